This is an optimization exercise on Yosys and OpenROAD, whose aim is small area, a short achievable clock period and few clock cycles per item, not a production implementation.
At most, simulation tests tie the RTL to the original design; equivalence was not proved.
The runs stand in the order in which they began. Some may have run side by side, so a run need not build on the results above it, and the first need not be the original design.
Not every run is shown, and edits may drop behaviour that the tests do not exercise.
The RTL of run 1 was laid out without a check of its function.
No activity file was given, so power comes from the tool's default toggle rates.

===== flow/run.sh =====
#!/bin/bash
# synth_recipe.tcl (not shown) runs the flow's synth.tcl, then flattens the netlist and writes it again
# the make line also repeats each setting of config.mk as NAME=value (left out here)
make -C /OpenROAD-flow-scripts/flow DESIGN_CONFIG=/design/flow/config.mk WORK_HOME=/design/flow/orfs CLKGATE_MAP_FILE= SYNTH_SCRIPT=/design/flow/synth_recipe.tcl finish

===== flow/config.mk =====
export PLATFORM = sky130hd
export DESIGN_NAME = l2_coh_top
export DESIGN_NICKNAME = l2_coh_top
export VERILOG_FILES = /design/flow/design.v
export SDC_FILE = /design/flow/constraint.sdc
export NUM_CORES = 4
export LEC_CHECK = 0
export CAP_MARGIN = 20
export CORE_MARGIN = 2
export CORE_UTILIZATION = 40
export PLACE_DENSITY = 0.6
export SLEW_MARGIN = 20

===== flow/constraint.sdc =====
create_clock -name core_clock -period 7.0 [get_ports {clk_i}]
set_input_delay 1.4000 -clock core_clock [delete_from_list [all_inputs] [get_ports {clk_i}]]
set_output_delay 1.4000 -clock core_clock [all_outputs]
set_load 0.01 [all_outputs]

===== flow/design.v =====
`timescale 1ns/10ps
package l2_coh_pkg;
    localparam int NUM_CORES  = 4;
    localparam int CORE_ID_W  = 2;
    localparam int NUM_WAYS   = 4;
    localparam int WAY_W      = 2;
    localparam int NUM_SETS   = 16;
    localparam int SET_W      = 4;
    localparam int LINE_OFS_W = 6;    
    localparam int ADDR_W     = 32;
    localparam int TAG_W      = ADDR_W - SET_W - LINE_OFS_W;
    localparam int SOURCE_W   = 6;    
    localparam int ENTRY_W    = 1 + TAG_W + NUM_CORES + 1 + CORE_ID_W;
    localparam logic [2:0] A_ACQUIRE_BLOCK = 3'd6;
    localparam logic [2:0] A_ACQUIRE_PERM  = 3'd7;
    localparam logic [2:0] B_PROBE_BLOCK   = 3'd6;
    localparam logic [2:0] B_PROBE_PERM    = 3'd7;
    localparam logic [2:0] C_PROBE_ACK     = 3'd4;
    localparam logic [2:0] D_GRANT         = 3'd4;
    localparam logic [2:0] D_GRANT_DATA    = 3'd5;
    localparam logic [2:0] GROW_NTOB = 3'd0;
    localparam logic [2:0] GROW_NTOT = 3'd1;
    localparam logic [2:0] GROW_BTOT = 3'd2;
    localparam logic [2:0] CAP_TO_T = 3'd0;
    localparam logic [2:0] CAP_TO_B = 3'd1;
    localparam logic [2:0] CAP_TO_N = 3'd2;
    typedef struct packed {
        logic [2:0]          opcode;
        logic [2:0]          param;
        logic [SOURCE_W-1:0] source;
        logic [ADDR_W-1:0]   address;
    } acq_req_t;
    typedef struct packed {
        logic                 valid;
        logic [TAG_W-1:0]     tag;
        logic [NUM_CORES-1:0] sharers;
        logic                 owner_valid;
        logic [CORE_ID_W-1:0] owner_id;
    } dir_entry_t;
    typedef struct packed {
        logic [2:0]           opcode;
        logic [2:0]           param;
        logic [ADDR_W-1:0]    address;
        logic [CORE_ID_W-1:0] dest;    
    } probe_t;
    typedef struct packed {
        logic [2:0]          opcode;
        logic [2:0]          param;
        logic [SOURCE_W-1:0] source;
    } grant_t;
endpackage
`timescale 1ns/10ps
module l2_dir_store (
    input  logic         clk_i,
    input  logic         rst_ni,
    input  logic [3:0]   rd_set_i,
    output logic [87:0]  rd_tag_o,     
    output logic [15:0]  rd_sh_o,      
    output logic [3:0]   rd_own_o,
    input  logic         wr_pend_i,    
    input  logic         we_i,
    input  logic [3:0]   wr_set_i,
    input  logic [1:0]   wr_way_i,
    input  logic [21:0]  wr_tag_i,
    input  logic [3:0]   wr_sh_i,
    input  logic         wr_own_i
);
    logic [21:0] tag_q [64];
    logic [3:0]  sh_q  [64];
    logic        own_q [64];
    for (genvar e = 0; e < 64; e++) begin : g_ent
        always_ff @(posedge clk_i or negedge rst_ni) begin
            if (!rst_ni) begin
                sh_q[e] <= '0;
            end else if (we_i && wr_set_i == 4'(e / 4) && wr_way_i == 2'(e % 4)) begin
                sh_q[e] <= wr_sh_i;
            end
        end
        always_ff @(posedge clk_i) begin
            if (we_i && wr_set_i == 4'(e / 4) && wr_way_i == 2'(e % 4)) begin
                tag_q[e] <= wr_tag_i;
                own_q[e] <= wr_own_i;
            end
        end
    end
    logic byp_set;
    assign byp_set = wr_pend_i && (wr_set_i == rd_set_i);
    for (genvar w = 0; w < 4; w++) begin : g_rd
        logic byp;
        assign byp = byp_set && (wr_way_i == 2'(w));
        assign rd_tag_o[w*22 +: 22] = byp ? wr_tag_i : tag_q[{rd_set_i, 2'(w)}];
        assign rd_sh_o[w*4 +: 4]    = byp ? wr_sh_i  : sh_q[{rd_set_i, 2'(w)}];
        assign rd_own_o[w]          = byp ? wr_own_i : own_q[{rd_set_i, 2'(w)}];
    end
endmodule
`timescale 1ns/10ps
module l2_dir_lookup (
    input  logic [87:0] tag_i,
    input  logic [15:0] sh_i,
    input  logic [3:0]  own_i,
    input  logic [1:0]  rr_i,         
    input  logic [21:0] req_tag_i,
    input  logic [1:0]  req_core_i,
    input  logic        ntob_i,       
    input  logic        perm_i,       
    output logic [1:0]  way_o,
    output logic        evict_o,
    output logic [3:0]  targets_o,
    output logic [21:0] ptag_o,       
    output logic        popc_perm_o,  
    output logic        ppar_tob_o,   
    output logic [3:0]  wsh_o,        
    output logic        wown_o
);
    logic [3:0] valid, match;
    logic       hit;
    logic [1:0] hit_way, free_way;
    logic [3:0] sh_hit, sh_sel, req_oh;
    logic       own_hit;
    for (genvar w = 0; w < 4; w++) begin : g_w
        assign valid[w] = |sh_i[w*4 +: 4];
        assign match[w] = valid[w] && (tag_i[w*22 +: 22] == req_tag_i);
    end
    assign hit      = |match;
    assign hit_way  = match[0] ? 2'd0 : match[1] ? 2'd1 : match[2] ? 2'd2 : 2'd3;
    assign free_way = !valid[0] ? 2'd0 : !valid[1] ? 2'd1 : !valid[2] ? 2'd2 : 2'd3;
    assign evict_o  = !hit && (&valid);
    assign way_o    = hit ? hit_way : (&valid) ? rr_i : free_way;
    always_comb begin
        sh_hit  = '0;
        own_hit = 1'b0;
        for (int w = 0; w < 4; w++) begin
            if (match[w]) begin
                sh_hit  = sh_hit | sh_i[w*4 +: 4];
                own_hit = own_hit | own_i[w];
            end
        end
    end
    assign req_oh = 4'b0001 << req_core_i;
    assign sh_sel = evict_o ? sh_i[rr_i*4 +: 4] : 4'b0000;
    assign targets_o   = hit ? (((ntob_i && !own_hit) ? 4'b0000 : sh_hit) & ~req_oh) : sh_sel;
    assign ptag_o      = hit ? req_tag_i : tag_i[rr_i*22 +: 22];
    assign popc_perm_o = hit && perm_i;
    assign ppar_tob_o  = hit && ntob_i;
    assign wsh_o       = ntob_i ? ((hit ? sh_hit : 4'b0000) | req_oh) : req_oh;
    assign wown_o      = !ntob_i;
endmodule
`timescale 1ns/10ps
`timescale 1ns/10ps
`timescale 1ns/10ps
module l2_coh_top #(
    parameter bit COMB_D = 1'b1    
) (
    input  logic                             clk_i,
    input  logic                             rst_ni,
    input  logic [43:0]                      a_req_i,
    input  logic                             a_valid_i,
    output logic                             a_ready_o,
    output logic [39:0]                      b_probe_o,
    output logic                             b_valid_o,
    input  logic                             b_ready_i,
    input  logic [2:0]                       c_opcode_i,
    input  logic [5:0]                       c_source_i,
    input  logic                             c_valid_i,
    output logic                             c_ready_o,
    output logic [11:0]                      d_grant_o,
    output logic                             d_valid_o,
    input  logic                             d_ready_i,
    input  logic                             e_valid_i
);
    localparam logic [1:0] IDLE   = 2'd0;
    localparam logic [1:0] PROBE  = 2'd1;
    localparam logic [1:0] GRANT  = 2'd2;
    localparam logic [1:0] WAIT_E = 2'd3;
    logic [1:0]  st_q;
    logic        row_ok_q;
    logic        rq_blk_q, rq_perm_q, rq_ntob_q;
    logic [5:0]  rq_src_q;
    logic [21:0] rq_tag_q;
    logic [3:0]  rq_set_q;
    logic [87:0] row_tag_q, rd_tag;
    logic [15:0] row_sh_q, rd_sh;
    logic [3:0]  row_own_q, rd_own;
    logic        lk_q;
    logic [3:0]  cur_set_q;
    logic [1:0]  cur_way_q;
    logic        cur_evict_q;
    logic [3:0]  send_q, pend_q;
    logic [21:0] cur_ptag_q;
    logic        cur_popc_q, cur_ppar_q;
    logic [21:0] cur_wtag_q;
    logic [3:0]  cur_wsh_q;
    logic        cur_wown_q;
    logic        cur_blk_q, cur_ntob_q;
    logic [5:0]  cur_src_q;
    logic [1:0]  rr_q, rr_eff;
    logic [1:0]  lk_way;
    logic        lk_evict;
    logic [3:0]  lk_targets;
    logic [21:0] lk_ptag;
    logic        lk_popc, lk_ppar;
    logic [3:0]  lk_wsh;
    logic        lk_wown;
    logic        wr_pend;
    logic        a_fire, b_fire, d_fire;
    logic        load;
    logic [1:0]  dest;
    logic [3:0]  b_oh, ack_oh, send_n, pend_n;
    logic        probes_done;
    logic [3:0]  acc_tgt;
    assign wr_pend = (st_q == PROBE) || (st_q == GRANT);
    l2_dir_store i_l2_dir_store (
        .clk_i, .rst_ni,
        .rd_set_i (a_req_i[9:6]),
        .rd_tag_o (rd_tag), .rd_sh_o (rd_sh), .rd_own_o (rd_own),
        .wr_pend_i(wr_pend),
        .we_i     (d_fire),
        .wr_set_i (cur_set_q), .wr_way_i (cur_way_q),
        .wr_tag_i (cur_wtag_q), .wr_sh_i (cur_wsh_q), .wr_own_i (cur_wown_q)
    );
    always_ff @(posedge clk_i) begin
        rq_blk_q  <= a_req_i[43:41] == l2_coh_pkg::A_ACQUIRE_BLOCK;
        rq_perm_q <= a_req_i[43:41] == l2_coh_pkg::A_ACQUIRE_PERM;
        rq_ntob_q <= a_req_i[43:41] == l2_coh_pkg::A_ACQUIRE_BLOCK &&
                     a_req_i[40:38] == l2_coh_pkg::GROW_NTOB;
        rq_src_q  <= a_req_i[37:32];
        rq_tag_q  <= a_req_i[31:10];
        rq_set_q  <= a_req_i[9:6];
        row_tag_q <= rd_tag;
        row_sh_q  <= rd_sh;
        row_own_q <= rd_own;
    end
    assign rr_eff = (wr_pend && cur_evict_q) ? rr_q + 2'd1 : rr_q;
    l2_dir_lookup i_l2_dir_lookup (
        .tag_i (row_tag_q), .sh_i (row_sh_q), .own_i (row_own_q), .rr_i (rr_eff),
        .req_tag_i (rq_tag_q), .req_core_i (rq_src_q[5:4]),
        .ntob_i (rq_ntob_q), .perm_i (rq_perm_q),
        .way_o (lk_way), .evict_o (lk_evict), .targets_o (lk_targets),
        .ptag_o (lk_ptag), .popc_perm_o (lk_popc), .ppar_tob_o (lk_ppar),
        .wsh_o (lk_wsh), .wown_o (lk_wown)
    );
    assign a_ready_o = row_ok_q && ((st_q == IDLE) || (st_q == WAIT_E && e_valid_i));
    assign a_fire    = a_valid_i && a_ready_o;
    assign load = row_ok_q && !lk_q && ((st_q == IDLE) || (st_q == WAIT_E) || d_fire);
    assign dest      = send_q[0] ? 2'd0 : send_q[1] ? 2'd1 : send_q[2] ? 2'd2 : 2'd3;
    assign b_valid_o = (|send_q) && ((st_q == PROBE) || (a_fire && lk_q));
    assign b_probe_o = {cur_popc_q ? l2_coh_pkg::B_PROBE_PERM : l2_coh_pkg::B_PROBE_BLOCK,
                        cur_ppar_q ? l2_coh_pkg::CAP_TO_B : l2_coh_pkg::CAP_TO_N,
                        cur_ptag_q, cur_set_q, 6'd0, dest};
    assign b_fire    = b_valid_o && b_ready_i;
    assign b_oh      = b_fire ? (4'b0001 << dest) : 4'b0000;
    assign c_ready_o = 1'b1;
    assign ack_oh    = (c_valid_i && c_opcode_i == l2_coh_pkg::C_PROBE_ACK) ?
                       (4'b0001 << c_source_i[5:4]) : 4'b0000;
    assign send_n    = send_q & ~b_oh;
    assign pend_n    = pend_q & ~ack_oh;
    assign probes_done = (send_n == 4'b0000) && (pend_n == 4'b0000);
    assign d_valid_o = (st_q == GRANT) ||
                       (COMB_D && st_q == PROBE && send_q == 4'b0000 && pend_n == 4'b0000);
    assign d_grant_o = {cur_blk_q ? l2_coh_pkg::D_GRANT_DATA : l2_coh_pkg::D_GRANT,
                        cur_ntob_q ? l2_coh_pkg::CAP_TO_B : l2_coh_pkg::CAP_TO_T,
                        cur_src_q};
    assign d_fire    = d_valid_o && d_ready_i;
    assign acc_tgt = lk_q ? pend_q : lk_targets;
    always_ff @(posedge clk_i or negedge rst_ni) begin
        if (!rst_ni) begin
            st_q     <= IDLE;
            row_ok_q <= 1'b0;
            lk_q     <= 1'b0;
            send_q   <= '0;
            pend_q   <= '0;
            rr_q     <= '0;
        end else begin
            row_ok_q <= a_valid_i && !a_fire;
            if (a_fire) begin
                lk_q <= 1'b0;
            end else if (load) begin
                lk_q <= 1'b1;
            end
            if (load) begin
                send_q <= lk_targets;
                pend_q <= lk_targets;
            end else begin
                send_q <= send_n;
                pend_q <= pend_n;
            end
            if (d_fire && cur_evict_q) begin
                rr_q <= rr_q + 2'd1;
            end
            case (st_q)
                IDLE: begin
                    if (a_fire) st_q <= (acc_tgt != 4'b0000) ? PROBE : GRANT;
                end
                PROBE: begin
                    if (d_fire)           st_q <= e_valid_i ? IDLE : WAIT_E;
                    else if (probes_done) st_q <= GRANT;
                end
                GRANT: begin
                    if (d_fire) st_q <= e_valid_i ? IDLE : WAIT_E;
                end
                default: begin
                    if (a_fire)         st_q <= (acc_tgt != 4'b0000) ? PROBE : GRANT;
                    else if (e_valid_i) st_q <= IDLE;
                end
            endcase
        end
    end
    always_ff @(posedge clk_i) begin
        if (load) begin
            cur_set_q   <= rq_set_q;
            cur_way_q   <= lk_way;
            cur_evict_q <= lk_evict;
            cur_ptag_q  <= lk_ptag;
            cur_popc_q  <= lk_popc;
            cur_ppar_q  <= lk_ppar;
            cur_wtag_q  <= rq_tag_q;
            cur_wsh_q   <= lk_wsh;
            cur_wown_q  <= lk_wown;
            cur_blk_q   <= rq_blk_q;
            cur_ntob_q  <= rq_ntob_q;
            cur_src_q   <= rq_src_q;
        end
    end
endmodule

==> flow_summary.json, run 1 <==
{
  "holdWs_ns": 0.402,
  "r2r.worst_path.cells": 8,
  "worstMarginPinSlew_ns": 1.08,
  "hold_path_end": "cur_set_q[2]",
  "cts.clk_slew.worst_paths_ns": 0.06,
  "synth_seq_area_share_pct": 75.9,
  "place_congestion": 0.928,
  "finalWirelength_um": 230000,
  "hold_path_class": "register to register",
  "clock-sinks": 1951,
  "cts_made_buffers": 186,
  "place_ws_ns": 1.58,
  "worstPathRequired_ns": 5.60,
  "outcome": "finished clean",
  "reg2reg_to": "row_tag_q[86]",
  "synth_ff_type": "edfxtp_1",
  "drive_gt1_share_pct": 17.2,
  "design_area_um2": 84100,
  "overflow": 0,
  "crit_family": "buffers and inverters",
  "maxSlewViolCount": 0,
  "grtUsageTotal_pct": 24.3,
  "cpMostUsedCell": "clkdlybuf4s50_1",
  "postSynthCellCount": 4349,
  "r2r_slack_ns": 3.21,
  "cts-root-buf": "clkbuf_16",
  "p_leak_nw": 28.6,
  "holdBufCountCts": 0,
  "cp-end-kind": "output port",
  "area_growth_pct": 14.4,
  "fin_crit_sh_pct": 72.1,
  "async_flop_share_pct": 13.8,
  "path_cells": "clkdlybuf4s50_1, nand4bb_1, o31ai_1, nor2b_1, o21a_1, and3_1, or2_2, clkdlybuf4s50_1",
  "crit_arrival_ns": 3.65,
  "core_um2": 183000,
  "synth_edf_count": 1538,
  "rows": 157,
  "ys_ff_latch": 1951,
  "synth_commonest_cells": "edfxtp_1, a22oi_1, mux2_2",
  "setup_viol": 0,
  "cts_tree": "done",
  "drtAntennaViolNets": 0,
  "startpoint_type": "input pin",
  "drt_iter0_drc": 5916,
  "die-area_um2": 187000,
  "crit_type": "input pin to output port",
  "yosys_warnings": 6,
  "cap_violations": 0,
  "crit_buf_inv": 2,
  "synth_top_area_share_pct": 62.8,
  "yosys.area.top_type": "edfxtp_1",
  "cp_slowest_stage_delay_ns": 0.53,
  "clock-skew-final_ns": 0.0299,
  "setup_slack_ns": 1.95,
  "hpwlAfterDp_um": 124000,
  "syn_area_per_cell_um2": 16.9,
  "crit_slowest_cell": "clkdlybuf4s50_1",
  "synthTopCellsByArea": "edfxtp_1, dfrtp_1, a22oi_1, mux2_2, dfxtp_1",
  "cts.path.max_buffers": 3,
  "wl_per_cell_um": 32.3,
  "initial_core_util_pct": 40.2,
  "placed_area_um2": 78100,
  "post_cts_buffers": 0,
  "port_buffers": 91,
  "vdd.ir_drop.worst_mv": 0.300,
  "cts-resized-gates": 0,
  "startpoint": "c_opcode_i[0]",
  "grt_pass1_vias": 42500,
  "viasPerCell": 6.13,
  "rr_startpoint": "st_q[0]",
  "power.total_mw": 27.0,
  "rsz0062_at_grt": "no",
  "place_inst": 6769,
  "hold_viol_final": 0,
  "die_w_um": 433,
  "die_height_um": 433,
  "slew_headroom_pct": 28.1,
  "finalSetupTns_ns": 0,
  "hold_start": "rq_set_q[2]",
  "synth_cell_types": 85,
  "grt_pass1_wl_um": 323000,
  "max_freq_mhz": 198,
  "cp_max_fo": 4,
  "clk_latency_ns": 0.85,
  "fin_nets": 4558,
  "syn_area_um2": 73500,
  "vias": 43600,
  "fin_crit_ns": 5.05,
  "utilization_pct": 46.0,
  "post-route-drc-count": 0,
  "yosysMostFrequentCell": "edfxtp_1",
  "io_pins": 116,
  "p_per_area_nw_per_um2": 321,
  "antenna_found_initial": 12,
  "final-instance-count-excl-fill": 7117,
  "drt-pass1-iter-count": 5,
  "holdPathStages": 0,
  "grt_max_degree": 131,
  "cts_htree_levels": 4
}
sequential cells by signal, summed over array words and instances, names as in the netlist, 6 cells and up:
register              flops
i_l2_dir_store.own_q     64
rq_tag_q                 22
cur_wtag_q               22
i_l2_dir_store.sh_q     256
row_tag_q                88
cur_ptag_q               22
row_sh_q                 16
cur_src_q                 6
i_l2_dir_store.tag_q   1408
rq_src_q                  6
cells in the final DEF (no fill, tap or decap), types with 6 or more instances in the layout:
cell type        Yosys  routed
o22ai_1             33      33
buf_12               0      24
nor3_1              29      22
clkbuf_16            0     189
dfrtp_1            270     270
buf_4               26     131
clkbuf_1           216      57
clkinv_8             0       6
a21oi_1             39      39
a22o_1             169     169
clkinv_2             0      29
conb_1               2      14
nand3_1            100      99
xor2_1              76      75
nand2_1             97      95
and3_1              10      10
o21ai_0             36      36
nor3_2               3       9
mux2_1               7       7
clkbuf_8             0      25
bufinv_16            0       9
inv_1               52      47
dfxtp_1            143     143
nand2b_1            14      14
clkinv_1             0      26
nor2_4               0      27
nor4_1              30      28
xnor2_1             20      19
clkdlybuf4s50_1      0      90
nand4_1            154     154
nor4_4               6       6
a221oi_1           169     169
edfxtp_1          1538    1538
nor2_1              61      34
mux4_2              23      23
mux2_2             271     271
a22oi_1            501     501
o22a_1              80      80
kinds of logic (layout without fill, tap and decap cells):
kind of cell,count (synthesis),count (layout),share of synthesized area [%]
buffers and inverters,357,647,2.00
XOR/XNOR,96,96,1.14
multiplexers,305,305,5.04
other,2,16,0.0102
flip-flops,1951,1951,75.9
AO/OA/AOI/OAI,1067,1067,11.3
adder cells (fa/ha/maj),6,6,0.0988
AND/OR/NAND/NOR,565,565,4.42
power by group:
part / internal (mW) / switching, mW / leakage [nW]
combinational: 1.20 / 1.91 / 6.94
sequential: 13.4 / 0.573 / 18.7
clock: 5.59 / 4.35 / 2.94
how the worst max path moves through the flow:
stage                                   end  slack (ns)  depth (start not counted)
6_report                          d_valid_o        1.95                          8
5_1_grt                           d_valid_o        1.76                          8
4_1_cts                           d_valid_o        1.95                          8
3_5_place_dp   i_l2_dir_store.tag_q[53][16]        1.58                         10
3_3_place_gp   i_l2_dir_store.tag_q[53][16]        1.56                         10
2_1_floorplan                     cur_blk_q        2.31                          9
cell type report:
| class | instances | area, µm² |
|---|---|---|
| Inverter | 52 | 196 |
| Multi-Input combinational cell | 2053 | 16600 |
| Antenna cell | 2 | 5.00 |
| Sequential cell | 1951 | 55800 |
| Clock buffer | 272 | 5300 |
| Tap cell | 2464 | 3080 |
| Timing Repair Buffer | 249 | 2420 |
| Clock inverter | 74 | 709 |
| Fill cell | 15600 | 98800 |
layer usage:
metal | track usage [%] | wire length, µm | up-vias
met5 | 0 | 27 | -
met4 | 7.94 | 7480 | 4
met3 | 4.28 | 19700 | 416
met2 | 39.0 | 108000 | 2180
met1 | 33.6 | 94700 | 23000
li1 | - | - | 18000
==> run 2: changes to the inputs <==
--- a/flow/design.v
+++ b/flow/design.v
@@ -207,5 +207,8 @@
     logic [1:0]  dest;
-    logic [3:0]  b_oh, ack_oh, send_n, pend_n;
+    logic [3:0]  b_oh, ack_oh, send_n, pend_n, send_d, pend_d;
     logic        probes_done;
     logic [3:0]  acc_tgt;
+    logic        last_q;      
+    logic [1:0]  last_id_q;   
+    logic [1:0]  st_n;
     assign wr_pend = (st_q == PROBE) || (st_q == GRANT);
@@ -256,5 +259,8 @@
     assign pend_n    = pend_q & ~ack_oh;
+    assign send_d    = load ? lk_targets : send_n;
+    assign pend_d    = load ? lk_targets : pend_n;
     assign probes_done = (send_n == 4'b0000) && (pend_n == 4'b0000);
     assign d_valid_o = (st_q == GRANT) ||
-                       (COMB_D && st_q == PROBE && send_q == 4'b0000 && pend_n == 4'b0000);
+                       (COMB_D && last_q && c_valid_i && c_opcode_i == l2_coh_pkg::C_PROBE_ACK &&
+                        c_source_i[5:4] == last_id_q);
     assign d_grant_o = {cur_blk_q ? l2_coh_pkg::D_GRANT_DATA : l2_coh_pkg::D_GRANT,
@@ -272,2 +278,3 @@
             rr_q     <= '0;
+            last_q   <= 1'b0;
         end else begin
@@ -279,9 +286,4 @@
             end
-            if (load) begin
-                send_q <= lk_targets;
-                pend_q <= lk_targets;
-            end else begin
-                send_q <= send_n;
-                pend_q <= pend_n;
-            end
+            send_q <= send_d;
+            pend_q <= pend_d;
             if (d_fire && cur_evict_q) begin
@@ -289,20 +291,28 @@
             end
-            case (st_q)
-                IDLE: begin
-                    if (a_fire) st_q <= (acc_tgt != 4'b0000) ? PROBE : GRANT;
-                end
-                PROBE: begin
-                    if (d_fire)           st_q <= e_valid_i ? IDLE : WAIT_E;
-                    else if (probes_done) st_q <= GRANT;
-                end
-                GRANT: begin
-                    if (d_fire) st_q <= e_valid_i ? IDLE : WAIT_E;
-                end
-                default: begin
-                    if (a_fire)         st_q <= (acc_tgt != 4'b0000) ? PROBE : GRANT;
-                    else if (e_valid_i) st_q <= IDLE;
-                end
-            endcase
+            st_q   <= st_n;
+            last_q <= st_n == PROBE && send_d == 4'b0000 && pend_d != 4'b0000 && (pend_d & (pend_d - 4'd1)) == 4'b0000;
         end
     end
+    always_comb begin
+        st_n = st_q;
+        case (st_q)
+            IDLE: begin
+                if (a_fire) st_n = (acc_tgt != 4'b0000) ? PROBE : GRANT;
+            end
+            PROBE: begin
+                if (d_fire)           st_n = e_valid_i ? IDLE : WAIT_E;
+                else if (probes_done) st_n = GRANT;
+            end
+            GRANT: begin
+                if (d_fire) st_n = e_valid_i ? IDLE : WAIT_E;
+            end
+            default: begin
+                if (a_fire)         st_n = (acc_tgt != 4'b0000) ? PROBE : GRANT;
+                else if (e_valid_i) st_n = IDLE;
+            end
+        endcase
+    end
+    always_ff @(posedge clk_i) begin
+        last_id_q <= pend_d[0] ? 2'd0 : pend_d[1] ? 2'd1 : pend_d[2] ? 2'd2 : 2'd3;
+    end
     always_ff @(posedge clk_i) begin
--- a/flow/config.mk
+++ b/flow/config.mk
@@ -11,2 +11,3 @@
 export PLACE_DENSITY = 0.6
+export SETUP_SLACK_MARGIN = 3.3
 export SLEW_MARGIN = 20
==> run 2 against run 1 <==
Against the previous run:
- sequential cell count increased by 3
- setup slack improved by 1.3 ns
- still clean on timing, DRC and antenna
- combinational power decreased by 13%
- total power decreased by 1.9%
- final cell count increased by 0.63%
- sequential share of layout area decreased by 0.68 points
- clock power about the same
- clock-buffer cell count increased by 7
- register-to-register slack improved by 0.33 ns
- global-route usage increased by 0.43 points
- critical path type unchanged
- area after synthesis decreased by 0.27%
- highest routed layer is now met4
- die area decreased by 0.27%
==> flow_summary.json, run 2 <==
{
  "grt_max_degree": 174,
  "synth_commonest_cells": "edfxtp_1, a22oi_1, dfrtp_1",
  "grt_pass1_wl_um": 327000,
  "p_comb_share_pct": 10.2,
  "dr_wl_met2_um": 111000,
  "cts-root-buf": "clkbuf_16",
  "place_congestion": 0.929,
  "vdd.ir_drop.worst_mv": 0.207,
  "hold_path_class": "register to register",
  "reg2reg_to": "i_l2_dir_store.tag_q[1][3]",
  "cts.clk_slew.worst_paths_ns": 0.06,
  "crit_family": "compound AO/OA/AOI/OAI gates",
  "yosysMostFrequentCell": "edfxtp_1",
  "cts_tree": "done",
  "cts_htree_levels": 4,
  "post-route-drc-count": 0,
  "switching_share_pct": 25.0,
  "drt_iter0_drc": 5856,
  "worstPathRequired_ns": 5.60,
  "core_um2": 182000,
  "fin_crit_sh_pct": 53.2,
  "top_regs": "i_l2_dir_store.tag_q (1408), i_l2_dir_store.sh_q (256), row_tag_q (88)",
  "drive_gt1_share_pct": 19.2,
  "seq_power_share_pct": 51.7,
  "wl_met1_um": 96000,
  "setup_slack_ns": 3.27,
  "maxSlewViolCount": 0,
  "rr_startpoint": "st_q[0]",
  "synth_cell_types": 69,
  "r2r_slack_ns": 3.54,
  "setup_viol": 0,
  "crit_type": "input pin to output port",
  "clock-skew-final_ns": 0.0296,
  "cp-end-kind": "output port",
  "utilization_pct": 46.6,
  "synth_top_area_share_pct": 63.0,
  "vias": 44100,
  "max_freq_mhz": 268,
  "finalWirelength_um": 236000,
  "final-instance-count-excl-fill": 7162,
  "antenna_found_initial": 4,
  "place_ws_ns": 1.91,
  "async_flop_share_pct": 13.9,
  "finalSetupTns_ns": 0,
  "die_height_um": 432,
  "die-area_um2": 187000,
  "rsz0062_at_grt": "yes",
  "final_common_cell": "edfxtp_1",
  "internal_power_mw": 19.9,
  "crit_buf_inv": 2,
  "drtAntennaViolNets": 0,
  "power_frac_clock_pct": 38.1,
  "hpwlAfterDp_um": 125000,
  "outcome": "finished clean",
  "synth_seq_area_share_pct": 76.2,
  "top_layer_used": "met4",
  "p_per_area_nw_per_um2": 311,
  "port_buffers": 91,
  "drt-pass1-iter-count": 6,
  "fin_crit_ns": 3.73,
  "crit_arrival_ns": 2.33,
  "wl_per_cell_um": 32.9,
  "layout_common_cells": "edfxtp_1, a22oi_1, dfrtp_1",
  "startpoint_type": "input pin",
  "path_cells": "dlygate4sd2_1, a21oi_2, nor2_1, o22a_1, clkbuf_2",
  "hold_viol_final": 0,
  "hold_start": "rq_set_q[0]",
  "synth_edf_count": 1538,
  "cp_slowest_stage_delay_ns": 0.28,
  "syn_area_per_cell_um2": 16.7,
  "p_leak_nw": 29.5,
  "cap_violations": 0,
  "largest_reg_flops": 1408,
  "yosys_warnings": 6,
  "overflow": 0,
  "slew_headroom_pct": 24.0,
  "wl_met3_um": 21500,
  "clk_latency_ns": 0.86,
  "postSynthCellCount": 4379,
  "initial_core_util_pct": 40.2,
  "hold_path_end": "cur_set_q[0]",
  "ys_ff_latch": 1954,
  "viasPerCell": 6.16,
  "holdBufCountCts": 0,
  "cp_max_fo": 3,
  "io_pins": 116,
  "grt_pass1_vias": 42100,
  "crit_slowest_cell": "dlygate4sd2_1",
  "cts_made_buffers": 191,
  "grtUsageTotal_pct": 24.7,
  "fin_nets": 4680,
  "yosys.area.top_type": "edfxtp_1",
  "synth_ff_type": "edfxtp_1",
  "syn_area_um2": 73300,
  "rows": 157,
  "regMostFlops": "i_l2_dir_store.tag_q",
  "p_sw_mw": 6.63,
  "synthTopCellsByArea": "edfxtp_1, dfrtp_1, a22oi_1, mux2_2, dfxtp_1",
  "die_w_um": 432,
  "holdPathStages": 0,
  "worstMarginPinSlew_ns": 1.14,
  "cts.path.max_buffers": 3,
  "area_growth_pct": 16.1,
  "place_inst": 6721,
  "clock-sinks": 1954,
  "r2r.worst_path.cells": 9
}
==> run 2: cell types whose count changed in the layout (fill, tap and decap cells not counted), sizes merged, moves of 14 or more <==
cell | before | now
xor2 | 76 | 91
buf | 159 | 241
mux2 | 278 | 258
clkdlybuf4s50 | 90 | 76
nand3 | 101 | 115
nand4 | 154 | 138
nand2 | 98 | 161
==> run 2: logic make-up after synthesis <==
| kind of cell | share of synthesized area, % |
|---|---|
| and+or+nand+nor | 4.34 |
| AOI/OAI and AO/OA | 11.5 |
| other | 0.0102 |
| buffers and inverters | 1.98 |
| muxes | 4.72 |
| DFF | 76.2 |
| xor gates and xnor gates | 1.17 |
| adders and majority gates | 0.0854 |
==> run 2: power groups by stage <==
stage | Combinational [mW] | Sequential, mW | Clock [mW]
after detailed placement | 2.59 | 13.9 | 0
final | 2.69 | 13.7 | 10.1
after global placement | 2.57 | 13.9 | 0
after global routing | 2.85 | 13.7 | 10.6
after CTS | 2.62 | 13.7 | 10.2
after floorplan | 1.40 | 13.8 | 0
==> run 2: worst max-delay path by stage <==
stage	from	to	slack, ns	depth (start not counted)
final	e_valid_i	b_valid_o	3.27	5
after global routing	st_q[0]	b_valid_o	3.22	6
after CTS	a_valid_i	b_valid_o	2.96	5
after detailed placement	c_opcode_i[2]	i_l2_dir_store.tag_q[45][9]	1.91	10
after global placement	c_source_i[4]	i_l2_dir_store.tag_q[8][18]	1.94	9
after floorplan	c_opcode_i[1]	last_q	2.78	13
==> run 2: final cells by class <==
type | count | area [µm²]
timing repair buffer | 330 | 3230
sequential | 1954 | 55900
clock inverter | 75 | 832
fill | 15500 | 97400
tap | 2385 | 2980
inverter | 50 | 199
antenna | 1 | 2.50
clock buffer | 279 | 5280
multi-input combinational | 2088 | 16700
==> run 2: metrics by stage <==
| step | total power [mW] | hold slack (ns) | cell area [µm²] |
|---|---|---|---|
| 2_1_floorplan | 15.2 | 0.386 | 73700 |
| 3_3_place_gp | 16.5 | 0.386 | 77800 |
| 3_5_place_dp | 16.5 | 0.394 | 77900 |
| 4_1_cts | 26.5 | 0.408 | 84600 |
| 5_1_grt | 27.2 | 0.410 | 85100 |
| 6_report | 26.5 | 0.406 | 85100 |
==> run 2: what timing repair did <==
action / CTS / global route
cloned: 3 / 1
resized for setup: 58 / 61
pin swaps: 16 / 11
setup buffers: 48 / 33
endpoints found under the setup margin: 1149 / 448
==> run 2: routing by layer <==
metal | GRT usage (%) | up-vias
li1 | - | 18200
met1 | 34.3 | 23100
met2 | 39.8 | 2411
met3 | 4.38 | 375
met4 | 7.52 | 0
met5 | 0 | -
Testbench counts for the RTL of run 2, summed over its fixed seeds: cycles 23,845, items 8,000.
==> run 3: changes to the inputs <==
--- a/flow/design.v
+++ b/flow/design.v
@@ -210,5 +210,9 @@
     logic [3:0]  acc_tgt;
-    logic        last_q;      
-    logic [1:0]  last_id_q;   
     logic [1:0]  st_n;
+    logic        row_ok_d, lk_d;
+    logic        ar_idle_q, ar_wait_q;    
+    logic        bl_idle_q, bl_wait_q;    
+    logic        bp_q;                    
+    logic        gr_q;                    
+    logic [3:0]  lastv_q;                 
     assign wr_pend = (st_q == PROBE) || (st_q == GRANT);
@@ -244,3 +248,3 @@
     );
-    assign a_ready_o = row_ok_q && ((st_q == IDLE) || (st_q == WAIT_E && e_valid_i));
+    assign a_ready_o = ar_idle_q || (ar_wait_q && e_valid_i);
     assign a_fire    = a_valid_i && a_ready_o;
@@ -248,3 +252,3 @@
     assign dest      = send_q[0] ? 2'd0 : send_q[1] ? 2'd1 : send_q[2] ? 2'd2 : 2'd3;
-    assign b_valid_o = (|send_q) && ((st_q == PROBE) || (a_fire && lk_q));
+    assign b_valid_o = bp_q || (a_valid_i && (bl_idle_q || (bl_wait_q && e_valid_i)));
     assign b_probe_o = {cur_popc_q ? l2_coh_pkg::B_PROBE_PERM : l2_coh_pkg::B_PROBE_BLOCK,
@@ -262,5 +266,5 @@
     assign probes_done = (send_n == 4'b0000) && (pend_n == 4'b0000);
-    assign d_valid_o = (st_q == GRANT) ||
-                       (COMB_D && last_q && c_valid_i && c_opcode_i == l2_coh_pkg::C_PROBE_ACK &&
-                        c_source_i[5:4] == last_id_q);
+    assign d_valid_o = gr_q ||
+                       (COMB_D && c_valid_i && c_opcode_i == l2_coh_pkg::C_PROBE_ACK &&
+                        lastv_q[c_source_i[5:4]]);
     assign d_grant_o = {cur_blk_q ? l2_coh_pkg::D_GRANT_DATA : l2_coh_pkg::D_GRANT,
@@ -278,9 +282,20 @@
             rr_q     <= '0;
-            last_q   <= 1'b0;
+            ar_idle_q <= 1'b0;
+            ar_wait_q <= 1'b0;
+            bl_idle_q <= 1'b0;
+            bl_wait_q <= 1'b0;
+            bp_q     <= 1'b0;
+            gr_q     <= 1'b0;
+            lastv_q  <= '0;
         end else begin
-            row_ok_q <= a_valid_i && !a_fire;
-            if (a_fire) begin
-                lk_q <= 1'b0;
-            end else if (load) begin
-                lk_q <= 1'b1;
+            row_ok_q <= row_ok_d;
+            lk_q     <= lk_d;
+            ar_idle_q <= row_ok_d && st_n == IDLE;
+            ar_wait_q <= row_ok_d && st_n == WAIT_E;
+            bl_idle_q <= row_ok_d && st_n == IDLE && lk_d && send_d != 4'b0000;
+            bl_wait_q <= row_ok_d && st_n == WAIT_E && lk_d && send_d != 4'b0000;
+            bp_q     <= st_n == PROBE && send_d != 4'b0000;
+            gr_q     <= st_n == GRANT;
+            for (int k = 0; k < 4; k++) begin
+                lastv_q[k] <= st_n == PROBE && send_d == 4'b0000 && pend_d == (4'b0001 << k);
             end
@@ -292,3 +307,2 @@
             st_q   <= st_n;
-            last_q <= st_n == PROBE && send_d == 4'b0000 && pend_d != 4'b0000 && (pend_d & (pend_d - 4'd1)) == 4'b0000;
         end
@@ -314,5 +328,4 @@
     end
-    always_ff @(posedge clk_i) begin
-        last_id_q <= pend_d[0] ? 2'd0 : pend_d[1] ? 2'd1 : pend_d[2] ? 2'd2 : 2'd3;
-    end
+    assign row_ok_d = a_valid_i && !a_fire;
+    assign lk_d     = !a_fire && (lk_q || load);
     always_ff @(posedge clk_i) begin
--- a/flow/config.mk
+++ b/flow/config.mk
@@ -11,3 +11,3 @@
 export PLACE_DENSITY = 0.6
-export SETUP_SLACK_MARGIN = 3.3
+export SETUP_SLACK_MARGIN = 3.7
 export SLEW_MARGIN = 20
==> run 3 against run 2 <==
Against the previous run:
- critical path depth fell by 1
- area after synthesis hardly changed
- clock-buffer cell count decreased by 5
- sequential share of layout area decreased by 2.5 points
- global-route usage increased by 1.4 points
- critical path type unchanged
- largest cell class unchanged
==> flow_summary.json, run 3 <==
{
  "outcome": "finished clean",
  "finalSetupTns_ns": 0,
  "final_common_cell": "edfxtp_1",
  "fin_crit_ns": 3.69,
  "setup_viol": 0,
  "grt_pass1_vias": 43900,
  "startpoint_type": "input pin",
  "die_height_um": 432,
  "wl_per_cell_um": 33.8,
  "overflow": 0,
  "hold_path_class": "register to register",
  "cts.path.max_buffers": 3,
  "core_um2": 183000,
  "fin_nets": 4869,
  "place_inst": 6701,
  "cts_tree": "done",
  "clock-skew-final_ns": 0.0323,
  "layout_common_cells": "edfxtp_1, a22oi_1, buf_4",
  "p_per_area_nw_per_um2": 303,
  "worstPathRequired_ns": 5.60,
  "final-instance-count-excl-fill": 7363,
  "top_regs": "i_l2_dir_store.tag_q (1408), i_l2_dir_store.sh_q (256), row_tag_q (88)",
  "cts-root-buf": "clkbuf_16",
  "cts_htree_levels": 4,
  "synth_ff_type": "edfxtp_1",
  "p_leak_nw": 30.5,
  "cp_slowest_stage_delay_ns": 0.48,
  "crit_type": "input pin to output port",
  "synthTopCellsByArea": "edfxtp_1, dfrtp_1, a22oi_1, dfxtp_1, mux2_2",
  "slew_headroom_pct": 24.7,
  "syn_area_um2": 73300,
  "fillers": 15100,
  "syn_area_per_cell_um2": 16.9,
  "maxSlewViolCount": 0,
  "grtUsageTotal_pct": 26.2,
  "drt_iter0_drc": 6636,
  "rows": 157,
  "synth_cell_types": 75,
  "postSynthCellCount": 4342,
  "crit_slowest_cell": "mux4_2",
  "cp_max_fo": 3,
  "vias": 46400,
  "max_freq_mhz": 271,
  "cts_made_buffers": 192,
  "cp-end-kind": "output port",
  "async_flop_share_pct": 14.3,
  "area_growth_pct": 21.1,
  "clk_latency_ns": 0.85,
  "grt_pass1_wl_um": 344000,
  "grt_max_degree": 146,
  "yosysMostFrequentCell": "edfxtp_1",
  "port_buffers": 91,
  "viasPerCell": 6.30,
  "place_congestion": 0.901,
  "die_w_um": 432,
  "yosys_warnings": 6,
  "hpwlAfterDp_um": 128000,
  "die-area_um2": 187000,
  "io_pins": 116,
  "vdd.ir_drop.worst_mv": 0.205,
  "finalWirelength_um": 249000,
  "rsz0062_at_grt": "yes",
  "worstMarginPinSlew_ns": 1.13,
  "cap_violations": 0,
  "largest_reg_flops": 1408,
  "clock-sinks": 1961,
  "holdWs_ns": 0.403,
  "crit_family": "multiplexers",
  "synth_edf_count": 1538,
  "cts.clk_slew.worst_paths_ns": 0.06,
  "ys_ff_latch": 1961,
  "path_cells": "buf_12, mux4_2, a21o_1, buf_6",
  "synth_seq_area_share_pct": 76.4,
  "post-route-drc-count": 0,
  "drtAntennaViolNets": 0,
  "synth_commonest_cells": "edfxtp_1, a22oi_1, dfrtp_1",
  "crit_arrival_ns": 2.29,
  "antenna_found_initial": 17,
  "initial_core_util_pct": 40.1,
  "drive_gt1_share_pct": 24.9,
  "crit_buf_inv": 2,
  "drt-pass1-iter-count": 6,
  "yosys.area.top_type": "edfxtp_1",
  "synth_top_area_share_pct": 63.0,
  "hold_viol_final": 0,
  "fin_crit_sh_pct": 52.7,
  "regMostFlops": "i_l2_dir_store.tag_q"
}
==> run 3: layer usage <==
metal  GRT usage [%]  vias up  part of all wire [%]
li1                -    18700                     -
met5               0        -                 0.022
met4            9.99        8                   4.2
met2            40.4     2994                    46
met1            35.6    24200                    39
met3            6.62      542                    12
==> run 3: worst register-to-register path: stages, from the launching register on <==
cell and delay [ns]:
dfxtp_2 0.41, nor4_2 0.06, buf_4 0.15, or4_1 0.52
or4_4 0.48, or3_4 0.39, nand3_4 0.16, o2111ai_2 0.16
a22o_1 0.23, or4_4 0.55, nor4_4 0.13
==> run 3: cells by family after synthesis <==
group	Yosys count	share of synthesized area [%]
AO/OA/AOI/OAI	1064	11.3
XOR/XNOR	98	1.17
adder cells (fa/ha/maj)	4	0.0683
buffers and inverters	317	1.75
flip-flops	1961	76.4
multiplexers	290	4.87
other	2	0.0102
AND/OR/NAND/NOR	606	4.38
==> run 3: layout make-up <==
type	instances	area [µm²]	area share, %
antenna	5	12.5	0.0141
clock buffer	274	5370	6.05
clock inverter	88	827	0.932
inverter	22	131	0.148
multi-input combinational	2098	17700	19.9
sequential	1961	56100	63.2
tap	2385	2980	3.36
timing repair buffer	520	5570	6.28
timing repair inverter	10	77.6	0.0874
==> run 3: worst paths after layout <==
kind                                     from                          to  slack [ns]  depth (start not counted)
worst max-delay path            c_source_i[4]                   d_valid_o        3.31                          4
worst min-delay path              rq_set_q[0]                cur_set_q[0]        0.40                          0
worst max register to register   row_sh_q[15]                  lastv_q[0]        3.69                         10
worst min register to register    rq_set_q[0]                cur_set_q[0]        0.40                          0
max in group asynchronous              rst_ni  i_l2_dir_store.sh_q[55][0]        5.15                          2
min in group asynchronous              rst_ni   i_l2_dir_store.sh_q[8][0]        0.52                          1
==> run 3: timing repair <==
item | in CTS | in global routing
gates cloned | 32 | 3
setup buffers | 226 | 34
pin swaps | 74 | 27
endpoints found under the setup margin | 1955 | 688
hold buffers | 0 | 0
resized for setup | 160 | 80
==> run 3: power breakdown <==
group          internal (mW)  leakage, nW  switching, mW
clock                   5.82         3.03           4.41
combinational           1.09         8.56           1.95
sequential              13.3         18.9          0.360
==> run 3: per-stage QoR <==
step / area (µm²) / util (%) / setup WS, ns / power (mW)
finish: 88800 / 48.6 / 3.31 / 26.9
global route: 88800 / 48.6 / 3.29 / 27.5
CTS: 88100 / 48.2 / 3.25 / 26.8
detailed placement: 78500 / 43.0 / 1.56 / 16.5
global placement: 78500 / 43.0 / 1.59 / 16.5
floorplan: 74200 / - / 3.28 / 15.3
Testbench counts for the RTL of run 3, summed over its fixed seeds: cycles 23,845, items 8,000.
==> run 4: changes to the inputs <==
--- a/flow/config.mk
+++ b/flow/config.mk
@@ -11,3 +11,3 @@
 export PLACE_DENSITY = 0.6
-export SETUP_SLACK_MARGIN = 3.7
+export SETUP_SLACK_MARGIN = 3.5
 export SLEW_MARGIN = 20
==> run 4 against run 3 <==
Against the previous run:
- utilization shrank 0.83 points
- highest routed layer unchanged
- combinational power shrank 6.6%
- clock skew grew 0.0082 ns
- area after synthesis is the same
==> flow_summary.json, run 4 <==
{
  "fin_crit_ns": 3.72,
  "max_freq_mhz": 269,
  "hold_viol_final": 0,
  "synth_seq_area_share_pct": 76.4,
  "fin_crit_sh_pct": 53.1,
  "hpwlAfterDp_um": 128000,
  "place_inst": 6697,
  "overflow": 0,
  "cp-end-kind": "output port",
  "area_growth_pct": 19.0,
  "syn_area_um2": 73300,
  "cp_slowest_stage_delay_ns": 0.48,
  "crit_arrival_ns": 2.32,
  "fin_nets": 4783,
  "startpoint_type": "input pin",
  "synth_compound_area_share_pct": 11.3,
  "antenna_found_initial": 15,
  "die_w_um": 432,
  "final_common_cell": "edfxtp_1",
  "busiest_layer": "met2",
  "synth_fa_ha_area_share_pct": 0.0683,
  "cts-root-buf": "clkbuf_16",
  "synth-xor-area-share_pct": 1.17,
  "post-route-drc-count": 0,
  "cap_violations": 0,
  "cp_max_fo": 3,
  "regMostFlops": "i_l2_dir_store.tag_q",
  "crit_slowest_cell": "mux4_2",
  "place_congestion": 0.927,
  "synth_edf_count": 1538,
  "port_buffers": 91,
  "yosysMostFrequentCell": "edfxtp_1",
  "io_pins": 116,
  "design_area_um2": 87300,
  "cts_tree": "done",
  "die_height_um": 432,
  "met2_usage_pct": 41.5,
  "place_ws_ns": 1.44,
  "crit_type": "input pin to output port",
  "postSynthCellCount": 4342,
  "cts.path.max_buffers": 3,
  "clock-skew-final_ns": 0.0405,
  "top_regs": "i_l2_dir_store.tag_q (1408), i_l2_dir_store.sh_q (256), row_tag_q (88)",
  "cts_htree_levels": 4,
  "drtAntennaViolNets": 0,
  "worstPathRequired_ns": 5.60,
  "drt_iter0_drc": 6163,
  "grt_pass1_vias": 43700,
  "synth.mux.area_fraction_pct": 4.87,
  "synth_commonest_cells": "edfxtp_1, a22oi_1, dfrtp_1",
  "async_flop_share_pct": 14.3,
  "ys_ff_latch": 1961,
  "drive_gt1_share_pct": 22.9,
  "grt_util_met3_pct": 5.75,
  "initial_core_util_pct": 40.1,
  "worstMarginPinSlew_ns": 1.17,
  "grt_pass1_wl_um": 342000,
  "vias": 45600,
  "syn_area_per_cell_um2": 16.9,
  "crit_buf_inv": 2,
  "synth_top_area_share_pct": 63.0,
  "synthSimpleGateAreaFrac_pct": 4.38,
  "met1_usage_pct": 34.9,
  "yosys_warnings": 6,
  "outcome": "finished clean",
  "largest_reg_flops": 1408,
  "viasPerCell": 6.26,
  "rows": 157,
  "drt-pass1-iter-count": 5,
  "hold_path_class": "register to register",
  "maxSlewViolCount": 0,
  "p_per_area_nw_per_um2": 305,
  "core_um2": 183000,
  "wl_per_cell_um": 33.9,
  "setup_viol": 0,
  "setup_slack_ns": 3.28,
  "clock-sinks": 1961,
  "synth_comb_area_leader": "compound AO/OA/AOI/OAI gates",
  "slew_headroom_pct": 21.7,
  "grt_max_degree": 144,
  "yosys.area.top_type": "edfxtp_1",
  "synthTopCellsByArea": "edfxtp_1, dfrtp_1, a22oi_1, dfxtp_1, mux2_2",
  "placed_area_um2": 78500,
  "synth_cell_types": 75,
  "crit_family": "multiplexers",
  "synth_ff_type": "edfxtp_1",
  "cts.clk_slew.worst_paths_ns": 0.06,
  "die-area_um2": 187000,
  "finalWirelength_um": 246000,
  "cts_made_buffers": 191,
  "layout_common_cells": "edfxtp_1, a22oi_1, dfrtp_1",
  "p_leak_nw": 29.8,
  "path_cells": "buf_8, mux4_2, a21o_1, buf_6",
  "vdd.ir_drop.worst_mv": 0.274,
  "finalSetupTns_ns": 0,
  "final-instance-count-excl-fill": 7275,
  "clk_latency_ns": 0.87,
  "rsz0062_at_grt": "yes",
  "grtUsageTotal_pct": 26.0
}
==> run 4: logic make-up (layout without fill, tap and decap cells) <==
logic type | after synthesis | after routing
compound gates | 1064 | 1064
mux | 290 | 290
flops | 1961 | 1961
buf+inv | 317 | 834
xor+xnor | 98 | 99
fa+ha+maj | 4 | 4
other cells | 2 | 17
simple gates | 606 | 621
==> run 4: routing by layer <==
layer  wire length [µm]  share of wire, %
met5                 59             0.024
met4               9580               3.9
met3              26700                11
met2             116000                47
met1              94500                38
==> run 4: per-stage QoR <==
| step | power [mW] | hold WS, ns | util, % |
|---|---|---|---|
| 3_5_place_dp | 16.5 | 0.389 | 43.0 |
| 5_1_grt | 27.3 | 0.411 | 47.8 |
| 3_3_place_gp | 16.5 | 0.386 | 42.9 |
| 4_1_cts | 26.6 | 0.403 | 47.4 |
| 6_report | 26.6 | 0.403 | 47.8 |
| 2_1_floorplan | 15.3 | 0.386 | - |
==> run 4: area by class of cell <==
| type | count | area (µm²) |
|---|---|---|
| repair inverters | 6 | 42.5 |
| clock inverters | 86 | 798 |
| fillers | 15400 | 95400 |
| flip-flops and latches | 1961 | 56100 |
| repair buffers | 445 | 4640 |
| multi-input cells | 2092 | 17300 |
| well taps | 2385 | 2980 |
| clock buffers | 275 | 5300 |
| inverters | 22 | 125 |
| diodes | 3 | 7.51 |
==> run 4: report_power, final <==
part           switching (mW)  internal [mW]
logic                    1.84           1.01
registers               0.405           13.3
clock network            4.49           5.61
==> run 4: final timing paths <==
check / from / end / slack, ns / cells past startpoint
min reg2reg: rq_set_q[0] / cur_set_q[0] / 0.40 / 0
min: rq_set_q[0] / cur_set_q[0] / 0.40 / 0
max in group asynchronous: rst_ni / i_l2_dir_store.sh_q[17][2] / 5.24 / 2
max reg2reg: row_sh_q[12] / lastv_q[1] / 3.57 / 10
max: c_source_i[4] / d_valid_o / 3.28 / 4
min in group asynchronous: rst_ni / ar_wait_q / 0.47 / 1
==> run 4: what timing repair did <==
item	4_1_cts	5_1_grt
setup endpoints to repair	1730	333
gates resized for setup	90	44
pin swaps	61	16
endpoints found under the hold margin	0	0
hold buffers	0	0
gates cloned	22	2
setup buffers	147	42
==> run 5: changes to the inputs <==
--- a/flow/design.v
+++ b/flow/design.v
@@ -216,3 +216,4 @@
     logic        gr_q;                    
-    logic [3:0]  lastv_q;                 
+    logic        lv_any_q;                
+    logic [1:0]  lv_id_q;                 
     assign wr_pend = (st_q == PROBE) || (st_q == GRANT);
@@ -267,4 +268,4 @@
     assign d_valid_o = gr_q ||
-                       (COMB_D && c_valid_i && c_opcode_i == l2_coh_pkg::C_PROBE_ACK &&
-                        lastv_q[c_source_i[5:4]]);
+                       (COMB_D && lv_any_q && c_valid_i && c_opcode_i == l2_coh_pkg::C_PROBE_ACK &&
+                        c_source_i[5:4] == lv_id_q);
     assign d_grant_o = {cur_blk_q ? l2_coh_pkg::D_GRANT_DATA : l2_coh_pkg::D_GRANT,
@@ -288,3 +289,4 @@
             gr_q     <= 1'b0;
-            lastv_q  <= '0;
+            lv_any_q <= 1'b0;
+            lv_id_q  <= '0;
         end else begin
@@ -298,5 +300,5 @@
             gr_q     <= st_n == GRANT;
-            for (int k = 0; k < 4; k++) begin
-                lastv_q[k] <= st_n == PROBE && send_d == 4'b0000 && pend_d == (4'b0001 << k);
-            end
+            lv_any_q <= st_n == PROBE && send_d == 4'b0000 &&
+                        (pend_d == 4'b0001 || pend_d == 4'b0010 || pend_d == 4'b0100 || pend_d == 4'b1000);
+            lv_id_q  <= {pend_d[3] | pend_d[2], pend_d[3] | pend_d[1]};
             send_q <= send_d;
==> run 5 against run 4 <==
Against the previous run:
- final cell count grew 1.7%
- first-iteration DRC count grew 3.1%
- area after synthesis grew 0.34%
- clock power is essentially flat
- critical path depth grew 2
- register-to-register slack gained 0.05 ns
- clock-buffer cell count shrank 15
- still clean on timing, DRC and antenna
- utilization grew 0.096 points
- wire length shrank 1.5%
- cell area grew 0.31%
- critical path type unchanged
- sequential cell count shrank 1
- worst hold slack gained 0.0010 ns
==> flow_summary.json, run 5 <==
{
  "clk_latency_ns": 0.85,
  "met1_usage_pct": 35.1,
  "fin_nets": 4838,
  "startpoint_type": "input pin",
  "initial_core_util_pct": 40.2,
  "place_inst": 6773,
  "grt_pass1_wl_um": 337000,
  "cts_htree_levels": 4,
  "cap_violations": 0,
  "antenna_found_initial": 14,
  "vdd.ir_drop.worst_mv": 0.281,
  "die-area_um2": 187000,
  "place_congestion": 0.936,
  "reg2reg_to": "lv_any_q",
  "final-instance-count-excl-fill": 7402,
  "p_leak_nw": 29.8,
  "hold_start": "rq_src_q[2]",
  "io_pins": 116,
  "drt-pass1-iter-count": 6,
  "yosys.area.top_type": "edfxtp_1",
  "drtAntennaViolNets": 0,
  "drive_gt1_share_pct": 24.1,
  "utilization_pct": 47.9,
  "grtUsageTotal_pct": 25.6,
  "r2r_slack_ns": 3.62,
  "p_comb_share_pct": 11.8,
  "slew_headroom_pct": 20.0,
  "grt_max_degree": 176,
  "yosys_warnings": 6,
  "seq_power_share_pct": 51.2,
  "outcome": "finished clean",
  "power_frac_clock_pct": 37.0,
  "post-route-drc-count": 0,
  "fin_crit_ns": 3.62,
  "synth_top_area_share_pct": 62.8,
  "hold_path_end": "cur_src_q[2]",
  "layout_common_cells": "edfxtp_1, a22oi_1, dfrtp_1",
  "vias": 45500,
  "die_height_um": 433,
  "busiest_layer": "met2",
  "synth_cell_types": 76,
  "maxSlewViolCount": 0,
  "p_sw_mw": 6.86,
  "clock-sinks": 1960,
  "cp-end-kind": "output port",
  "synth_commonest_cells": "edfxtp_1, a22oi_1, dfrtp_1",
  "cts_tree": "done",
  "met2_usage_pct": 40.3,
  "drt_iter0_drc": 6353,
  "clock-skew-final_ns": 0.0307,
  "crit_arrival_ns": 2.22,
  "cp_max_fo": 2,
  "fin_crit_sh_pct": 51.8,
  "area_growth_pct": 18.9,
  "hold_viol_final": 0,
  "fillers": 15400,
  "setup_viol": 0,
  "worstMarginPinSlew_ns": 1.20,
  "wl_per_cell_um": 32.8,
  "setup_slack_ns": 3.38,
  "rsz0062_at_grt": "yes",
  "final_common_cell": "edfxtp_1",
  "rr_startpoint": "rq_tag_q[7]",
  "max_freq_mhz": 276,
  "grt_util_met3_pct": 4.83,
  "die_w_um": 433,
  "regMostFlops": "i_l2_dir_store.tag_q",
  "syn_area_um2": 73600,
  "holdPathStages": 0,
  "cts-root-buf": "clkbuf_16",
  "worstPathRequired_ns": 5.60,
  "synth_ff_type": "edfxtp_1",
  "port_buffers": 91,
  "ys_ff_latch": 1960,
  "grt_pass1_vias": 43200,
  "hpwlAfterDp_um": 125000,
  "hold_path_class": "register to register",
  "holdBufCountCts": 0,
  "synth_seq_area_share_pct": 76.1,
  "place_ws_ns": 1.47,
  "internal_power_mw": 20.0,
  "rows": 157,
  "yosysMostFrequentCell": "edfxtp_1",
  "cts.clk_slew.worst_paths_ns": 0.06,
  "postSynthCellCount": 4380,
  "async_flop_share_pct": 14.2,
  "finalSetupTns_ns": 0,
  "syn_area_per_cell_um2": 16.8,
  "synth_edf_count": 1538,
  "cts.path.max_buffers": 3,
  "cts_made_buffers": 188,
  "core_um2": 183000,
  "crit_type": "input pin to output port",
  "viasPerCell": 6.15,
  "switching_share_pct": 25.6,
  "overflow": 0,
  "finalWirelength_um": 243000,
  "synthTopCellsByArea": "edfxtp_1, dfrtp_1, a22oi_1, mux2_2, dfxtp_1",
  "top_regs": "i_l2_dir_store.tag_q (1408), i_l2_dir_store.sh_q (256), row_tag_q (88)",
  "largest_reg_flops": 1408,
  "r2r.worst_path.cells": 9,
  "p_per_area_nw_per_um2": 307
}
[run 5: changes by cell type after synthesis, sizes merged, moves of 6 or more]
cell    delta
and2       -8
nand3     -16
o21ai      -6
xor2       +8
nor2      -21
mux2       -6
xnor2      -7
clkbuf     -9
buf       +11
nor3      +15
inv       +41
nand4      -9
a22oi      -8
nand2     +37
[run 5: how the worst max path moves through the flow]
stage	cells past startpoint	to	from	slack, ns
3_5_place_dp	8	i_l2_dir_store.tag_q[57][6]	c_source_i[4]	1.47
4_1_cts	6	d_valid_o	c_source_i[4]	3.29
6_report	6	d_valid_o	c_opcode_i[0]	3.38
3_3_place_gp	8	i_l2_dir_store.tag_q[57][6]	c_source_i[4]	1.48
5_1_grt	6	d_valid_o	c_opcode_i[0]	3.35
2_1_floorplan	12	lv_any_q	c_opcode_i[1]	2.65
[run 5: timing repair]
item                                    in CTS  in global routing
pin swaps                                   37                  7
cloned                                      43                  0
setup buffers                              214                 18
gates resized for setup                    177                 45
endpoints found under the setup margin    1911                455
[run 5: layout make-up]
class                           count  area (µm²)  area share, %
Clock buffer                      260        5250           6.00
Multi-Input combinational cell   2078       16900           19.3
Tap cell                         2464        3080           3.52
Sequential cell                  1960       56100           64.1
Clock inverter                     90         767          0.876
Inverter                           63         378          0.432
Timing Repair Buffer              447        4760           5.44
Antenna cell                        4        10.0         0.0114
Timing Repair inverter             36         270          0.309
[run 5: metal layers]
| layer | vias up | wire, µm |
|---|---|---|
| met3 | 496 | 23700 |
| met4 | 4 | 9720 |
| met5 | - | 63 |
| met2 | 2736 | 112000 |
| met1 | 23800 | 96600 |
| li1 | 18500 | - |
[run 5: power groups by stage]
stage                     clock (mW)  sequential (mW)  combinational (mW)
after CTS                       10.0             13.7                3.10
after detailed placement           0             14.0                2.91
after floorplan                    0             14.0                1.49
after global placement             0             14.0                2.88
final                           9.94             13.7                3.17
after global routing            10.5             13.8                3.34
[run 5: worst max-delay path, cell delays in order]
cell and delay [ns]:
buf_6 0.08, and4bb_4 0.34, a41oi_4 0.12, buf_6 0.14, inv_4 0.05, buf_6 0.09
[run 5: cell families (layout without fill, tap and decap cells)]
logic type               after synthesis  in the layout  share of synthesized area (%)
buffers and inverters                360            896                           2.11
AND/OR/NAND/NOR                      606            611                           4.32
multiplexers                         283            283                           4.73
flip-flops                          1960           1960                           76.1
XOR/XNOR                              99            100                           1.22
AO/OA/AOI/OAI                       1065           1065                           11.4
adder cells (fa/ha/maj)                5              5                         0.0816
other                                  2             18                         0.0102
[run 5: stage by stage]
step,cell area (µm²),hold slack (ns),total power [mW]
2_1_floorplan,74000,0.386,15.5
5_1_grt,87500,0.413,27.6
6_report,87500,0.404,26.8
3_5_place_dp,78100,0.389,16.9
3_3_place_gp,78000,0.387,16.8
4_1_cts,87200,0.404,26.8
Testbench counts for the RTL of run 5, summed over its fixed seeds: cycles 23,845, items 8,000.
==> run 6: changes to the inputs <==
--- a/flow/config.mk
+++ b/flow/config.mk
@@ -10,2 +10,4 @@
 export CORE_UTILIZATION = 40
+export CTS_CLUSTER_DIAMETER = 60
+export CTS_CLUSTER_SIZE = 30
 export PLACE_DENSITY = 0.6
==> run 6 against run 5 <==
Against the previous run:
- still clean on timing, DRC and antenna
- clock skew rose by 0.0040 ns
- setup slack worse by 0.062 ns
- global-route usage shrank 0.38 points
- sequential share of layout area increased by 1.1 points
- critical path type unchanged
- critical endpoint unchanged
- largest power group unchanged
==> flow_summary.json, run 6 <==
{
  "outcome": "finished clean",
  "postSynthCellCount": 4380,
  "regMostFlops": "i_l2_dir_store.tag_q",
  "post-route-drc-count": 0,
  "hold_path_class": "register to register",
  "cts_made_buffers": 119,
  "utilization_pct": 47.0,
  "crit_type": "input pin to output port",
  "final-instance-count-excl-fill": 7280,
  "antenna_found_initial": 13,
  "cp-end-kind": "output port",
  "vias": 45000,
  "rows": 157,
  "synth_ff_type": "edfxtp_1",
  "synth_fa_ha_area_share_pct": 0.0816,
  "rsz0062_at_grt": "yes",
  "syn_area_um2": 73600,
  "cp_max_fo": 3,
  "finalSetupTns_ns": 0,
  "r2r_slack_ns": 3.64,
  "clk_latency_ns": 0.80,
  "fin_crit_ns": 3.68,
  "fin_crit_sh_pct": 52.6,
  "cts_tree": "done",
  "p_leak_nw": 29.1,
  "synth-xor-area-share_pct": 1.22,
  "slew_headroom_pct": 25.5,
  "grt_pass1_wl_um": 333000,
  "synthSimpleGateAreaFrac_pct": 4.32,
  "cpMostUsedCell": "buf_6",
  "drive_gt1_share_pct": 23.4,
  "final_common_cell": "edfxtp_1",
  "cts.path.max_buffers": 3,
  "cts-root-buf": "clkbuf_16",
  "crit_buf_inv": 4,
  "synth_top_area_share_pct": 62.8,
  "yosysMostFrequentCell": "edfxtp_1",
  "die_w_um": 433,
  "crit_slowest_cell": "and4bb_4",
  "die-area_um2": 187000,
  "hold_viol_final": 0,
  "max_freq_mhz": 271,
  "fin_nets": 4769,
  "top_regs": "i_l2_dir_store.tag_q (1408), i_l2_dir_store.sh_q (256), row_tag_q (88)",
  "synthTopCellsByArea": "edfxtp_1, dfrtp_1, a22oi_1, mux2_2, dfxtp_1",
  "vdd.ir_drop.worst_mv": 0.216,
  "grtUsageTotal_pct": 25.2,
  "rr_startpoint": "rq_tag_q[1]",
  "finalWirelength_um": 240000,
  "yosys_warnings": 6,
  "synth_comb_area_leader": "compound AO/OA/AOI/OAI gates",
  "place_congestion": 0.936,
  "startpoint_type": "input pin",
  "cap_violations": 0,
  "crit_family": "buffers and inverters",
  "synth.mux.area_fraction_pct": 4.73,
  "port_buffers": 91,
  "synth_commonest_cells": "edfxtp_1, a22oi_1, dfrtp_1",
  "wl_per_cell_um": 33.0,
  "clock-sinks": 1960,
  "layout_common_cells": "edfxtp_1, a22oi_1, dfrtp_1",
  "hold_start": "rq_set_q[2]",
  "overflow": 0,
  "synth_seq_area_share_pct": 76.1,
  "maxSlewViolCount": 0,
  "worstPathRequired_ns": 5.60,
  "crit_arrival_ns": 2.28,
  "core_um2": 183000,
  "drt_iter0_drc": 6466,
  "worstMarginPinSlew_ns": 1.12,
  "yosys.area.top_type": "edfxtp_1",
  "path_cells": "buf_6, and4bb_4, a41oi_4, buf_6, inv_4, buf_6",
  "setup_viol": 0,
  "place_inst": 6773,
  "p_per_area_nw_per_um2": 291,
  "syn_area_per_cell_um2": 16.8,
  "cts_htree_levels": 3,
  "placed_area_um2": 78100,
  "synth_cell_types": 76,
  "synth_edf_count": 1538,
  "initial_core_util_pct": 40.2,
  "async_flop_share_pct": 14.2,
  "drtAntennaViolNets": 0,
  "setup_slack_ns": 3.32,
  "design_area_um2": 86000,
  "cp_slowest_stage_delay_ns": 0.34,
  "grt_pass1_vias": 42300,
  "holdPathStages": 0,
  "grt_max_degree": 176,
  "largest_reg_flops": 1408,
  "place_ws_ns": 1.47,
  "die_height_um": 433,
  "r2r.worst_path.cells": 11,
  "viasPerCell": 6.18,
  "reg2reg_to": "lv_any_q",
  "hpwlAfterDp_um": 125000,
  "clock-skew-final_ns": 0.0347,
  "io_pins": 116,
  "synth_compound_area_share_pct": 11.4,
  "cts.clk_slew.worst_paths_ns": 0.09,
  "area_growth_pct": 16.9,
  "drt-pass1-iter-count": 6,
  "ys_ff_latch": 1960,
  "hold_path_end": "cur_set_q[2]"
}
[run 6: kinds of logic (layout without fill, tap and decap cells)]
| kind of cell | Yosys count | count (layout) |
|---|---|---|
| adder cells (fa/ha/maj) | 5 | 5 |
| other | 2 | 19 |
| flip-flops | 1960 | 1960 |
| AND/OR/NAND/NOR | 606 | 611 |
| AO/OA/AOI/OAI | 1065 | 1065 |
| buffers and inverters | 360 | 773 |
| multiplexers | 283 | 283 |
| XOR/XNOR | 99 | 100 |
[run 6: metrics by stage]
stage | power, mW | hold slack (ns)
finish | 25.0 | 0.412
global route | 25.7 | 0.425
CTS | 25.0 | 0.411
global placement | 16.8 | 0.387
floorplan | 15.5 | 0.386
detailed placement | 16.9 | 0.389
[run 6: worst max path at each step]
stage | start | end | cells after the start
finish | c_opcode_i[0] | d_valid_o | 6
floorplan | c_opcode_i[1] | lv_any_q | 12
CTS | c_source_i[4] | d_valid_o | 6
global route | c_opcode_i[0] | d_valid_o | 6
detailed placement | c_source_i[4] | i_l2_dir_store.tag_q[57][6] | 8
global placement | c_source_i[4] | i_l2_dir_store.tag_q[57][6] | 8
[run 6: power by group]
| group | internal, mW | total (mW) | switching, mW | leakage [nW] |
|---|---|---|---|---|
| Sequential | 13.3 | 13.7 | 0.393 | 18.9 |
| Clock | 3.63 | 8.15 | 4.52 | 2.14 |
| Combinational | 1.11 | 3.18 | 2.07 | 8.05 |
| Total | 18.1 | 25.0 | 6.98 | 29.1 |
[run 6: cell type report]
class / count / area, µm²
diodes: 5 / 12.5
clock inverters: 101 / 1350
clock buffers: 126 / 3090
well taps: 2464 / 3080
fillers: 15500 / 96900
multi-input cells: 2078 / 16900
repair inverters: 36 / 270
flip-flops and latches: 1960 / 56100
inverters: 63 / 378
repair buffers: 447 / 4830
[run 6: worst reg2reg max path: stages (launching register included)]
cell      delay (ns)
dfxtp_4         0.41
xnor2_1         0.29
nand4_1         0.16
or4_4           0.63
nor2_8          0.18
nor4_4          0.07
buf_6           0.19
a21o_1          0.20
o21bai_1        0.31
a41oi_2         0.25
or2_2           0.36
a311oi_2        0.23
[run 6: metal layers]
metal  GRT usage (%)  part of all wire (%)  vias up
met4            9.00                   3.7        4
met3            3.99                    10      440
li1                -                     -    18400
met2            40.0                    46     2645
met5           0.234                 0.029        -
met1            35.2                    40    23500
[run 6: repair_timing]
action | CTS | global route
pin swaps | 39 | 6
endpoints found under the setup margin | 1914 | 194
hold buffers | 0 | 0
cloned | 39 | 4
gates resized for setup | 170 | 50
setup buffers | 222 | 10
==> run 7: changes to the inputs <==
==> flow/flow/run.sh (new file) <==
#!/bin/bash
# The standard layout, with the port buffers made of plain buffers
# (buf_4) instead of the delay cells buffer_ports picks by default.
set -euo pipefail
export BUFFER_PORTS_ARGS="-buffer_cell sky130_fd_sc_hd__buf_4"
bash standard.sh finish > standard.log 2>&1
==> flow/standard.sh (new file) <==
#!/bin/bash
# synth_recipe.tcl (not shown) runs the flow's synth.tcl, then flattens the netlist and writes it again
# the make line also repeats each setting of config.mk as NAME=value (left out here)
make -C /OpenROAD-flow-scripts/flow DESIGN_CONFIG=/design/flow/config.mk WORK_HOME=/design/flow/orfs CLKGATE_MAP_FILE= SYNTH_SCRIPT=/design/flow/synth_recipe.tcl "${@:-finish}"
--- a/flow/config.mk
+++ b/flow/config.mk
@@ -9,6 +9,6 @@
 export CORE_MARGIN = 2
-export CORE_UTILIZATION = 40
+export CORE_UTILIZATION = 55
 export CTS_CLUSTER_DIAMETER = 60
 export CTS_CLUSTER_SIZE = 30
-export PLACE_DENSITY = 0.6
+export PLACE_DENSITY = 0.7
 export SETUP_SLACK_MARGIN = 3.5
removed: flow/run.sh
==> run 7 against run 6 <==
Against the previous run:
- synthesized cell count unchanged
- register-to-register slack worse by 0.09 ns
- via count increased by 0.59%
- first-iteration DRC count increased by 15%
- utilization rose by 16 points
- die area down 27%
- critical endpoint unchanged
- largest cell class unchanged
==> flow_summary.json, run 7 <==
{
  "fin_nets": 4720,
  "cap_violations": 0,
  "p_comb_share_pct": 12.1,
  "cts_made_buffers": 119,
  "crit_arrival_ns": 2.21,
  "finalSetupTns_ns": 0,
  "rows": 134,
  "antenna_found_initial": 10,
  "clock-skew-final_ns": 0.0404,
  "p_leak_nw": 28.8,
  "die_w_um": 370,
  "rsz0062_at_grt": "yes",
  "hpwlAfterDp_um": 119000,
  "setup_viol": 0,
  "finalWirelength_um": 232000,
  "synth-xor-area-share_pct": 1.22,
  "yosys.area.top_type": "edfxtp_1",
  "startpoint_type": "input pin",
  "p_sw_mw": 6.94,
  "ys_ff_latch": 1960,
  "yosysMostFrequentCell": "edfxtp_1",
  "clock-sinks": 1960,
  "clk_latency_ns": 0.78,
  "fin_crit_sh_pct": 51.6,
  "yosys_warnings": 6,
  "postSynthCellCount": 4380,
  "worstMarginPinSlew_ns": 1.16,
  "cts.path.max_buffers": 3,
  "vdd.ir_drop.worst_mv": 0.222,
  "internal_power_mw": 18.1,
  "synth_edf_count": 1538,
  "synth.mux.area_fraction_pct": 4.73,
  "synth_compound_area_share_pct": 11.4,
  "synth_cell_types": 76,
  "syn_area_per_cell_um2": 16.8,
  "synthTopCellsByArea": "edfxtp_1, dfrtp_1, a22oi_1, mux2_2, dfxtp_1",
  "place_ws_ns": 2.05,
  "initial_core_util_pct": 55.3,
  "synth_top_area_share_pct": 62.8,
  "cts-root-buf": "clkbuf_16",
  "holdBufCountCts": 0,
  "place_congestion": 0.954,
  "fillers": 9139,
  "overflow": 0,
  "switching_share_pct": 27.7,
  "drive_gt1_share_pct": 24.3,
  "max_freq_mhz": 277,
  "setup_slack_ns": 3.39,
  "cp-end-kind": "output port",
  "drt-pass1-iter-count": 6,
  "viasPerCell": 6.93,
  "maxSlewViolCount": 0,
  "synth_seq_area_share_pct": 76.1,
  "die_height_um": 370,
  "p_per_area_nw_per_um2": 297,
  "grt_pass1_vias": 42700,
  "grt_pass1_wl_um": 322000,
  "cts.clk_slew.worst_paths_ns": 0.09,
  "hold_viol_final": 0,
  "layout_common_cells": "edfxtp_1, a22oi_1, buf_4",
  "top_regs": "i_l2_dir_store.tag_q (1408), i_l2_dir_store.sh_q (256), row_tag_q (88)",
  "hold_path_class": "register to register",
  "synthSimpleGateAreaFrac_pct": 4.32,
  "drt_iter0_drc": 7408,
  "core_um2": 133000,
  "power_frac_clock_pct": 33.0,
  "outcome": "finished clean",
  "cp_max_fo": 2,
  "wl_per_cell_um": 35.6,
  "port_buffers": 91,
  "largest_reg_flops": 1408,
  "slew_headroom_pct": 22.8,
  "crit_type": "input pin to output port",
  "final_common_cell": "edfxtp_1",
  "grtUsageTotal_pct": 33.5,
  "area_growth_pct": 14.7,
  "synth_comb_area_leader": "compound AO/OA/AOI/OAI gates",
  "syn_area_um2": 73600,
  "synth_fa_ha_area_share_pct": 0.0816,
  "synth_commonest_cells": "edfxtp_1, a22oi_1, dfrtp_1",
  "seq_power_share_pct": 54.9,
  "post-route-drc-count": 0,
  "regMostFlops": "i_l2_dir_store.tag_q",
  "grt_max_degree": 172,
  "synth_ff_type": "edfxtp_1",
  "async_flop_share_pct": 14.2,
  "fin_crit_ns": 3.61,
  "cts_tree": "done",
  "cts_htree_levels": 3,
  "die-area_um2": 137000,
  "vias": 45200,
  "io_pins": 116,
  "worstPathRequired_ns": 5.60,
  "drtAntennaViolNets": 0
}
## run 7: layout make-up
class	count	area, µm²	share of cell area (%)
Clock inverter	103	1540	1.82
Sequential cell	1960	56100	66.4
Timing Repair Buffer	393	4050	4.79
Timing Repair inverter	38	280	0.332
Tap cell	1768	2210	2.62
Inverter	63	375	0.445
Clock buffer	122	3030	3.59
Antenna cell	2	5.00	0.00593
Multi-Input combinational cell	2081	16800	19.9
## run 7: worst max-delay path: stages
cell and delay [ns]:
buf_6 0.09, and4bb_4 0.33, a41oi_2 0.10, buf_4 0.16, inv_2 0.04, buf_6 0.09
## run 7: worst paths after layout
| path | from | slack [ns] | depth (start not counted) | to |
|---|---|---|---|---|
| min reg2reg | rq_src_q[2] | 0.41 | 0 | cur_src_q[2] |
| min | rq_src_q[2] | 0.41 | 0 | cur_src_q[2] |
| min in group asynchronous | rst_ni | 0.66 | 1 | ar_wait_q |
| max reg2reg | row_tag_q[67] | 3.55 | 11 | bl_idle_q |
| max in group asynchronous | rst_ni | 4.84 | 2 | i_l2_dir_store.sh_q[56][0] |
| max | c_opcode_i[0] | 3.39 | 6 | d_valid_o |
## run 7: logic make-up (layout without fill, tap and decap cells)
kind of cell / count (synthesis) / in the layout
adder cells (fa/ha/maj): 5 / 5
other: 2 / 16
XOR/XNOR: 99 / 100
AND/OR/NAND/NOR: 606 / 614
multiplexers: 283 / 283
flip-flops: 1960 / 1960
buffers and inverters: 360 / 719
AO/OA/AOI/OAI: 1065 / 1065
## run 7: power by group through the flow
stage	Sequential [mW]	Clock, mW	Combinational (mW)
floorplan	14.0	0	1.49
global placement	14.0	0	2.70
detailed placement	14.0	0	2.75
CTS	13.8	8.31	2.88
global route	13.8	8.71	3.18
finish	13.8	8.27	3.04
## run 7: layer usage
layer  routed length [µm]  up-vias  track usage (%)  part of all wire (%)
met4                10600        2             13.9                   4.5
met5                   16        -                0                0.0069
met1                85200    23000             47.0                    37
met3                32600      537             8.27                    14
li1                     -    18300                -                     -
met2               104000     3420             50.4                    45
## run 7: what timing repair did
| item | 4_1_cts | 5_1_grt |
|---|---|---|
| pin swaps | 22 | 7 |
| setup buffers | 117 | 67 |
| setup endpoints to repair | 1509 | 855 |
| endpoints found under the hold margin | 0 | 0 |
| gates resized for setup | 116 | 59 |
| gates cloned | 42 | 5 |
## run 7: through the flow
stage | util (%) | area, µm² | hold slack (ns) | power [mW] | std cells
3_5_place_dp | 57.7 | 76800 | 0.390 | 16.8 | 6070
2_1_floorplan | - | 74000 | 0.386 | 15.5 | 4392
4_1_cts | 62.6 | 83300 | 0.407 | 25.0 | 6454
3_3_place_gp | 57.6 | 76700 | 0.387 | 16.7 | 6068
5_1_grt | 63.4 | 84400 | 0.410 | 25.7 | 6528
6_report | 63.4 | 84400 | 0.410 | 25.1 | 6530
==> run 8: changes to the inputs <==
--- a/flow/design.v
+++ b/flow/design.v
@@ -195,3 +195,13 @@
     logic [5:0]  cur_src_q;
+    logic [3:0]  lk_tgt_q;      
+    logic        g_blk_q, g_ntob_q;
+    logic [5:0]  g_src_q;
     logic [1:0]  rr_q, rr_eff;
+    logic        wr_go_q;
+    logic [3:0]  w_set_q;
+    logic [1:0]  w_way_q;
+    logic [21:0] w_tag_q;
+    logic [3:0]  w_sh_q;
+    logic        w_own_q;
+    logic        w_evict_q;
     logic [1:0]  lk_way;
@@ -207,3 +217,3 @@
     logic [1:0]  dest;
-    logic [3:0]  b_oh, ack_oh, send_n, pend_n, send_d, pend_d;
+    logic [3:0]  b_oh, ack_oh, send_n, pend_n, send_d, pend_d, lk_tgt_d, b_src;
     logic        probes_done;
@@ -218,3 +228,3 @@
     logic [1:0]  lv_id_q;                 
-    assign wr_pend = (st_q == PROBE) || (st_q == GRANT);
+    assign wr_pend = (st_q == PROBE) || (st_q == GRANT) || wr_go_q;
     l2_dir_store i_l2_dir_store (
@@ -224,5 +234,5 @@
         .wr_pend_i(wr_pend),
-        .we_i     (d_fire),
-        .wr_set_i (cur_set_q), .wr_way_i (cur_way_q),
-        .wr_tag_i (cur_wtag_q), .wr_sh_i (cur_wsh_q), .wr_own_i (cur_wown_q)
+        .we_i     (wr_go_q),
+        .wr_set_i (w_set_q), .wr_way_i (w_way_q),
+        .wr_tag_i (w_tag_q), .wr_sh_i (w_sh_q), .wr_own_i (w_own_q)
     );
@@ -240,3 +250,3 @@
     end
-    assign rr_eff = (wr_pend && cur_evict_q) ? rr_q + 2'd1 : rr_q;
+    assign rr_eff = (wr_pend && w_evict_q) ? rr_q + 2'd1 : rr_q;
     l2_dir_lookup i_l2_dir_lookup (
@@ -251,4 +261,5 @@
     assign a_fire    = a_valid_i && a_ready_o;
-    assign load = row_ok_q && !lk_q && ((st_q == IDLE) || (st_q == WAIT_E) || d_fire);
-    assign dest      = send_q[0] ? 2'd0 : send_q[1] ? 2'd1 : send_q[2] ? 2'd2 : 2'd3;
+    assign load = row_ok_q && !lk_q && ((st_q != PROBE) || (send_q == 4'b0000));
+    assign b_src     = (st_q == PROBE) ? send_q : lk_tgt_q;
+    assign dest      = b_src[0] ? 2'd0 : b_src[1] ? 2'd1 : b_src[2] ? 2'd2 : 2'd3;
     assign b_valid_o = bp_q || (a_valid_i && (bl_idle_q || (bl_wait_q && e_valid_i)));
@@ -264,4 +275,5 @@
     assign pend_n    = pend_q & ~ack_oh;
-    assign send_d    = load ? lk_targets : send_n;
-    assign pend_d    = load ? lk_targets : pend_n;
+    assign send_d    = a_fire ? (acc_tgt & ~b_oh) : send_n;
+    assign pend_d    = a_fire ? acc_tgt : pend_n;
+    assign lk_tgt_d  = load ? lk_targets : lk_tgt_q;
     assign probes_done = (send_n == 4'b0000) && (pend_n == 4'b0000);
@@ -270,7 +282,7 @@
                         c_source_i[5:4] == lv_id_q);
-    assign d_grant_o = {cur_blk_q ? l2_coh_pkg::D_GRANT_DATA : l2_coh_pkg::D_GRANT,
-                        cur_ntob_q ? l2_coh_pkg::CAP_TO_B : l2_coh_pkg::CAP_TO_T,
-                        cur_src_q};
+    assign d_grant_o = {g_blk_q ? l2_coh_pkg::D_GRANT_DATA : l2_coh_pkg::D_GRANT,
+                        g_ntob_q ? l2_coh_pkg::CAP_TO_B : l2_coh_pkg::CAP_TO_T,
+                        g_src_q};
     assign d_fire    = d_valid_o && d_ready_i;
-    assign acc_tgt = lk_q ? pend_q : lk_targets;
+    assign acc_tgt = lk_q ? lk_tgt_q : lk_targets;
     always_ff @(posedge clk_i or negedge rst_ni) begin
@@ -282,3 +294,5 @@
             pend_q   <= '0;
+            lk_tgt_q <= '0;
             rr_q     <= '0;
+            wr_go_q  <= 1'b0;
             ar_idle_q <= 1'b0;
@@ -296,4 +310,4 @@
             ar_wait_q <= row_ok_d && st_n == WAIT_E;
-            bl_idle_q <= row_ok_d && st_n == IDLE && lk_d && send_d != 4'b0000;
-            bl_wait_q <= row_ok_d && st_n == WAIT_E && lk_d && send_d != 4'b0000;
+            bl_idle_q <= row_ok_d && st_n == IDLE && lk_d && lk_tgt_d != 4'b0000;
+            bl_wait_q <= row_ok_d && st_n == WAIT_E && lk_d && lk_tgt_d != 4'b0000;
             bp_q     <= st_n == PROBE && send_d != 4'b0000;
@@ -305,3 +319,5 @@
             pend_q <= pend_d;
-            if (d_fire && cur_evict_q) begin
+            lk_tgt_q <= lk_tgt_d;
+            wr_go_q <= d_fire;
+            if (wr_go_q && w_evict_q) begin
                 rr_q <= rr_q + 2'd1;
@@ -333,2 +349,27 @@
     always_ff @(posedge clk_i) begin
+        if (a_fire) begin
+            if (lk_q) begin
+                w_set_q   <= cur_set_q;
+                w_way_q   <= cur_way_q;
+                w_tag_q   <= cur_wtag_q;
+                w_sh_q    <= cur_wsh_q;
+                w_own_q   <= cur_wown_q;
+                w_evict_q <= cur_evict_q;
+                g_blk_q   <= cur_blk_q;
+                g_ntob_q  <= cur_ntob_q;
+                g_src_q   <= cur_src_q;
+            end else begin
+                w_set_q   <= rq_set_q;
+                w_way_q   <= lk_way;
+                w_tag_q   <= rq_tag_q;
+                w_sh_q    <= lk_wsh;
+                w_own_q   <= lk_wown;
+                w_evict_q <= lk_evict;
+                g_blk_q   <= rq_blk_q;
+                g_ntob_q  <= rq_ntob_q;
+                g_src_q   <= rq_src_q;
+            end
+        end
+    end
+    always_ff @(posedge clk_i) begin
         if (load) begin
==> flow/run.sh (new file) <==
#!/bin/bash
# synth_recipe.tcl (not shown) runs the flow's synth.tcl, then flattens the netlist and writes it again
# the make line also repeats each setting of config.mk as NAME=value (left out here)
make -C /OpenROAD-flow-scripts/flow DESIGN_CONFIG=/design/flow/config.mk WORK_HOME=/design/flow/orfs CLKGATE_MAP_FILE= SYNTH_SCRIPT=/design/flow/synth_recipe.tcl finish
--- a/flow/config.mk
+++ b/flow/config.mk
@@ -9,7 +9,7 @@
 export CORE_MARGIN = 2
-export CORE_UTILIZATION = 55
+export CORE_UTILIZATION = 40
 export CTS_CLUSTER_DIAMETER = 60
 export CTS_CLUSTER_SIZE = 30
-export PLACE_DENSITY = 0.7
-export SETUP_SLACK_MARGIN = 3.5
+export PLACE_DENSITY = 0.6
+export SETUP_SLACK_MARGIN = 3.4
 export SLEW_MARGIN = 20
removed: flow/flow/run.sh
removed: flow/standard.sh
==> run 8 against run 7 <==
Against the previous run:
- total power grew 4.4%
- area after synthesis increased by 2.5%
- fmax fell by 3.7%
- global-route usage shrank 9.1 points
- sequential cell count up 47
- wire length rose by 2.6%
- register-to-register slack got worse by 0.23 ns
- utilization is 18 points lower
- critical endpoint is now row_sh_q[1]
- highest routed layer is now met4
==> flow_summary.json, run 8 <==
{
  "initial_core_util_pct": 40.2,
  "vias": 44900,
  "vdd.ir_drop.worst_mv": 0.278,
  "cts.clk_slew.worst_paths_ns": 0.10,
  "post-route-drc-count": 0,
  "path_cells": "clkdlybuf4s15_1, nand2b_2, nor3_2, buf_12, a22o_1, a221oi_1, nand3_1, o22ai_1, a21oi_1",
  "clk_latency_ns": 0.82,
  "die_w_um": 438,
  "viasPerCell": 6.22,
  "cts_tree": "done",
  "hold_path_class": "register to register",
  "core_um2": 188000,
  "drt_iter0_drc": 6270,
  "maxSlewViolCount": 0,
  "rsz0062_at_grt": "yes",
  "crit_arrival_ns": 4.41,
  "synth.mux.area_fraction_pct": 5.22,
  "clock-skew-final_ns": 0.0366,
  "overflow": 0,
  "fin_crit_ns": 3.75,
  "ys_ff_latch": 2007,
  "synth_seq_area_share_pct": 76.1,
  "die_height_um": 438,
  "grt_max_degree": 129,
  "hpwlAfterDp_um": 125000,
  "syn_area_per_cell_um2": 16.8,
  "postSynthCellCount": 4494,
  "cts.path.max_buffers": 3,
  "synth_top_area_share_pct": 62.9,
  "cap_violations": 0,
  "area_growth_pct": 13.3,
  "drive_gt1_share_pct": 19.1,
  "clock-sinks": 2007,
  "crit_type": "input pin to register",
  "synth_ff_type": "edfxtp_1",
  "holdBufCountCts": 0,
  "synth_cell_types": 86,
  "cts_htree_levels": 4,
  "port_buffers": 91,
  "grt_pass1_wl_um": 332000,
  "setup_viol": 0,
  "place_congestion": 0.923,
  "grt_pass1_vias": 42500,
  "crit_family": "compound AO/OA/AOI/OAI gates",
  "design_area_um2": 85400,
  "synth-xor-area-share_pct": 1.16,
  "cp-end-kind": "register",
  "fin_nets": 4673,
  "yosys_warnings": 6,
  "holdPathStages": 0,
  "wl_per_cell_um": 33.1,
  "die-area_um2": 192000,
  "synthTopCellsByArea": "edfxtp_1, dfrtp_1, a22oi_1, mux2_2, dfxtp_1",
  "cp_slowest_stage_delay_ns": 0.52,
  "cts_made_buffers": 131,
  "drtAntennaViolNets": 0,
  "finalWirelength_um": 239000,
  "synthSimpleGateAreaFrac_pct": 4.34,
  "fin_crit_sh_pct": 53.6,
  "yosysMostFrequentCell": "edfxtp_1",
  "synth_commonest_cells": "edfxtp_1, a22oi_1, mux2_2",
  "rows": 159,
  "drt-pass1-iter-count": 6,
  "synth_edf_count": 1580,
  "layout_common_cells": "edfxtp_1, a22oi_1, mux2_2",
  "top_regs": "i_l2_dir_store.tag_q (1408), i_l2_dir_store.sh_q (256), row_tag_q (88)",
  "yosys.area.top_type": "edfxtp_1",
  "syn_area_um2": 75400,
  "worstSetupPathDepth": 9,
  "largest_reg_flops": 1408,
  "slew_headroom_pct": 27.0,
  "regMostFlops": "i_l2_dir_store.tag_q",
  "cts-root-buf": "clkbuf_16",
  "p_leak_nw": 28.9,
  "crit_slowest_cell": "clkdlybuf4s15_1",
  "hold_viol_final": 0,
  "outcome": "finished clean",
  "worstPathRequired_ns": 7.65,
  "cp_max_fo": 80,
  "grtUsageTotal_pct": 24.4,
  "synth_fa_ha_area_share_pct": 0.0796,
  "antenna_found_initial": 7,
  "startpoint_type": "input pin",
  "crit_buf_inv": 2,
  "synth_comb_area_leader": "compound AO/OA/AOI/OAI gates",
  "finalSetupTns_ns": 0,
  "async_flop_share_pct": 14.2,
  "io_pins": 116,
  "worstMarginPinSlew_ns": 1.08,
  "placed_area_um2": 80200,
  "max_freq_mhz": 266,
  "p_per_area_nw_per_um2": 306,
  "final_common_cell": "edfxtp_1",
  "r2r.worst_path.cells": 12,
  "synth_compound_area_share_pct": 11.2
}
-- run 8: cell types whose count changed in the layout (fill, tap and decap cells not counted), moves of 22 or more --
cell / delta
a21oi_1: +30
clkinvlp_4: -60
clkdlybuf4s50_1: +73
buf_12: -48
mux2_2: +38
xnor2_1: -22
edfxtp_1: +42
buf_4: -143
xor2_1: +25
nand3_1: +24
nor2_1: +40
-- run 8: routing by layer --
metal / vias up / share of wire [%] / GRT usage [%]
met5: - / 0 / 0
met4: 0 / 3.5 / 8.33
met3: 382 / 9.2 / 3.98
met2: 2371 / 47 / 39.4
met1: 23800 / 40 / 33.6
li1: 18400 / - / -
-- run 8: cell type report --
class	instances	area, µm²
repair buffers	275	2740
flip-flops and latches	2007	57500
fillers	16000	102000
clock inverters	88	1120
multi-input cells	2151	17300
clock buffers	151	3520
inverters	43	164
diodes	6	15.0
well taps	2495	3120
-- run 8: worst paths after layout --
path,startpoint,slack (ns),end
max,a_req_i[9],3.25,row_sh_q[1]
min,rq_set_q[1],0.44,cur_set_q[1]
max reg2reg,row_tag_q[29],3.32,lv_any_q
min reg2reg,rq_set_q[1],0.44,cur_set_q[1]
max in group asynchronous,rst_ni,4.86,i_l2_dir_store.sh_q[37][0]
min in group asynchronous,rst_ni,0.54,ar_wait_q
-- run 8: stage by stage --
stage | std cells | util [%] | hold WS [ns] | power [mW] | setup WS (ns)
2_1_floorplan | 4506 | - | 0.403 | 16.2 | 3.47
3_3_place_gp | 6937 | 42.7 | 0.410 | 17.6 | 2.17
3_5_place_dp | 6939 | 42.7 | 0.416 | 17.6 | 2.18
4_1_cts | 7208 | 45.5 | 0.433 | 26.2 | 3.35
5_1_grt | 7210 | 45.5 | 0.445 | 26.9 | 3.25
6_report | 7216 | 45.5 | 0.436 | 26.2 | 3.25
-- run 8: worst register-to-register path: stages, from the launching register on --
cell and delay (ns):
dfxtp_1 0.59, xor2_1 0.15, nor4_2 0.45, nand4_1 0.34
o22ai_1 0.32, a221oi_4 0.15, nand2_2 0.20, inv_4 0.08
a31o_1 0.22, a311o_1 0.41, xor2_1 0.19, a211o_1 0.26
and4_1 0.21
-- run 8: what timing repair did --
item | in CTS | in global routing
gates cloned | 2 | 0
gates resized for setup | 81 | 29
pin swaps | 11 | 3
endpoints found under the setup margin | 106 | 39
setup buffers | 28 | 2
-- run 8: cells by family (layout without fill, tap and decap cells) --
| family | Yosys count | in the layout |
|---|---|---|
| AND/OR/NAND/NOR | 628 | 628 |
| flip-flops | 2007 | 2007 |
| buffers and inverters | 348 | 557 |
| XOR/XNOR | 99 | 99 |
| adder cells (fa/ha/maj) | 5 | 5 |
| other | 2 | 20 |
| AO/OA/AOI/OAI | 1081 | 1081 |
| multiplexers | 324 | 324 |
-- run 8: where the power goes --
part	total, mW	internal (mW)	switching [mW]
Sequential	14.3	13.8	0.556
Combinational	3.27	1.24	2.03
Clock	8.59	4.18	4.41
Testbench counts for the RTL of run 8, summed over its fixed seeds: cycles 23,845, items 8,000.
==> run 9: changes to the inputs <==
--- a/flow/design.v
+++ b/flow/design.v
@@ -195,13 +195,3 @@
     logic [5:0]  cur_src_q;
-    logic [3:0]  lk_tgt_q;      
-    logic        g_blk_q, g_ntob_q;
-    logic [5:0]  g_src_q;
     logic [1:0]  rr_q, rr_eff;
-    logic        wr_go_q;
-    logic [3:0]  w_set_q;
-    logic [1:0]  w_way_q;
-    logic [21:0] w_tag_q;
-    logic [3:0]  w_sh_q;
-    logic        w_own_q;
-    logic        w_evict_q;
     logic [1:0]  lk_way;
@@ -217,3 +207,3 @@
     logic [1:0]  dest;
-    logic [3:0]  b_oh, ack_oh, send_n, pend_n, send_d, pend_d, lk_tgt_d, b_src;
+    logic [3:0]  b_oh, ack_oh, send_n, pend_n, send_d, pend_d;
     logic        probes_done;
@@ -228,3 +218,3 @@
     logic [1:0]  lv_id_q;                 
-    assign wr_pend = (st_q == PROBE) || (st_q == GRANT) || wr_go_q;
+    assign wr_pend = (st_q == PROBE) || (st_q == GRANT);
     l2_dir_store i_l2_dir_store (
@@ -234,5 +224,5 @@
         .wr_pend_i(wr_pend),
-        .we_i     (wr_go_q),
-        .wr_set_i (w_set_q), .wr_way_i (w_way_q),
-        .wr_tag_i (w_tag_q), .wr_sh_i (w_sh_q), .wr_own_i (w_own_q)
+        .we_i     (d_fire),
+        .wr_set_i (cur_set_q), .wr_way_i (cur_way_q),
+        .wr_tag_i (cur_wtag_q), .wr_sh_i (cur_wsh_q), .wr_own_i (cur_wown_q)
     );
@@ -250,3 +240,3 @@
     end
-    assign rr_eff = (wr_pend && w_evict_q) ? rr_q + 2'd1 : rr_q;
+    assign rr_eff = (wr_pend && cur_evict_q) ? rr_q + 2'd1 : rr_q;
     l2_dir_lookup i_l2_dir_lookup (
@@ -261,5 +251,4 @@
     assign a_fire    = a_valid_i && a_ready_o;
-    assign load = row_ok_q && !lk_q && ((st_q != PROBE) || (send_q == 4'b0000));
-    assign b_src     = (st_q == PROBE) ? send_q : lk_tgt_q;
-    assign dest      = b_src[0] ? 2'd0 : b_src[1] ? 2'd1 : b_src[2] ? 2'd2 : 2'd3;
+    assign load = row_ok_q && !lk_q && ((st_q == IDLE) || (st_q == WAIT_E) || d_fire);
+    assign dest      = send_q[0] ? 2'd0 : send_q[1] ? 2'd1 : send_q[2] ? 2'd2 : 2'd3;
     assign b_valid_o = bp_q || (a_valid_i && (bl_idle_q || (bl_wait_q && e_valid_i)));
@@ -275,14 +264,13 @@
     assign pend_n    = pend_q & ~ack_oh;
-    assign send_d    = a_fire ? (acc_tgt & ~b_oh) : send_n;
-    assign pend_d    = a_fire ? acc_tgt : pend_n;
-    assign lk_tgt_d  = load ? lk_targets : lk_tgt_q;
+    assign send_d    = load ? lk_targets : send_n;
+    assign pend_d    = load ? lk_targets : pend_n;
     assign probes_done = (send_n == 4'b0000) && (pend_n == 4'b0000);
     assign d_valid_o = gr_q ||
-                       (COMB_D && lv_any_q && c_valid_i && c_opcode_i == l2_coh_pkg::C_PROBE_ACK &&
-                        c_source_i[5:4] == lv_id_q);
-    assign d_grant_o = {g_blk_q ? l2_coh_pkg::D_GRANT_DATA : l2_coh_pkg::D_GRANT,
-                        g_ntob_q ? l2_coh_pkg::CAP_TO_B : l2_coh_pkg::CAP_TO_T,
-                        g_src_q};
+                       (COMB_D && lv_any_q && c_valid_i && c_opcode_i[2] && !(c_opcode_i[1] || c_opcode_i[0]) &&
+                        !(c_source_i[5] ^ lv_id_q[1]) && !(c_source_i[4] ^ lv_id_q[0]));
+    assign d_grant_o = {cur_blk_q ? l2_coh_pkg::D_GRANT_DATA : l2_coh_pkg::D_GRANT,
+                        cur_ntob_q ? l2_coh_pkg::CAP_TO_B : l2_coh_pkg::CAP_TO_T,
+                        cur_src_q};
     assign d_fire    = d_valid_o && d_ready_i;
-    assign acc_tgt = lk_q ? lk_tgt_q : lk_targets;
+    assign acc_tgt = lk_q ? pend_q : lk_targets;
     always_ff @(posedge clk_i or negedge rst_ni) begin
@@ -294,5 +282,3 @@
             pend_q   <= '0;
-            lk_tgt_q <= '0;
             rr_q     <= '0;
-            wr_go_q  <= 1'b0;
             ar_idle_q <= 1'b0;
@@ -310,4 +296,4 @@
             ar_wait_q <= row_ok_d && st_n == WAIT_E;
-            bl_idle_q <= row_ok_d && st_n == IDLE && lk_d && lk_tgt_d != 4'b0000;
-            bl_wait_q <= row_ok_d && st_n == WAIT_E && lk_d && lk_tgt_d != 4'b0000;
+            bl_idle_q <= row_ok_d && st_n == IDLE && lk_d && send_d != 4'b0000;
+            bl_wait_q <= row_ok_d && st_n == WAIT_E && lk_d && send_d != 4'b0000;
             bp_q     <= st_n == PROBE && send_d != 4'b0000;
@@ -319,5 +305,3 @@
             pend_q <= pend_d;
-            lk_tgt_q <= lk_tgt_d;
-            wr_go_q <= d_fire;
-            if (wr_go_q && w_evict_q) begin
+            if (d_fire && cur_evict_q) begin
                 rr_q <= rr_q + 2'd1;
@@ -349,27 +333,2 @@
     always_ff @(posedge clk_i) begin
-        if (a_fire) begin
-            if (lk_q) begin
-                w_set_q   <= cur_set_q;
-                w_way_q   <= cur_way_q;
-                w_tag_q   <= cur_wtag_q;
-                w_sh_q    <= cur_wsh_q;
-                w_own_q   <= cur_wown_q;
-                w_evict_q <= cur_evict_q;
-                g_blk_q   <= cur_blk_q;
-                g_ntob_q  <= cur_ntob_q;
-                g_src_q   <= cur_src_q;
-            end else begin
-                w_set_q   <= rq_set_q;
-                w_way_q   <= lk_way;
-                w_tag_q   <= rq_tag_q;
-                w_sh_q    <= lk_wsh;
-                w_own_q   <= lk_wown;
-                w_evict_q <= lk_evict;
-                g_blk_q   <= rq_blk_q;
-                g_ntob_q  <= rq_ntob_q;
-                g_src_q   <= rq_src_q;
-            end
-        end
-    end
-    always_ff @(posedge clk_i) begin
         if (load) begin
--- a/flow/config.mk
+++ b/flow/config.mk
@@ -9,6 +9,6 @@
 export CORE_MARGIN = 2
-export CORE_UTILIZATION = 40
+export CORE_UTILIZATION = 55
 export CTS_CLUSTER_DIAMETER = 60
 export CTS_CLUSTER_SIZE = 30
-export PLACE_DENSITY = 0.6
+export PLACE_DENSITY = 0.7
 export SETUP_SLACK_MARGIN = 3.4
==> run 9 against run 8 <==
Against the previous run:
- largest cell class unchanged
- clock skew increased by 0.010 ns
- wire length decreased by 4.9%
- critical endpoint is now row_tag_q[20]
- final cell count decreased by 11%
- combinational power decreased by 9.5%
- sequential share of layout area decreased by 0.32 points
- utilization increased by 18 points
- highest routed layer is now met5
==> flow_summary.json, run 9 <==
{
  "outcome": "finished clean",
  "rsz0062_at_grt": "yes",
  "fin_crit_ns": 3.67,
  "fillers": 9030,
  "rows": 133,
  "met1_usage_pct": 45.8,
  "cts_htree_levels": 3,
  "vdd.ir_drop.worst_mv": 0.243,
  "holdPathStages": 0,
  "place_congestion": 0.925,
  "die-area_um2": 136000,
  "synth_ff_type": "edfxtp_1",
  "place_inst": 6022,
  "grt_util_met3_pct": 7.46,
  "met2_usage_pct": 50.6,
  "cts_made_buffers": 118,
  "drt-pass1-iter-count": 7,
  "p_sw_mw": 6.58,
  "worstMarginPinSlew_ns": 1.05,
  "grt_max_degree": 151,
  "final-instance-count-excl-fill": 6427,
  "finalWirelength_um": 227000,
  "hold_viol_final": 0,
  "hold_path_class": "register to register",
  "initial_core_util_pct": 55.6,
  "setup_viol": 0,
  "cts.path.max_buffers": 3,
  "internal_power_mw": 18.1,
  "area_growth_pct": 14.3,
  "grt_pass1_vias": 42500,
  "finalSetupTns_ns": 0,
  "yosys.area.top_type": "edfxtp_1",
  "clock-sinks": 1960,
  "post-route-drc-count": 0,
  "synthTopCellsByArea": "edfxtp_1, dfrtp_1, a22oi_1, mux2_2, dfxtp_1",
  "overflow": 0,
  "busiest_layer": "met2",
  "r2r_slack_ns": 3.40,
  "die_w_um": 369,
  "top_regs": "i_l2_dir_store.tag_q (1408), i_l2_dir_store.sh_q (256), row_tag_q (88)",
  "wl_per_cell_um": 35.3,
  "io_pins": 116,
  "ys_ff_latch": 1960,
  "core_um2": 132000,
  "largest_reg_flops": 1408,
  "drtAntennaViolNets": 0,
  "switching_share_pct": 26.7,
  "rr_startpoint": "row_tag_q[84]",
  "seq_power_share_pct": 55.5,
  "crit_type": "input pin to register",
  "async_flop_share_pct": 14.2,
  "cp_max_fo": 11,
  "yosys_warnings": 6,
  "fin_nets": 4630,
  "cts_tree": "done",
  "cp-end-kind": "register",
  "cts-root-buf": "clkbuf_16",
  "slew_headroom_pct": 30.2,
  "holdBufCountCts": 0,
  "crit_arrival_ns": 4.30,
  "p_comb_share_pct": 12.0,
  "reg2reg_to": "bl_idle_q",
  "synth_edf_count": 1538,
  "r2r.worst_path.cells": 11,
  "synth_top_area_share_pct": 63.0,
  "fin_crit_sh_pct": 52.4,
  "maxSlewViolCount": 0,
  "drt_iter0_drc": 6940,
  "syn_area_um2": 73300,
  "die_height_um": 369,
  "synth_commonest_cells": "edfxtp_1, a22oi_1, dfrtp_1",
  "hold_start": "rq_set_q[1]",
  "hold_path_end": "cur_set_q[1]",
  "p_per_area_nw_per_um2": 294,
  "viasPerCell": 6.95,
  "power.total_mw": 24.7,
  "utilization_pct": 63.5,
  "hpwlAfterDp_um": 120000,
  "clock-skew-final_ns": 0.0470,
  "grtUsageTotal_pct": 33.0,
  "yosysMostFrequentCell": "edfxtp_1",
  "power_frac_clock_pct": 32.5,
  "p_leak_nw": 28.9,
  "final_common_cell": "edfxtp_1",
  "cts.clk_slew.worst_paths_ns": 0.09,
  "max_freq_mhz": 273,
  "worstPathRequired_ns": 7.63,
  "synth_cell_types": 72,
  "port_buffers": 91,
  "vias": 44700,
  "clk_latency_ns": 0.79,
  "syn_area_per_cell_um2": 17.0,
  "antenna_found_initial": 9,
  "regMostFlops": "i_l2_dir_store.tag_q",
  "layout_common_cells": "edfxtp_1, a22oi_1, mux2_2, dfrtp_1, buf_4",
  "postSynthCellCount": 4305,
  "startpoint_type": "input pin",
  "synth_seq_area_share_pct": 76.4,
  "grt_pass1_wl_um": 318000,
  "drive_gt1_share_pct": 22.7,
  "cap_violations": 0
}
run 9: worst max path at each step:
stage / startpoint / cells after the start / end
finish: a_req_i[9] / 11 / row_tag_q[20]
global placement: c_opcode_i[1] / 9 / i_l2_dir_store.tag_q[57][6]
CTS: cur_set_q[2] / 1 / b_probe_o[10]
floorplan: c_opcode_i[0] / 7 / i_l2_dir_store.sh_q[5][0]
global route: row_sh_q[1] / 10 / bl_idle_q
detailed placement: c_opcode_i[2] / 9 / i_l2_dir_store.tag_q[57][16]
run 9: layout make-up:
| class | count | area (µm²) | share of cell area [%] |
|---|---|---|---|
| sequential | 1960 | 56100 | 66.9 |
| multi-input combinational | 2003 | 16600 | 19.8 |
| timing repair buffer | 409 | 4180 | 4.98 |
| clock buffer | 128 | 3110 | 3.71 |
| tap | 1755 | 2200 | 2.62 |
| clock inverter | 97 | 1240 | 1.47 |
| inverter | 65 | 310 | 0.370 |
| timing repair inverter | 9 | 65.1 | 0.0776 |
| antenna | 1 | 2.50 | 0.00298 |
run 9: metal layers:
metal,share of wire [%],vias to the layer above
met5,0.011,-
met4,4.6,4
met3,13,570
met2,46,3243
met1,36,22900
li1,-,18000
run 9: cell families after synthesis:
logic type      share of synthesized area (%)
fa+ha+maj                              0.0819
compound gates                           11.4
xor+xnor                                 1.18
buf+inv                                  2.05
other cells                            0.0102
flops                                    76.4
simple gates                             3.77
mux                                      5.08
run 9: through the flow:
step / hold WS (ns) / setup WS, ns / cell area [µm²]
3_5_place_dp: 0.389 / 1.30 / 77100
3_3_place_gp: 0.386 / 1.38 / 77000
4_1_cts: 0.409 / 3.35 / 83200
2_1_floorplan: 0.386 / 2.48 / 73600
5_1_grt: 0.417 / 3.30 / 83800
6_report: 0.410 / 3.33 / 83800
run 9: power groups by stage:
stage,Clock (mW),Combinational [mW],Sequential [mW]
2_1_floorplan,0,1.43,13.9
3_3_place_gp,0,2.52,13.9
3_5_place_dp,0,2.58,13.9
4_1_cts,8.04,2.80,13.7
5_1_grt,8.46,3.09,13.7
6_report,8.01,2.96,13.7
run 9: repair_timing:
item / in CTS / in global routing
pin swaps: 29 / 12
setup buffers: 120 / 42
cloned: 15 / 0
gates resized for setup: 149 / 57
endpoints found under the setup margin: 1650 / 307
run 9: critical path, cell delays in order:
cell and delay, ns:
clkdlybuf4s50_1 0.46, buf_4 0.25, nand2b_2 0.29, nor2_4 0.07, buf_12 0.15, buf_4 0.18, buf_4 0.18, a221oi_1 0.26
nand3_1 0.10, o22ai_1 0.70, o21ai_0 0.21
Testbench counts for the RTL of run 9, summed over its fixed seeds: cycles 23,845, items 8,000.
==> run 10: changes to the inputs <==
--- a/flow/design.v
+++ b/flow/design.v
@@ -195,3 +195,13 @@
     logic [5:0]  cur_src_q;
+    logic [3:0]  lk_tgt_q;      
+    logic        g_blk_q, g_ntob_q;
+    logic [5:0]  g_src_q;
     logic [1:0]  rr_q, rr_eff;
+    logic        wr_go_q;
+    logic [3:0]  w_set_q;
+    logic [1:0]  w_way_q;
+    logic [21:0] w_tag_q;
+    logic [3:0]  w_sh_q;
+    logic        w_own_q;
+    logic        w_evict_q;
     logic [1:0]  lk_way;
@@ -207,3 +217,3 @@
     logic [1:0]  dest;
-    logic [3:0]  b_oh, ack_oh, send_n, pend_n, send_d, pend_d;
+    logic [3:0]  b_oh, ack_oh, send_n, pend_n, send_d, pend_d, lk_tgt_d, b_src;
     logic        probes_done;
@@ -218,3 +228,3 @@
     logic [1:0]  lv_id_q;                 
-    assign wr_pend = (st_q == PROBE) || (st_q == GRANT);
+    assign wr_pend = (st_q == PROBE) || (st_q == GRANT) || wr_go_q;
     l2_dir_store i_l2_dir_store (
@@ -224,5 +234,5 @@
         .wr_pend_i(wr_pend),
-        .we_i     (d_fire),
-        .wr_set_i (cur_set_q), .wr_way_i (cur_way_q),
-        .wr_tag_i (cur_wtag_q), .wr_sh_i (cur_wsh_q), .wr_own_i (cur_wown_q)
+        .we_i     (wr_go_q),
+        .wr_set_i (w_set_q), .wr_way_i (w_way_q),
+        .wr_tag_i (w_tag_q), .wr_sh_i (w_sh_q), .wr_own_i (w_own_q)
     );
@@ -240,3 +250,3 @@
     end
-    assign rr_eff = (wr_pend && cur_evict_q) ? rr_q + 2'd1 : rr_q;
+    assign rr_eff = (wr_pend && w_evict_q) ? rr_q + 2'd1 : rr_q;
     l2_dir_lookup i_l2_dir_lookup (
@@ -251,4 +261,5 @@
     assign a_fire    = a_valid_i && a_ready_o;
-    assign load = row_ok_q && !lk_q && ((st_q == IDLE) || (st_q == WAIT_E) || d_fire);
-    assign dest      = send_q[0] ? 2'd0 : send_q[1] ? 2'd1 : send_q[2] ? 2'd2 : 2'd3;
+    assign load = row_ok_q && !lk_q && ((st_q != PROBE) || (send_q == 4'b0000));
+    assign b_src     = (st_q == PROBE) ? send_q : lk_tgt_q;
+    assign dest      = b_src[0] ? 2'd0 : b_src[1] ? 2'd1 : b_src[2] ? 2'd2 : 2'd3;
     assign b_valid_o = bp_q || (a_valid_i && (bl_idle_q || (bl_wait_q && e_valid_i)));
@@ -264,4 +275,5 @@
     assign pend_n    = pend_q & ~ack_oh;
-    assign send_d    = load ? lk_targets : send_n;
-    assign pend_d    = load ? lk_targets : pend_n;
+    assign send_d    = a_fire ? (acc_tgt & ~b_oh) : send_n;
+    assign pend_d    = a_fire ? acc_tgt : pend_n;
+    assign lk_tgt_d  = load ? lk_targets : lk_tgt_q;
     assign probes_done = (send_n == 4'b0000) && (pend_n == 4'b0000);
@@ -270,7 +282,7 @@
                         !(c_source_i[5] ^ lv_id_q[1]) && !(c_source_i[4] ^ lv_id_q[0]));
-    assign d_grant_o = {cur_blk_q ? l2_coh_pkg::D_GRANT_DATA : l2_coh_pkg::D_GRANT,
-                        cur_ntob_q ? l2_coh_pkg::CAP_TO_B : l2_coh_pkg::CAP_TO_T,
-                        cur_src_q};
+    assign d_grant_o = {g_blk_q ? l2_coh_pkg::D_GRANT_DATA : l2_coh_pkg::D_GRANT,
+                        g_ntob_q ? l2_coh_pkg::CAP_TO_B : l2_coh_pkg::CAP_TO_T,
+                        g_src_q};
     assign d_fire    = d_valid_o && d_ready_i;
-    assign acc_tgt = lk_q ? pend_q : lk_targets;
+    assign acc_tgt = lk_q ? lk_tgt_q : lk_targets;
     always_ff @(posedge clk_i or negedge rst_ni) begin
@@ -282,3 +294,5 @@
             pend_q   <= '0;
+            lk_tgt_q <= '0;
             rr_q     <= '0;
+            wr_go_q  <= 1'b0;
             ar_idle_q <= 1'b0;
@@ -296,4 +310,4 @@
             ar_wait_q <= row_ok_d && st_n == WAIT_E;
-            bl_idle_q <= row_ok_d && st_n == IDLE && lk_d && send_d != 4'b0000;
-            bl_wait_q <= row_ok_d && st_n == WAIT_E && lk_d && send_d != 4'b0000;
+            bl_idle_q <= row_ok_d && st_n == IDLE && lk_d && lk_tgt_d != 4'b0000;
+            bl_wait_q <= row_ok_d && st_n == WAIT_E && lk_d && lk_tgt_d != 4'b0000;
             bp_q     <= st_n == PROBE && send_d != 4'b0000;
@@ -305,3 +319,5 @@
             pend_q <= pend_d;
-            if (d_fire && cur_evict_q) begin
+            lk_tgt_q <= lk_tgt_d;
+            wr_go_q <= d_fire;
+            if (wr_go_q && w_evict_q) begin
                 rr_q <= rr_q + 2'd1;
@@ -333,2 +349,27 @@
     always_ff @(posedge clk_i) begin
+        if (a_fire) begin
+            if (lk_q) begin
+                w_set_q   <= cur_set_q;
+                w_way_q   <= cur_way_q;
+                w_tag_q   <= cur_wtag_q;
+                w_sh_q    <= cur_wsh_q;
+                w_own_q   <= cur_wown_q;
+                w_evict_q <= cur_evict_q;
+                g_blk_q   <= cur_blk_q;
+                g_ntob_q  <= cur_ntob_q;
+                g_src_q   <= cur_src_q;
+            end else begin
+                w_set_q   <= rq_set_q;
+                w_way_q   <= lk_way;
+                w_tag_q   <= rq_tag_q;
+                w_sh_q    <= lk_wsh;
+                w_own_q   <= lk_wown;
+                w_evict_q <= lk_evict;
+                g_blk_q   <= rq_blk_q;
+                g_ntob_q  <= rq_ntob_q;
+                g_src_q   <= rq_src_q;
+            end
+        end
+    end
+    always_ff @(posedge clk_i) begin
         if (load) begin
==> run 10 against run 9 <==
Against the previous run:
- still clean
- setup slack improved by 0.058 ns
- fmax rose by 1.6%
- clock skew fell by 0.021 ns
- critical path type is now input pin to output port
==> flow_summary.json, run 10 <==
{
  "port_buffers": 91,
  "synth_ff_type": "edfxtp_1",
  "regMostFlops": "i_l2_dir_store.tag_q",
  "area_growth_pct": 11.7,
  "busiest_layer": "met2",
  "die-area_um2": 140000,
  "met1_usage_pct": 45.5,
  "hold_path_class": "register to register",
  "switching_share_pct": 27.3,
  "die_w_um": 375,
  "seq_power_share_pct": 55.6,
  "placed_area_um2": 79300,
  "max_freq_mhz": 277,
  "die_height_um": 375,
  "crit_arrival_ns": 2.21,
  "syn_area_per_cell_um2": 16.7,
  "internal_power_mw": 18.8,
  "initial_core_util_pct": 55.2,
  "drt_iter0_drc": 7197,
  "reg2reg_to": "bl_wait_q",
  "multi_input_area_um2": 17400,
  "synthTopCellsByArea": "edfxtp_1, dfrtp_1, a22oi_1, mux2_2, dfxtp_1",
  "register_area_um2": 57400,
  "fin_crit_sh_pct": 51.6,
  "drt-pass1-iter-count": 7,
  "synth_commonest_cells": "edfxtp_1, a22oi_1, mux2_2",
  "synth_edf_count": 1580,
  "core_um2": 137000,
  "setup_slack_ns": 3.39,
  "p_sw_mw": 7.04,
  "p_leak_nw": 28.9,
  "rows": 136,
  "fin_nets": 4719,
  "grt_max_degree": 156,
  "holdWs_ns": 0.438,
  "antenna_found_initial": 7,
  "cts_tree": "done",
  "hpwlAfterDp_um": 120000,
  "holdBufCountCts": 0,
  "cts_htree_levels": 3,
  "rr_startpoint": "rq_tag_q[21]",
  "design_area_um2": 84500,
  "syn_area_um2": 75600,
  "cap_violations": 0,
  "final-instance-count-excl-fill": 6557,
  "wl_per_cell_um": 35.2,
  "utilization_pct": 61.7,
  "cts-root-buf": "clkbuf_16",
  "met2_usage_pct": 51.2,
  "drtAntennaViolNets": 0,
  "rsz0062_at_grt": "yes",
  "layout_common_cells": "edfxtp_1, a22oi_1, mux2_2",
  "place_congestion": 0.953,
  "cp-end-kind": "output port",
  "clk_latency_ns": 0.79,
  "postSynthCellCount": 4540,
  "finalWirelength_um": 231000,
  "holdPathStages": 0,
  "largest_reg_flops": 1408,
  "hold_path_end": "cur_set_q[1]",
  "hold_viol_final": 0,
  "crit_type": "input pin to output port",
  "overflow": 0,
  "cp_max_fo": 2,
  "grt_pass1_wl_um": 324000,
  "slew_headroom_pct": 25.3,
  "grtUsageTotal_pct": 32.4,
  "top_regs": "i_l2_dir_store.tag_q (1408), i_l2_dir_store.sh_q (256), row_tag_q (88)",
  "p_per_area_nw_per_um2": 306,
  "drive_gt1_share_pct": 17.8,
  "cts.clk_slew.worst_paths_ns": 0.10,
  "hold_start": "rq_set_q[1]",
  "grt_pass1_vias": 43700,
  "final_common_cell": "edfxtp_1",
  "viasPerCell": 7.00,
  "startpoint_type": "input pin",
  "p_comb_share_pct": 12.9,
  "vias": 45900,
  "async_flop_share_pct": 14.2,
  "post-route-drc-count": 0,
  "maxSlewViolCount": 0,
  "finalSetupTns_ns": 0,
  "ys_ff_latch": 2007,
  "power_frac_clock_pct": 31.5,
  "setup_viol": 0,
  "yosysMostFrequentCell": "edfxtp_1",
  "outcome": "finished clean",
  "cts_made_buffers": 120,
  "worstMarginPinSlew_ns": 1.12,
  "r2r_slack_ns": 3.52,
  "synth_cell_types": 77,
  "place_ws_ns": 2.12,
  "cts.path.max_buffers": 3,
  "vdd.ir_drop.worst_mv": 0.248,
  "worstPathRequired_ns": 5.60,
  "grt_util_met3_pct": 6.03,
  "fillers": 9724,
  "synth_top_area_share_pct": 62.7,
  "r2r.worst_path.cells": 11,
  "place_inst": 6280,
  "io_pins": 116,
  "yosys_warnings": 6,
  "synth_seq_area_share_pct": 75.9,
  "power.total_mw": 25.8,
  "clock-sinks": 2007,
  "yosys.area.top_type": "edfxtp_1",
  "clock-skew-final_ns": 0.0263,
  "fin_crit_ns": 3.61
}
[run 10: cell count changes after synthesis, moves of 17 or more]
cell	previous run	this run
xor2_1	77	6
xnor2_1	22	91
nor2_1	70	115
edfxtp_1	1538	1580
nand3_1	91	116
a21oi_1	37	68
nand2_1	97	147
buf_1	28	45
nor3_1	35	16
nand4_1	142	174
o21ai_0	29	8
[run 10: final cells by class]
cell class	instances	share of cell area, %
Clock inverter	99	1.56
Tap cell	1794	2.66
Sequential cell	2007	68.0
Inverter	53	0.238
Antenna cell	1	0.00296
Multi-Input combinational cell	2189	20.6
Timing Repair Buffer	284	3.30
Clock buffer	130	3.66
[run 10: power groups by stage]
stage          combinational, mW  sequential [mW]  clock, mW
6_report                    3.34             14.4       8.14
2_1_floorplan               1.77             14.5          0
3_5_place_dp                3.06             14.6          0
3_3_place_gp                3.00             14.6          0
4_1_cts                     3.15             14.3       8.17
5_1_grt                     3.51             14.4       8.60
[run 10: worst max-delay path by stage]
stage	startpoint	end	slack, ns	cells past startpoint
floorplan	c_opcode_i[1]	bl_wait_q	3.36	10
global placement	a_req_i[7]	row_tag_q[1]	2.15	8
detailed placement	a_req_i[8]	row_sh_q[3]	2.12	9
CTS	c_opcode_i[2]	d_valid_o	3.14	5
global route	c_opcode_i[1]	d_valid_o	3.34	5
finish	c_opcode_i[1]	d_valid_o	3.39	5
[run 10: worst max-delay path: stages]
cell             delay, ns
clkdlybuf4s15_1       0.16
and4bb_2              0.32
a41oi_2               0.14
inv_1                 0.07
buf_2                 0.12
[run 10: cell families (layout without fill, tap and decap cells)]
logic type      after synthesis  count (layout)  synth area share (%)
simple gates                660             662                  4.49
flops                      2007            2007                  75.9
xor+xnor                     99             100                  1.18
fa+ha+maj                     5               5                0.0794
other cells                   2              15               0.00993
mux                         325             325                  5.22
compound gates             1083            1083                  11.2
buf+inv                     359             566                  1.91
[run 10: routing by layer]
layer | wire (µm) | part of all wire [%] | vias up
met2 | 107000 | 46 | 3382
li1 | - | - | 18600
met1 | 85800 | 37 | 23500
met4 | 9380 | 4.1 | 6
met5 | 42 | 0.018 | -
met3 | 28900 | 12 | 486
[run 10: repair_timing]
action	CTS	global route
setup buffers	23	14
cloned	5	3
pin swaps	13	8
endpoints found under the setup margin	127	41
resized for setup	55	35
Testbench counts for the RTL of run 10, summed over its fixed seeds: cycles 23,845, items 8,000.
==> run 11: changes to the inputs <==
--- a/flow/config.mk
+++ b/flow/config.mk
@@ -9,7 +9,7 @@
 export CORE_MARGIN = 2
-export CORE_UTILIZATION = 55
+export CORE_UTILIZATION = 65
 export CTS_CLUSTER_DIAMETER = 60
 export CTS_CLUSTER_SIZE = 30
-export PLACE_DENSITY = 0.7
-export SETUP_SLACK_MARGIN = 3.4
+export PLACE_DENSITY = 0.75
+export SETUP_SLACK_MARGIN = 3.45
 export SLEW_MARGIN = 20
==> run 11 against run 10 <==
Against the previous run:
- still clean
- combinational power up 3%
- register-to-register slack improved by 0.02 ns
- clock power is 7.7% higher
- critical path depth fell by 1
- setup slack better by 0.034 ns
- utilization is 12 points higher
- global-route usage increased by 6.6 points
- worst hold slack hardly changed
- highest routed layer unchanged
==> flow_summary.json, run 11 <==
{
  "outcome": "finished clean",
  "post-route-drc-count": 0,
  "power.total_mw": 26.5,
  "fillers": 6834,
  "regMostFlops": "i_l2_dir_store.tag_q",
  "syn_area_per_cell_um2": 16.7,
  "multi_input_area_um2": 17400,
  "cp_max_fo": 7,
  "startpoint_type": "input pin",
  "vdd.ir_drop.worst_mv": 0.271,
  "synth_seq_area_share_pct": 75.9,
  "synth_commonest_cells": "edfxtp_1, a22oi_1, mux2_2",
  "finalSetupTns_ns": 0,
  "grt_pass1_wl_um": 328000,
  "cts_tree": "done",
  "wl_met1_um": 80400,
  "setup_viol": 0,
  "synthTopCellsByArea": "edfxtp_1, dfrtp_1, a22oi_1, mux2_2, dfxtp_1",
  "holdBufCountCts": 0,
  "grtUsageTotal_pct": 39.0,
  "ys_ff_latch": 2007,
  "register_area_um2": 57400,
  "max_freq_mhz": 280,
  "grt_max_degree": 140,
  "clock-skew-final_ns": 0.0355,
  "overflow": 0,
  "hpwlAfterDp_um": 120000,
  "rsz0062_at_grt": "yes",
  "cts.path.max_buffers": 3,
  "yosys.area.top_type": "edfxtp_1",
  "synth_cell_types": 77,
  "drtAntennaViolNets": 0,
  "fin_nets": 4740,
  "synth_edf_count": 1580,
  "cts-root-buf": "clkbuf_16",
  "wl_met3_um": 33300,
  "cp-end-kind": "output port",
  "core_um2": 116000,
  "finalWirelength_um": 233000,
  "initial_core_util_pct": 65.3,
  "layout_common_cells": "edfxtp_1, a22oi_1, mux2_2",
  "grt_pass1_vias": 44900,
  "worstMarginPinSlew_ns": 1.20,
  "viasPerCell": 7.37,
  "hold_start": "rq_set_q[2]",
  "clock-sinks": 2007,
  "cap_violations": 0,
  "slew_headroom_pct": 20.2,
  "drt_iter0_drc": 7429,
  "worstPathRequired_ns": 5.60,
  "holdWs_ns": 0.437,
  "r2r_slack_ns": 3.54,
  "rows": 125,
  "cts_htree_levels": 4,
  "antenna_found_initial": 3,
  "largest_reg_flops": 1408,
  "maxSlewViolCount": 0,
  "crit_type": "input pin to output port",
  "yosys_warnings": 6,
  "port_buffers": 91,
  "area_growth_pct": 12.1,
  "io_pins": 116,
  "p_per_area_nw_per_um2": 313,
  "die-area_um2": 119000,
  "syn_area_um2": 75600,
  "rr_startpoint": "row_sh_q[9]",
  "place_congestion": 0.974,
  "crit_arrival_ns": 2.18,
  "clk_latency_ns": 0.78,
  "wl_per_cell_um": 36.9,
  "vias": 46600,
  "synth_ff_type": "edfxtp_1",
  "fin_crit_ns": 3.58,
  "async_flop_share_pct": 14.2,
  "cts_made_buffers": 135,
  "hold_path_class": "register to register",
  "die_w_um": 345,
  "drt-pass1-iter-count": 6,
  "drive_gt1_share_pct": 18.5,
  "fin_crit_sh_pct": 51.1,
  "cts.clk_slew.worst_paths_ns": 0.10,
  "postSynthCellCount": 4540,
  "synth_top_area_share_pct": 62.7,
  "hold_viol_final": 0,
  "dr_wl_met2_um": 106000,
  "top_layer_used": "met5",
  "final_common_cell": "edfxtp_1",
  "die_height_um": 345,
  "top_regs": "i_l2_dir_store.tag_q (1408), i_l2_dir_store.sh_q (256), row_tag_q (88)",
  "startpoint": "e_valid_i",
  "yosysMostFrequentCell": "edfxtp_1",
  "p_leak_nw": 29.2
}
## run 11: changes by cell type in the layout (fill, tap and decap cells not counted), moves of 7 or more
cell | previous run | this run
inv_6 | 10 | 20
dfxtp_2 | 5 | 12
dfxtp_1 | 138 | 131
clkinv_8 | 23 | 15
clkbuf_16 | 126 | 145
inv_8 | 18 | 9
buf_12 | 20 | 27
## run 11: kinds of logic after synthesis
| group | share of synthesized area (%) |
|---|---|
| AO/OA/AOI/OAI | 11.2 |
| AND/OR/NAND/NOR | 4.49 |
| flip-flops | 75.9 |
| buffers and inverters | 1.91 |
| multiplexers | 5.22 |
| other | 0.00993 |
| adder cells (fa/ha/maj) | 0.0794 |
| XOR/XNOR | 1.18 |
## run 11: cell type report
class / count / area share, %
antenna: 3 / 0.00885
inverter: 53 / 0.241
clock buffer: 160 / 4.36
sequential: 2007 / 67.7
tap: 1524 / 2.25
multi-input combinational: 2187 / 20.5
timing repair buffer: 292 / 3.51
clock inverter: 92 / 1.43
## run 11: where the power goes
part           leakage, nW  internal, mW  switching [mW]
sequential            19.3          13.8           0.564
clock                 2.37          4.46            4.31
combinational         7.52          1.35            2.09
## run 11: final timing paths
path                       cells after the start                    endpoint
setup reg to reg                              11                   bl_idle_q
hold reg to reg                                0                cur_set_q[2]
setup / recovery                               4                   b_valid_o
hold / removal                                 0                cur_set_q[2]
max in group asynchronous                      2  i_l2_dir_store.sh_q[60][2]
min in group asynchronous                      1                  lv_id_q[0]
## run 11: critical path, cell delays in order
cell	delay, ns
buf_2	0.15
a21o_1	0.17
a21o_1	0.17
dlygate4sd2_1	0.28
## run 11: timing repair
item	in CTS	in global routing
gates resized for setup	71	36
pin swaps	12	10
setup endpoints to repair	123	90
setup buffers	31	9
cloned	7	1
## run 11: through the flow
stage	setup WS [ns]	instances	area, µm²	utilization, %
after floorplan	3.42	4552	75700	-
after global placement	2.15	6012	79000	68.3
after detailed placement	2.14	6015	79100	68.3
after CTS	3.25	6305	84600	73.1
after global routing	3.39	6315	84800	73.2
final	3.42	6318	84800	73.3
## run 11: routing by layer
layer | global-route usage, % | up-vias
met3 | 10.1 | 753
met5 | 0 | -
li1 | - | 18600
met4 | 19.1 | 2
met1 | 52.7 | 23500
met2 | 59.8 | 3805
==> run 12: changes to the inputs <==
--- a/flow/config.mk
+++ b/flow/config.mk
@@ -9,7 +9,7 @@
 export CORE_MARGIN = 2
-export CORE_UTILIZATION = 65
+export CORE_UTILIZATION = 55
 export CTS_CLUSTER_DIAMETER = 60
 export CTS_CLUSTER_SIZE = 30
-export PLACE_DENSITY = 0.75
-export SETUP_SLACK_MARGIN = 3.45
+export PLACE_DENSITY = 0.7
+export SETUP_SLACK_MARGIN = 3.55
 export SLEW_MARGIN = 20
==> run 12 against run 11 <==
Against the previous run:
- non-clock buffer count down 18
- largest power group unchanged
- still clean on timing, DRC and antenna
- sequential share of layout area up 0.15 points
- global-route usage down 6.9 points
- die area up 18%
- clock power down 4.4%
- via count down 2.2%
- largest cell class unchanged
==> flow_summary.json, run 12 <==
{
  "outcome": "finished clean",
  "fin_crit_ns": 3.57,
  "vdd.ir_drop.worst_mv": 0.252,
  "post-route-drc-count": 0,
  "vias": 45600,
  "yosys_warnings": 6,
  "fillers": 9761,
  "worstPathRequired_ns": 7.63,
  "viasPerCell": 6.96,
  "place_inst": 6273,
  "holdBufCountCts": 0,
  "port_buffers": 91,
  "synthTopCellsByArea": "edfxtp_1, dfrtp_1, a22oi_1, mux2_2, dfxtp_1",
  "synth_ff_type": "edfxtp_1",
  "hold_viol_final": 0,
  "final_common_cell": "edfxtp_1",
  "top_layer_used": "met5",
  "wl_met1_um": 85800,
  "drtAntennaViolNets": 0,
  "cts.clk_slew.worst_paths_ns": 0.08,
  "drive_gt1_share_pct": 18.6,
  "drt-pass1-iter-count": 8,
  "grtUsageTotal_pct": 32.1,
  "layout_common_cells": "edfxtp_1, a22oi_1, mux2_2",
  "worstMarginPinSlew_ns": 1.12,
  "die_w_um": 375,
  "place_congestion": 0.956,
  "cts_tree": "done",
  "cts_htree_levels": 3,
  "area_growth_pct": 11.9,
  "crit_arrival_ns": 4.20,
  "setup_viol": 0,
  "antenna_found_initial": 3,
  "path_cells": "clkdlybuf4s18_2, nand2b_4, nor3_2, buf_12, a22o_1, a221oi_1, nand3_1, o22ai_1, a21oi_1",
  "p_leak_nw": 28.9,
  "synth_commonest_cells": "edfxtp_1, a22oi_1, mux2_2",
  "initial_core_util_pct": 55.2,
  "overflow": 0,
  "final-instance-count-excl-fill": 6551,
  "die-area_um2": 140000,
  "rsz0062_at_grt": "yes",
  "drt_iter0_drc": 6733,
  "startpoint_type": "input pin",
  "finalWirelength_um": 228000,
  "yosys.area.top_type": "edfxtp_1",
  "grt_max_degree": 133,
  "core_um2": 137000,
  "max_freq_mhz": 280,
  "synth_top_area_share_pct": 62.7,
  "grt_pass1_vias": 43100,
  "finalSetupTns_ns": 0,
  "rows": 136,
  "top_regs": "i_l2_dir_store.tag_q (1408), i_l2_dir_store.sh_q (256), row_tag_q (88)",
  "cts_made_buffers": 121,
  "cts.path.max_buffers": 3,
  "cp_slowest_stage_delay_ns": 0.51,
  "dr_wl_met2_um": 105000,
  "cap_violations": 0,
  "wl_per_cell_um": 34.7,
  "cp-end-kind": "register",
  "slew_headroom_pct": 25.4,
  "async_flop_share_pct": 14.2,
  "yosysMostFrequentCell": "edfxtp_1",
  "wl_met3_um": 28300,
  "cp_max_fo": 79,
  "synth_cell_types": 77,
  "postSynthCellCount": 4540,
  "regMostFlops": "i_l2_dir_store.tag_q",
  "clock-sinks": 2007,
  "largest_reg_flops": 1408,
  "fin_crit_sh_pct": 50.9,
  "synth_seq_area_share_pct": 75.9,
  "maxSlewViolCount": 0,
  "cts-root-buf": "clkbuf_16",
  "ys_ff_latch": 2007,
  "syn_area_per_cell_um2": 16.7,
  "hold_path_class": "register to register",
  "p_per_area_nw_per_um2": 308,
  "hpwlAfterDp_um": 122000,
  "synth_edf_count": 1580,
  "io_pins": 116,
  "crit_slowest_cell": "clkdlybuf4s18_2",
  "clk_latency_ns": 0.80,
  "clock-skew-final_ns": 0.0457,
  "fin_nets": 4710,
  "die_height_um": 375,
  "syn_area_um2": 75600,
  "grt_pass1_wl_um": 321000,
  "crit_type": "input pin to register"
}
[run 12: cell counts after synthesis]
No cell type changed its count.
[run 12: metrics by stage]
step	setup WS [ns]	area [µm²]	util (%)	total power, mW	hold WS, ns
finish	3.43	84600	61.8	26.0	0.431
global route	3.45	84600	61.8	26.7	0.454
CTS	3.43	84400	61.6	25.9	0.432
detailed placement	1.88	79300	57.9	17.6	0.413
global placement	1.91	79300	57.9	17.5	0.407
floorplan	3.42	75700	-	16.2	0.403
[run 12: worst paths after layout]
kind	from	slack, ns	cells past startpoint	end
setup / recovery	a_req_i[8]	3.43	9	row_tag_q[10]
hold / removal	rq_set_q[3]	0.43	0	cur_set_q[3]
setup reg to reg	st_q[0]	3.60	13	lv_any_q
hold reg to reg	rq_set_q[3]	0.43	0	cur_set_q[3]
max in group asynchronous	rst_ni	4.92	2	i_l2_dir_store.sh_q[48][2]
min in group asynchronous	rst_ni	0.58	1	pend_q[1]
[run 12: report_power, final]
part | internal, mW | leakage [nW] | switching (mW)
sequential | 13.8 | 19.3 | 0.494
clock | 3.93 | 2.22 | 4.45
combinational | 1.32 | 7.38 | 2.07
[run 12: per-layer routing]
layer / vias up / global-route usage, %
li1: 18500 / -
met1: 23500 / 45.3
met2: 3114 / 50.4
met3: 445 / 6.74
met4: 2 / 10.5
met5: - / 0
[run 12: timing repair]
item	4_1_cts	5_1_grt
pin swaps	14	8
cloned	5	1
resized for setup	102	22
endpoints found under the setup margin	129	18
setup buffers	27	10
[run 12: cell type report]
type	instances	area, µm²	area share (%)
inverters	53	211	0.250
well taps	1794	2240	2.65
diodes	2	5.00	0.00592
repair buffers	274	2710	3.20
flip-flops and latches	2007	57400	67.9
multi-input cells	2189	17400	20.6
clock buffers	129	3140	3.71
clock inverters	103	1450	1.71
[run 12: kinds of logic (layout without fill, tap and decap cells)]
group,count (synthesis),count (layout),share of synthesized area [%]
other cells,2,16,0.00993
compound gates,1083,1083,11.2
flops,2007,2007,75.9
xor+xnor,99,99,1.18
buf+inv,359,559,1.91
mux,325,325,5.22
simple gates,660,663,4.49
fa+ha+maj,5,5,0.0794
[run 12: critical path: cells and delay by family]
family	cells	cell delay (ns)
compound gates	4	1.23
buf+inv	2	0.72
simple gates	3	0.60
==> run 13: changes to the inputs <==
--- a/flow/design.v
+++ b/flow/design.v
@@ -218,2 +218,3 @@
     logic [3:0]  b_oh, ack_oh, send_n, pend_n, send_d, pend_d, lk_tgt_d, b_src;
+    logic [1:0]  dest_q;                  
     logic        probes_done;
@@ -262,4 +263,3 @@
     assign load = row_ok_q && !lk_q && ((st_q != PROBE) || (send_q == 4'b0000));
-    assign b_src     = (st_q == PROBE) ? send_q : lk_tgt_q;
-    assign dest      = b_src[0] ? 2'd0 : b_src[1] ? 2'd1 : b_src[2] ? 2'd2 : 2'd3;
+    assign dest      = dest_q;
     assign b_valid_o = bp_q || (a_valid_i && (bl_idle_q || (bl_wait_q && e_valid_i)));
@@ -346,2 +346,6 @@
     end
+    assign b_src    = (st_n == PROBE) ? send_d : lk_tgt_d;
+    always_ff @(posedge clk_i) begin
+        dest_q <= b_src[0] ? 2'd0 : b_src[1] ? 2'd1 : b_src[2] ? 2'd2 : 2'd3;
+    end
     assign row_ok_d = a_valid_i && !a_fire;
--- a/flow/config.mk
+++ b/flow/config.mk
@@ -13,3 +13,3 @@
 export PLACE_DENSITY = 0.7
-export SETUP_SLACK_MARGIN = 3.55
+export SETUP_SLACK_MARGIN = 3.4
 export SLEW_MARGIN = 20
==> run 13 against run 12 <==
Against the previous run:
- global-route usage fell by 0.46 points
- clock power fell by 2.5%
- total power fell by 1.2%
- synthesized cell count fell by 1.7%
- sequential share of layout area rose by 0.44 points
- final cell count fell by 1.4%
==> flow_summary.json, run 13 <==
{
  "vdd.ir_drop.worst_mv": 0.208,
  "drt_iter0_drc": 6491,
  "utilization_pct": 61.4,
  "crit_arrival_ns": 4.36,
  "rows": 136,
  "rsz0062_at_grt": "no",
  "cts.path.max_buffers": 3,
  "post-route-drc-count": 0,
  "wl_per_cell_um": 34.8,
  "startpoint_type": "register",
  "fin_crit_ns": 3.66,
  "clock-skew-final_ns": 0.0424,
  "die_height_um": 375,
  "synth_commonest_cells": "edfxtp_1, a22oi_1, mux2_2",
  "initial_core_util_pct": 55.2,
  "drive_gt1_share_pct": 18.4,
  "crit_slowest_cell": "dfxtp_1",
  "p_leak_nw": 28.6,
  "layout_common_cells": "edfxtp_1, a22oi_1, mux2_2",
  "synth_ff_type": "edfxtp_1",
  "max_freq_mhz": 273,
  "synth_top_area_share_pct": 62.8,
  "holdPathStages": 0,
  "antenna_found_initial": 3,
  "hold_start": "rq_set_q[0]",
  "place_congestion": 0.908,
  "syn_area_per_cell_um2": 16.9,
  "startpoint": "row_tag_q[52]",
  "drt-pass1-iter-count": 5,
  "maxSlewViolCount": 0,
  "core_um2": 137000,
  "hold_path_end": "cur_set_q[0]",
  "largest_reg_flops": 1408,
  "grt_max_degree": 141,
  "hpwlAfterDp_um": 120000,
  "cts_tree": "done",
  "worstPathRequired_ns": 7.70,
  "worstMarginPinSlew_ns": 1.11,
  "cts_htree_levels": 3,
  "setup_viol": 0,
  "grt_pass1_wl_um": 316000,
  "p_per_area_nw_per_um2": 306,
  "slew_headroom_pct": 25.1,
  "synth_edf_count": 1580,
  "synth_cell_types": 74,
  "cp_slowest_stage_delay_ns": 0.62,
  "async_flop_share_pct": 14.1,
  "fin_nets": 4619,
  "r2r_slack_ns": 3.34,
  "finalWirelength_um": 225000,
  "grt_pass1_vias": 43100,
  "yosysMostFrequentCell": "edfxtp_1",
  "path_cells": "xor2_1, or4_1, nor4_1, a22oi_1, nand3_2, inv_4, a221oi_4, a22oi_2, or2_1, or3_1, a211oi_2",
  "viasPerCell": 6.91,
  "holdBufCountCts": 0,
  "top_regs": "i_l2_dir_store.tag_q (1408), i_l2_dir_store.sh_q (256), row_tag_q (88)",
  "synthTopCellsByArea": "edfxtp_1, dfrtp_1, a22oi_1, mux2_2, dfxtp_1",
  "clock-sinks": 2009,
  "hold_path_class": "register to register",
  "rr_startpoint": "row_tag_q[52]",
  "grtUsageTotal_pct": 31.7,
  "cts.clk_slew.worst_paths_ns": 0.09,
  "yosys_warnings": 6,
  "clk_latency_ns": 0.80,
  "port_buffers": 91,
  "finalSetupTns_ns": 0,
  "crit_type": "register to register",
  "regMostFlops": "i_l2_dir_store.tag_q",
  "fin_crit_sh_pct": 52.3,
  "vias": 44600,
  "r2r.worst_path.cells": 11,
  "synth_seq_area_share_pct": 76.0,
  "cts_made_buffers": 120,
  "hold_viol_final": 0,
  "die_w_um": 375,
  "reg2reg_to": "lv_any_q",
  "drtAntennaViolNets": 0,
  "cp_max_fo": 7,
  "fillers": 9813,
  "outcome": "finished clean",
  "final_common_cell": "edfxtp_1",
  "postSynthCellCount": 4464,
  "cap_violations": 0,
  "overflow": 0,
  "syn_area_um2": 75600,
  "io_pins": 116,
  "area_growth_pct": 11.3,
  "cp-end-kind": "register",
  "die-area_um2": 140000,
  "yosys.area.top_type": "edfxtp_1",
  "ys_ff_latch": 2009,
  "cts-root-buf": "clkbuf_16"
}
run 13: changes by cell type after synthesis, sizes merged, moves of 8 or more:
cell and delta:
a221oi +16, a22o +17, a22oi -23, a31oi -10, and2 +8, buf +12
clkbuf -13, inv -10, mux2 +24, nand2 -87, nand4 -15, nor4 +8
xnor2 -23, xor2 +29
run 13: critical path: cells and delay by family (launching register included):
family,cells,cell delay (ns)
xor+xnor,1,0.18
compound gates,4,0.86
simple gates,5,1.81
flops,1,0.62
buf+inv,1,0.08
run 13: routing by layer:
layer	vias up	GRT usage, %	part of all wire (%)
met5	-	0	0
met1	23000	43.7	38
met4	0	12.4	4.4
met2	2884	49.0	45
li1	18300	-	-
met3	448	7.62	13
run 13: cell families (layout without fill, tap and decap cells):
kind of cell | Yosys count | in the layout | synth area share (%)
mux | 346 | 346 | 5.47
compound gates | 1079 | 1079 | 11.2
other cells | 2 | 16 | 0.00994
simple gates | 573 | 574 | 4.09
fa+ha+maj | 4 | 4 | 0.0662
flops | 2009 | 2009 | 76.0
xor+xnor | 105 | 106 | 1.22
buf+inv | 346 | 531 | 1.91
run 13: layout make-up:
cell class	instances	area (µm²)	area share [%]
sequential	2009	57500	68.3
inverter	41	158	0.187
antenna	2	5.00	0.00595
clock inverter	99	1310	1.56
clock buffer	131	3100	3.68
multi-input combinational	2123	17300	20.6
timing repair buffer	260	2520	3.00
tap	1794	2240	2.67
run 13: worst max path at each step:
stage                     slack [ns]        end
after floorplan                 3.43  dest_q[0]
after global placement          2.31   lv_any_q
after CTS                       3.29  d_valid_o
final                           3.34   lv_any_q
after detailed placement        2.25   lv_any_q
after global routing            3.41  d_valid_o
run 13: per-stage QoR:
| step | worst slack, ns | area, µm² | hold slack (ns) | power [mW] | instances |
|---|---|---|---|---|---|
| after CTS | 3.29 | 84000 | 0.435 | 25.7 | 6451 |
| after detailed placement | 2.25 | 79400 | 0.413 | 17.6 | 6206 |
| after global placement | 2.31 | 79300 | 0.410 | 17.6 | 6202 |
| after global routing | 3.41 | 84100 | 0.449 | 26.4 | 6457 |
| after floorplan | 3.43 | 75600 | 0.403 | 16.3 | 4476 |
| final | 3.34 | 84100 | 0.436 | 25.7 | 6459 |
run 13: timing repair:
item / in CTS / in global routing
setup buffers: 14 / 3
pin swaps: 8 / 4
setup endpoints to repair: 73 / 88
gates cloned: 1 / 2
gates resized for setup: 35 / 45
run 13: power breakdown:
group	total [mW]	internal (mW)	switching [mW]
clock network	8.17	3.85	4.33
registers	14.4	13.8	0.598
logic	3.19	1.24	1.96
total	25.7	18.9	6.88
Testbench counts for the RTL of run 13, summed over its fixed seeds: cycles 23,845, items 8,000.
==> run 14: changes to the inputs <==
--- a/flow/config.mk
+++ b/flow/config.mk
@@ -9,7 +9,7 @@
 export CORE_MARGIN = 2
-export CORE_UTILIZATION = 55
+export CORE_UTILIZATION = 65
 export CTS_CLUSTER_DIAMETER = 60
 export CTS_CLUSTER_SIZE = 30
-export PLACE_DENSITY = 0.7
-export SETUP_SLACK_MARGIN = 3.4
+export PLACE_DENSITY = 0.75
+export SETUP_SLACK_MARGIN = 3.45
 export SLEW_MARGIN = 20
==> run 14 against run 13 <==
Against the previous run:
- sequential power is essentially flat
- first-iteration DRC count is 14% higher
- total power is 0.60% higher
- clock-buffer cell count rose by 25
- sequential cell count unchanged
- critical path type unchanged
- critical endpoint is now i_l2_dir_store.tag_q[5][3]
==> flow_summary.json, run 14 <==
{
  "worstPathRequired_ns": 7.40,
  "power.total_mw": 25.9,
  "r2r.worst_path.cells": 4,
  "postSynthCellCount": 4464,
  "rows": 125,
  "final-instance-count-excl-fill": 6209,
  "cp_max_fo": 23,
  "synth_fa_ha_area_share_pct": 0.0662,
  "post-route-drc-count": 0,
  "slew_headroom_pct": 22.2,
  "die_w_um": 345,
  "largest_reg_flops": 1408,
  "die-area_um2": 119000,
  "initial_core_util_pct": 65.3,
  "io_pins": 116,
  "synth_comb_area_leader": "compound AO/OA/AOI/OAI gates",
  "vdd.ir_drop.worst_mv": 0.285,
  "synthTopCellsByArea": "edfxtp_1, dfrtp_1, a22oi_1, mux2_2, dfxtp_1",
  "fin_crit_sh_pct": 51.2,
  "grt_pass1_wl_um": 316000,
  "worstMarginPinSlew_ns": 1.16,
  "clock-sinks": 2009,
  "clk_latency_ns": 0.79,
  "hold_start": "rq_set_q[3]",
  "finalWirelength_um": 226000,
  "ys_ff_latch": 2009,
  "synth_ff_type": "edfxtp_1",
  "drtAntennaViolNets": 0,
  "vias": 45700,
  "clock-skew-final_ns": 0.0384,
  "outcome": "finished clean",
  "antenna_found_initial": 3,
  "synth.mux.area_fraction_pct": 5.47,
  "reg2reg_to": "i_l2_dir_store.tag_q[5][3]",
  "holdBufCountCts": 0,
  "grtUsageTotal_pct": 38.1,
  "synth_cell_types": 74,
  "port_buffers": 91,
  "rsz0062_at_grt": "yes",
  "startpoint_type": "register",
  "hold_path_class": "register to register",
  "crit_type": "register to register",
  "drive_gt1_share_pct": 19.4,
  "crit_arrival_ns": 3.99,
  "p_per_area_nw_per_um2": 308,
  "synth_top_area_share_pct": 62.8,
  "wl_per_cell_um": 36.5,
  "drt_iter0_drc": 7416,
  "cts.path.max_buffers": 3,
  "yosys_warnings": 6,
  "place_congestion": 0.946,
  "synth_edf_count": 1580,
  "synth_compound_area_share_pct": 11.2,
  "synth_seq_area_share_pct": 76.0,
  "place_ws_ns": 2.27,
  "drt-pass1-iter-count": 6,
  "fin_crit_ns": 3.59,
  "layout_common_cells": "edfxtp_1, a22oi_1, mux2_2",
  "grt_pass1_vias": 43600,
  "area_growth_pct": 11.4,
  "fillers": 6882,
  "cts_tree": "done",
  "synthSimpleGateAreaFrac_pct": 4.09,
  "async_flop_share_pct": 14.1,
  "cts-root-buf": "clkbuf_16",
  "viasPerCell": 7.36,
  "overflow": 0,
  "yosysMostFrequentCell": "edfxtp_1",
  "synth-xor-area-share_pct": 1.22,
  "cts_made_buffers": 133,
  "fin_nets": 4643,
  "syn_area_per_cell_um2": 16.9,
  "startpoint": "wr_go_q",
  "r2r_slack_ns": 3.41,
  "yosys.area.top_type": "edfxtp_1",
  "final_common_cell": "edfxtp_1",
  "die_height_um": 345,
  "syn_area_um2": 75600,
  "cts_htree_levels": 4,
  "hpwlAfterDp_um": 119000,
  "synth_commonest_cells": "edfxtp_1, a22oi_1, mux2_2",
  "grt_max_degree": 183,
  "p_leak_nw": 28.8,
  "cts.clk_slew.worst_paths_ns": 0.08,
  "finalSetupTns_ns": 0,
  "core_um2": 116000,
  "place_inst": 5932,
  "setup_slack_ns": 3.41,
  "hold_viol_final": 0,
  "crit_end": "i_l2_dir_store.tag_q[5][3]",
  "cap_violations": 0,
  "cp-end-kind": "register",
  "top_regs": "i_l2_dir_store.tag_q (1408), i_l2_dir_store.sh_q (256), row_tag_q (88)",
  "setup_viol": 0,
  "holdWs_ns": 0.433,
  "max_freq_mhz": 279,
  "maxSlewViolCount": 0,
  "rr_startpoint": "wr_go_q",
  "regMostFlops": "i_l2_dir_store.tag_q"
}
run 14: through the flow:
step                      cell area [µm²]  utilization, %
after floorplan                     75600               -
after global placement              79000            68.2
after detailed placement            79000            68.2
after CTS                           83900            72.5
after global routing                84200            72.7
final                               84200            72.7
run 14: cells by family (layout without fill, tap and decap cells):
group           Yosys count  after routing
compound gates         1079           1079
xor+xnor                105            105
fa+ha+maj                 4              4
buf+inv                 346            553
flops                  2009           2009
mux                     346            346
other cells               2             15
simple gates            573            574
run 14: worst max-delay path, stage by stage, from the launching register on:
cell and delay (ns):
dfrtp_1 0.69, nand2_1 0.14, nor4_1 0.90, nand2_1 0.55, inv_2 0.86
run 14: worst min path at each step:
stage	end	depth (start not counted)
6_report	cur_set_q[3]	0
5_1_grt	cur_set_q[1]	0
4_1_cts	cur_set_q[0]	0
3_5_place_dp	cur_set_q[0]	0
3_3_place_gp	cur_set_q[3]	0
2_1_floorplan	cur_wtag_q[0]	0
run 14: what timing repair did:
item | CTS | global route
endpoints found under the setup margin | 142 | 90
pin swaps | 14 | 9
gates cloned | 0 | 2
setup buffers | 29 | 5
resized for setup | 73 | 63
run 14: cell type report:
cell class              count  area (µm²)  share of cell area [%]
clock inverters            84         996                    1.18
inverters                  41         158                   0.187
flip-flops and latches   2009       57500                    68.3
clock buffers             156        3520                    4.18
repair buffers            272        2610                    3.10
multi-input cells        2122       17500                    20.7
diodes                      1        2.50                 0.00297
well taps                1524        1910                    2.27
run 14: routing by layer:
layer  up-vias  track usage (%)  wire length [µm]
met4         0             17.7             12500
met3       658             8.66             31300
li1      18300                -                 -
met2      3714             58.1            102000
met5         -                0                 0
met1     23000             52.9             80300
run 14: report_power, final:
| part | switching (mW) | internal, mW | total, mW |
|---|---|---|---|
| combinational | 2.05 | 1.26 | 3.30 |
| clock | 4.15 | 4.14 | 8.29 |
| sequential | 0.520 | 13.8 | 14.3 |
| total | 6.72 | 19.2 | 25.9 |

static timing again, ports no longer ideal:
In the flow no input, the clock included, has a driving cell. The finished layouts below were timed again as built, in two steps.
Step 1 sets driving cells, clkbuf_16 on the clock port and buf_2 on the other inputs (assumed; they add their load-dependent delay and slew).
Step 2 moves the port delays by t, midway between the first and last clock arrival at a register: inputs arrive t later, outputs are due t later. That takes back most of the time a late clock gives input paths.
Three values: no drivers, after step 1, after step 2; two values: the first two.
| run | t, ns | setup slack, ns | hold WS [ns] | worst register clock-pin slew, ns | pins driven straight from the clock port |
|---|---|---|---|---|---|
| run 1 | 0.928 | 1.953 / 1.930 / 1.563 | 0.402 / 0.402 / 0.402 | 0.07 / 0.07 | 1 |
| run 2 | 0.937 | 3.273 / 3.245 / 2.462 | 0.406 / 0.406 / 0.406 | 0.07 / 0.07 | 1 |
| run 3 | 0.922 | 3.313 / 3.240 / 2.725 | 0.403 / 0.403 / 0.403 | 0.07 / 0.07 | 1 |
| run 4 | 0.939 | 3.284 / 3.218 / 2.577 | 0.403 / 0.403 / 0.403 | 0.07 / 0.07 | 1 |
| run 5 | 0.922 | 3.377 / 3.337 / 2.583 | 0.404 / 0.404 / 0.404 | 0.07 / 0.07 | 1 |
| run 6 | 0.865 | 3.316 / 3.275 / 2.587 | 0.412 / 0.412 / 0.412 | 0.11 / 0.11 | 1 |
| run 7 | 0.851 | 3.388 / 3.355 / 2.594 | 0.410 / 0.410 / 0.410 | 0.11 / 0.11 | 1 |
| run 8 | 0.901 | 3.247 / 3.310 / 2.409 | 0.436 / 0.436 / 0.436 | 0.10 / 0.10 | 1 |
| run 9 | 0.842 | 3.332 / 3.338 / 2.517 | 0.410 / 0.410 / 0.410 | 0.11 / 0.11 | 1 |
| run 10 | 0.862 | 3.390 / 3.367 / 2.621 | 0.438 / 0.438 / 0.438 | 0.11 / 0.11 | 1 |
| run 11 | 0.843 | 3.424 / 3.393 / 2.688 | 0.437 / 0.437 / 0.437 | 0.10 / 0.10 | 1 |
| run 12 | 0.865 | 3.434 / 3.460 / 2.628 | 0.431 / 0.431 / 0.431 | 0.11 / 0.11 | 1 |
| run 13 | 0.863 | 3.340 / 3.340 / 2.722 | 0.436 / 0.436 / 0.436 | 0.10 / 0.10 | 1 |
| run 14 | 0.844 | 3.414 / 3.414 / 2.668 | 0.433 / 0.433 / 0.433 | 0.10 / 0.10 | 1 |
After both steps setup and hold are still met in every run listed. The setup slack of run 8, which loses most, moves by +0.063 ns with the drivers and by -0.838 ns with both steps.
